Background: an optimization exercise with open tools, aiming at small area and few clock cycles. Do not read the settings as production practice.
In this exercise RTL edits were held to simulation tests only and were not proved equivalent to the original.
Order is by start time. A run may have started before the one above it ended, and the first run may already hold edits.
Some runs may be left out. An edit can pass the tests and still lose a function that they never use.
No driver is modelled on the clock port, so clocking that relies on it looks cheaper here than on a real chip.
No activity file was given, so power comes from the tool's default toggle rates.

==> flow/config.mk <==
export PLATFORM = sky130hd
export DESIGN_NAME = rgb565_to_bmp24_stream_top
export DESIGN_NICKNAME = rgb565_to_bmp24_stream_top
export VERILOG_FILES = /design/flow/design.v
export SDC_FILE = /design/flow/constraint.sdc
export NUM_CORES = 4
export LEC_CHECK = 0
export CAP_MARGIN = 20
export CORE_MARGIN = 2
export CORE_UTILIZATION = 40
export SLEW_MARGIN = 20
==> flow/constraint.sdc <==
create_clock -name core_clock -period 12.0 [get_ports {i_clk}]
set_input_delay 2.4000 -clock core_clock [delete_from_list [all_inputs] [get_ports {i_clk}]]
set_output_delay 2.4000 -clock core_clock [all_outputs]
set_load 0.01 [all_outputs]
==> flow/design.v <==
package rgbb_pkg;
    localparam int MAX_DIM = 4096;
    localparam int CFG_W   = 13;
    localparam int CFG_IDX_W = 1;
    localparam logic [CFG_IDX_W-1:0] CFG_IMAGE_WIDTH  = 1'd0;
    localparam logic [CFG_IDX_W-1:0] CFG_IMAGE_HEIGHT = 1'd1;
    localparam logic [CFG_W-1:0] RST_IMAGE_WIDTH  = 13'd320;
    localparam logic [CFG_W-1:0] RST_IMAGE_HEIGHT = 13'd180;
    localparam int CNT_W = $clog2(MAX_DIM);
    localparam int CMP_W = (CNT_W + 1 > CFG_W) ? CNT_W + 1 : CFG_W;
    localparam int RB_W  = CFG_W + 2;
    localparam int IMG_W = RB_W + CFG_W;
    localparam int HDR_BYTES = 54;
    localparam int HCNT_W    = $clog2(HDR_BYTES);
    localparam logic [7:0] HDR_INFO_SIZE = 8'd40;
    localparam logic [7:0] HDR_PLANES    = 8'd1;
    localparam logic [7:0] HDR_BPP       = 8'd24;
    localparam logic [7:0] CHAR_B        = 8'h42;
    localparam logic [7:0] CHAR_M        = 8'h4D;
    localparam int Q_DEPTH = 2;
    localparam int Q_AW    = $clog2(Q_DEPTH);
    typedef struct packed {
        logic             hdr;
        logic             eof;
        logic [1:0]       pad;
        logic [7:0]       blu;
        logic [7:0]       grn;
        logic [7:0]       red;
        logic [CFG_W-1:0] width;
        logic [CFG_W-1:0] height;
        logic [IMG_W-1:0] img_size;
    } t_cmd;
    typedef struct packed {
        logic          empty;
        logic          full;
        logic [Q_AW:0] level;
    } t_qstat;
    typedef enum logic [1:0] {
        PH_HDR,
        PH_PIX,
        PH_PAD
    } t_phase;
endpackage
module rgbb_fifo (
    input  logic             i_clk,
    input  logic             i_rst_n,
    input  logic             i_push,
    input  rgbb_pkg::t_cmd   i_cmd,
    input  logic             i_pop,
    output rgbb_pkg::t_cmd   o_cmd,
    output rgbb_pkg::t_qstat o_stat
);
    localparam int CMD_W = 4 + 24 + 2 * rgbb_pkg::CFG_W + rgbb_pkg::IMG_W;
    logic [CMD_W-1:0]              r_mem [rgbb_pkg::Q_DEPTH];
    logic [rgbb_pkg::Q_AW-1:0]     r_wr;
    logic [rgbb_pkg::Q_AW-1:0]     r_rd;
    logic [rgbb_pkg::Q_AW:0]       r_level;
    logic [rgbb_pkg::Q_AW-1:0]     n_wr;
    logic [rgbb_pkg::Q_AW-1:0]     n_rd;
    logic [rgbb_pkg::Q_AW:0]       n_level;
    assign o_stat.empty = (r_level == '0);
    assign o_stat.full  = (r_level == (rgbb_pkg::Q_AW + 1)'(rgbb_pkg::Q_DEPTH));
    assign o_stat.level = r_level;
    assign o_cmd        = r_mem[r_rd];
    always_comb begin
        n_wr    = r_wr;
        n_rd    = r_rd;
        n_level = r_level;
        if (i_push) begin
            n_wr = (32'(r_wr) == rgbb_pkg::Q_DEPTH - 1) ? '0 : r_wr + rgbb_pkg::Q_AW'(1);
        end
        if (i_pop) begin
            n_rd = (32'(r_rd) == rgbb_pkg::Q_DEPTH - 1) ? '0 : r_rd + rgbb_pkg::Q_AW'(1);
        end
        if (i_push && !i_pop) begin
            n_level = r_level + (rgbb_pkg::Q_AW + 1)'(1);
        end else if (i_pop && !i_push) begin
            n_level = r_level - (rgbb_pkg::Q_AW + 1)'(1);
        end
    end
    always_ff @(posedge i_clk) begin
        if (!i_rst_n) begin
            r_wr    <= '0;
            r_rd    <= '0;
            r_level <= '0;
        end else begin
            r_wr    <= n_wr;
            r_rd    <= n_rd;
            r_level <= n_level;
        end
    end
    always_ff @(posedge i_clk) begin
        if (i_push) begin
            r_mem[r_wr] <= i_cmd;
        end
    end
endmodule
module rgbb_front (
    input  logic                          i_clk,
    input  logic                          i_rst_n,
    input  logic                          i_cfg_we,
    input  logic [rgbb_pkg::CFG_IDX_W-1:0] i_cfg_idx,
    input  logic [rgbb_pkg::CFG_W-1:0]    i_cfg_data,
    input  logic                          i_pixel_valid,
    output logic                          o_pixel_ready,
    input  logic [15:0]                   i_pixel,
    input  logic                          i_q_full,
    output logic                          o_push,
    output rgbb_pkg::t_cmd                o_cmd
);
    logic [rgbb_pkg::CFG_W-1:0] r_width;
    logic [rgbb_pkg::CFG_W-1:0] r_height;
    logic [rgbb_pkg::CNT_W-1:0] r_col;
    logic [rgbb_pkg::CNT_W-1:0] r_row;
    logic                       r_hdr_done;
    logic [rgbb_pkg::CNT_W-1:0] n_col;
    logic [rgbb_pkg::CNT_W-1:0] n_row;
    logic                       n_hdr_done;
    logic [rgbb_pkg::CFG_W-1:0] w_cl;
    logic [rgbb_pkg::CFG_W-1:0] h_cl;
    logic [rgbb_pkg::RB_W-1:0]  row_bytes;
    logic                       row_end;
    logic                       file_end;
    logic                       accept;
    function automatic logic [7:0] expand5(input logic [4:0] v);
        logic [2:0] frac;
        begin
            frac = 3'(v >= 5'd5) + 3'(v >= 5'd9) + 3'(v >= 5'd14) + 3'(v >= 5'd18)
                 + 3'(v >= 5'd23) + 3'(v >= 5'd27) + 3'(v == 5'd31);
            expand5 = {v, 3'b000} + 8'(frac);
        end
    endfunction
    function automatic logic [7:0] expand6(input logic [5:0] v);
        logic [1:0] frac;
        begin
            frac = 2'(v >= 6'd21) + 2'(v >= 6'd42) + 2'(v == 6'd63);
            expand6 = {v, 2'b00} + 8'(frac);
        end
    endfunction
    always_ff @(posedge i_clk) begin
        if (!i_rst_n) begin
            r_width  <= rgbb_pkg::RST_IMAGE_WIDTH;
            r_height <= rgbb_pkg::RST_IMAGE_HEIGHT;
        end else if (i_cfg_we) begin
            if (i_cfg_idx == rgbb_pkg::CFG_IMAGE_WIDTH) begin
                r_width <= i_cfg_data;
            end
            if (i_cfg_idx == rgbb_pkg::CFG_IMAGE_HEIGHT) begin
                r_height <= i_cfg_data;
            end
        end
    end
    always_comb begin
        if (r_width == '0) begin
            w_cl = rgbb_pkg::CFG_W'(1);
        end else if (32'(r_width) > rgbb_pkg::MAX_DIM) begin
            w_cl = rgbb_pkg::CFG_W'(rgbb_pkg::MAX_DIM);
        end else begin
            w_cl = r_width;
        end
        if (r_height == '0) begin
            h_cl = rgbb_pkg::CFG_W'(1);
        end else if (32'(r_height) > rgbb_pkg::MAX_DIM) begin
            h_cl = rgbb_pkg::CFG_W'(rgbb_pkg::MAX_DIM);
        end else begin
            h_cl = r_height;
        end
    end
    assign row_bytes = {1'b0, w_cl, 1'b0} + rgbb_pkg::RB_W'(w_cl)
                     + rgbb_pkg::RB_W'(w_cl[1:0]);
    assign row_end  = (rgbb_pkg::CMP_W'(r_col) + rgbb_pkg::CMP_W'(1))
                      >= rgbb_pkg::CMP_W'(w_cl);
    assign file_end = row_end && ((rgbb_pkg::CMP_W'(r_row) + rgbb_pkg::CMP_W'(1))
                      >= rgbb_pkg::CMP_W'(h_cl));
    assign o_pixel_ready = !i_q_full;
    assign accept        = i_pixel_valid && o_pixel_ready;
    assign o_push        = accept;
    always_comb begin
        o_cmd.hdr      = !r_hdr_done;
        o_cmd.eof      = file_end;
        o_cmd.pad      = row_end ? w_cl[1:0] : 2'd0;
        o_cmd.blu      = expand5(i_pixel[4:0]);
        o_cmd.grn      = expand6(i_pixel[10:5]);
        o_cmd.red      = expand5(i_pixel[15:11]);
        o_cmd.width    = w_cl;
        o_cmd.height   = h_cl;
        o_cmd.img_size = row_bytes * rgbb_pkg::IMG_W'(h_cl);
    end
    always_comb begin
        n_col      = r_col;
        n_row      = r_row;
        n_hdr_done = r_hdr_done;
        if (accept) begin
            n_hdr_done = !file_end;
            if (row_end) begin
                n_col = '0;
                n_row = file_end ? '0 : r_row + rgbb_pkg::CNT_W'(1);
            end else begin
                n_col = r_col + rgbb_pkg::CNT_W'(1);
            end
        end
    end
    always_ff @(posedge i_clk) begin
        if (!i_rst_n) begin
            r_col      <= '0;
            r_row      <= '0;
            r_hdr_done <= 1'b0;
        end else begin
            r_col      <= n_col;
            r_row      <= n_row;
            r_hdr_done <= n_hdr_done;
        end
    end
endmodule
module rgbb_back (
    input  logic             i_clk,
    input  logic             i_rst_n,
    input  rgbb_pkg::t_cmd   i_cmd,
    input  logic             i_q_valid,
    output logic             o_pop,
    output logic             o_byte_valid,
    input  logic             i_byte_ready,
    output logic [7:0]       o_out_byte,
    output logic             o_last_of_item,
    output logic             o_end_of_file
);
    rgbb_pkg::t_phase             r_phase;
    rgbb_pkg::t_phase             n_phase;
    rgbb_pkg::t_phase             cur_phase;
    logic [rgbb_pkg::HCNT_W-1:0]  r_cnt;
    logic [rgbb_pkg::HCNT_W-1:0]  n_cnt;
    logic                         r_valid;
    logic [7:0]                   r_byte;
    logic                         r_last;
    logic                         r_eof;
    logic [7:0]                   cur_byte;
    logic                         cur_last;
    logic                         load;
    logic                         step;
    logic [31:0]                  file_size;
    logic [31:0]                  img_size;
    logic [31:0]                  width32;
    logic [31:0]                  height32;
    function automatic logic [7:0] hdr_byte(
        input logic [rgbb_pkg::HCNT_W-1:0] idx,
        input logic [31:0] fsize,
        input logic [31:0] wid,
        input logic [31:0] hgt,
        input logic [31:0] isize
    );
        begin
            case (idx)
                6'd0:    hdr_byte = rgbb_pkg::CHAR_B;
                6'd1:    hdr_byte = rgbb_pkg::CHAR_M;
                6'd2:    hdr_byte = fsize[7:0];
                6'd3:    hdr_byte = fsize[15:8];
                6'd4:    hdr_byte = fsize[23:16];
                6'd5:    hdr_byte = fsize[31:24];
                6'd10:   hdr_byte = 8'(rgbb_pkg::HDR_BYTES);
                6'd14:   hdr_byte = rgbb_pkg::HDR_INFO_SIZE;
                6'd18:   hdr_byte = wid[7:0];
                6'd19:   hdr_byte = wid[15:8];
                6'd20:   hdr_byte = wid[23:16];
                6'd21:   hdr_byte = wid[31:24];
                6'd22:   hdr_byte = hgt[7:0];
                6'd23:   hdr_byte = hgt[15:8];
                6'd24:   hdr_byte = hgt[23:16];
                6'd25:   hdr_byte = hgt[31:24];
                6'd26:   hdr_byte = rgbb_pkg::HDR_PLANES;
                6'd28:   hdr_byte = rgbb_pkg::HDR_BPP;
                6'd34:   hdr_byte = isize[7:0];
                6'd35:   hdr_byte = isize[15:8];
                6'd36:   hdr_byte = isize[23:16];
                6'd37:   hdr_byte = isize[31:24];
                default: hdr_byte = 8'd0;
            endcase
        end
    endfunction
    assign img_size  = 32'(i_cmd.img_size);
    assign file_size = img_size + 32'(rgbb_pkg::HDR_BYTES);
    assign width32   = 32'(i_cmd.width);
    assign height32  = 32'(i_cmd.height);
    assign cur_phase = (r_phase == rgbb_pkg::PH_HDR && !i_cmd.hdr) ? rgbb_pkg::PH_PIX
                                                                   : r_phase;
    assign load  = !r_valid || i_byte_ready;
    assign step  = i_q_valid && load;
    assign o_pop = step && cur_last;
    always_comb begin
        cur_byte = 8'd0;
        cur_last = 1'b0;
        case (cur_phase)
            rgbb_pkg::PH_HDR: begin
                cur_byte = hdr_byte(r_cnt, file_size, width32, height32, img_size);
            end
            rgbb_pkg::PH_PIX: begin
                if (r_cnt == 6'd0) begin
                    cur_byte = i_cmd.blu;
                end else if (r_cnt == 6'd1) begin
                    cur_byte = i_cmd.grn;
                end else begin
                    cur_byte = i_cmd.red;
                end
                cur_last = (r_cnt == 6'd2) && (i_cmd.pad == 2'd0);
            end
            rgbb_pkg::PH_PAD: begin
                cur_last = (r_cnt[1:0] == i_cmd.pad - 2'd1);
            end
            default: begin
                cur_byte = 8'd0;
                cur_last = 1'b0;
            end
        endcase
    end
    always_comb begin
        n_phase = r_phase;
        n_cnt   = r_cnt;
        if (step) begin
            case (cur_phase)
                rgbb_pkg::PH_HDR: begin
                    if (32'(r_cnt) == rgbb_pkg::HDR_BYTES - 1) begin
                        n_phase = rgbb_pkg::PH_PIX;
                        n_cnt   = '0;
                    end else begin
                        n_phase = rgbb_pkg::PH_HDR;
                        n_cnt   = r_cnt + rgbb_pkg::HCNT_W'(1);
                    end
                end
                rgbb_pkg::PH_PIX: begin
                    if (r_cnt == 6'd2) begin
                        n_phase = cur_last ? rgbb_pkg::PH_HDR : rgbb_pkg::PH_PAD;
                        n_cnt   = '0;
                    end else begin
                        n_phase = rgbb_pkg::PH_PIX;
                        n_cnt   = r_cnt + rgbb_pkg::HCNT_W'(1);
                    end
                end
                rgbb_pkg::PH_PAD: begin
                    if (cur_last) begin
                        n_phase = rgbb_pkg::PH_HDR;
                        n_cnt   = '0;
                    end else begin
                        n_phase = rgbb_pkg::PH_PAD;
                        n_cnt   = r_cnt + rgbb_pkg::HCNT_W'(1);
                    end
                end
                default: begin
                    n_phase = rgbb_pkg::PH_HDR;
                    n_cnt   = '0;
                end
            endcase
        end
    end
    always_ff @(posedge i_clk) begin
        if (!i_rst_n) begin
            r_phase <= rgbb_pkg::PH_HDR;
            r_cnt   <= '0;
        end else begin
            r_phase <= n_phase;
            r_cnt   <= n_cnt;
        end
    end
    always_ff @(posedge i_clk) begin
        if (!i_rst_n) begin
            r_valid <= 1'b0;
        end else if (step) begin
            r_valid <= 1'b1;
        end else if (i_byte_ready) begin
            r_valid <= 1'b0;
        end
    end
    always_ff @(posedge i_clk) begin
        if (step) begin
            r_byte <= cur_byte;
            r_last <= cur_last;
            r_eof  <= cur_last && i_cmd.eof;
        end
    end
    assign o_byte_valid   = r_valid;
    assign o_out_byte     = r_byte;
    assign o_last_of_item = r_last;
    assign o_end_of_file  = r_eof;
endmodule
module rgb565_to_bmp24_stream_top (
    input  logic                           i_clk,
    input  logic                           i_rst_n,
    input  logic                           i_cfg_we,
    input  logic [rgbb_pkg::CFG_IDX_W-1:0] i_cfg_idx,
    input  logic [rgbb_pkg::CFG_W-1:0]     i_cfg_data,
    input  logic                           i_pixel_valid,
    output logic                           o_pixel_ready,
    input  logic [15:0]                    i_pixel,
    output logic                           o_byte_valid,
    input  logic                           i_byte_ready,
    output logic [7:0]                     o_out_byte,
    output logic                           o_last_of_item,
    output logic                           o_end_of_file
);
    rgbb_pkg::t_cmd   push_cmd;
    rgbb_pkg::t_cmd   head_cmd;
    rgbb_pkg::t_qstat q_stat;
    logic             push;
    logic             pop;
    rgbb_front u_front (
        .i_clk         (i_clk),
        .i_rst_n       (i_rst_n),
        .i_cfg_we      (i_cfg_we),
        .i_cfg_idx     (i_cfg_idx),
        .i_cfg_data    (i_cfg_data),
        .i_pixel_valid (i_pixel_valid),
        .o_pixel_ready (o_pixel_ready),
        .i_pixel       (i_pixel),
        .i_q_full      (q_stat.full),
        .o_push        (push),
        .o_cmd         (push_cmd)
    );
    rgbb_fifo u_fifo (
        .i_clk   (i_clk),
        .i_rst_n (i_rst_n),
        .i_push  (push),
        .i_cmd   (push_cmd),
        .i_pop   (pop),
        .o_cmd   (head_cmd),
        .o_stat  (q_stat)
    );
    rgbb_back u_back (
        .i_clk          (i_clk),
        .i_rst_n        (i_rst_n),
        .i_cmd          (head_cmd),
        .i_q_valid      (!q_stat.empty),
        .o_pop          (pop),
        .o_byte_valid   (o_byte_valid),
        .i_byte_ready   (i_byte_ready),
        .o_out_byte     (o_out_byte),
        .o_last_of_item (o_last_of_item),
        .o_end_of_file  (o_end_of_file)
    );
endmodule
==> flow/run.sh <==
#!/bin/bash
# synth_recipe.tcl (not shown) runs the flow's synth.tcl, then flattens the netlist and writes it again
# the make line also repeats each setting of config.mk as NAME=value (left out here)
make -C /OpenROAD-flow-scripts/flow DESIGN_CONFIG=/design/flow/config.mk WORK_HOME=/design/flow/orfs CLKGATE_MAP_FILE= SYNTH_SCRIPT=/design/flow/synth_recipe.tcl finish
==> impl_metrics.ini, run 1 <==
[setup_path]
cp_slowest_stage_delay_ns = 0.59
start_kind = flip-flop
worstPathArrival_ns = 9.44
required_ns = 12.38
cp_common_cell = fa_1
cp-end-kind = flip-flop
path_class = reg -> reg
crit_slowest_cell = xor2_1
crit_fanout = 12

[yosys]
synth_top_area_cell = edfxtp_1
synthesis.area_um2 = 18020
yosysSeqAreaShare_pct = 35.56
synth.distinct_cells = 84
synth_seq_cells = 235
yosys.area.top_type_share_pct = 28.34
synth_area_leaders = edfxtp_1 (28%), fa_1 (14%), ha_1 (9.3%), dfxtp_1 (7.2%), inv_1 (4.3%)
synthFlopType = edfxtp_1
syn-num-nets = 2103
synthCells = 1804
synth-async-reset-ratio_pct = 0
syn_avg_cell_area_um2 = 9.987
synth_edf_count = 170
yosys_warnings = 3

[pwr]
vdd_drop_max_mv = 0.1886
power.density_nw_per_um2 = 173.9
fin_total_pwr_mw = 3.446
power_leakage_nw = 8.233

[clock_network]
root_buffer = clkbuf_16
post_cts_buffers = 0
cts-buffers-inserted = 27
clk_latency_ns = 0.56
cts_hold_buf = 0
clock_sinks = 235
cts_htree_levels = 1
path_clk_slew_ns = 0.06
cts_resized = 0
cts_tree = built
clk_path_buf_depth = 3

[floorplan]
dieArea_um2 = 46750
initial_core_util_pct = 40.65
coreArea_um2 = 44320
fp.dieH_um = 216.2
die_w_um = 216.2
num_rows = 77
ios = 47

[timing]
tightest_slew_ns = 1.012
slew_headroom_pct = 30.59
setup_tns_ns = 0
hold_viol_final = 0
timing.fmax_ghz = 0.1103
slew_violations = 0
fin_crit_sh_pct = 75.55
holdWs_ns = 0.4737
period_needed_ns = 9.066
setup-violations-final = 0
rsz0062_at_grt = no
skew_ns = 0.02119

[min_path]
hold_class = reg -> reg

[status]
status = finished clean

[route]
wirelength_mm = 45.02
drt-initial-drc-count = 864
dr.pass1.iters = 5
drt-vias-per-instance = 5.400
routedWlPerCell_um = 18.52
via_count = 13130
ant_nets = 0
drc_errors = 0

[placed_design]
gp_congestion = 0.9132
dp.cells = 2382
portBuffers = 46
dp_hpwl_mm = 34.51

[global_route]
grt_pass1_vias = 13320
grt_usage_pct = 19.42
top_usage_layer = met2
met1_usage_pct = 25.45
grt.met3_usage_pct = 2.975
grtUsageMet2_pct = 32.93
grt_first_pass_wirelength_mm = 72.32
grt.overflow.total = 0
antenna_found_initial = 0
grt_max_degree = 69

[finish]
utilization_pct = 44.73
drive_gt1_share_pct = 5.220
fillers = 4280
fin_nets = 2118
finalNonFillerCells = 2431
antenna_cells = 0
area_delta_synth_final_pct = 10.03

[flow_run]
drv_cap = 0
synthesized netlist by cell type (all sizes together) (9+ instances only):
| cell type | instances |
|---|---|
| nor2b | 22 |
| a221oi | 12 |
| xnor2 | 51 |
| o21ai | 40 |
| o22ai | 30 |
| dfxtp | 65 |
| nand2 | 195 |
| nand4 | 19 |
| xor2 | 27 |
| or3 | 13 |
| nor2 | 137 |
| nor3 | 21 |
| buf | 16 |
| a31oi | 10 |
| nand3 | 48 |
| and3 | 26 |
| a21oi | 109 |
| clkbuf | 55 |
| nand3b | 13 |
| fa | 130 |
| nand2b | 24 |
| edfxtp | 170 |
| ha | 134 |
| a21o | 15 |
| a22oi | 9 |
| inv | 208 |
| mux2i | 52 |
| and2 | 29 |
metal layers:
| layer | vias up | routed length (um) | part of all wire, % |
|---|---|---|---|
| met3 | 88 | 2194 | 4.9 |
| met5 | - | 0 | 0 |
| met1 | 6471 | 19740 | 44 |
| met2 | 318 | 21520 | 48 |
| li1 | 6250 | - | - |
| met4 | 0 | 1567 | 3.5 |
layout make-up:
type | count | area (um2) | area share [%]
clock inverter | 12 | 95.09 | 0.4797
tap | 592 | 740.7 | 3.737
timing repair buffer | 57 | 543.0 | 2.739
clock buffer | 37 | 723.2 | 3.648
inverter | 211 | 792.0 | 3.995
sequential | 235 | 6410 | 32.34
multi-input combinational | 1287 | 10520 | 53.06
per-stage QoR:
step                setup slack [ns]  instance area, um2
floorplan                      3.898               18020
global placement               3.302               19000
detailed placement             3.024               19000
CTS                            2.971               19820
global route                   2.253               19820
finish                         2.934               19820
logic make-up (layout without fill, tap and decap cells):
logic type / count (synthesis) / count (layout) / synth area share (%)
AOI/OAI and AO/OA: 294 / 294 / 10.57
and+or+nand+nor: 585 / 585 / 15.88
muxes: 66 / 66 / 4.306
DFF: 235 / 235 / 35.56
adders and majority gates: 264 / 264 / 23.75
xor gates and xnor gates: 78 / 78 / 3.792
buffers and inverters: 282 / 317 / 6.139
placed cells by master, fill, tap and decap left out, drive strengths merged, types with 8 or more instances in the layout:
master and count:
inv 208, nand2 195, edfxtp 170, nor2 137
ha 134, fa 130, a21oi 109, dfxtp 65
mux2i 52, xnor2 51, nand3 48, clkdlybuf4s50 46
o21ai 40, clkbuf 37, o22ai 30, and2 29
xor2 27, and3 26, nand2b 24, nor2b 22
nor3 21, nand4 19, a21o 15, or3 13
nand3b 13, clkinv 13, a221oi 12, buf 11
a31oi 10, a22oi 9, or2 8, a211oi 8
mux4 8
final timing paths:
kind | start | end | slack (ns) | depth (start not counted)
setup / recovery | u_front.r_width[12]$_SDFFE_PN0P_ | u_fifo.r_mem[0][27]$_DFFE_PP_ | 2.93 | 30
hold / removal | u_front.r_width[0]$_SDFFE_PN0P_ | u_front.r_width[0]$_SDFFE_PN0P_ | 0.47 | 2
setup reg to reg | u_front.r_width[12]$_SDFFE_PN0P_ | u_fifo.r_mem[0][27]$_DFFE_PP_ | 2.93 | 30
hold reg to reg | u_front.r_width[0]$_SDFFE_PN0P_ | u_front.r_width[0]$_SDFFE_PN0P_ | 0.47 | 2
where the power goes:
| group | internal [mW] | switching [mW] | leakage (nW) |
|---|---|---|---|
| logic | 0.570 | 0.951 | 5.70 |
| registers | 1.10 | 0.0522 | 2.13 |
| clock network | 0.443 | 0.332 | 0.402 |
flip-flops by register name, indices dropped and copies added, names as in the netlist, 2 cells and up, named ones only:
register / cells
u_fifo.r_level: 2
u_back.r_cnt: 6
u_back.r_phase: 2
u_back.r_byte: 8
u_front.r_col: 12
u_fifo.r_mem: 160
u_front.r_height: 13
u_front.r_width: 13
u_front.r_row: 12
critical path, delay by kind of cell (launching register included):
family	cells	cell delay (ns)
flip-flops	1	0.49
XOR/XNOR	1	0.59
AND/OR/NAND/NOR	4	0.71
buffers and inverters	6	0.54
AO/OA/AOI/OAI	10	2.46
adder cells (fa/ha/maj)	9	4.08
Testbench counts, summed over its fixed seeds: cycles 20,756.
==> run 2, diff against run 1 <==
==> flow/design.v (replaced) <==
package rgbb_pkg;
    localparam int MAX_DIM = 4096;
endpackage
module rgb565_to_bmp24_stream_top (
    input  logic        i_clk,
    input  logic        i_rst_n,
    input  logic        i_cfg_we,
    input  logic [0:0]  i_cfg_idx,
    input  logic [12:0] i_cfg_data,
    input  logic        i_pixel_valid,
    output logic        o_pixel_ready,
    input  logic [15:0] i_pixel,
    output logic        o_byte_valid,
    input  logic        i_byte_ready,
    output logic [7:0]  o_out_byte,
    output logic        o_last_of_item,
    output logic        o_end_of_file
);
    logic [12:0] r_w, r_h, cfg_cl;
    assign cfg_cl = (i_cfg_data == 13'd0) ? 13'd1 :
                    (i_cfg_data[12] && i_cfg_data[11:0] != 12'd0) ? 13'd4096 : i_cfg_data;
    always_ff @(posedge i_clk) begin
        if (!i_rst_n) begin
            r_w <= 13'd320;
            r_h <= 13'd180;
        end else if (i_cfg_we) begin
            if (i_cfg_idx == 1'b0) r_w <= cfg_cl;
            else                   r_h <= cfg_cl;
        end
    end
    logic        r_full;
    logic        r_first;
    logic [5:0]  r_pos;
    logic [15:0] r_px;
    logic [11:0] r_col, r_row;
    logic [12:0] col_inc, row_inc;
    logic        row_end, file_end;
    logic [1:0]  pad;
    logic        last;
    logic        take, done, accept, hdr_new;
    assign col_inc  = {1'b0, r_col} + 13'd1;
    assign row_inc  = {1'b0, r_row} + 13'd1;
    assign row_end  = (col_inc == r_w);
    assign file_end = row_end && (row_inc == r_h);
    assign pad      = row_end ? r_w[1:0] : 2'd0;
    assign last     = (r_pos == 6'd56 + {4'd0, pad});
    logic [23:0] r_acc;
    logic [3:0]  r_mcnt;
    logic        r_aprev;
    logic [1:0]  r_mcar;
    logic        mdone, mrestart, mfile;
    logic [12:0] wsh;
    logic        a_i, b_i, r_i;
    logic [2:0]  rsum;
    logic [12:0] msum;
    assign mdone = (r_mcnt == 4'd12);
    assign wsh   = r_w >> (r_mcnt + 4'd2);
    assign a_i   = wsh[0];
    assign b_i   = (r_mcnt == 4'd0) ? r_w[0] : (r_mcnt == 4'd1) ? r_w[1] : 1'b0;
    assign rsum  = {2'd0, a_i} + {2'd0, r_aprev} + {2'd0, b_i} + {1'b0, r_mcar};
    assign r_i   = rsum[0];
    assign msum  = {1'b0, r_acc[23:12]} + (r_i ? r_h : 13'd0);
    logic hdr_acc;
    assign hdr_acc = (r_pos[5:2] == 4'd0 && r_pos[1]) || (r_pos[5:2] == 4'd1 && !r_pos[1])
                  || (r_pos[5:2] == 4'd8 && r_pos[1]) || (r_pos[5:2] == 4'd9 && !r_pos[1]);
    assign o_byte_valid  = r_full && !(hdr_acc && !mdone);
    assign take          = o_byte_valid && i_byte_ready;
    assign done          = take && last;
    assign o_pixel_ready = !r_full || done;
    assign accept        = i_pixel_valid && o_pixel_ready;
    assign hdr_new       = r_full ? file_end : r_first;
    assign mrestart = !i_rst_n || i_cfg_we || (take && (r_pos == 6'd5 || r_pos == 6'd37));
    assign mfile    = !i_rst_n || i_cfg_we || r_pos == 6'd37;
    always_ff @(posedge i_clk) begin
        if (mrestart) begin
            r_acc   <= {mfile ? 12'd13 : 12'd0, 12'd0};
            r_mcnt  <= 4'd0;
            r_aprev <= 1'b0;
            r_mcar  <= 2'd0;
        end else if (!mdone) begin
            r_acc   <= {msum, r_acc[11:1]};
            r_mcnt  <= r_mcnt + 4'd1;
            r_aprev <= a_i;
            r_mcar  <= rsum[2:1];
        end
    end
    always_ff @(posedge i_clk) begin
        if (!i_rst_n) begin
            r_full  <= 1'b0;
            r_first <= 1'b1;
            r_col   <= 12'd0;
            r_row   <= 12'd0;
        end else begin
            if (done) begin
                r_first <= file_end;
                r_col   <= row_end ? 12'd0 : col_inc[11:0];
                if (row_end) r_row <= file_end ? 12'd0 : row_inc[11:0];
            end
            if (accept) r_full <= 1'b1;
            else if (done) r_full <= 1'b0;
        end
    end
    always_ff @(posedge i_clk) begin
        if (accept) begin
            r_px  <= i_pixel;
            r_pos <= hdr_new ? 6'd0 : 6'd54;
        end else if (take) begin
            r_pos <= r_pos + 6'd1;
        end
    end
    logic [4:0] ch5;
    logic [2:0] fr5;
    logic [1:0] fr6;
    logic [7:0] pix_byte;
    assign ch5 = r_pos[1] ? r_px[4:0] : r_px[15:11];
    assign fr5 = 3'(ch5 >= 5'd5) + 3'(ch5 >= 5'd9) + 3'(ch5 >= 5'd14) + 3'(ch5 >= 5'd18)
               + 3'(ch5 >= 5'd23) + 3'(ch5 >= 5'd27) + 3'(ch5 == 5'd31);
    assign fr6 = 2'(r_px[10:5] >= 6'd21) + 2'(r_px[10:5] >= 6'd42) + 2'(r_px[10:5] == 6'd63);
    assign pix_byte = (r_pos == 6'd55) ? {r_px[10:5], fr6} : {ch5, fr5};
    logic [7:0] acc_byte;
    always_comb begin
        case (r_pos[1:0])
            2'd2:    acc_byte = {r_acc[5:0], !r_pos[5], 1'b0};
            2'd3:    acc_byte = r_acc[13:6];
            2'd0:    acc_byte = r_acc[21:14];
            default: acc_byte = {6'd0, r_acc[23:22]};
        endcase
    end
    always_comb begin
        case (r_pos)
            6'd0:  o_out_byte = 8'h42;
            6'd1:  o_out_byte = 8'h4D;
            6'd2, 6'd3, 6'd4, 6'd5, 6'd34, 6'd35, 6'd36, 6'd37: o_out_byte = acc_byte;
            6'd10: o_out_byte = 8'd54;
            6'd14: o_out_byte = 8'd40;
            6'd18: o_out_byte = r_w[7:0];
            6'd19: o_out_byte = {3'd0, r_w[12:8]};
            6'd22: o_out_byte = r_h[7:0];
            6'd23: o_out_byte = {3'd0, r_h[12:8]};
            6'd26: o_out_byte = 8'd1;
            6'd28: o_out_byte = 8'd24;
            6'd54, 6'd55, 6'd56: o_out_byte = pix_byte;
            default: o_out_byte = 8'd0;
        endcase
    end
    assign o_last_of_item = last;
    assign o_end_of_file  = last && file_end;
endmodule
--- a/flow/config.mk
+++ b/flow/config.mk
@@ -5,6 +5,7 @@
 export SDC_FILE = /design/flow/constraint.sdc
 export NUM_CORES = 4
 export LEC_CHECK = 0
+export ABC_AREA = 1
 export CAP_MARGIN = 20
 export CORE_MARGIN = 2
 export CORE_UTILIZATION = 40
==> impl_metrics.ini, run 2 <==
[yosys]
synthAdderAreaFrac_pct = 6.593
synth_compound_area_share_pct = 16.75
synth_comb_area_leader = simple AND/OR/NAND/NOR gates
yosysSeqAreaShare_pct = 34.97
synth.most_common_cell = nand2_1
synthMuxAreaShare_pct = 0.1433
synth_top_area_cell = dfxtp_1
synthTopCellsByCount = nand2_1 (222), inv_1 (136), nor2_1 (102), dfxtp_1 (71), o21ai_0 (70)
syn_avg_cell_area_um2 = 7.033
synth_edf_count = 34
synthFlopType = dfxtp_1
yosys_warnings = 1
synthesis.area_um2 = 6984
yosys.area.top_type_share_pct = 20.35
synth_seq_cells = 105
synth.distinct_cells = 50
synth_area_leaders = dfxtp_1 (20%), edfxtp_1 (15%), nand2_1 (12%), inv_1 (7.3%), nor2_1 (5.5%)
synthCells = 993
synth_xor_area_share_pct = 3.260
synth-async-reset-ratio_pct = 0
syn-num-nets = 1060
synth_simple_gate_area_share_pct = 28.82

[setup_path]
crit_fanout = 11
cp_slowest_stage_delay_ns = 0.60
path_class = reg -> out
crit_slowest_cell = edfxtp_1
worstPathArrival_ns = 4.73
cp-end-kind = output pin
start_kind = flip-flop
cp_common_cell = fa_1
required_ns = 9.60
path_cells = inv_2 -> or2_2 -> o21ai_0 -> inv_1 -> o21ai_0 -> fa_1 -> fa_1 -> fa_1 -> inv_1 -> fa_1 -> o21ai_0 -> nand3_1 -> clkdlybuf4s50_1
r2r_cells = 24

[global_route]
top_usage_layer = met2
met1_usage_pct = 30.04
grt_first_pass_wirelength_mm = 31.34
grt.met3_usage_pct = 3.281
antenna_found_initial = 0
grt_usage_pct = 22.01
grt_max_degree = 37
grt.overflow.total = 0
grtUsageMet2_pct = 35.87
grt_pass1_vias = 6012

[route]
drc_errors = 0
wirelength_mm = 19.73
routedWlPerCell_um = 15.66
drt-vias-per-instance = 5.173
drt-initial-drc-count = 559
via_count = 6518
dr.pass1.iters = 7
ant_nets = 0

[finish]
largestRegisters = r_acc: 24 flops, r_px: 16 flops
layout_commonest_cell = nand2_1
largest_reg_flops = 24
drive_gt1_share_pct = 5.024
regMostFlops = r_acc
finalNonFillerCells = 1260
antenna_cells = 0
fin_nets = 1097
area_delta_synth_final_pct = 13.51
utilization_pct = 46.15
mostFrequentLayoutCells = nand2_1 (222), inv_1 (136), nor2_1 (102)

[clock_network]
clk_path_buf_depth = 2
clock_sinks = 105
cts_htree_levels = 3
clk_latency_ns = 0.35
cts_resized = 0
cts-buffers-inserted = 9
path_clk_slew_ns = 0.07
root_buffer = clkbuf_16
cts_hold_buf = 0
cts_tree = built
post_cts_buffers = 0

[timing]
fin_crit_sh_pct = 59.46
slew_violations = 0
rsz0062_at_grt = no
hold_viol_final = 0
setup_tns_ns = 0
period_needed_ns = 7.135
timing.fmax_ghz = 0.1402
setup-violations-final = 0
tightest_slew_ns = 0.7951
skew_ns = 0.007395
timing.final.ws_setup_ns = 4.865
slew_headroom_pct = 46.59

[pwr]
power.density_nw_per_um2 = 112.4
fin_total_pwr_mw = 0.8914
power_leakage_nw = 3.377
vdd_drop_max_mv = 0.08411

[floorplan]
initial_core_util_pct = 40.66
die_w_um = 136.1
dieArea_um2 = 18530
coreArea_um2 = 17180
fp.dieH_um = 136.1
num_rows = 48
ios = 47

[min_path]
hold_class = reg -> reg
worstHoldPathCells = 2

[placed_design]
dp_hpwl_mm = 15.13
gp_congestion = 0.9659
portBuffers = 46
place_ws_ns = 5.211
dp.cells = 1244

[status]
status = finished clean

[flow_run]
drv_cap = 0
[run 2: changes by cell type after synthesis, moves of 25 or more]
cell      before  now
edfxtp_1     170   34
fa_1         130    8
ha_1         134   24
inv_1        207  136
mux2i_1       50    1
a21oi_1      108   65
clkbuf_1      55   16
xnor2_1       51   12
nor2_1       137  102
o21ai_0       37   70
nand2_1      194  222
and2_1        28    2
and3_1        26    1
[run 2: kinds of logic after synthesis]
group,Yosys count
XOR/XNOR,26
flip-flops,105
AND/OR/NAND/NOR,455
adder cells (fa/ha/maj),32
AO/OA/AOI/OAI,204
buffers and inverters,170
multiplexers,1
[run 2: power by group]
| part | leakage, nW | internal, mW | total, mW | switching, mW |
|---|---|---|---|---|
| sequential | 0.927 | 0.385 | 0.408 | 0.0228 |
| clock | 0.143 | 0.153 | 0.290 | 0.138 |
| combinational | 2.31 | 0.0753 | 0.193 | 0.118 |
[run 2: stage by stage]
stage	cell area, um2	hold WS, ns
after floorplan	6984	0.4306
after global placement	7644	0.4404
after detailed placement	7644	0.4522
after CTS	7928	0.4694
after global routing	7928	0.4961
final	7928	0.4648
[run 2: per-layer routing]
metal	up-vias	share of wire, %
li1	3375	-
met1	2980	48
met2	139	46
met3	24	4.0
met4	0	2.5
met5	-	0
[run 2: path summary, 6_finish.rpt]
check	slack, ns	endpoint	startpoint
max	4.87	o_out_byte[1]	r_pos[1]$_DFFE_PP_
min	0.46	r_first$_SDFFE_PN1P_	r_first$_SDFFE_PN1P_
max reg2reg	6.83	r_acc[23]$_SDFFCE_PP0P_	r_mcnt[0]$_SDFFE_PP0P_
min reg2reg	0.46	r_first$_SDFFE_PN1P_	r_first$_SDFFE_PN1P_
[run 2: area by class of cell]
cell class,instances,area [um2]
fillers,1796,9249
multi-input cells,718,3881
flip-flops and latches,105,2442
inverters,146,548.0
repair buffers,50,490.5
well taps,225,281.5
clock buffers,12,256.5
clock inverters,4,27.53
[run 2: worst max-delay path, delay by kind of cell (launching register included)]
family / cells / cell delay, ns
AOI/OAI and AO/OA: 3 / 0.64
adders and majority gates: 4 / 1.84
buffers and inverters: 4 / 0.91
DFF: 1 / 0.60
and+or+nand+nor: 2 / 0.41
Testbench counts for the RTL of run 2, summed over its fixed seeds: cycles 21,164.
==> run 3, diff against run 2 <==
==> flow/design.v (replaced) <==
package rgbb_pkg;
    localparam int MAX_DIM = 4096;
endpackage
module rgb565_to_bmp24_stream_top (
    input  logic        i_clk,
    input  logic        i_rst_n,
    input  logic        i_cfg_we,
    input  logic [0:0]  i_cfg_idx,
    input  logic [12:0] i_cfg_data,
    input  logic        i_pixel_valid,
    output logic        o_pixel_ready,
    input  logic [15:0] i_pixel,
    output logic        o_byte_valid,
    input  logic        i_byte_ready,
    output logic [7:0]  o_out_byte,
    output logic        o_last_of_item,
    output logic        o_end_of_file
);
    function automatic logic [11:0] inc12(input logic [11:0] a);
        logic c;
        logic [11:0] s;
        c = 1'b1;
        for (int i = 0; i < 12; i++) begin
            s[i] = a[i] ^ c;
            c    = a[i] & c;
        end
        inc12 = s;
    endfunction
    logic [12:0] r_w, r_h, cfg_cl;
    logic        cfg_zero;
    assign cfg_zero = (i_cfg_data == 13'd0);
    assign cfg_cl   = {i_cfg_data[12], i_cfg_data[11:1] & {11{!i_cfg_data[12]}},
                       (i_cfg_data[0] & !i_cfg_data[12]) | cfg_zero};
    always_ff @(posedge i_clk) begin
        if (!i_rst_n) begin
            r_w <= 13'd320;
            r_h <= 13'd180;
        end else if (i_cfg_we) begin
            if (i_cfg_idx == 1'b0) r_w <= cfg_cl;
            else                   r_h <= cfg_cl;
        end
    end
    logic        r_full;
    logic        r_first;
    logic [5:0]  r_pos;
    logic [15:0] r_px;
    logic [11:0] r_col, r_row;
    logic        row_end, file_end;
    logic [1:0]  pad;
    logic        last;
    logic        take, done, accept, hdr_new, hdr0;
    assign row_end  = &r_col;
    assign file_end = row_end && (&r_row);
    assign pad      = row_end ? r_w[1:0] : 2'd0;
    assign last     = r_pos[5] && r_pos[4] && r_pos[3] && (r_pos[2:0] == {1'b0, pad});
    logic [23:0] r_acc;
    logic [3:0]  r_mcnt;
    logic        r_aprev;
    logic [1:0]  r_mcar;
    logic        mdone, mrestart, mfile;
    logic        a_i, b_i, r_i, s1, c1;
    logic [1:0]  mcar_n;
    logic [12:0] msum;
    logic [3:0]  mcnt_inc;
    assign mdone = r_mcnt[3] & r_mcnt[2];
    always_comb begin
        case (r_mcnt)
            4'd0:    a_i = r_w[2];
            4'd1:    a_i = r_w[3];
            4'd2:    a_i = r_w[4];
            4'd3:    a_i = r_w[5];
            4'd4:    a_i = r_w[6];
            4'd5:    a_i = r_w[7];
            4'd6:    a_i = r_w[8];
            4'd7:    a_i = r_w[9];
            4'd8:    a_i = r_w[10];
            4'd9:    a_i = r_w[11];
            4'd10:   a_i = r_w[12];
            default: a_i = 1'b0;
        endcase
    end
    assign b_i = (r_mcnt[3:1] == 3'd0) && (r_mcnt[0] ? r_w[1] : r_w[0]);
    assign s1     = a_i ^ r_aprev ^ b_i;
    assign c1     = (a_i & r_aprev) | (b_i & (a_i ^ r_aprev));
    assign r_i    = s1 ^ r_mcar[0];
    assign mcar_n = {c1 & (s1 & r_mcar[0]) | r_mcar[1] & (c1 | (s1 & r_mcar[0])),
                     c1 ^ (s1 & r_mcar[0]) ^ r_mcar[1]};
    always_comb begin
        logic c;
        logic h;
        c = 1'b0;
        for (int i = 0; i < 12; i++) begin
            h       = r_i & r_h[i];
            msum[i] = r_acc[12+i] ^ h ^ c;
            c       = (r_acc[12+i] & h) | (c & (r_acc[12+i] ^ h));
        end
        msum[12] = c | (r_i & r_h[12]);
    end
    assign mcnt_inc = {r_mcnt[3] ^ (r_mcnt[2] & r_mcnt[1] & r_mcnt[0]),
                       r_mcnt[2] ^ (r_mcnt[1] & r_mcnt[0]),
                       r_mcnt[1] ^ r_mcnt[0], !r_mcnt[0]};
    logic hdr_acc;
    assign hdr_acc = !r_pos[4] && !r_pos[3] && (r_pos[2] ^ r_pos[1]) && (r_pos[5:4] != 2'b11);
    assign o_byte_valid  = r_full && !(hdr_acc && !mdone);
    assign take          = o_byte_valid && i_byte_ready;
    assign done          = take && last;
    assign o_pixel_ready = !r_full || done;
    assign accept        = i_pixel_valid && o_pixel_ready;
    assign hdr_new       = r_full ? file_end : r_first;
    assign hdr0          = take && (r_pos == 6'd0);
    assign mrestart = !i_rst_n || i_cfg_we || (take && (r_pos == 6'd5 || r_pos == 6'd37));
    assign mfile    = !i_rst_n || i_cfg_we || r_pos[5];
    always_ff @(posedge i_clk) begin
        if (mrestart) begin
            r_acc   <= {mfile ? 12'd13 : 12'd0, 12'd0};
            r_mcnt  <= 4'd0;
            r_aprev <= 1'b0;
            r_mcar  <= 2'd0;
        end else if (!mdone) begin
            r_acc   <= {msum, r_acc[11:1]};
            r_mcnt  <= mcnt_inc;
            r_aprev <= a_i;
            r_mcar  <= mcar_n;
        end
    end
    always_ff @(posedge i_clk) begin
        if (!i_rst_n) begin
            r_full  <= 1'b0;
            r_first <= 1'b1;
        end else begin
            if (done) r_first <= file_end;
            if (accept) r_full <= 1'b1;
            else if (done) r_full <= 1'b0;
        end
    end
    always_ff @(posedge i_clk) begin
        if (hdr0 || done) r_col <= inc12((row_end || !r_pos[5]) ? ~r_w[11:0] : r_col);
        if (hdr0 || (done && row_end)) r_row <= inc12(!r_pos[5] ? ~r_h[11:0] : r_row);
    end
    always_ff @(posedge i_clk) begin
        if (accept) begin
            r_px  <= i_pixel;
            r_pos <= hdr_new ? 6'd0 : 6'd54;
        end else if (take) begin
            r_pos <= r_pos + 6'd1;
        end
    end
    logic [4:0] ch5;
    logic [5:0] g;
    logic [2:0] fr5;
    logic [1:0] fr6;
    logic [7:0] pix_byte;
    assign ch5 = r_pos[1] ? r_px[4:0] : r_px[15:11];
    assign g   = r_px[10:5];
    always_comb begin
        case (ch5)
            5'd0, 5'd1, 5'd2, 5'd3, 5'd4:        fr5 = 3'd0;
            5'd5, 5'd6, 5'd7, 5'd8:              fr5 = 3'd1;
            5'd9, 5'd10, 5'd11, 5'd12, 5'd13:    fr5 = 3'd2;
            5'd14, 5'd15, 5'd16, 5'd17:          fr5 = 3'd3;
            5'd18, 5'd19, 5'd20, 5'd21, 5'd22:   fr5 = 3'd4;
            5'd23, 5'd24, 5'd25, 5'd26:          fr5 = 3'd5;
            5'd27, 5'd28, 5'd29, 5'd30:          fr5 = 3'd6;
            default:                             fr5 = 3'd7;
        endcase
    end
    always_comb begin
        if (g == 6'd63)                          fr6 = 2'd3;
        else if (g[5] && (g[4] || g[3] && (g[2] || g[1]))) fr6 = 2'd2;
        else if (g[5] || g[4] && (g[3] || g[2] && (g[1] || g[0]))) fr6 = 2'd1;
        else                                     fr6 = 2'd0;
    end
    assign pix_byte = (r_pos[1:0] == 2'b11) ? {g, fr6} : {ch5, fr5};
    logic [7:0] acc_byte;
    always_comb begin
        case (r_pos[1:0])
            2'd2:    acc_byte = {r_acc[5:0], !r_pos[5], 1'b0};
            2'd3:    acc_byte = r_acc[13:6];
            2'd0:    acc_byte = r_acc[21:14];
            default: acc_byte = {6'd0, r_acc[23:22]};
        endcase
    end
    always_comb begin
        case (r_pos)
            6'd0:  o_out_byte = 8'h42;
            6'd1:  o_out_byte = 8'h4D;
            6'd2, 6'd3, 6'd4, 6'd5, 6'd34, 6'd35, 6'd36, 6'd37: o_out_byte = acc_byte;
            6'd10: o_out_byte = 8'd54;
            6'd14: o_out_byte = 8'd40;
            6'd18: o_out_byte = r_w[7:0];
            6'd19: o_out_byte = {3'd0, r_w[12:8]};
            6'd22: o_out_byte = r_h[7:0];
            6'd23: o_out_byte = {3'd0, r_h[12:8]};
            6'd26: o_out_byte = 8'd1;
            6'd28: o_out_byte = 8'd24;
            6'd54, 6'd55, 6'd56: o_out_byte = pix_byte;
            default: o_out_byte = 8'd0;
        endcase
    end
    assign o_last_of_item = last;
    assign o_end_of_file  = last && file_end;
endmodule
==> impl_metrics.ini, run 3 <==
[route]
drt-vias-per-instance = 5.401
via_count = 5050
routedWlPerCell_um = 16.64
drc_errors = 0
wirelength_mm = 15.55
drt-initial-drc-count = 464
ant_nets = 0
dr.pass1.iters = 5

[yosys]
synthTopCellsByCount = nand2_1 (152), inv_1 (105), nor2_1 (66), edfxtp_1 (58), o21ai_0 (52)
synthAdderAreaFrac_pct = 11.07
syn_avg_cell_area_um2 = 8.402
synthMuxAreaShare_pct = 0
synth_seq_cells = 105
synthFlopType = edfxtp_1
synth_compound_area_share_pct = 13.53
synth_top_area_cell = edfxtp_1
synth_edf_count = 58
synth_comb_area_leader = simple AND/OR/NAND/NOR gates
synth_area_leaders = edfxtp_1 (29%), dfxtp_1 (16%), nand2_1 (9.6%), ha_1 (6.7%), inv_1 (6.6%)
synth.most_common_cell = nand2_1
yosys_warnings = 1
synthesis.area_um2 = 5966
synth_simple_gate_area_share_pct = 20.64
yosys.area.top_type_share_pct = 29.19
synth.distinct_cells = 41
synth-async-reset-ratio_pct = 0
synth_xor_area_share_pct = 0.8809
synthCells = 710
syn-num-nets = 790
yosysSeqAreaShare_pct = 44.97

[setup_path]
crit_fanout = 13
cp_slowest_stage_delay_ns = 0.52
regToRegEndpoint = r_acc[22]$_SDFFCE_PP0P_
cp_common_cell = fa_1
cp-end-kind = flip-flop
r2r_cells = 28
crit_slowest_cell = ha_1
start_kind = flip-flop
reg2reg_slack_ns = 5.10
worstPathArrival_ns = 7.01
path_class = reg -> reg
r2r_start = r_mcnt[0]$_SDFFE_PP0N_
required_ns = 12.11

[timing]
fin_crit_sh_pct = 57.54
hold_viol_final = 0
slew_violations = 0
setup-violations-final = 0
skew_ns = 0.01068
holdWs_ns = 0.4823
slew_headroom_pct = 36.97
tightest_slew_ns = 0.9455
rsz0062_at_grt = no
setup_tns_ns = 0
period_needed_ns = 6.905
timing.fmax_ghz = 0.1448
timing.final.ws_setup_ns = 5.096

[finish]
drive_gt1_share_pct = 4.261
area_delta_synth_final_pct = 14.79
antenna_cells = 0
mostFrequentLayoutCells = nand2_1 (152), inv_1 (105), nor2_1 (66)
largestRegisters = r_acc: 24 flops, r_px: 16 flops
largest_reg_flops = 24
layout_commonest_cell = nand2_1
fin_nets = 826
stdcell_area_um2 = 6848
regMostFlops = r_acc

[floorplan]
initial_core_util_pct = 41.05
fp.dieH_um = 126.1
coreArea_um2 = 14530
die_w_um = 126.1
ios = 47
num_rows = 44
dieArea_um2 = 15910

[status]
status = finished clean

[clock_network]
cts_htree_levels = 3
cts_resized = 0
cts_hold_buf = 0
clk_latency_ns = 0.36
cts_tree = built
post_cts_buffers = 0
cts-buffers-inserted = 9
root_buffer = clkbuf_16
clock_sinks = 105
clk_path_buf_depth = 2
path_clk_slew_ns = 0.07

[global_route]
grt_usage_pct = 20.20
grt_max_degree = 31
grt_first_pass_wirelength_mm = 25.23
grt_pass1_vias = 4887
grt.overflow.total = 0
antenna_found_initial = 0

[pwr]
fin_total_pwr_mw = 0.8752
vdd_drop_max_mv = 0.07457
power_leakage_nw = 2.796
power.density_nw_per_um2 = 127.8

[placed_design]
dp_hpwl_mm = 11.96
portBuffers = 46
dpl_cell_area_um2 = 6541
gp_congestion = 0.9081
place_ws_ns = 5.167

[min_path]
hp-start = r_acc[1]$_SDFFE_PP0N_
worstHoldPathCells = 2
worstHoldEndpoint = r_acc[0]$_SDFFE_PP0N_
hold_class = reg -> reg

[flow_run]
drv_cap = 0
run 3: cell count changes after synthesis, sizes merged, moves of 9 or more:
cell | previous run | this run
a21oi | 66 | 49
inv | 141 | 108
nor2 | 109 | 69
nand3b | 10 | 0
o21ai | 85 | 56
xnor2 | 12 | 1
nand2 | 226 | 157
edfxtp | 34 | 58
xor2 | 14 | 5
nand3 | 58 | 24
dfxtp | 71 | 47
run 3: layout make-up:
type | count | area [um2]
inverter | 109 | 409.1
fill | 1434 | 7686
timing repair buffer | 47 | 467.9
multi-input combinational | 474 | 2751
clock inverter | 6 | 77.57
sequential | 105 | 2683
clock buffer | 10 | 229.0
tap | 184 | 230.2
run 3: worst max path at each step:
stage / start / endpoint / slack (ns) / depth (start not counted)
after floorplan: r_mcnt[0]$_SDFFE_PP0N_ / r_acc[22]$_SDFFCE_PP0P_ / 5.73 / 26
after global placement: r_mcnt[0]$_SDFFE_PP0N_ / r_acc[22]$_SDFFCE_PP0P_ / 5.43 / 28
after detailed placement: r_mcnt[0]$_SDFFE_PP0N_ / r_acc[22]$_SDFFCE_PP0P_ / 5.17 / 28
after CTS: r_mcnt[0]$_SDFFE_PP0N_ / r_acc[22]$_SDFFCE_PP0P_ / 5.15 / 28
after global routing: r_mcnt[0]$_SDFFE_PP0N_ / r_acc[22]$_SDFFCE_PP0P_ / 4.61 / 28
final: r_mcnt[0]$_SDFFE_PP0N_ / r_acc[22]$_SDFFCE_PP0P_ / 5.10 / 28
run 3: cell families after synthesis:
kind of cell / Yosys count
AO/OA/AOI/OAI: 142
adder cells (fa/ha/maj): 45
XOR/XNOR: 6
AND/OR/NAND/NOR: 281
buffers and inverters: 131
flip-flops: 105
run 3: worst max-delay path: cells and delay by family, from the launching register on:
| family | cells | cell delay, ns |
|---|---|---|
| AOI/OAI and AO/OA | 2 | 0.36 |
| DFF | 1 | 0.47 |
| adders and majority gates | 15 | 4.87 |
| and+or+nand+nor | 4 | 0.44 |
| buffers and inverters | 7 | 0.51 |
run 3: per-layer routing:
layer / global-route usage (%) / part of all wire [%]
met1: 26.28 / 45
met2: 32.10 / 45
met3: 4.970 / 5.8
met4: 8.727 / 4.2
met5: 0 / 0
run 3: stage by stage:
stage | instances | utilization [%]
global route | 935 | 47.12
global placement | 919 | 45.01
finish | 935 | 47.12
detailed placement | 919 | 45.01
CTS | 935 | 47.12
floorplan | 710 | -
run 3: where the power goes:
part	total, mW	switching, mW	internal (mW)
sequential	0.419	0.0208	0.399
clock	0.305	0.141	0.165
combinational	0.150	0.0934	0.0570
total	0.875	0.255	0.620
Testbench counts for the RTL of run 3, summed over its fixed seeds: cycles 21,164.
==> run 4, diff against run 3 <==
--- a/flow/design.v
+++ b/flow/design.v
@@ -16,16 +16,6 @@
     output logic        o_last_of_item,
     output logic        o_end_of_file
 );
-    function automatic logic [11:0] inc12(input logic [11:0] a);
-        logic c;
-        logic [11:0] s;
-        c = 1'b1;
-        for (int i = 0; i < 12; i++) begin
-            s[i] = a[i] ^ c;
-            c    = a[i] & c;
-        end
-        inc12 = s;
-    endfunction
     logic [12:0] r_w, r_h, cfg_cl;
     logic        cfg_zero;
     assign cfg_zero = (i_cfg_data == 13'd0);
@@ -41,16 +31,14 @@
         end
     end
     logic        r_full;
-    logic        r_first;
     logic [5:0]  r_pos;
     logic [15:0] r_px;
-    logic [11:0] r_col, r_row;
     logic        row_end, file_end;
     logic [1:0]  pad;
     logic        last;
-    logic        take, done, accept, hdr_new, hdr0;
-    assign row_end  = &r_col;
-    assign file_end = row_end && (&r_row);
+    logic        take, done, accept;
+    assign row_end  = (&r_acc[23:13]) && !r_acc[12];
+    assign file_end = row_end && (&r_acc[11:1]) && !r_acc[0];
     assign pad      = row_end ? r_w[1:0] : 2'd0;
     assign last     = r_pos[5] && r_pos[4] && r_pos[3] && (r_pos[2:0] == {1'b0, pad});
     logic [23:0] r_acc;
@@ -58,43 +46,29 @@
     logic        r_aprev;
     logic [1:0]  r_mcar;
     logic        mdone, mrestart, mfile;
-    logic        a_i, b_i, r_i, s1, c1;
+    logic        a_i, r_i, s1, c1;
     logic [1:0]  mcar_n;
     logic [12:0] msum;
     logic [3:0]  mcnt_inc;
     assign mdone = r_mcnt[3] & r_mcnt[2];
-    always_comb begin
-        case (r_mcnt)
-            4'd0:    a_i = r_w[2];
-            4'd1:    a_i = r_w[3];
-            4'd2:    a_i = r_w[4];
-            4'd3:    a_i = r_w[5];
-            4'd4:    a_i = r_w[6];
-            4'd5:    a_i = r_w[7];
-            4'd6:    a_i = r_w[8];
-            4'd7:    a_i = r_w[9];
-            4'd8:    a_i = r_w[10];
-            4'd9:    a_i = r_w[11];
-            4'd10:   a_i = r_w[12];
-            default: a_i = 1'b0;
-        endcase
-    end
-    assign b_i = (r_mcnt[3:1] == 3'd0) && (r_mcnt[0] ? r_w[1] : r_w[0]);
-    assign s1     = a_i ^ r_aprev ^ b_i;
-    assign c1     = (a_i & r_aprev) | (b_i & (a_i ^ r_aprev));
+    assign a_i    = r_acc[0];
+    assign s1     = a_i ^ r_aprev;
+    assign c1     = a_i & r_aprev;
     assign r_i    = s1 ^ r_mcar[0];
     assign mcar_n = {c1 & (s1 & r_mcar[0]) | r_mcar[1] & (c1 | (s1 & r_mcar[0])),
                      c1 ^ (s1 & r_mcar[0]) ^ r_mcar[1]};
     always_comb begin
         logic c;
         logic h;
-        c = 1'b0;
+        logic a;
+        c = mdone;
         for (int i = 0; i < 12; i++) begin
-            h       = r_i & r_h[i];
-            msum[i] = r_acc[12+i] ^ h ^ c;
-            c       = (r_acc[12+i] & h) | (c & (r_acc[12+i] ^ h));
+            h       = r_i & !mdone & r_h[i];
+            a       = (mdone && row_end) ? r_acc[i] : r_acc[12+i];
+            msum[i] = a ^ h ^ c;
+            c       = (a & h) | (c & (a ^ h));
         end
-        msum[12] = c | (r_i & r_h[12]);
+        msum[12] = c | (r_i & !mdone & r_h[12]);
     end
     assign mcnt_inc = {r_mcnt[3] ^ (r_mcnt[2] & r_mcnt[1] & r_mcnt[0]),
                        r_mcnt[2] ^ (r_mcnt[1] & r_mcnt[0]),
@@ -106,44 +80,44 @@
     assign done          = take && last;
     assign o_pixel_ready = !r_full || done;
     assign accept        = i_pixel_valid && o_pixel_ready;
-    assign hdr_new       = r_full ? file_end : r_first;
-    assign hdr0          = take && (r_pos == 6'd0);
-    assign mrestart = !i_rst_n || i_cfg_we || (take && (r_pos == 6'd5 || r_pos == 6'd37));
-    assign mfile    = !i_rst_n || i_cfg_we || r_pos[5];
+    logic r_wpend;
+    always_ff @(posedge i_clk) r_wpend <= !i_rst_n || (i_cfg_we && i_cfg_idx == 1'b0);
+    assign mfile    = !i_rst_n || i_cfg_we || r_wpend || (done && file_end);
+    assign mrestart = mfile || (take && r_pos == 6'd5);
     always_ff @(posedge i_clk) begin
         if (mrestart) begin
-            r_acc   <= {mfile ? 12'd13 : 12'd0, 12'd0};
+            r_acc   <= {mfile ? 12'd13 : 12'd0, 1'b0, r_w[12:2]};
             r_mcnt  <= 4'd0;
             r_aprev <= 1'b0;
-            r_mcar  <= 2'd0;
+            r_mcar  <= r_w[1:0];
         end else if (!mdone) begin
             r_acc   <= {msum, r_acc[11:1]};
             r_mcnt  <= mcnt_inc;
             r_aprev <= a_i;
             r_mcar  <= mcar_n;
+        end else if (take && r_pos == 6'd37) begin
+            r_acc <= {~r_w[11:0], ~r_h[11:0]};
+        end else if (done && row_end) begin
+            r_acc <= {~r_w[11:0], msum[11:0]};
+        end else if (done) begin
+            r_acc[23:12] <= msum[11:0];
         end
     end
     always_ff @(posedge i_clk) begin
         if (!i_rst_n) begin
             r_full  <= 1'b0;
-            r_first <= 1'b1;
         end else begin
-            if (done) r_first <= file_end;
             if (accept) r_full <= 1'b1;
             else if (done) r_full <= 1'b0;
         end
     end
     always_ff @(posedge i_clk) begin
-        if (hdr0 || done) r_col <= inc12((row_end || !r_pos[5]) ? ~r_w[11:0] : r_col);
-        if (hdr0 || (done && row_end)) r_row <= inc12(!r_pos[5] ? ~r_h[11:0] : r_row);
+        if (!i_rst_n)  r_pos <= 6'd0;
+        else if (done) r_pos <= file_end ? 6'd0 : 6'd54;
+        else if (take) r_pos <= r_pos + 6'd1;
     end
     always_ff @(posedge i_clk) begin
-        if (accept) begin
-            r_px  <= i_pixel;
-            r_pos <= hdr_new ? 6'd0 : 6'd54;
-        end else if (take) begin
-            r_pos <= r_pos + 6'd1;
-        end
+        if (accept) r_px <= i_pixel;
     end
     logic [4:0] ch5;
     logic [5:0] g;
==> flow/flow/run.sh (new file) <==
#!/bin/bash
# Own layout flow: the standard flow, with three changes that only affect
# how cells are chosen:
#  - the synthesis is the standard one (synth_recipe.tcl) except that ABC maps
#    the combinational logic with an area-oriented script (flow/area.abc);
#    flip-flops are mapped before ABC runs, so they are untouched;
#  - port buffers are sky130_fd_sc_hd__buf_1 instead of the flow's default;
#  - CTS does not add dummy loads.
# Each step's full output goes to a log file in the work folder.
set -euo pipefail
W=$(pwd)

cat > "$W/area_synth.tcl" <<EOT
proc abc {args} {
  set i [lsearch -exact \$args -script]
  if {\$i >= 0} { lset args [expr {\$i + 1}] {$W/flow/area.abc} }
  yosys abc {*}\$args
}
source {$W/synth_recipe.tcl}
EOT

sed -e "s#SYNTH_SCRIPT=[^ ]*#SYNTH_SCRIPT=$W/area_synth.tcl#" \
    -e "s#CLKGATE_MAP_FILE= #CLKGATE_MAP_FILE= 'BUFFER_PORTS_ARGS=-buffer_cell sky130_fd_sc_hd__buf_1' 'CTS_ARGS=-sink_clustering_enable -repair_clock_nets -buf_list sky130_fd_sc_hd__clkbuf_8 -dont_use_dummy_load' #" \
    "$W/standard.sh" > "$W/own_standard.sh"

bash "$W/own_standard.sh" synth > "$W/log_synth.txt" 2>&1
bash "$W/own_standard.sh" > "$W/log_layout.txt" 2>&1
==> flow/flow/area.abc (new file) <==
strash
 &get -n
 &dc2
 &dch -f
 &nf -R 1000
 &put
 mfs2
 strash
 &get -n
 &dch -f
 &nf -R 1000
 &put
==> flow/standard.sh (new file) <==
#!/bin/bash
# synth_recipe.tcl (not shown) runs the flow's synth.tcl, then flattens the netlist and writes it again
# the make line also repeats each setting of config.mk as NAME=value (left out here)
make -C /OpenROAD-flow-scripts/flow DESIGN_CONFIG=/design/flow/config.mk WORK_HOME=/design/flow/orfs CLKGATE_MAP_FILE= SYNTH_SCRIPT=/design/flow/synth_recipe.tcl "${@:-finish}"
--- a/flow/config.mk
+++ b/flow/config.mk
@@ -9,4 +9,5 @@
 export CAP_MARGIN = 20
 export CORE_MARGIN = 2
 export CORE_UTILIZATION = 40
+export CTS_BUF_LIST = sky130_fd_sc_hd__clkbuf_4
 export SLEW_MARGIN = 20
removed: flow/run.sh
==> impl_metrics.ini, run 4 <==
[yosys]
synth-async-reset-ratio_pct = 0
synth_edf_count = 41
synth_seq_cells = 81
synth.distinct_cells = 45
syn-num-nets = 564
synth_area_leaders = edfxtp_1 (27%), dfxtp_1 (17%), o21ai_0 (7.5%), fa_1 (6.1%), a21oi_1 (5.2%)
synth.most_common_cell = o21ai_0
synthFlopType = edfxtp_1
syn_avg_cell_area_um2 = 9.147
yosys.area.top_type_share_pct = 26.60
synthesis.area_um2 = 4628
yosys_warnings = 1
synth_top_area_cell = edfxtp_1
synthCells = 506
yosysSeqAreaShare_pct = 43.90
synthTopCellsByCount = o21ai_0 (69), nand2_1 (60), nor2_1 (52), a21oi_1 (48), edfxtp_1 (41)

[clock_network]
root_buffer = clkbuf_8
path_clk_slew_ns = 0.07
clock_sinks = 81
post_cts_buffers = 0
clk_path_buf_depth = 2
clk_latency_ns = 0.36
cts_hold_buf = 0
cts_resized = 0
cts_htree_levels = 3
cts-buffers-inserted = 9
cts_tree = built

[global_route]
grt_max_degree = 28
antenna_found_initial = 0
grt.overflow.total = 0
grt_first_pass_wirelength_mm = 23.38
grt_pass1_vias = 4084
grt_usage_pct = 24.30

[route]
wirelength_mm = 14.90
dr.pass1.iters = 6
drc_errors = 0
drt-initial-drc-count = 455
routedWlPerCell_um = 21.07
via_count = 4307
ant_nets = 0
drt-vias-per-instance = 6.092

[floorplan]
num_rows = 39
fp.dieH_um = 111.6
die_w_um = 111.6
initial_core_util_pct = 40.71
dieArea_um2 = 12450
ios = 47
coreArea_um2 = 11370

[finish]
area_delta_synth_final_pct = 11.03
largestRegisters = r_acc: 24 flops, r_px: 16 flops
antenna_cells = 0
regMostFlops = r_acc
utilization_pct = 45.20
fin_nets = 624
finalNonFillerCells = 707
largest_reg_flops = 24
mostFrequentLayoutCells = o21ai_0 (69), nand2_1 (60), nor2_1 (52)
drive_gt1_share_pct = 2.482
layout_commonest_cell = o21ai_0

[setup_path]
start_kind = flip-flop
reg2reg_slack_ns = 4.58
worstPathArrival_ns = 7.49
cp-end-kind = flip-flop
crit_fanout = 24
r2r_cells = 26
regToRegEndpoint = r_acc[23]$_SDFFCE_PP0P_
required_ns = 12.07
startpoint = r_mcnt[2]$_SDFFE_PP0N_
path_class = reg -> reg
worstSetupEndpoint = r_acc[23]$_SDFFCE_PP0P_
r2r_start = r_mcnt[2]$_SDFFE_PP0N_

[timing]
period_needed_ns = 7.418
rsz0062_at_grt = no
hold_viol_final = 0
timing.final.ws_setup_ns = 4.582
setup-violations-final = 0
tightest_slew_ns = 1.047
skew_ns = 0.02619
timing.fmax_ghz = 0.1348
slew_headroom_pct = 29.50
slew_violations = 0
fin_crit_sh_pct = 61.82
setup_tns_ns = 0

[placed_design]
place_ws_ns = 4.669
dp.cells = 698
gp_congestion = 1.013
portBuffers = 46
dp_hpwl_mm = 11.49

[min_path]
worstHoldPathCells = 2
hold_class = reg -> reg

[status]
status = finished clean

[pwr]
fin_total_pwr_mw = 0.5394
vdd_drop_max_mv = 0.06942
power.density_nw_per_um2 = 105.0
power_leakage_nw = 1.780

[flow_run]
drv_cap = 0
==> run 4: final cells by class <==
| class | count | area [um2] |
|---|---|---|
| Inverter | 17 | 63.81 |
| Multi-Input combinational cell | 408 | 2545 |
| Timing Repair Buffer | 49 | 195.2 |
| Clock buffer | 9 | 123.9 |
| Tap cell | 143 | 178.9 |
| Fill cell | 1127 | 6231 |
| Sequential cell | 81 | 2032 |
==> run 4: cell families (layout without fill, tap and decap cells) <==
| group | count (synthesis) | after routing | synth area share [%] |
|---|---|---|---|
| and+or+nand+nor | 184 | 184 | 18.73 |
| AOI/OAI and AO/OA | 187 | 187 | 24.63 |
| buffers and inverters | 17 | 75 | 1.379 |
| muxes | 7 | 7 | 1.541 |
| adders and majority gates | 23 | 23 | 8.489 |
| DFF | 81 | 81 | 43.90 |
| xor gates and xnor gates | 7 | 7 | 1.325 |
==> run 4: stage by stage <==
step | hold slack [ns] | cell area [um2]
finish | 0.4842 | 5139
global route | 0.5080 | 5139
detailed placement | 0.4767 | 5015
CTS | 0.4942 | 5139
floorplan | 0.4299 | 4628
global placement | 0.4527 | 5015
==> run 4: worst max-delay path: stages (launching register included) <==
cell and delay, ns:
dfxtp_1 0.37, and2_0 0.14, buf_4 0.26, clkinv_1 0.59, and2_0 0.50, nand2_1 0.14, fa_1 0.21, fa_1 0.21
fa_1 0.18, clkinv_1 0.08, fa_1 0.46, fa_1 0.46, fa_1 0.43, clkinv_1 0.07, fa_1 0.16, clkinv_1 0.08
fa_1 0.45, fa_1 0.46, fa_1 0.44, clkinv_1 0.07, fa_1 0.18, clkinv_1 0.08, fa_1 0.52, o21ai_0 0.20
a21oi_1 0.06, a221oi_1 0.24, nor2_1 0.08
==> run 4: layer usage <==
layer  wire length (um)  track usage, %
met5                  0               0
met2               6288           34.47
met1               6847           36.35
met3               1293           4.845
met4                469           9.630
==> run 4: how the worst min path moves through the flow <==
stage | to | slack (ns) | start
2_1_floorplan | r_mcnt[3]$_SDFFE_PP0N_ | 0.43 | r_mcnt[3]$_SDFFE_PP0N_
3_3_place_gp | r_mcnt[3]$_SDFFE_PP0N_ | 0.45 | r_mcnt[3]$_SDFFE_PP0N_
3_5_place_dp | r_mcnt[3]$_SDFFE_PP0N_ | 0.48 | r_mcnt[3]$_SDFFE_PP0N_
4_1_cts | r_mcnt[3]$_SDFFE_PP0N_ | 0.49 | r_mcnt[3]$_SDFFE_PP0N_
5_1_grt | r_mcnt[3]$_SDFFE_PP0N_ | 0.51 | r_mcnt[3]$_SDFFE_PP0N_
6_report | r_mcnt[3]$_SDFFE_PP0N_ | 0.48 | r_mcnt[3]$_SDFFE_PP0N_
==> run 4: power by group <==
| part | leakage [nW] | internal (mW) | total, mW | switching (mW) |
|---|---|---|---|---|
| combinational | 0.950 | 0.0243 | 0.0639 | 0.0396 |
| clock | 0.0647 | 0.0671 | 0.155 | 0.0877 |
| sequential | 0.765 | 0.303 | 0.321 | 0.0172 |
Testbench counts for the RTL of run 4, summed over its fixed seeds: cycles 21,454.
==> run 5, diff against run 4 <==
--- a/flow/design.v
+++ b/flow/design.v
@@ -40,7 +40,7 @@
     assign row_end  = (&r_acc[23:13]) && !r_acc[12];
     assign file_end = row_end && (&r_acc[11:1]) && !r_acc[0];
     assign pad      = row_end ? r_w[1:0] : 2'd0;
-    assign last     = r_pos[5] && r_pos[4] && r_pos[3] && (r_pos[2:0] == {1'b0, pad});
+    assign last     = r_pos[5] && r_pos[4] && r_pos[3] && (r_pos[2:0] == 3'd2 + {1'b0, pad});
     logic [23:0] r_acc;
     logic [3:0]  r_mcnt;
     logic        r_aprev;
@@ -74,7 +74,7 @@
                        r_mcnt[2] ^ (r_mcnt[1] & r_mcnt[0]),
                        r_mcnt[1] ^ r_mcnt[0], !r_mcnt[0]};
     logic hdr_acc;
-    assign hdr_acc = !r_pos[4] && !r_pos[3] && (r_pos[2] ^ r_pos[1]) && (r_pos[5:4] != 2'b11);
+    assign hdr_acc = !r_pos[4] && !r_pos[3] && r_pos[2];
     assign o_byte_valid  = r_full && !(hdr_acc && !mdone);
     assign take          = o_byte_valid && i_byte_ready;
     assign done          = take && last;
@@ -83,7 +83,7 @@
     logic r_wpend;
     always_ff @(posedge i_clk) r_wpend <= !i_rst_n || (i_cfg_we && i_cfg_idx == 1'b0);
     assign mfile    = !i_rst_n || i_cfg_we || r_wpend || (done && file_end);
-    assign mrestart = mfile || (take && r_pos == 6'd5);
+    assign mrestart = mfile || (take && r_pos == 6'd7);
     always_ff @(posedge i_clk) begin
         if (mrestart) begin
             r_acc   <= {mfile ? 12'd13 : 12'd0, 1'b0, r_w[12:2]};
@@ -95,7 +95,7 @@
             r_mcnt  <= mcnt_inc;
             r_aprev <= a_i;
             r_mcar  <= mcar_n;
-        end else if (take && r_pos == 6'd37) begin
+        end else if (take && r_pos == 6'd39) begin
             r_acc <= {~r_w[11:0], ~r_h[11:0]};
         end else if (done && row_end) begin
             r_acc <= {~r_w[11:0], msum[11:0]};
@@ -112,8 +112,8 @@
         end
     end
     always_ff @(posedge i_clk) begin
-        if (!i_rst_n)  r_pos <= 6'd0;
-        else if (done) r_pos <= file_end ? 6'd0 : 6'd54;
+        if (!i_rst_n)  r_pos <= 6'd2;
+        else if (done) r_pos <= file_end ? 6'd2 : 6'd56;
         else if (take) r_pos <= r_pos + 6'd1;
     end
     always_ff @(posedge i_clk) begin
@@ -124,7 +124,7 @@
     logic [2:0] fr5;
     logic [1:0] fr6;
     logic [7:0] pix_byte;
-    assign ch5 = r_pos[1] ? r_px[4:0] : r_px[15:11];
+    assign ch5 = r_pos[1] ? r_px[15:11] : r_px[4:0];
     assign g   = r_px[10:5];
     always_comb begin
         case (ch5)
@@ -144,30 +144,30 @@
         else if (g[5] || g[4] && (g[3] || g[2] && (g[1] || g[0]))) fr6 = 2'd1;
         else                                     fr6 = 2'd0;
     end
-    assign pix_byte = (r_pos[1:0] == 2'b11) ? {g, fr6} : {ch5, fr5};
+    assign pix_byte = r_pos[0] ? {g, fr6} : {ch5, fr5};
     logic [7:0] acc_byte;
     always_comb begin
         case (r_pos[1:0])
-            2'd2:    acc_byte = {r_acc[5:0], !r_pos[5], 1'b0};
-            2'd3:    acc_byte = r_acc[13:6];
-            2'd0:    acc_byte = r_acc[21:14];
+            2'd0:    acc_byte = {r_acc[5:0], !r_pos[5], 1'b0};
+            2'd1:    acc_byte = r_acc[13:6];
+            2'd2:    acc_byte = r_acc[21:14];
             default: acc_byte = {6'd0, r_acc[23:22]};
         endcase
     end
     always_comb begin
         case (r_pos)
-            6'd0:  o_out_byte = 8'h42;
-            6'd1:  o_out_byte = 8'h4D;
-            6'd2, 6'd3, 6'd4, 6'd5, 6'd34, 6'd35, 6'd36, 6'd37: o_out_byte = acc_byte;
-            6'd10: o_out_byte = 8'd54;
-            6'd14: o_out_byte = 8'd40;
-            6'd18: o_out_byte = r_w[7:0];
-            6'd19: o_out_byte = {3'd0, r_w[12:8]};
-            6'd22: o_out_byte = r_h[7:0];
-            6'd23: o_out_byte = {3'd0, r_h[12:8]};
-            6'd26: o_out_byte = 8'd1;
-            6'd28: o_out_byte = 8'd24;
-            6'd54, 6'd55, 6'd56: o_out_byte = pix_byte;
+            6'd2:  o_out_byte = 8'h42;
+            6'd3:  o_out_byte = 8'h4D;
+            6'd4, 6'd5, 6'd6, 6'd7, 6'd36, 6'd37, 6'd38, 6'd39: o_out_byte = acc_byte;
+            6'd12: o_out_byte = 8'd54;
+            6'd16: o_out_byte = 8'd40;
+            6'd20: o_out_byte = r_w[7:0];
+            6'd21: o_out_byte = {3'd0, r_w[12:8]};
+            6'd24: o_out_byte = r_h[7:0];
+            6'd25: o_out_byte = {3'd0, r_h[12:8]};
+            6'd28: o_out_byte = 8'd1;
+            6'd30: o_out_byte = 8'd24;
+            6'd56, 6'd57, 6'd58: o_out_byte = pix_byte;
             default: o_out_byte = 8'd0;
         endcase
     end
==> impl_metrics.ini, run 5 <==
[status]
status = finished clean

[timing]
slew_headroom_pct = 27.12
timing.final.ws_setup_ns = 5.133
slew_violations = 0
setup-violations-final = 0
holdWs_ns = 0.4868
fin_crit_sh_pct = 57.22
rsz0062_at_grt = no
setup_tns_ns = 0
tightest_slew_ns = 1.088
period_needed_ns = 6.867
hold_viol_final = 0
skew_ns = 0.02885
timing.fmax_ghz = 0.1456

[yosys]
synth_seq_cells = 81
synth_edf_count = 41
yosysSeqAreaShare_pct = 43.88
syn_avg_cell_area_um2 = 9.027
synth.distinct_cells = 47
synth-async-reset-ratio_pct = 0
yosys.area.top_type_share_pct = 26.59
synth_top_area_cell = edfxtp_1
synth.most_common_cell = nand2_1
synthesis.area_um2 = 4631
synthCells = 513
synth_area_leaders = edfxtp_1 (27%), dfxtp_1 (17%), o21ai_0 (6.9%), nand2_1 (6.6%), fa_1 (6.1%)
syn-num-nets = 569
synthTopCellsByCount = nand2_1 (81), o21ai_0 (64), a21oi_1 (50), nor2_1 (45), edfxtp_1 (41)
synthFlopType = edfxtp_1
yosys_warnings = 1

[floorplan]
ios = 47
dieArea_um2 = 12450
initial_core_util_pct = 40.73
die_w_um = 111.6
num_rows = 39
coreArea_um2 = 11370
fp.dieH_um = 111.6

[finish]
largest_reg_flops = 24
fin_nets = 633
fillers = 1141
drive_gt1_share_pct = 2.783
layout_commonest_cell = nand2_1
antenna_cells = 0
regMostFlops = r_acc
finalNonFillerCells = 718
mostFrequentLayoutCells = nand2_1 (81), o21ai_0 (64), a21oi_1 (50)
area_delta_synth_final_pct = 11.40
stdcell_area_um2 = 5159
utilization_pct = 45.37
largestRegisters = r_acc: 24 flops, r_px: 16 flops

[route]
wirelength_mm = 15.16
dr.pass1.iters = 7
drt-initial-drc-count = 384
ant_nets = 0
drt-vias-per-instance = 6.109
via_count = 4386
routedWlPerCell_um = 21.12
drc_errors = 0

[global_route]
grt_usage_pct = 25.36
grt_max_degree = 43
grt_pass1_vias = 4202
grt.overflow.total = 0
grt_first_pass_wirelength_mm = 23.86
antenna_found_initial = 0

[setup_path]
worstPathArrival_ns = 6.99
cp-end-kind = flip-flop
regToRegEndpoint = r_acc[23]$_SDFFCE_PP0P_
start_kind = flip-flop
r2r_cells = 26
reg2reg_slack_ns = 5.13
r2r_start = r_acc[0]$_DFFE_PP_
path_class = reg -> reg
required_ns = 12.12
crit_fanout = 7

[min_path]
worstHoldEndpoint = r_mcnt[3]$_SDFFE_PP0N_
hp-start = r_mcnt[3]$_SDFFE_PP0N_
hold_class = reg -> reg
worstHoldPathCells = 2

[placed_design]
place_ws_ns = 5.175
dp.cells = 709
dpl_cell_area_um2 = 5035
portBuffers = 46
gp_congestion = 0.9364
dp_hpwl_mm = 11.37

[pwr]
sw_frac_of_total_pct = 27.24
power_leakage_nw = 1.814
pwr-share-clk_pct = 30.1
power.density_nw_per_um2 = 104.2
seqPwrFrac_pct = 59.2
fin_total_pwr_mw = 0.5374
p_comb_share_pct = 10.7
power_switching_mw = 0.1464
internal_power_mw = 0.3910
vdd_drop_max_mv = 0.08063

[clock_network]
cts-buffers-inserted = 9
cts_resized = 0
cts_hold_buf = 0
cts_tree = built
post_cts_buffers = 0
cts_htree_levels = 3
clk_path_buf_depth = 2
path_clk_slew_ns = 0.07
clk_latency_ns = 0.39
root_buffer = clkbuf_8
clock_sinks = 81

[flow_run]
drv_cap = 0
run 5: cell count changes after synthesis, sizes merged, moves of 3 or more:
cell and change:
nand2 +21, a222oi +3, o21ai -5, a22oi +7
mux2 +3, o22ai -6, a22o -3, nor3 +3
nand2b +7, xnor2 -3, nor2 -7, nor2b -3
o21a -3
run 5: metal layers:
metal / routed length (um) / up-vias / track usage, %
met5: 0 / - / 0
met4: 475 / 0 / 11.60
met3: 1171 / 34 / 3.430
met2: 6867 / 219 / 38.46
met1: 6650 / 2089 / 36.23
li1: - / 2044 / -
run 5: cell families after synthesis:
logic type	after synthesis	synth area share, %
AND/OR/NAND/NOR	204	20.59
AO/OA/AOI/OAI	177	23.43
flip-flops	81	43.88
adder cells (fa/ha/maj)	21	7.944
buffers and inverters	17	1.378
multiplexers	8	1.837
XOR/XNOR	5	0.9459
run 5: worst max path at each step:
stage	from	slack [ns]	to
after detailed placement	r_acc[0]$_DFFE_PP_	5.17	r_acc[23]$_SDFFCE_PP0P_
final	r_acc[0]$_DFFE_PP_	5.13	r_acc[23]$_SDFFCE_PP0P_
after CTS	r_acc[0]$_DFFE_PP_	5.14	r_acc[23]$_SDFFCE_PP0P_
after global routing	r_mcnt[2]$_SDFFE_PP0N_	4.66	r_acc[23]$_SDFFCE_PP0P_
after floorplan	r_mcnt[2]$_SDFFE_PP0N_	5.06	r_acc[23]$_SDFFCE_PP0P_
after global placement	r_acc[0]$_DFFE_PP_	5.30	r_acc[23]$_SDFFCE_PP0P_
run 5: power by group through the flow:
stage               Clock, mW  Combinational, mW  Sequential, mW
finish                  0.162             0.0575           0.318
global route            0.175             0.0650           0.319
CTS                     0.164             0.0573           0.317
detailed placement          0             0.0570           0.324
global placement            0             0.0567           0.324
floorplan                   0             0.0368           0.316
run 5: cell type report:
class	instances	area (um2)	share of cell area (%)
Inverter	17	63.81	1.237
Sequential cell	81	2032	39.39
Multi-Input combinational cell	415	2535	49.14
Clock buffer	9	123.9	2.401
Timing Repair Buffer	53	225.2	4.366
Tap cell	143	178.9	3.468
run 5: worst max-delay path, stage by stage, from the launching register on:
cell and delay (ns):
edfxtp_1 0.49, fa_1 0.75, and2_0 0.40, nand2_1 0.13
fa_1 0.43, fa_1 0.46, fa_1 0.43, clkinv_1 0.07
fa_1 0.17, clkinv_1 0.08, fa_1 0.42, clkinv_1 0.06
fa_1 0.17, fa_1 0.18, fa_1 0.17, clkinv_1 0.07
fa_1 0.36, clkinv_1 0.06, fa_1 0.16, clkinv_1 0.08
fa_1 0.36, clkinv_1 0.06, fa_1 0.43, o21ai_0 0.22
a21oi_1 0.07, a221oi_1 0.26, nor2_1 0.06
Testbench counts for the RTL of run 5, summed over its fixed seeds: cycles 21,454.
==> run 6, diff against run 5 <==
==> flow/flow/area.abc (replaced) <==
strash
 &get -n
 &deepsyn -J 100
 &put
 dch -f
 amap
 mfs2
 strash
 &get -n
 &deepsyn -J 100
 &put
 &get -n
 &dch -f
 &nf -R 1000
 &put
--- a/flow/config.mk
+++ b/flow/config.mk
@@ -9,5 +9,4 @@
 export CAP_MARGIN = 20
 export CORE_MARGIN = 2
 export CORE_UTILIZATION = 40
-export CTS_BUF_LIST = sky130_fd_sc_hd__clkbuf_4
 export SLEW_MARGIN = 20
==> impl_metrics.ini, run 6 <==
[yosys]
syn_avg_cell_area_um2 = 9.831
synth_area_leaders = edfxtp_1 (28%), dfxtp_1 (18%), fa_1 (6.4%), nand2_1 (5.5%), a22o_1 (4.0%)
synth_seq_cells = 81
synth.most_common_cell = nand2_1
synthFlopType = edfxtp_1
syn-num-nets = 504
synth_edf_count = 41
yosysSeqAreaShare_pct = 46.14
synthesis.area_um2 = 4404
synth-async-reset-ratio_pct = 0
yosys_warnings = 1
synth_top_area_cell = edfxtp_1
synthCells = 448
yosys.area.top_type_share_pct = 27.95
synthTopCellsByCount = nand2_1 (64), edfxtp_1 (41), dfxtp_1 (40), nor2_1 (38)
synth.distinct_cells = 45

[floorplan]
num_rows = 38
ios = 47
dieArea_um2 = 11870
coreArea_um2 = 10790
die_w_um = 108.9
fp.dieH_um = 108.9
initial_core_util_pct = 40.81

[setup_path]
path_class = reg -> reg
crit_buf_inv = 7
required_ns = 12.08
cp_slowest_stage_delay_ns = 0.73
path_delay_family = adder cells
cp-end-kind = flip-flop
crit_fanout = 8
path_cells = fa_1 -> and2_0 -> nand2_1 -> fa_1 -> fa_1 -> fa_1 -> clkinv_1 -> fa_1 -> clkinv_1 -> fa_1 -> clkinv_1 -> fa_1 -> fa_1 -> fa_1 -> clkinv_1 -> fa_1 -> clkinv_1 -> fa_1 -> clkinv_1 -> fa_1 -> clkinv_1 -> fa_1 -> o21ai_0 -> o22ai_1
reg2reg_slack_ns = 5.44
worstPathArrival_ns = 6.64
start_kind = flip-flop
cp_common_cell = fa_1
crit_slowest_cell = fa_1

[pwr]
power.density_nw_per_um2 = 108.0
power_leakage_nw = 1.705
fin_total_pwr_mw = 0.5307
vdd_drop_max_mv = 0.05979

[global_route]
grt_usage_pct = 26.09
grt_max_degree = 19
grt.overflow.total = 0
grt_pass1_vias = 3976
grt_first_pass_wirelength_mm = 22.78
antenna_found_initial = 0

[finish]
fin_nets = 566
regMostFlops = r_acc
antenna_cells = 0
layout_commonest_cell = nand2_1
area_delta_synth_final_pct = 11.56
drive_gt1_share_pct = 2.756
largestRegisters = r_acc: 24 flops, r_px: 16 flops
utilization_pct = 45.53
largest_reg_flops = 24
mostFrequentLayoutCells = nand2_1 (64), buf_1 (46), edfxtp_1 (41)

[timing]
rsz0062_at_grt = no
timing.fmax_ghz = 0.1524
slew_headroom_pct = 31.58
holdWs_ns = 0.4892
setup-violations-final = 0
hold_viol_final = 0
period_needed_ns = 6.561
timing.final.ws_setup_ns = 5.439
skew_ns = 0.02449
slew_violations = 0
fin_crit_sh_pct = 54.68
setup_tns_ns = 0
tightest_slew_ns = 1.026

[route]
via_count = 4180
wirelength_mm = 14.82
dr.pass1.iters = 8
drc_errors = 0
drt-vias-per-instance = 6.451
routedWlPerCell_um = 22.87
ant_nets = 0
drt-initial-drc-count = 740

[placed_design]
portBuffers = 46
gp_congestion = 1.014
place_ws_ns = 5.515
dp_hpwl_mm = 11.44

[status]
status = finished clean

[clock_network]
path_clk_slew_ns = 0.07
root_buffer = clkbuf_8
clock_sinks = 81
clk_path_buf_depth = 2
cts_resized = 0
cts_htree_levels = 3
clk_latency_ns = 0.36
post_cts_buffers = 0
cts_hold_buf = 0
cts_tree = built
cts-buffers-inserted = 9

[min_path]
hold_class = reg -> reg

[flow_run]
drv_cap = 0
run 6: cell count changes in the layout (fill, tap and decap cells not counted), moves of 4 or more:
| cell | delta |
|---|---|
| a221oi_1 | +5 |
| o221ai_1 | +10 |
| o211ai_1 | -5 |
| a22oi_1 | -8 |
| o21ai_0 | -37 |
| nand2b_1 | -8 |
| a22o_1 | +18 |
| and2_0 | +5 |
| nand3_1 | +4 |
| nand2_1 | -17 |
| a21oi_1 | -23 |
| nor2_1 | -7 |
run 6: cell families after synthesis:
group | after synthesis | share of synthesized area [%]
buf+inv | 18 | 1.534
simple gates | 181 | 19.55
flops | 81 | 46.14
mux | 6 | 1.449
fa+ha+maj | 21 | 8.352
compound gates | 138 | 22.39
xor+xnor | 3 | 0.5967
run 6: stage by stage:
stage / instances / instance area, um2
6_report: 648 / 4913
5_1_grt: 648 / 4913
4_1_cts: 648 / 4913
3_5_place_dp: 639 / 4790
3_3_place_gp: 639 / 4790
2_1_floorplan: 448 / 4404
run 6: path summary, 6_finish.rpt:
path                                from                       to  cells past startpoint
hold / removal    r_mcnt[3]$_SDFFE_PP0N_   r_mcnt[3]$_SDFFE_PP0N_                      2
setup reg to reg      r_acc[0]$_DFFE_PP_  r_acc[23]$_SDFFCE_PP0P_                     24
setup / recovery      r_acc[0]$_DFFE_PP_  r_acc[23]$_SDFFCE_PP0P_                     24
hold reg to reg   r_mcnt[3]$_SDFFE_PP0N_   r_mcnt[3]$_SDFFE_PP0N_                      2
run 6: power breakdown:
| part | switching, mW | internal (mW) |
|---|---|---|
| Combinational | 0.0341 | 0.0214 |
| Clock | 0.0882 | 0.0671 |
| Sequential | 0.0173 | 0.303 |
run 6: area by class of cell:
class,instances,area [um2]
multi-input combinational,349,2305
sequential,81,2032
tap,140,175.2
clock buffer,9,123.9
timing repair buffer,51,210.2
fill,1056,5879
inverter,18,67.56
run 6: per-layer routing:
metal	part of all wire (%)	vias up	wire length [um]	track usage, %
met3	10	52	1520	5.260
met2	46	275	6775	40.59
li1	-	1858	-	-
met4	4.1	0	613	11.81
met1	40	1995	5909	35.04
met5	0	-	0	0
run 6: tightest hold or removal path, stage by stage (launching register included):
cell and delay [ns]:
dfxtp_1 0.34, a31oi_1 0.05, nor2_1 0.07
==> run 7, diff against run 6 <==
--- a/flow/design.v
+++ b/flow/design.v
@@ -16,18 +16,19 @@
     output logic        o_last_of_item,
     output logic        o_end_of_file
 );
-    logic [12:0] r_w, r_h, cfg_cl;
-    logic        cfg_zero;
-    assign cfg_zero = (i_cfg_data == 13'd0);
-    assign cfg_cl   = {i_cfg_data[12], i_cfg_data[11:1] & {11{!i_cfg_data[12]}},
-                       (i_cfg_data[0] & !i_cfg_data[12]) | cfg_zero};
+    logic [11:0] r_wm, r_hm, cfg_cl;
+    logic [12:0] r_w, r_h;
+    assign cfg_cl = i_cfg_data[12] ? 12'd0 :
+                    {i_cfg_data[11:1], i_cfg_data[0] | (i_cfg_data[11:1] == 11'd0)};
+    assign r_w    = {r_wm == 12'd0, r_wm};
+    assign r_h    = {r_hm == 12'd0, r_hm};
     always_ff @(posedge i_clk) begin
         if (!i_rst_n) begin
-            r_w <= 13'd320;
-            r_h <= 13'd180;
+            r_wm <= 12'd320;
+            r_hm <= 12'd180;
         end else if (i_cfg_we) begin
-            if (i_cfg_idx == 1'b0) r_w <= cfg_cl;
-            else                   r_h <= cfg_cl;
+            if (i_cfg_idx == 1'b0) r_wm <= cfg_cl;
+            else                   r_hm <= cfg_cl;
         end
     end
     logic        r_full;
--- a/flow/flow/run.sh
+++ b/flow/flow/run.sh
@@ -5,7 +5,8 @@
 #    the combinational logic with an area-oriented script (flow/area.abc);
 #    flip-flops are mapped before ABC runs, so they are untouched;
 #  - port buffers are sky130_fd_sc_hd__buf_1 instead of the flow's default;
-#  - CTS does not add dummy loads.
+#  - CTS builds the tree from clkbuf_4 without dummy loads, and a hook
+#    (flow/clk_upsize.tcl) upsizes the buffers that drive more than 8 pins.
 # Each step's full output goes to a log file in the work folder.
 set -euo pipefail
 W=$(pwd)
@@ -20,7 +21,7 @@
 EOT
 
 sed -e "s#SYNTH_SCRIPT=[^ ]*#SYNTH_SCRIPT=$W/area_synth.tcl#" \
-    -e "s#CLKGATE_MAP_FILE= #CLKGATE_MAP_FILE= 'BUFFER_PORTS_ARGS=-buffer_cell sky130_fd_sc_hd__buf_1' 'CTS_ARGS=-sink_clustering_enable -repair_clock_nets -buf_list sky130_fd_sc_hd__clkbuf_8 -dont_use_dummy_load' #" \
+    -e "s#CLKGATE_MAP_FILE= #CLKGATE_MAP_FILE= 'BUFFER_PORTS_ARGS=-buffer_cell sky130_fd_sc_hd__buf_1' 'CTS_ARGS=-sink_clustering_enable -repair_clock_nets -buf_list sky130_fd_sc_hd__clkbuf_4 -dont_use_dummy_load' 'POST_CTS_TCL=$W/flow/clk_upsize.tcl' #" \
     "$W/standard.sh" > "$W/own_standard.sh"
 
 bash "$W/own_standard.sh" synth > "$W/log_synth.txt" 2>&1
==> flow/flow/clk_upsize.tcl (new file) <==
# Upsize clock tree buffers that drive more than 8 pins from clkbuf_4 to
# clkbuf_8, so that every flip-flop clock pin sees a sharp edge, then legalize
# the placement again.
set big [[ord::get_db] findMaster sky130_fd_sc_hd__clkbuf_8]
set n_up 0
foreach inst [[ord::get_db_block] getInsts] {
  if { [[$inst getMaster] getName] ne "sky130_fd_sc_hd__clkbuf_4" } { continue }
  set net [[$inst findITerm X] getNet]
  if { $net eq "NULL" } { continue }
  if { [llength [$net getITerms]] - 1 > 8 } {
    $inst swapMaster $big
    incr n_up
  }
}
puts "clk_upsize: upsized $n_up clock buffers"
if { $n_up > 0 } {
  detailed_placement
  check_placement -verbose
}
--- a/flow/config.mk
+++ b/flow/config.mk
@@ -5,8 +5,8 @@
 export SDC_FILE = /design/flow/constraint.sdc
 export NUM_CORES = 4
 export LEC_CHECK = 0
-export ABC_AREA = 1
 export CAP_MARGIN = 20
 export CORE_MARGIN = 2
 export CORE_UTILIZATION = 40
+export GPL_TIMING_DRIVEN = 0
 export SLEW_MARGIN = 20
==> impl_metrics.ini, run 7 <==
[status]
status = finished clean

[placed_design]
gp_congestion = 0.9542
dp_hpwl_mm = 11.08
place_ws_ns = 4.953
portBuffers = 46

[finish]
largestRegisters = r_acc: 24 flops, r_px: 16 flops
fin_nets = 568
mostFrequentLayoutCells = nand2_1 (60), nor2_1 (52), buf_1 (46)
area_delta_synth_final_pct = 10.44
seq_area_um2 = 1992
antenna_cells = 0
fillers = 1078
regMostFlops = r_acc
multi_input_area_um2 = 2340
largest_reg_flops = 24
layout_commonest_cell = nand2_1
drive_gt1_share_pct = 1.961

[timing]
fin_crit_sh_pct = 59.01
timing.fmax_ghz = 0.1412
rsz0062_at_grt = no
period_needed_ns = 7.081
setup-violations-final = 0
tightest_slew_ns = 1.146
holdWs_ns = 0.5053
hold_viol_final = 0
skew_ns = 0.02771
slew_violations = 0
setup_tns_ns = 0
timing.final.ws_setup_ns = 4.919
slew_headroom_pct = 23.33

[yosys]
yosys.area.top_type_share_pct = 28.00
synthTopCellsByCount = nand2_1 (60), nor2_1 (52), edfxtp_1 (41), dfxtp_1 (38)
yosysSeqAreaShare_pct = 45.30
synthCells = 455
synth_top_area_cell = edfxtp_1
yosys_warnings = 1
synth-async-reset-ratio_pct = 0
synth_area_leaders = edfxtp_1 (28%), dfxtp_1 (17%), fa_1 (6.4%), nand2_1 (5.1%), nor2_1 (4.4%)
syn_avg_cell_area_um2 = 9.663
synth_seq_cells = 79
synth.distinct_cells = 44
synthesis.area_um2 = 4397
synthFlopType = edfxtp_1
syn-num-nets = 511
synth.most_common_cell = nand2_1
synth_edf_count = 41

[floorplan]
dieArea_um2 = 11850
coreArea_um2 = 10790
initial_core_util_pct = 40.74
ios = 47
fp.dieH_um = 108.8
num_rows = 38
die_w_um = 108.8

[setup_path]
crit_fanout = 15
reg2reg_slack_ns = 4.92
cp-end-kind = flip-flop
start_kind = flip-flop
path_class = reg -> reg
worstPathArrival_ns = 7.42
required_ns = 12.33

[route]
wl_met2_mm = 6.442
wirelength_mm = 14.63
m1WireLength_mm = 6.119
ant_nets = 0
via_count = 4143
drt-initial-drc-count = 593
wl_met3_mm = 1.336
drt-vias-per-instance = 6.374
top_layer = met4
drc_errors = 0
dr.pass1.iters = 9
routedWlPerCell_um = 22.51

[pwr]
power_switching_mw = 0.1385
internal_power_mw = 0.3727
sw_frac_of_total_pct = 27.09
power.density_nw_per_um2 = 105.3
p_comb_share_pct = 10.8
power_leakage_nw = 1.727
seqPwrFrac_pct = 61.0
pwr-share-clk_pct = 28.2
vdd_drop_max_mv = 0.05803

[clock_network]
clk_latency_ns = 0.45
path_clk_slew_ns = 0.10
cts_tree = built
clock_sinks = 79

[flow_run]
drv_cap = 0

[global_route]
grt_pass1_vias = 3977
grt_first_pass_wirelength_mm = 22.18
grt_usage_pct = 25.61
grt_max_degree = 17
grt.overflow.total = 0
antenna_found_initial = 0

[min_path]
hold_class = reg -> reg
==> run 7: through the flow <==
step / power [mW] / instances / area (um2) / utilization, %
2_1_floorplan: 0.3457 / 455 / 4397 / -
3_3_place_gp: 0.3706 / 641 / 4745 / 43.96
3_5_place_dp: 0.3715 / 641 / 4745 / 43.96
5_1_grt: 0.5329 / 650 / 4856 / 44.99
6_report: 0.5112 / 650 / 4856 / 44.99
==> run 7: power groups by stage <==
stage	Clock (mW)	Combinational [mW]	Sequential [mW]
2_1_floorplan	0	0.0365	0.309
3_3_place_gp	0	0.0534	0.317
3_5_place_dp	0	0.0544	0.317
5_1_grt	0.159	0.0614	0.313
6_report	0.144	0.0553	0.312
==> run 7: final cells by class <==
class	instances	area share, %
timing repair buffer	46	3.556
clock buffer	9	2.164
multi-input combinational	357	48.18
inverter	19	1.469
tap	140	3.607
sequential	79	41.02
==> run 7: kinds of logic after synthesis <==
family	share of synthesized area, %
buf+inv	1.622
compound gates	21.00
fa+ha+maj	8.366
xor+xnor	0.5977
flops	45.30
simple gates	21.43
mux	1.679
==> run 7: path summary, 6_finish.rpt <==
check | from | end | cells after the start
setup reg to reg | r_mcnt[2]$_SDFFE_PP0N_ | r_acc[11]$_SDFFE_PP0P_ | 26
hold reg to reg | r_mcnt[3]$_SDFFE_PP0N_ | r_mcnt[3]$_SDFFE_PP0N_ | 2
hold / removal | r_mcnt[3]$_SDFFE_PP0N_ | r_mcnt[3]$_SDFFE_PP0N_ | 2
setup / recovery | r_mcnt[2]$_SDFFE_PP0N_ | r_acc[11]$_SDFFE_PP0P_ | 26
==> run 7: worst max-delay path, cell delays in order (launching register included) <==
cell and delay (ns):
dfxtp_1 0.37, and2_0 0.62, clkinv_1 0.67, and2_0 0.49
nand2_1 0.15, fa_1 0.23, fa_1 0.22, fa_1 0.18
clkinv_1 0.08, fa_1 0.42, clkinv_1 0.07, fa_1 0.17
clkinv_1 0.07, fa_1 0.38, fa_1 0.39, fa_1 0.38
clkinv_1 0.07, fa_1 0.17, clkinv_1 0.07, fa_1 0.36
clkinv_1 0.06, fa_1 0.15, clkinv_1 0.09, fa_1 0.51
mux2_1 0.31, a21oi_1 0.19, o22ai_1 0.09
==> run 7: routing by layer <==
metal | GRT usage [%] | vias up
met5 | 0 | -
met4 | 14.01 | 0
met3 | 4.662 | 56
met2 | 38.44 | 266
met1 | 34.96 | 1948
li1 | - | 1873
Testbench counts for the RTL of run 7, summed over its fixed seeds: cycles 21,454.
==> run 8, diff against run 7 <==
--- a/flow/design.v
+++ b/flow/design.v
@@ -51,7 +51,7 @@
     logic [1:0]  mcar_n;
     logic [12:0] msum;
     logic [3:0]  mcnt_inc;
-    assign mdone = r_mcnt[3] & r_mcnt[2];
+    assign mdone = r_mcnt[3] & r_mcnt[2] & !r_mcnt[1];
     assign a_i    = r_acc[0];
     assign s1     = a_i ^ r_aprev;
     assign c1     = a_i & r_aprev;
@@ -81,12 +81,15 @@
     assign done          = take && last;
     assign o_pixel_ready = !r_full || done;
     assign accept        = i_pixel_valid && o_pixel_ready;
-    logic r_wpend;
-    always_ff @(posedge i_clk) r_wpend <= !i_rst_n || (i_cfg_we && i_cfg_idx == 1'b0);
-    assign mfile    = !i_rst_n || i_cfg_we || r_wpend || (done && file_end);
+    logic mpend, mpark;
+    assign mpark    = !i_rst_n || i_cfg_we;
+    assign mpend    = r_mcnt[3] && r_mcnt[2] && r_mcnt[1];
+    assign mfile    = mpend || (done && file_end);
     assign mrestart = mfile || (take && r_pos == 6'd7);
     always_ff @(posedge i_clk) begin
-        if (mrestart) begin
+        if (mpark) begin
+            r_mcnt  <= 4'd15;
+        end else if (mrestart) begin
             r_acc   <= {mfile ? 12'd13 : 12'd0, 1'b0, r_w[12:2]};
             r_mcnt  <= 4'd0;
             r_aprev <= 1'b0;
==> impl_metrics.ini, run 8 <==
[status]
status = finished clean

[pwr]
vdd_drop_max_mv = 0.06896
fin_total_pwr_mw = 0.5732
power.density_nw_per_um2 = 117.8
power_leakage_nw = 1.694

[yosys]
synth-async-reset-ratio_pct = 0
synthMuxAreaShare_pct = 1.168
synth_area_leaders = edfxtp_1 (29%), dfxtp_1 (16%), fa_1 (6.4%), nand2_1 (5.2%), nor2_1 (3.9%)
synth_top_area_cell = edfxtp_1
synthAdderAreaFrac_pct = 8.374
yosysSeqAreaShare_pct = 45.34
synth.distinct_cells = 43
syn_avg_cell_area_um2 = 9.592
synthTopCellsByCount = nand2_1 (61), nor2_1 (46), edfxtp_1 (43), dfxtp_1 (35), o21ai_0 (28)
syn-num-nets = 514
synth_simple_gate_area_share_pct = 22.84
synth_xor_area_share_pct = 0.5981
synthCells = 458
synth_seq_cells = 78
synth_comb_area_leader = simple AND/OR/NAND/NOR gates
synth_compound_area_share_pct = 20.48
synth_edf_count = 43
yosys_warnings = 1
synth.most_common_cell = nand2_1
synthesis.area_um2 = 4393
synthFlopType = edfxtp_1
yosys.area.top_type_share_pct = 29.39

[clock_network]
path_clk_slew_ns = 0.08
clock_sinks = 78
clk_latency_ns = 0.45
cts_tree = built

[placed_design]
place_ws_ns = 5.435
dp_hpwl_mm = 11.00
dpl_cell_area_um2 = 4762
portBuffers = 46
gp_congestion = 1.012

[route]
wirelength_mm = 14.61
via_count = 4131
drt-vias-per-instance = 6.317
ant_nets = 0
drc_errors = 0
drt-initial-drc-count = 583
routedWlPerCell_um = 22.34
dr.pass1.iters = 6

[timing]
fin_crit_sh_pct = 55.24
period_needed_ns = 6.628
rsz0062_at_grt = no
slew_violations = 0
slew_headroom_pct = 33.80
timing.fmax_ghz = 0.1509
hold_viol_final = 0
skew_ns = 0.03239
timing.final.ws_setup_ns = 5.372
tightest_slew_ns = 0.9924
setup-violations-final = 0
setup_tns_ns = 0

[floorplan]
initial_core_util_pct = 40.70
coreArea_um2 = 10790
dieArea_um2 = 11840
fp.dieH_um = 108.8
num_rows = 38
die_w_um = 108.8
ios = 47

[global_route]
grt_usage_pct = 25.47
grt_pass1_vias = 3910
antenna_found_initial = 0
grt_first_pass_wirelength_mm = 22.34
grt.overflow.total = 0
grt_max_degree = 17

[setup_path]
crit_slowest_cell = or2_0
cp_common_cell = fa_1
start_kind = flip-flop
cp-end-kind = flip-flop
path_class = reg -> reg
cp_slowest_stage_delay_ns = 0.72
crit_fanout = 14
worstPathArrival_ns = 6.79
required_ns = 12.16

[finish]
antenna_cells = 0
regMostFlops = r_acc
fillers = 1035
drive_gt1_share_pct = 2.335
largest_reg_flops = 24
largestRegisters = r_acc: 24 flops, r_px: 16 flops
mostFrequentLayoutCells = nand2_1 (61), nor2_1 (46), buf_1 (46)
area_delta_synth_final_pct = 10.79
fin_nets = 572
layout_commonest_cell = nand2_1
stdcell_area_um2 = 4867

[flow_run]
drv_cap = 0

[min_path]
hold_class = reg -> reg
==> run 8: metal layers <==
metal	routed length (um)	share of wire, %	track usage, %
met3	1436	9.8	4.423
met1	6095	42	35.33
met5	0	0	0
met4	671	4.6	8.700
met2	6408	44	40.31
==> run 8: layout make-up <==
class	instances	area [um2]	share of cell area, %
repair buffers	47	183.9	3.779
inverters	14	52.55	1.080
well taps	140	175.2	3.599
multi-input cells	366	2359	48.46
flip-flops and latches	78	1992	40.93
clock buffers	9	105.1	2.159
==> run 8: worst paths after layout <==
kind / to / slack (ns) / cells past startpoint / start
worst max register to register: r_acc[23]$_SDFFCE_PP0P_ / 5.37 / 28 / r_mcnt[2]$_SDFFE_PN1P_
worst min register to register: r_mcnt[0]$_SDFFE_PN1P_ / 0.51 / 1 / r_mcnt[0]$_SDFFE_PN1P_
worst max-delay path: r_acc[23]$_SDFFCE_PP0P_ / 5.37 / 28 / r_mcnt[2]$_SDFFE_PN1P_
worst min-delay path: r_mcnt[0]$_SDFFE_PN1P_ / 0.51 / 1 / r_mcnt[0]$_SDFFE_PN1P_
==> run 8: stage by stage <==
| stage | utilization [%] | cells | hold slack, ns |
|---|---|---|---|
| finish | 45.10 | 654 | 0.5114 |
| global route | 45.10 | 654 | 0.5424 |
| detailed placement | 44.12 | 645 | 0.5039 |
| global placement | 43.93 | 644 | 0.4704 |
| floorplan | - | 458 | 0.4508 |
==> run 8: kinds of logic after synthesis <==
group                      count (synthesis)
and+or+nand+nor                          207
AOI/OAI and AO/OA                        130
DFF                                       78
adders and majority gates                 21
buffers and inverters                     14
muxes                                      5
xor gates and xnor gates                   3
==> run 8: power breakdown <==
group | internal (mW) | switching, mW
sequential | 0.302 | 0.0220
clock | 0.0558 | 0.0851
combinational | 0.0414 | 0.0665
==> run 8: critical path, delay by kind of cell, from the launching register on <==
family / cells / cell delay (ns)
AO/OA/AOI/OAI: 4 / 0.61
AND/OR/NAND/NOR: 4 / 1.41
buffers and inverters: 8 / 0.66
adder cells (fa/ha/maj): 12 / 3.33
flip-flops: 1 / 0.34
Testbench counts for the RTL of run 8, summed over its fixed seeds: cycles 21,505.
==> run 9, diff against run 8 <==
--- a/flow/design.v
+++ b/flow/design.v
@@ -51,7 +51,7 @@
     logic [1:0]  mcar_n;
     logic [12:0] msum;
     logic [3:0]  mcnt_inc;
-    assign mdone = r_mcnt[3] & r_mcnt[2] & !r_mcnt[1];
+    assign mdone = r_mcnt[3] & r_mcnt[2];
     assign a_i    = r_acc[0];
     assign s1     = a_i ^ r_aprev;
     assign c1     = a_i & r_aprev;
@@ -81,15 +81,13 @@
     assign done          = take && last;
     assign o_pixel_ready = !r_full || done;
     assign accept        = i_pixel_valid && o_pixel_ready;
-    logic mpend, mpark;
-    assign mpark    = !i_rst_n || i_cfg_we;
-    assign mpend    = r_mcnt[3] && r_mcnt[2] && r_mcnt[1];
-    assign mfile    = mpend || (done && file_end);
-    assign mrestart = mfile || (take && r_pos == 6'd7);
+    logic r_wpend;
+    always_ff @(posedge i_clk) r_wpend <= !i_rst_n || (i_cfg_we && i_cfg_idx == 1'b0);
+    assign mrestart = !i_rst_n || i_cfg_we || r_wpend || (done && file_end)
+                   || (take && r_pos == 6'd7);
+    assign mfile    = !(&r_pos[2:0]);
     always_ff @(posedge i_clk) begin
-        if (mpark) begin
-            r_mcnt  <= 4'd15;
-        end else if (mrestart) begin
+        if (mrestart) begin
             r_acc   <= {mfile ? 12'd13 : 12'd0, 1'b0, r_w[12:2]};
             r_mcnt  <= 4'd0;
             r_aprev <= 1'b0;
==> impl_metrics.ini, run 9 <==
[status]
status = finished clean

[finish]
area_delta_synth_final_pct = 10.60
antenna_cells = 0
regMostFlops = r_acc
drive_gt1_share_pct = 2.157
mostFrequentLayoutCells = nand2_1 (73), buf_1 (46), nor2_1 (42)
layout_commonest_cell = nand2_1
largest_reg_flops = 24
fin_nets = 569
largestRegisters = r_acc: 24 flops, r_px: 16 flops
stdcell_area_um2 = 4832

[yosys]
synth_compound_area_share_pct = 21.53
synth_simple_gate_area_share_pct = 20.88
synth_xor_area_share_pct = 0.4009
yosysSeqAreaShare_pct = 45.59
syn-num-nets = 512
synthesis.area_um2 = 4369
yosys_warnings = 1
synth_area_leaders = edfxtp_1 (28%), dfxtp_1 (17%), fa_1 (6.4%), nand2_1 (6.3%), a22o_1 (3.8%)
synthTopCellsByCount = nand2_1 (73), nor2_1 (42), edfxtp_1 (41), dfxtp_1 (38), o21ai_0 (27)
synth.most_common_cell = nand2_1
syn_avg_cell_area_um2 = 9.603
yosys.area.top_type_share_pct = 28.18
synth_seq_cells = 79
synthFlopType = edfxtp_1
synthMuxAreaShare_pct = 1.174
synthAdderAreaFrac_pct = 8.706
synth_edf_count = 41
synth_top_area_cell = edfxtp_1
synthCells = 455
synth-async-reset-ratio_pct = 0
synth.distinct_cells = 42
synth_comb_area_leader = compound AO/OA/AOI/OAI gates

[placed_design]
gp_congestion = 0.9450
dp_hpwl_mm = 11.03
dpl_cell_area_um2 = 4727
portBuffers = 46

[route]
dr.pass1.iters = 5
drt-vias-per-instance = 6.365
wl_met3_mm = 1.397
top_layer = met4
m1WireLength_mm = 6.222
ant_nets = 0
wl_met2_mm = 6.532
wirelength_mm = 14.71
via_count = 4137
drc_errors = 0
drt-initial-drc-count = 472
routedWlPerCell_um = 22.62

[timing]
timing.fmax_ghz = 0.1379
skew_ns = 0.04340
slew_headroom_pct = 39.24
setup_tns_ns = 0
rsz0062_at_grt = no
period_needed_ns = 7.253
hold_viol_final = 0
fin_crit_sh_pct = 60.44
tightest_slew_ns = 0.9030
slew_violations = 0
setup-violations-final = 0

[floorplan]
ios = 47
initial_core_util_pct = 40.66
coreArea_um2 = 10750
dieArea_um2 = 11780
die_w_um = 108.5
num_rows = 38
fp.dieH_um = 108.5

[setup_path]
start_kind = flip-flop
worstPathArrival_ns = 7.40
cp-end-kind = flip-flop
path_class = reg -> reg
required_ns = 12.15
crit_slowest_cell = nor4_1
cp_common_cell = fa_1
crit_buf_inv = 8
cp_slowest_stage_delay_ns = 0.82
crit_fanout = 12
path_delay_family = adder cells

[pwr]
power_leakage_nw = 1.710
power.density_nw_per_um2 = 104.4
vdd_drop_max_mv = 0.06958

[clock_network]
clk_latency_ns = 0.46
path_clk_slew_ns = 0.08
cts_tree = built
clock_sinks = 79

[global_route]
grt.overflow.total = 0
grt_max_degree = 18
grt_usage_pct = 26.30
grt_first_pass_wirelength_mm = 22.76
antenna_found_initial = 0
grt_pass1_vias = 3982

[min_path]
hold_class = reg -> reg

[flow_run]
drv_cap = 0
==> run 9: cell types whose count changed after synthesis, sizes merged, moves of 4 or more <==
cell    previous run  this run
o22ai              6         1
nor2              46        42
a221oi            12        16
clkinv            14        20
a22oi              6        10
nand2b            10         2
o211ai             0         4
nand2             61        73
or2                5         0
a211oi             8         1
o221ai             3        10
==> run 9: layout make-up <==
cell class,count,area [um2]
clock buffers,9,105.1
multi-input cells,356,2312
inverters,20,75.07
repair buffers,46,172.7
fillers,1071,5913
well taps,140,175.2
flip-flops and latches,79,1992
==> run 9: through the flow <==
stage          power (mW)  hold slack, ns  setup WS [ns]  std cells  util [%]
6_report           0.5045          0.5082          4.747        650     44.97
5_1_grt            0.5249          0.5512          4.454        650     44.97
3_5_place_dp       0.3647          0.5057          4.865        641     43.99
3_3_place_gp       0.3631          0.4863          4.862        641     43.90
2_1_floorplan      0.3395          0.4694          6.024        455         -
==> run 9: cells by family after synthesis <==
kind of cell / after synthesis
simple gates: 195
mux: 5
compound gates: 132
flops: 79
fa+ha+maj: 22
xor+xnor: 2
buf+inv: 20
==> run 9: worst paths after layout <==
| kind | from | end | cells after the start | slack, ns |
|---|---|---|---|---|
| max | r_acc[12]$_DFFE_PP_ | r_acc[23]$_SDFFCE_PP0P_ | 26 | 4.75 |
| min | r_mcnt[0]$_SDFFE_PP0N_ | r_mcnt[0]$_SDFFE_PP0N_ | 2 | 0.51 |
| max reg2reg | r_acc[12]$_DFFE_PP_ | r_acc[23]$_SDFFCE_PP0P_ | 26 | 4.75 |
| min reg2reg | r_mcnt[0]$_SDFFE_PP0N_ | r_mcnt[0]$_SDFFE_PP0N_ | 2 | 0.51 |
==> run 9: per-layer routing <==
layer  vias to the layer above  track usage [%]
met5                         -                0
met4                         0            12.00
met3                        41            7.655
met2                       252            39.02
met1                      1994            35.41
li1                       1850                -
==> run 9: worst register-to-register path: stages, from the launching register on <==
cell and delay (ns):
edfxtp_1 0.46, nand4b_1 0.27, nor4_1 0.82, nand3_1 0.59, clkinv_1 0.13, a21oi_1 0.09
fa_1 0.42, fa_1 0.48, fa_1 0.44, clkinv_1 0.07, fa_1 0.17, clkinv_1 0.09
fa_1 0.42, clkinv_1 0.10, fa_1 0.21, fa_1 0.19, fa_1 0.19, clkinv_1 0.08
fa_1 0.37, clkinv_1 0.07, fa_1 0.16, clkinv_1 0.07, fa_1 0.37, clkinv_1 0.06
fa_1 0.45, nand2_1 0.08, o221ai_1 0.11
==> run 9: where the power goes <==
part           switching [mW]  internal, mW
Sequential             0.0162         0.295
Combinational          0.0305        0.0188
Clock                  0.0884        0.0558
Total                   0.135         0.369
Testbench counts for the RTL of run 9, summed over its fixed seeds: cycles 21,454.
==> run 10, diff against run 9 <==
--- a/flow/design.v
+++ b/flow/design.v
@@ -44,20 +44,15 @@
     assign last     = r_pos[5] && r_pos[4] && r_pos[3] && (r_pos[2:0] == 3'd2 + {1'b0, pad});
     logic [23:0] r_acc;
     logic [3:0]  r_mcnt;
-    logic        r_aprev;
-    logic [1:0]  r_mcar;
+    logic        r_wbit;
+    logic        r_bor;
     logic        mdone, mrestart, mfile;
-    logic        a_i, r_i, s1, c1;
-    logic [1:0]  mcar_n;
+    logic        a_i, r_i;
     logic [12:0] msum;
     logic [3:0]  mcnt_inc;
     assign mdone = r_mcnt[3] & r_mcnt[2];
-    assign a_i    = r_acc[0];
-    assign s1     = a_i ^ r_aprev;
-    assign c1     = a_i & r_aprev;
-    assign r_i    = s1 ^ r_mcar[0];
-    assign mcar_n = {c1 & (s1 & r_mcar[0]) | r_mcar[1] & (c1 | (s1 & r_mcar[0])),
-                     c1 ^ (s1 & r_mcar[0]) ^ r_mcar[1]};
+    assign a_i    = r_acc[1] && !(r_mcnt == 4'd11);
+    assign r_i    = r_wbit ^ a_i ^ r_bor;
     always_comb begin
         logic c;
         logic h;
@@ -88,15 +83,15 @@
     assign mfile    = !(&r_pos[2:0]);
     always_ff @(posedge i_clk) begin
         if (mrestart) begin
-            r_acc   <= {mfile ? 12'd13 : 12'd0, 1'b0, r_w[12:2]};
+            r_acc   <= {mfile ? 12'd13 : 12'd0, r_w[12:1]};
             r_mcnt  <= 4'd0;
-            r_aprev <= 1'b0;
-            r_mcar  <= r_w[1:0];
+            r_wbit  <= r_w[0];
+            r_bor   <= 1'b0;
         end else if (!mdone) begin
             r_acc   <= {msum, r_acc[11:1]};
             r_mcnt  <= mcnt_inc;
-            r_aprev <= a_i;
-            r_mcar  <= mcar_n;
+            r_wbit  <= r_acc[0];
+            r_bor   <= (!r_wbit && (a_i || r_bor)) || (a_i && r_bor);
         end else if (take && r_pos == 6'd39) begin
             r_acc <= {~r_w[11:0], ~r_h[11:0]};
         end else if (done && row_end) begin
==> impl_metrics.ini, run 10 <==
[timing]
setup_tns_ns = 0
slew_headroom_pct = 26.31
fin_crit_sh_pct = 58.86
skew_ns = 0.03060
tightest_slew_ns = 1.097
slew_violations = 0
hold_viol_final = 0
period_needed_ns = 7.064
setup-violations-final = 0
rsz0062_at_grt = no
timing.final.ws_setup_ns = 4.936
timing.fmax_ghz = 0.1416

[global_route]
grt_usage_pct = 25.93
antenna_found_initial = 0
grt.overflow.total = 0
grt_first_pass_wirelength_mm = 22.56
grt_pass1_vias = 4056
grt_max_degree = 21

[floorplan]
coreArea_um2 = 10700
die_w_um = 108.2
dieArea_um2 = 11720
ios = 47
initial_core_util_pct = 40.63
fp.dieH_um = 108.2
num_rows = 38

[yosys]
synth_edf_count = 41
syn-num-nets = 517
synth_area_leaders = edfxtp_1 (28%), dfxtp_1 (17%), nand2_1 (6.5%), fa_1 (6.0%), nor2_1 (3.7%)
yosys.area.top_type_share_pct = 28.32
synthMuxAreaShare_pct = 1.439
synth_seq_cells = 78
synth-async-reset-ratio_pct = 0
synth_xor_area_share_pct = 0.8060
synthesis.area_um2 = 4347
synthCells = 463
synth_compound_area_share_pct = 21.04
syn_avg_cell_area_um2 = 9.388
synth_top_area_cell = edfxtp_1
yosys_warnings = 1
yosysSeqAreaShare_pct = 45.37
synth_comb_area_leader = simple AND/OR/NAND/NOR gates
synth.distinct_cells = 44
synthTopCellsByCount = nand2_1 (75), nor2_1 (43), edfxtp_1 (41), dfxtp_1 (37), a21oi_1 (29)
synthFlopType = edfxtp_1
synth_simple_gate_area_share_pct = 21.82
synth.most_common_cell = nand2_1
synthAdderAreaFrac_pct = 7.714

[setup_path]
r2r_cells = 26
crit_slowest_cell = nor3_1
crit_buf_inv = 7
reg2reg_slack_ns = 4.94
cp-end-kind = flip-flop
regToRegEndpoint = r_acc[11]$_DFFE_PP_
path_delay_family = adder cells
worstPathArrival_ns = 7.30
required_ns = 12.24
cp_slowest_stage_delay_ns = 0.90
path_class = reg -> reg
cp_common_cell = fa_1
r2r_start = r_acc[12]$_DFFE_PP_
start_kind = flip-flop
crit_fanout = 11

[finish]
regMostFlops = r_acc
mostFrequentLayoutCells = nand2_1 (75), buf_1 (46), nor2_1 (42)
drive_gt1_share_pct = 2.505
largestRegisters = r_acc: 24 flops, r_px: 16 flops
layout_commonest_cell = nand2_1
fin_nets = 575
finalNonFillerCells = 659
largest_reg_flops = 24
stdcell_area_um2 = 4822
antenna_cells = 0
area_delta_synth_final_pct = 10.94

[route]
drt-vias-per-instance = 6.341
via_count = 4179
ant_nets = 0
drc_errors = 0
dr.pass1.iters = 5
drt-initial-drc-count = 531
routedWlPerCell_um = 21.72
wirelength_mm = 14.32

[clock_network]
cts_tree = built
clk_latency_ns = 0.46
path_clk_slew_ns = 0.08
clock_sinks = 78

[pwr]
fin_total_pwr_mw = 0.5014
power_leakage_nw = 1.690
vdd_drop_max_mv = 0.06832
power.density_nw_per_um2 = 104.0

[status]
status = finished clean

[min_path]
hold_class = reg -> reg
worstHoldEndpoint = r_bor$_SDFFE_PP0N_
hp-start = r_bor$_SDFFE_PP0N_
worstHoldPathCells = 2

[placed_design]
dp_hpwl_mm = 10.69
portBuffers = 46
dp.cells = 650
dpl_cell_area_um2 = 4711
gp_congestion = 0.9542
place_ws_ns = 5.028

[flow_run]
drv_cap = 0
-- run 10: cell count changes in the layout (fill, tap and decap cells not counted), moves of 6 or more --
cell      previous run  this run
a221oi_1            16         8
nand3_1             18        24
a22oi_1             10         4
o221ai_1            10         4
o22ai_1              1         9
a21oi_1             20        29
-- run 10: power breakdown --
group / leakage [nW] / internal [mW] / switching [mW]
Combinational: 0.890 / 0.0189 / 0.0307
Clock: 0.0569 / 0.0558 / 0.0893
Sequential: 0.743 / 0.291 / 0.0156
-- run 10: logic make-up after synthesis --
kind of cell	count (synthesis)
buffers and inverters	21
AO/OA/AOI/OAI	132
multiplexers	6
adder cells (fa/ha/maj)	19
flip-flops	78
AND/OR/NAND/NOR	203
XOR/XNOR	4
-- run 10: worst max path at each step --
stage,start,to,slack [ns],depth (start not counted)
3_3_place_gp,r_acc[12]$_DFFE_PP_,r_acc[11]$_DFFE_PP_,4.99,26
6_report,r_acc[12]$_DFFE_PP_,r_acc[11]$_DFFE_PP_,4.94,26
2_1_floorplan,r_mcnt[0]$_SDFFE_PP0N_,r_acc[11]$_DFFE_PP_,5.74,29
5_1_grt,r_acc[12]$_DFFE_PP_,r_acc[11]$_DFFE_PP_,4.42,26
3_5_place_dp,r_acc[12]$_DFFE_PP_,r_acc[11]$_DFFE_PP_,5.03,26
-- run 10: per-layer routing --
layer | vias to the layer above | global-route usage, % | part of all wire, %
li1 | 1889 | - | -
met1 | 1993 | 35.29 | 41
met2 | 246 | 38.81 | 45
met3 | 51 | 7.776 | 11
met4 | 0 | 10.16 | 3.4
met5 | - | 0 | 0
-- run 10: worst register-to-register path, cell delays in order (launching register included) --
cell and delay, ns:
edfxtp_1 0.45, nand4b_1 0.21, nor3_1 0.90, nand2_1 0.51, o21ai_0 0.34, fa_1 0.24, fa_1 0.19, clkinv_1 0.08
fa_1 0.43, clkinv_1 0.08, fa_1 0.19, clkinv_1 0.08, fa_1 0.39, fa_1 0.39, fa_1 0.38, clkinv_1 0.07
fa_1 0.16, clkinv_1 0.07, fa_1 0.38, clkinv_1 0.07, fa_1 0.16, clkinv_1 0.08, fa_1 0.54, nor2_1 0.06
a21oi_1 0.13, nor2_1 0.05, a221oi_1 0.26
-- run 10: per-stage QoR --
| step | utilization (%) | hold WS (ns) |
|---|---|---|
| 3_5_place_dp | 44.04 | 0.4787 |
| 6_report | 45.08 | 0.4861 |
| 5_1_grt | 45.08 | 0.5144 |
| 2_1_floorplan | - | 0.4521 |
| 3_3_place_gp | 43.88 | 0.4679 |
-- run 10: area by class of cell --
cell class,instances,area [um2]
Fill cell,1065,5876
Inverter,21,78.83
Multi-Input combinational cell,364,2311
Clock buffer,9,105.1
Sequential cell,78,1972
Timing Repair Buffer,47,180.2
Tap cell,140,175.2
Testbench counts for the RTL of run 10, summed over its fixed seeds: cycles 21,454.
==> run 11, diff against run 10 <==
==> flow/flow/area.abc (replaced) <==
strash
 &get -n
 &deepsyn -I 2 -J 200
 &put
 dch -f
 amap
 mfs2
 strash
 &get -n
 &deepsyn -I 2 -J 200
 &put
 &get -n
 &dch -f
 &nf -R 1000
 &put
==> impl_metrics.ini, run 11 <==
[finish]
largest_reg_flops = 24
seq_area_um2 = 1972
fillers = 1011
area_delta_synth_final_pct = 10.87
regMostFlops = r_acc
utilization_pct = 45.74
layout_commonest_cell = nand2_1
largestRegisters = r_acc: 24 flops, r_px: 16 flops
multi_input_area_um2 = 2223
fin_nets = 539
mostFrequentLayoutCells = nand2_1 (55), buf_1 (46), edfxtp_1 (41)
drive_gt1_share_pct = 2.484
antenna_cells = 0

[global_route]
antenna_found_initial = 0
grt_max_degree = 23
grt.overflow.total = 0
grt_usage_pct = 25.80
grt_first_pass_wirelength_mm = 22.03
grt_pass1_vias = 3820

[yosys]
synth_area_leaders = edfxtp_1 (29%), dfxtp_1 (17%), fa_1 (6.1%), nand2_1 (4.8%), a22o_1 (4.1%)
synthCells = 428
synth.distinct_cells = 42
synthMuxAreaShare_pct = 1.469
yosys.area.top_type_share_pct = 28.91
synth_compound_area_share_pct = 23.91
synth_top_area_cell = edfxtp_1
synth_comb_area_leader = compound AO/OA/AOI/OAI gates
synth_simple_gate_area_share_pct = 17.77
synthAdderAreaFrac_pct = 7.873
yosys_warnings = 1
syn_avg_cell_area_um2 = 9.951
synthesis.area_um2 = 4259
synth.most_common_cell = nand2_1
synthTopCellsByCount = nand2_1 (55), edfxtp_1 (41), dfxtp_1 (37), nor2_1 (29), o21ai_0 (26)
yosysSeqAreaShare_pct = 46.30
synth_edf_count = 41
synthFlopType = edfxtp_1
synth_xor_area_share_pct = 0.8226
synth_seq_cells = 78
synth-async-reset-ratio_pct = 0
syn-num-nets = 482

[timing]
tightest_slew_ns = 1.041
timing.fmax_ghz = 0.1365
period_needed_ns = 7.326
timing.final.ws_setup_ns = 4.674
slew_violations = 0
setup_tns_ns = 0
rsz0062_at_grt = no
hold_viol_final = 0
fin_crit_sh_pct = 61.05
holdWs_ns = 0.4933
skew_ns = 0.03991
setup-violations-final = 0
slew_headroom_pct = 29.98

[floorplan]
ios = 47
initial_core_util_pct = 41.26
dieArea_um2 = 11490
die_w_um = 107.2
fp.dieH_um = 107.2
coreArea_um2 = 10320
num_rows = 37

[clock_network]
clock_sinks = 78
clk_latency_ns = 0.45
path_clk_slew_ns = 0.10
cts_tree = built

[pwr]
power_switching_mw = 0.1344
pwr-share-clk_pct = 28.8
p_comb_share_pct = 9.6
vdd_drop_max_mv = 0.06227
seqPwrFrac_pct = 61.6
internal_power_mw = 0.3659
power_leakage_nw = 1.623
power.density_nw_per_um2 = 105.9
fin_total_pwr_mw = 0.5002
sw_frac_of_total_pct = 26.86

[placed_design]
gp_congestion = 0.9315
portBuffers = 46
dp_hpwl_mm = 10.64
place_ws_ns = 4.413

[setup_path]
cp-end-kind = flip-flop
path_class = in -> reg
crit_fanout = 22
start_kind = input port
required_ns = 12.14
worstPathArrival_ns = 7.47

[route]
ant_nets = 0
dr.pass1.iters = 5
drt-initial-drc-count = 444
routedWlPerCell_um = 23.08
via_count = 4009
wirelength_mm = 14.29
drt-vias-per-instance = 6.477
drc_errors = 0

[min_path]
hold_class = reg -> reg

[flow_run]
drv_cap = 0

[status]
status = finished clean
==> run 11: worst paths after layout <==
check	from	end	slack, ns	depth (start not counted)
worst max-delay path	i_byte_ready	r_acc[16]$_SDFFCE_PP0P_	4.67	11
worst min-delay path	r_bor$_SDFFE_PP0N_	r_bor$_SDFFE_PP0N_	0.49	2
worst max register to register	r_acc[12]$_DFFE_PP_	r_acc[11]$_DFFE_PP_	4.81	26
worst min register to register	r_bor$_SDFFE_PP0N_	r_bor$_SDFFE_PP0N_	0.49	2
==> run 11: worst max-delay path, stage by stage <==
cell,delay [ns]
buf_1,0.09
and2_0,0.22
nand2_1,0.39
nor2_1,0.12
or4_1,0.82
nor2_1,0.46
nand2_1,0.39
a21oi_1,0.89
clkinv_1,0.85
nand2_1,0.63
o221ai_1,0.20
==> run 11: logic make-up after synthesis <==
logic type / after synthesis
xor gates and xnor gates: 4
adders and majority gates: 19
buffers and inverters: 21
DFF: 78
and+or+nand+nor: 158
muxes: 6
AOI/OAI and AO/OA: 142
==> run 11: power groups by stage <==
| stage | sequential [mW] | combinational [mW] | clock [mW] |
|---|---|---|---|
| final | 0.308 | 0.0478 | 0.144 |
| after global routing | 0.309 | 0.0539 | 0.155 |
| after detailed placement | 0.313 | 0.0476 | 0 |
| after global placement | 0.313 | 0.0465 | 0 |
| after floorplan | 0.305 | 0.0315 | 0 |
==> run 11: area by class of cell <==
class,count,share of cell area (%)
clock buffer,9,2.226
inverter,21,1.669
multi-input combinational,329,47.09
sequential,78,41.76
tap,136,3.604
timing repair buffer,46,3.657
==> run 11: through the flow <==
| stage | area (um2) | instances |
|---|---|---|
| final | 4722 | 619 |
| after global routing | 4722 | 619 |
| after detailed placement | 4612 | 610 |
| after global placement | 4602 | 610 |
| after floorplan | 4259 | 428 |
==> run 11: layer usage <==
layer	track usage (%)	part of all wire, %	vias to the layer above
li1	-	-	1800
met1	36.72	43	1918
met2	38.52	45	250
met3	5.167	9.5	41
met4	10.11	3.0	0
met5	0	0	-
==> run 12, diff against run 11 <==
--- a/flow/design.v
+++ b/flow/design.v
@@ -34,6 +34,14 @@
     logic        r_full;
     logic [5:0]  r_pos;
     logic [15:0] r_px;
+    logic [23:0] r_acc;
+    logic [3:0]  r_mcnt;
+    logic        r_wbit;
+    logic        r_bor;
+    logic        mdone, mrestart, mfile;
+    logic        a_i, r_i;
+    logic [12:0] msum;
+    logic [3:0]  mcnt_inc;
     logic        row_end, file_end;
     logic [1:0]  pad;
     logic        last;
@@ -42,14 +50,6 @@
     assign file_end = row_end && (&r_acc[11:1]) && !r_acc[0];
     assign pad      = row_end ? r_w[1:0] : 2'd0;
     assign last     = r_pos[5] && r_pos[4] && r_pos[3] && (r_pos[2:0] == 3'd2 + {1'b0, pad});
-    logic [23:0] r_acc;
-    logic [3:0]  r_mcnt;
-    logic        r_wbit;
-    logic        r_bor;
-    logic        mdone, mrestart, mfile;
-    logic        a_i, r_i;
-    logic [12:0] msum;
-    logic [3:0]  mcnt_inc;
     assign mdone = r_mcnt[3] & r_mcnt[2];
     assign a_i    = r_acc[1] && !(r_mcnt == 4'd11);
     assign r_i    = r_wbit ^ a_i ^ r_bor;
==> impl_metrics.ini, run 12 <==
[yosys]
synth_top_area_cell = edfxtp_1
synthFlopType = edfxtp_1
synthTopCellsByCount = nand2_1 (87), edfxtp_1 (41), dfxtp_1 (37), a21oi_1 (25)
syn_avg_cell_area_um2 = 9.546
synth_edf_count = 41
yosysSeqAreaShare_pct = 45.80
syn-num-nets = 505
yosys_warnings = 1
yosys.area.top_type_share_pct = 28.60
synth_seq_cells = 78
synthCells = 451
synth-async-reset-ratio_pct = 0
synth.most_common_cell = nand2_1
synthesis.area_um2 = 4305
synth_area_leaders = edfxtp_1 (29%), dfxtp_1 (17%), nand2_1 (7.6%), fa_1 (6.0%), a22o_1 (3.7%)
synth.distinct_cells = 45

[global_route]
antenna_found_initial = 0
grt_first_pass_wirelength_mm = 23.03
grt_pass1_vias = 3962
grt.overflow.total = 0
grt_usage_pct = 26.83
grt_max_degree = 19

[flow_run]
drv_cap = 0

[finish]
utilization_pct = 45.90
fin_nets = 563
mostFrequentLayoutCells = nand2_1 (87), buf_1 (46), edfxtp_1 (41)
antenna_cells = 0
drive_gt1_share_pct = 2.564
stdcell_area_um2 = 4760
area_delta_synth_final_pct = 10.55
largest_reg_flops = 24
largestRegisters = r_acc: 24 flops, r_px: 16 flops
regMostFlops = r_acc
layout_commonest_cell = nand2_1

[setup_path]
reg2reg_slack_ns = 5.16
r2r_cells = 27
cp_slowest_stage_delay_ns = 0.78
crit_slowest_cell = or4_1
worstPathArrival_ns = 7.42
crit_fanout = 18
required_ns = 12.15
regToRegEndpoint = r_acc[11]$_DFFE_PP_
start_kind = input port
path_cells = buf_1 -> and2_0 -> nand2_1 -> nor2_1 -> or4_1 -> nor2_1 -> clkinv_1 -> a21oi_2 -> o21a_1 -> clkinv_1 -> nand2_1 -> o221ai_1
r2r_start = r_mcnt[0]$_SDFFE_PP0N_
cp-end-kind = flip-flop
path_class = in -> reg

[pwr]
power_switching_mw = 0.1375
internal_power_mw = 0.3610
vdd_drop_max_mv = 0.05052
seqPwrFrac_pct = 61.9
power.density_nw_per_um2 = 104.7
p_comb_share_pct = 10.6
fin_total_pwr_mw = 0.4985
power_leakage_nw = 1.634
sw_frac_of_total_pct = 27.59
pwr-share-clk_pct = 27.5

[floorplan]
dieArea_um2 = 11610
fp.dieH_um = 107.7
num_rows = 37
initial_core_util_pct = 41.52
ios = 47
coreArea_um2 = 10370
die_w_um = 107.7

[timing]
timing.fmax_ghz = 0.1376
setup_tns_ns = 0
period_needed_ns = 7.269
rsz0062_at_grt = no
setup-violations-final = 0
timing.final.ws_setup_ns = 4.731
slew_violations = 0
tightest_slew_ns = 1.036
skew_ns = 0.03281
slew_headroom_pct = 30.93
hold_viol_final = 0
fin_crit_sh_pct = 60.57

[route]
drt-initial-drc-count = 511
drt-vias-per-instance = 6.372
dr.pass1.iters = 5
via_count = 4097
wirelength_mm = 14.74
drc_errors = 0
routedWlPerCell_um = 22.93
ant_nets = 0

[min_path]
worstHoldEndpoint = r_bor$_SDFFE_PP0N_
hp-start = r_bor$_SDFFE_PP0N_
hold_class = reg -> reg
worstHoldPathCells = 2

[placed_design]
place_ws_ns = 4.428
dpl_cell_area_um2 = 4663
portBuffers = 46
gp_congestion = 0.9560
dp_hpwl_mm = 11.08

[clock_network]
cts_tree = built
clk_latency_ns = 0.43
clock_sinks = 78
path_clk_slew_ns = 0.09

[status]
status = finished clean
==> run 12: changes by cell type after synthesis, moves of 6 or more <==
cell	delta
a211oi_1	-7
a221o_1	-6
nand2_1	+32
nand3_1	+9
nor2_1	-6
o221ai_1	+6
o22ai_1	-6
==> run 12: worst max path at each step <==
stage               depth (start not counted)              startpoint                      end  slack [ns]
finish                                     12            i_byte_ready  r_acc[20]$_SDFFCE_PP0P_        4.73
global route                               10                 i_rst_n  r_acc[20]$_SDFFCE_PP0P_        4.38
detailed placement                         10                 i_rst_n  r_acc[16]$_SDFFCE_PP0P_        4.43
global placement                           10                 i_rst_n  r_acc[20]$_SDFFCE_PP0P_        4.05
floorplan                                  27  r_mcnt[0]$_SDFFE_PP0N_      r_acc[11]$_DFFE_PP_        5.84
==> run 12: layout make-up <==
| class | count | area (um2) |
|---|---|---|
| clock buffers | 9 | 92.59 |
| fillers | 1068 | 5610 |
| inverters | 20 | 75.07 |
| multi-input cells | 353 | 2272 |
| repair buffers | 47 | 177.7 |
| well taps | 136 | 170.2 |
| flip-flops and latches | 78 | 1972 |
==> run 12: kinds of logic after synthesis <==
logic type | share of synthesized area (%)
mux | 1.453
compound gates | 21.01
buf+inv | 1.744
fa+ha+maj | 7.788
simple gates | 21.80
xor+xnor | 0.4069
flops | 45.80
==> run 12: worst max-delay path, delay by kind of cell <==
family	cells	cell delay, ns
AOI/OAI and AO/OA	3	1.40
and+or+nand+nor	6	2.47
buffers and inverters	3	1.11
==> run 12: stage by stage <==
stage	hold WS, ns	std cells
floorplan	0.4649	451
global placement	0.4717	633
detailed placement	0.4773	634
global route	0.5098	643
finish	0.4929	643
==> run 12: layer usage <==
layer | share of wire (%) | wire (um) | vias up | track usage, %
li1 | - | - | 1853 | -
met1 | 43 | 6295 | 1962 | 37.61
met2 | 45 | 6655 | 235 | 40.48
met3 | 9.6 | 1409 | 47 | 6.295
met4 | 2.6 | 381 | 0 | 9.432
met5 | 0 | 0 | - | 0
==> run 12: power groups by stage <==
| stage | clock (mW) | combinational, mW | sequential (mW) |
|---|---|---|---|
| global route | 0.148 | 0.0597 | 0.310 |
| detailed placement | 0 | 0.0525 | 0.314 |
| floorplan | 0 | 0.0345 | 0.305 |
| finish | 0.137 | 0.0529 | 0.308 |
| global placement | 0 | 0.0513 | 0.314 |
Testbench counts for the RTL of run 12, summed over its fixed seeds: cycles 21,454.
==> run 13, diff against run 12 <==
--- a/flow/config.mk
+++ b/flow/config.mk
@@ -5,8 +5,8 @@
 export SDC_FILE = /design/flow/constraint.sdc
 export NUM_CORES = 4
 export LEC_CHECK = 0
-export CAP_MARGIN = 20
+export CAP_MARGIN = 0
 export CORE_MARGIN = 2
 export CORE_UTILIZATION = 40
 export GPL_TIMING_DRIVEN = 0
-export SLEW_MARGIN = 20
+export SLEW_MARGIN = 0
==> impl_metrics.ini, run 13 <==
[setup_path]
cp-end-kind = flip-flop
required_ns = 12.15
path_class = in -> reg
path_cells = buf_1 -> and2_0 -> nand2_1 -> nor2_1 -> or4_1 -> nor2_1 -> clkinv_1 -> a21oi_1 -> o21a_1 -> clkinv_1 -> nand2_1 -> o221ai_1
start_kind = input port
crit_fanout = 18
cp_slowest_stage_delay_ns = 1.08
worstPathArrival_ns = 7.83
crit_slowest_cell = a21oi_1

[yosys]
yosys.area.top_type_share_pct = 28.60
synth-async-reset-ratio_pct = 0
synth.most_common_cell = nand2_1
synthTopCellsByCount = nand2_1 (87), edfxtp_1 (41), dfxtp_1 (37), a21oi_1 (25)
syn_avg_cell_area_um2 = 9.546
synth_edf_count = 41
synth_top_area_cell = edfxtp_1
synthFlopType = edfxtp_1
synthesis.area_um2 = 4305
yosysSeqAreaShare_pct = 45.80
synthCells = 451
synth_seq_cells = 78
syn-num-nets = 505
yosys_warnings = 1
synth_area_leaders = edfxtp_1 (29%), dfxtp_1 (17%), nand2_1 (7.6%), fa_1 (6.0%), a22o_1 (3.7%)
synth.distinct_cells = 45

[pwr]
internal_power_mw = 0.3610
seqPwrFrac_pct = 61.8
vdd_drop_max_mv = 0.05460
power.density_nw_per_um2 = 105.1
p_comb_share_pct = 10.6
pwr-share-clk_pct = 27.6
power_switching_mw = 0.1388
power_leakage_nw = 1.635
sw_frac_of_total_pct = 27.76
fin_total_pwr_mw = 0.4998

[route]
wirelength_mm = 14.85
ant_nets = 0
routedWlPerCell_um = 23.09
via_count = 4049
drc_errors = 0
drt-vias-per-instance = 6.297
drt-initial-drc-count = 469
dr.pass1.iters = 7

[timing]
slew_headroom_pct = 10.93
setup_tns_ns = 0
rsz0062_at_grt = no
timing.fmax_ghz = 0.1302
tightest_slew_ns = 1.336
slew_violations = 0
fin_crit_sh_pct = 64.03
hold_viol_final = 0
period_needed_ns = 7.683
skew_ns = 0.03480
setup-violations-final = 0

[finish]
stdcell_area_um2 = 4755
largest_reg_flops = 24
largestRegisters = r_acc: 24 flops, r_px: 16 flops
regMostFlops = r_acc
layout_commonest_cell = nand2_1
antenna_cells = 0
fin_nets = 563
mostFrequentLayoutCells = nand2_1 (87), buf_1 (46), edfxtp_1 (41)
drive_gt1_share_pct = 2.170
area_delta_synth_final_pct = 10.43

[min_path]
hold_class = reg -> reg

[floorplan]
fp.dieH_um = 107.7
initial_core_util_pct = 41.52
ios = 47
die_w_um = 107.7
dieArea_um2 = 11610
num_rows = 37
coreArea_um2 = 10370

[global_route]
grt_pass1_vias = 3873
grtUsageMet2_pct = 40.84
grt_usage_pct = 26.65
grt_first_pass_wirelength_mm = 22.85
grt.met3_usage_pct = 4.237
grt_max_degree = 19
antenna_found_initial = 0
met1_usage_pct = 38.03
top_usage_layer = met2
grt.overflow.total = 0

[placed_design]
dp_hpwl_mm = 11.14
dpl_cell_area_um2 = 4662
gp_congestion = 0.9560
portBuffers = 46

[flow_run]
drv_cap = 0

[clock_network]
path_clk_slew_ns = 0.09
clk_latency_ns = 0.44
clock_sinks = 78
cts_tree = built

[status]
status = finished clean
-- run 13: cell counts after synthesis --
No cell type changed its count.
-- run 13: cell families (layout without fill, tap and decap cells) --
| logic type | count (synthesis) | in the layout | share of synthesized area, % |
|---|---|---|---|
| AND/OR/NAND/NOR | 198 | 198 | 21.80 |
| multiplexers | 6 | 6 | 1.453 |
| buffers and inverters | 20 | 76 | 1.744 |
| AO/OA/AOI/OAI | 128 | 128 | 21.01 |
| XOR/XNOR | 2 | 2 | 0.4069 |
| adder cells (fa/ha/maj) | 19 | 19 | 7.788 |
| flip-flops | 78 | 78 | 45.80 |
-- run 13: cell type report --
| class | instances | area (um2) |
|---|---|---|
| fillers | 1087 | 5615 |
| multi-input cells | 353 | 2265 |
| well taps | 136 | 170.2 |
| clock buffers | 9 | 92.59 |
| inverters | 20 | 75.07 |
| flip-flops and latches | 78 | 1972 |
| repair buffers | 47 | 180.2 |
-- run 13: routing by layer --
layer / routed length [um] / share of wire [%] / vias up
li1: - / - / 1854
met2: 6766 / 46 / 212
met1: 6595 / 44 / 1947
met5: 0 / 0 / -
met3: 1133 / 7.6 / 36
met4: 352 / 2.4 / 0
-- run 13: final timing paths --
| path | slack (ns) | end | depth (start not counted) | start |
|---|---|---|---|---|
| hold reg to reg | 0.49 | r_bor$_SDFFE_PP0N_ | 2 | r_bor$_SDFFE_PP0N_ |
| hold / removal | 0.49 | r_bor$_SDFFE_PP0N_ | 2 | r_bor$_SDFFE_PP0N_ |
| setup reg to reg | 5.14 | r_acc[11]$_DFFE_PP_ | 27 | r_mcnt[0]$_SDFFE_PP0N_ |
| setup / recovery | 4.32 | r_acc[20]$_SDFFCE_PP0P_ | 12 | i_byte_ready |
-- run 13: worst max-delay path: cells and delay by family --
family | cells | cell delay (ns)
buffers and inverters | 3 | 1.11
AND/OR/NAND/NOR | 6 | 2.45
AO/OA/AOI/OAI | 3 | 1.85
-- run 13: power by group through the flow --
stage	logic, mW	registers [mW]	clock network [mW]
global route	0.0598	0.310	0.148
detailed placement	0.0524	0.314	0
finish	0.0528	0.309	0.138
floorplan	0.0345	0.305	0
global placement	0.0513	0.314	0
-- run 13: through the flow --
| step | utilization (%) | std cells | hold slack, ns | setup WS [ns] |
|---|---|---|---|---|
| 2_1_floorplan | - | 451 | 0.4649 | 5.839 |
| 3_3_place_gp | 44.82 | 633 | 0.4717 | 4.050 |
| 3_5_place_dp | 44.96 | 634 | 0.4773 | 3.949 |
| 5_1_grt | 45.85 | 643 | 0.5092 | 4.017 |
| 6_report | 45.85 | 643 | 0.4926 | 4.317 |

afterwards: timing with drivers on the ports:
The flow's constraints put no driver on any port. The routed layouts listed below were extracted and timed again, unchanged, in two steps.
Step 1 assumes that a clkbuf_16 drives the clock port and a buf_2 every other input.
Step 2 adds t to the input delays and takes it off the output delays; t is the mean of the earliest and latest rising clock arrival at the registers after step 1. Input paths then give back, and output paths get back, about the clock's delay inside the block.
a / b / c = no drivers / after step 1 / after step 2; a / b = the first two.
run | shift t [ns] | slack for setup (ns) | worst setup path at the end | worst slew at a driven data input, ns | pins driven straight from the clock port
run 1 | 0.603 | 2.934 / 2.934 / 2.934 | register to register | 0.06 | 1
run 2 | 0.388 | 4.865 / 4.826 / 5.214 | register to output | 0.04 | 1
run 3 | 0.401 | 5.096 / 5.096 / 5.096 | register to register | 0.04 | 1
run 4 | 0.379 | 4.582 / 4.582 / 4.582 | register to register | 0.04 | 1
run 5 | 0.409 | 5.133 / 5.133 / 5.133 | register to register | 0.03 | 1
run 6 | 0.386 | 5.439 / 5.439 / 5.439 | register to register | 0.03 | 1
run 7 | 0.470 | 4.919 / 4.919 / 4.919 | register to register | 0.03 | 1
run 8 | 0.464 | 5.372 / 5.372 / 5.372 | register to register | 0.03 | 1
run 9 | 0.471 | 4.747 / 4.747 / 4.747 | register to register | 0.04 | 1
run 10 | 0.475 | 4.936 / 4.936 / 4.936 | register to register | 0.03 | 1
run 11 | 0.464 | 4.674 / 4.679 / 4.215 | input to register | 0.03 | 1
run 12 | 0.452 | 4.731 / 4.744 / 4.292 | input to register | 0.03 | 1
run 13 | 0.455 | 4.317 / 4.326 / 3.872 | input to register | 0.04 | 1
After both steps setup and hold are still met in every run listed. The setup slack of run 11, which loses most, moves by +0.005 ns with the drivers and by -0.459 ns with both steps.
